Background: an optimization exercise with open tools, aiming at small area and a short achievable clock period. Do not read the settings as production practice.
At most, simulation tests tie the RTL to the original design; equivalence was not proved.
Runs are listed by start time; runs that overlapped did not see each other's results, and the first one shown may already differ from the original design.
The series may have gaps, and a smaller design here may also do less where the tests do not look.
Only the layout flow was run in runs 2 and 3; the RTL was not checked for function there.
Power and IR drop assume default switching activity.

### config.mk
export PLATFORM = sky130hd
export DESIGN_NAME = srpt_grant_top
export DESIGN_NICKNAME = srpt_grant_top
export VERILOG_FILES = /design/flow/design.v
export SDC_FILE = /design/flow/constraint.sdc
export NUM_CORES = 4
export LEC_CHECK = 0
export CAP_MARGIN = 20
export CORE_MARGIN = 2
export CORE_UTILIZATION = 40
export SLEW_MARGIN = 20
### constraint.sdc
create_clock -name core_clock -period 10.5 [get_ports {ap_clk}]
set_input_delay 2.1000 -clock core_clock [delete_from_list [all_inputs] [get_ports {ap_clk}]]
set_output_delay 2.1000 -clock core_clock [all_outputs]
set_load 0.01 [all_outputs]
### design.v
package srpt_pkg;
   localparam int PEER_ID_W = 14;
   localparam int RPC_ID_W = 14;
   localparam int PKTS_W = 10;
   localparam int OFFSET_W = 32;
   localparam int HDR_W = PEER_ID_W + RPC_ID_W + 2 * PKTS_W + OFFSET_W;
   localparam int STATE_W = 3;
   localparam int ENTRY_W = PEER_ID_W + RPC_ID_W + 2 * PKTS_W + STATE_W;
   localparam int E_STATE_LO = 0;
   localparam int E_GRANT_LO = STATE_W;
   localparam int E_RECV_LO  = E_GRANT_LO + PKTS_W;
   localparam int E_RPC_LO   = E_RECV_LO + PKTS_W;
   localparam int E_PEER_LO  = E_RPC_LO + RPC_ID_W;
   localparam logic [STATE_W-1:0] SRPT_EMPTY  = 3'b100;
   localparam logic [STATE_W-1:0] SRPT_ACTIVE = 3'b110;
   localparam logic [ENTRY_W-1:0] SRPT_ENTRY_NONE = {{(ENTRY_W - STATE_W){1'b0}}, SRPT_EMPTY};
endpackage
module srpt_header_intake (
   input  logic                           ap_clk,
   input  logic                           ap_rst,
   input  logic                           header_valid_i,
   input  logic [srpt_pkg::HDR_W-1:0]     header_i,
   output logic                           push_o,
   output logic [srpt_pkg::ENTRY_W-1:0]   push_entry_o,
   output logic                           retire_o,
   output logic [srpt_pkg::PEER_ID_W-1:0] retire_peer_o,
   output logic [srpt_pkg::RPC_ID_W-1:0]  retire_rpc_o
);
   localparam int PEER_ID_W = srpt_pkg::PEER_ID_W;
   localparam int RPC_ID_W  = srpt_pkg::RPC_ID_W;
   localparam int PKTS_W    = srpt_pkg::PKTS_W;
   localparam int OFFSET_W  = srpt_pkg::OFFSET_W;
   logic [PEER_ID_W-1:0] hdr_peer;
   logic [RPC_ID_W-1:0]  hdr_rpc;
   logic [PKTS_W-1:0]    hdr_msg_len;
   logic [PKTS_W-1:0]    hdr_incoming;
   logic [OFFSET_W-1:0]  hdr_offset;
   assign {hdr_peer, hdr_rpc, hdr_msg_len, hdr_incoming, hdr_offset} = header_i;
   logic hdr_useful;
   logic hdr_first;
   logic [srpt_pkg::ENTRY_W-1:0] new_entry;
   assign hdr_useful = hdr_msg_len > hdr_incoming;
   assign hdr_first  = (hdr_offset == '0);
   assign new_entry = {hdr_peer, hdr_rpc, PKTS_W'(1), hdr_msg_len - PKTS_W'(1),
                       srpt_pkg::SRPT_ACTIVE};
   always_ff @(posedge ap_clk) begin
      if (ap_rst) begin
         push_o   <= 1'b0;
         retire_o <= 1'b0;
      end else begin
         push_o   <= header_valid_i && hdr_useful && hdr_first;
         retire_o <= header_valid_i && hdr_useful && !hdr_first;
      end
   end
   always_ff @(posedge ap_clk) begin
      if (header_valid_i) begin
         push_entry_o  <= new_entry;
         retire_peer_o <= hdr_peer;
         retire_rpc_o  <= hdr_rpc;
      end
   end
endmodule
module srpt_queue #(
   parameter int QUEUE_DEPTH = 16
) (
   input  logic                         ap_clk,
   input  logic                         ap_rst,
   input  logic                         push_i,
   input  logic [srpt_pkg::ENTRY_W-1:0] push_entry_i,
   input  logic                         pop_i,
   output logic [srpt_pkg::ENTRY_W-1:0] head_o
);
   localparam int EW = srpt_pkg::ENTRY_W;
   localparam int KW = srpt_pkg::PKTS_W;
   localparam int GL = srpt_pkg::E_GRANT_LO;
   logic [QUEUE_DEPTH-1:0][EW-1:0] queue_q;
   logic [QUEUE_DEPTH-1:0][EW-1:0] base_q;
   logic [QUEUE_DEPTH-1:0][EW-1:0] ins_q;
   logic [QUEUE_DEPTH-1:0][EW-1:0] even_q;
   logic [QUEUE_DEPTH-1:0][EW-1:0] odd_q;
   function automatic logic entry_better(input logic [EW-1:0] a, input logic [EW-1:0] b);
      logic a_occ;
      logic b_occ;
      a_occ = (a[2:0] != srpt_pkg::SRPT_EMPTY);
      b_occ = (b[2:0] != srpt_pkg::SRPT_EMPTY);
      if (a_occ != b_occ) begin
         entry_better = a_occ;
      end else begin
         entry_better = a_occ && (a[GL +: KW] < b[GL +: KW]);
      end
   endfunction
   assign head_o = queue_q[0];
   always_comb begin
      for (int k = 0; k < QUEUE_DEPTH - 1; k++) begin
         base_q[k] = pop_i ? queue_q[k + 1] : queue_q[k];
      end
      base_q[QUEUE_DEPTH - 1] = pop_i ? srpt_pkg::SRPT_ENTRY_NONE : queue_q[QUEUE_DEPTH - 1];
   end
   always_comb begin
      ins_q = base_q;
      if (push_i) begin
         if (entry_better(push_entry_i, base_q[0])) begin
            ins_q[0] = push_entry_i;
            ins_q[1] = base_q[0];
         end else begin
            ins_q[0] = base_q[0];
            ins_q[1] = push_entry_i;
         end
         for (int k = 2; k < QUEUE_DEPTH; k++) begin
            ins_q[k] = base_q[k - 1];
         end
      end
   end
   always_comb begin
      even_q = ins_q;
      for (int k = 0; k + 1 < QUEUE_DEPTH; k += 2) begin
         if (entry_better(ins_q[k + 1], ins_q[k])) begin
            even_q[k]     = ins_q[k + 1];
            even_q[k + 1] = ins_q[k];
         end
      end
   end
   always_comb begin
      odd_q = even_q;
      for (int k = 1; k + 1 < QUEUE_DEPTH; k += 2) begin
         if (entry_better(even_q[k + 1], even_q[k])) begin
            odd_q[k]     = even_q[k + 1];
            odd_q[k + 1] = even_q[k];
         end
      end
   end
   always_ff @(posedge ap_clk) begin
      if (ap_rst) begin
         for (int k = 0; k < QUEUE_DEPTH; k++) begin
            queue_q[k] <= srpt_pkg::SRPT_ENTRY_NONE;
         end
      end else begin
         queue_q <= odd_q;
      end
   end
endmodule
module srpt_active_set #(
   parameter int MAX_OVERCOMMIT = 4
) (
   input  logic                           ap_clk,
   input  logic                           ap_rst,
   input  logic [srpt_pkg::ENTRY_W-1:0]   head_i,
   output logic                           pop_o,
   input  logic                           retire_i,
   input  logic [srpt_pkg::PEER_ID_W-1:0] retire_peer_i,
   input  logic [srpt_pkg::RPC_ID_W-1:0]  retire_rpc_i,
   input  logic                           grant_full_i,
   output logic                           grant_valid_o,
   output logic [srpt_pkg::ENTRY_W-1:0]   grant_o
);
   localparam int EW     = srpt_pkg::ENTRY_W;
   localparam int PL     = srpt_pkg::E_PEER_LO;
   localparam int RL     = srpt_pkg::E_RPC_LO;
   localparam int SLOT_W = (MAX_OVERCOMMIT > 1) ? $clog2(MAX_OVERCOMMIT) : 1;
   logic [MAX_OVERCOMMIT-1:0][EW-1:0] slot_q;
   logic [MAX_OVERCOMMIT-1:0] slot_empty;
   logic [MAX_OVERCOMMIT-1:0] slot_match;
   logic [SLOT_W-1:0] match_idx;
   logic              match_hit;
   logic [SLOT_W-1:0] free_idx;
   logic              free_hit;
   logic              head_occupied;
   always_comb begin
      for (int k = 0; k < MAX_OVERCOMMIT; k++) begin
         slot_empty[k] = (slot_q[k][2:0] == srpt_pkg::SRPT_EMPTY);
         slot_match[k] = !slot_empty[k] &&
                         (slot_q[k][PL +: srpt_pkg::PEER_ID_W] == retire_peer_i) &&
                         (slot_q[k][RL +: srpt_pkg::RPC_ID_W] == retire_rpc_i);
      end
   end
   always_comb begin
      match_idx = '0;
      match_hit = 1'b0;
      for (int k = 0; k < MAX_OVERCOMMIT; k++) begin
         if (!match_hit && slot_match[k]) begin
            match_idx = SLOT_W'(k);
            match_hit = 1'b1;
         end
      end
   end
   always_comb begin
      free_idx = '0;
      free_hit = 1'b0;
      for (int k = 0; k < MAX_OVERCOMMIT; k++) begin
         if (!free_hit && slot_empty[k]) begin
            free_idx = SLOT_W'(k);
            free_hit = 1'b1;
         end
      end
   end
   assign head_occupied = (head_i[2:0] != srpt_pkg::SRPT_EMPTY);
   assign pop_o = head_occupied && free_hit && !grant_full_i;
   always_ff @(posedge ap_clk) begin
      if (ap_rst) begin
         for (int k = 0; k < MAX_OVERCOMMIT; k++) begin
            slot_q[k] <= srpt_pkg::SRPT_ENTRY_NONE;
         end
         grant_valid_o <= 1'b0;
         grant_o       <= '0;
      end else begin
         for (int k = 0; k < MAX_OVERCOMMIT; k++) begin
            if (retire_i && match_hit && match_idx == SLOT_W'(k)) begin
               slot_q[k] <= srpt_pkg::SRPT_ENTRY_NONE;
            end
            if (pop_o && free_idx == SLOT_W'(k)) begin
               slot_q[k] <= head_i;
            end
         end
         if (pop_o) begin
            grant_o <= head_i;
         end
         grant_valid_o <= pop_o;
      end
   end
endmodule
module srpt_grant_top #(
   parameter int QUEUE_DEPTH    = 16,
   parameter int MAX_OVERCOMMIT = 4
) (
   input  logic        ap_clk,
   input  logic        ap_rst,
   input  logic        header_valid_i,
   input  logic [79:0] header_i,
   input  logic        grant_full_i,
   output logic        grant_valid_o,
   output logic [50:0] grant_o
);
   logic                           push;
   logic [srpt_pkg::ENTRY_W-1:0]   push_entry;
   logic                           retire;
   logic [srpt_pkg::PEER_ID_W-1:0] retire_peer;
   logic [srpt_pkg::RPC_ID_W-1:0]  retire_rpc;
   logic [srpt_pkg::ENTRY_W-1:0]   head;
   logic                           pop;
   srpt_header_intake u_intake (
      .ap_clk         (ap_clk),
      .ap_rst         (ap_rst),
      .header_valid_i (header_valid_i),
      .header_i       (header_i),
      .push_o         (push),
      .push_entry_o   (push_entry),
      .retire_o       (retire),
      .retire_peer_o  (retire_peer),
      .retire_rpc_o   (retire_rpc)
   );
   srpt_queue #(
      .QUEUE_DEPTH (QUEUE_DEPTH)
   ) u_queue (
      .ap_clk       (ap_clk),
      .ap_rst       (ap_rst),
      .push_i       (push),
      .push_entry_i (push_entry),
      .pop_i        (pop),
      .head_o       (head)
   );
   srpt_active_set #(
      .MAX_OVERCOMMIT (MAX_OVERCOMMIT)
   ) u_active (
      .ap_clk        (ap_clk),
      .ap_rst        (ap_rst),
      .head_i        (head),
      .pop_o         (pop),
      .retire_i      (retire),
      .retire_peer_i (retire_peer),
      .retire_rpc_i  (retire_rpc),
      .grant_full_i  (grant_full_i),
      .grant_valid_o (grant_valid_o),
      .grant_o       (grant_o)
   );
endmodule
### run.sh
#!/bin/bash
# synth_recipe.tcl (not shown) runs the flow's synth.tcl, then flattens the netlist and writes it again
# the make line also repeats each setting of config.mk as NAME=value (left out here)
make -C /OpenROAD-flow-scripts/flow DESIGN_CONFIG=/design/flow/config.mk WORK_HOME=/design/flow/orfs CLKGATE_MAP_FILE= SYNTH_SCRIPT=/design/flow/synth_recipe.tcl finish
==> results.txt, run 1 <==
* Ys async rst share at 0%
* Grt peak-use layer: met2
* Unrepaired setup endpoints after global routing: no
* Cell area after synthesis at a little under 70000 um^2
* Placed Instances at about 10000
* Final setup fails at 0
* Clock sink total at between 1000 and 1500
* Switching part of the total at 37.4%
* FF+latch count, synth at around 1000
* First-pass detailed-route iteration total at 8
* GR Overflow Total at 0
* Reg power frac at 30.9%
* Tightest Pin Transition at 1110 ps
* Nets at 8170
* Die Area at ~170000 um^2
* Met1 usage at roughly a quarter
* Drt drc at 0
* Total I/O pin count at around 140
* TritonCTS clock tree: done
* Initial core utilization at around 40%
* Final ANT Viol Nets at 0
* Netlist cell types at 100
* Die extent in y at 415 um
* Area occupied by multi-input gates at 43500 um^2
* Ratio of cells with drive above 1 in the final layout at approximately 16%
* EDFF count, synth at 38
* Buffers on Ports at around 140
* Initial antenna violation count at 0
* Post-synth top cells: 1485 x nand2_1, 1383 x mux2i_1, 994 x dfxtp_1
* Layout Skew at 54.0 ps
* Worst setup margin at slightly below 700 ps
* Final Hold Fails at 0
* First-pass GRT wire length at ~300000 um
* Routed wire length at between 150000 and 200000 um
* CTS Buf Count at roughly 120
* CP Data Required Time at ~11000 ps
* Vias in the first global route at approximately 59000
* Drt initial violations at roughly 3900
* WL/cell at around 19 um
* Lkg Pwr at between 30 and 40 nW
* RePlAce Congestion at about 0.87
* Clk network pwr share at around 29%
* Core Area at 168000 um^2
* Slew HR at about a quarter
* Detail Placement HPWL at between 100000 and 150000 um
* Register area share after synthesis at 31.1%
* Post-synthesis average cell area at between 8 and 9 um^2
* CP Class: in2reg
* CP peak stage delay at 460 ps
* Clk Latency, worst-skew pair at about 780 ps
* Achievable frequency at approximately 100 MHz
* Setup TNS Final at 0 ps
* Tmin final at about 10000 ps
* Total vias in the final route at between 50000 and 60000
* Status: timing/DRC/antenna clean
* Share of the synthesized area in the top cell type at a little under 30%
* Synth Instances at 7947
* Total GRT Usage at a little over a fifth
* Pin count of the biggest net entering global routing at 228
* Die Width at just over 400 um
* Max Transition Viols Final at 0
* Pint at between 9 and 10 mW
* Met3 Track Usage GR at ~2.4%
* Pre-CTS WS at -359 ps
* Worst-path clk slew at about 60 ps
* Cell Count, Final, Fillers Out at 10200
* Total Power at 14.9 mW
* Pwr Density at roughly 200 nW/um^2
* Max IR drop VDD at ~0.00016 V
* Final std cell area, no fill at about 77000 um^2
* Cell with the most instances after synthesis: nand2_1
* Dpl cell area at 72400 um^2
* Slowest-stage cell, CP: a2111oi_2
* CTS H-tree lvls at 3
* CP most frequent cell: a21o_1
* Combinational power share at between 40% and 50%
* CTS max path bufs at 3
* Critical path capture point type: register
* Largest cells by area after synthesis: dfxtp_1 29%, mux2i_1 20%, mux2_2 9.8%, nand2_1 8.2%, a21oi_1 5.5%
* Fill cells at between 15000 and 20000
* Worst-path fanout max at 11
* Crit path max-delay family: compound AO/OA/AOI/OAI gates
* Ys Warns at 3
* Final critical-path share of the clock period at between 90 and 100%
* # diodes at 0
* Psw at about 5.6 mW
* Worst path bufs/invs at 8
* Biggest area consumer among synthesized cells: dfxtp_1
* Area growth syn-to-layout at 13.3%
* Startpoint Class: input port
* Routed vias/inst at about 5.7
* Row count at 150
* Crit path DAT at 10450 ps
* CTS Root Cell: clkbuf_16
* Max-cap violations at 0
* Storage cell area at about 21000 um^2
* Ys flop type: dfxtp_1
* Met2 Usage GRT at 38.2%
* Hold Crit Class: reg2reg
==> state kept, by name (all words and copies together), names as in the netlist <==
name and count:
u_active.grant_valid_o 1, u_intake.push_entry_o 11, u_intake.retire_rpc_o 13, u_intake.push_o 1, u_intake.retire_o 1, u_queue.queue_q 816, u_active.slot_q 124, u_active.grant_o 51
u_intake.retire_peer_o 14
==> layer usage <==
layer / wire [um] / vias to the layer above / share of wire, %
met5: 0 / - / 0
met4: 4590 / 0 / 2.4
met3: 7050 / 289 / 3.7
met2: 96400 / 1088 / 50
met1: 83100 / 28900 / 43
li1: - / 28400 / -
==> placed cells by master, fill, tap and decap left out, drive strengths merged, types with 50 or more instances in the layout <==
| cell type | instances |
|---|---|
| a211oi | 133 |
| a21o | 64 |
| a21oi | 739 |
| a22oi | 201 |
| and3 | 52 |
| buf | 398 |
| clkbuf | 181 |
| clkdlybuf4s50 | 132 |
| dfxtp | 994 |
| ha | 152 |
| inv | 132 |
| mux2 | 613 |
| mux2i | 1383 |
| nand2 | 1486 |
| nand3 | 66 |
| nand4 | 50 |
| nor2 | 395 |
| o21ai | 146 |
| xnor2 | 77 |
==> through the flow <==
| step | utilization (%) | hold slack, ps |
|---|---|---|
| floorplan | - | 431 |
| detailed placement | 43.2 | 448 |
| CTS | 45.6 | 456 |
| finish | 45.7 | 454 |
| global route | 45.7 | 467 |
| global placement | 43.2 | 446 |
==> area by class of cell <==
cell class | count | share of cell area [%]
inverters | 127 | 0.632
repair buffers | 533 | 6.17
clock inverters | 43 | 0.763
well taps | 2204 | 3.60
multi-input cells | 6122 | 56.8
clock buffers | 179 | 4.56
flip-flops and latches | 1032 | 27.5
==> worst paths after layout <==
kind | start | end | slack (ps) | cells past startpoint
hold reg to reg | u_active.grant_o[40]$_SDFFE_PP0N_ | u_active.grant_o[40]$_SDFFE_PP0N_ | 450 | 2
setup / recovery | grant_full_i | u_queue.queue_q[68]$_SDFF_PP0_ | 680 | 43
setup reg to reg | u_active.slot_q[53]$_SDFFE_PP1P_ | u_queue.queue_q[68]$_SDFF_PP0_ | 1230 | 43
hold / removal | u_active.grant_o[40]$_SDFFE_PP0N_ | u_active.grant_o[40]$_SDFFE_PP0N_ | 450 | 2
==> tightest hold or removal path: stages (launching register included) <==
cell     delay, ps
dfxtp_1        310
nand2_1         50
a21oi_1         50
==> kinds of logic (layout without fill, tap and decap cells) <==
| kind of cell | count (synthesis) | after routing | synth area share [%] |
|---|---|---|---|
| AO/OA/AOI/OAI | 1570 | 1570 | 14.8 |
| XOR/XNOR | 125 | 125 | 1.62 |
| adder cells (fa/ha/maj) | 153 | 153 | 2.83 |
| buffers and inverters | 793 | 882 | 4.92 |
| flip-flops | 1032 | 1032 | 31.1 |
| multiplexers | 1996 | 1996 | 30.7 |
| AND/OR/NAND/NOR | 2278 | 2278 | 14.1 |
==> power by group through the flow <==
stage | clock (mW) | combinational, mW | sequential [mW]
floorplan | 0 | 4.14 | 4.50
global placement | 0 | 5.74 | 4.70
detailed placement | 0 | 5.82 | 4.70
CTS | 4.42 | 5.85 | 4.61
global route | 4.57 | 6.51 | 4.64
finish | 4.32 | 6.00 | 4.62
==> timing repair <==
| item | CTS | global route |
|---|---|---|
| setup buffers | 0 | 5 |
| endpoints found under the setup margin | 0 | 52 |
| hold buffers | 0 | 0 |
| resized for setup | 0 | 7 |
==> run 2: changes to the inputs <==
==> design.v (replaced) <==
package srpt_pkg;
   localparam int PEER_ID_W = 14;
   localparam int RPC_ID_W = 14;
   localparam int PKTS_W = 10;
   localparam int OFFSET_W = 32;
   localparam int HDR_W = PEER_ID_W + RPC_ID_W + 2 * PKTS_W + OFFSET_W;
   localparam int STATE_W = 3;
   localparam int ENTRY_W = PEER_ID_W + RPC_ID_W + 2 * PKTS_W + STATE_W;
   localparam int E_STATE_LO = 0;
   localparam int E_GRANT_LO = STATE_W;
   localparam int E_RECV_LO  = E_GRANT_LO + PKTS_W;
   localparam int E_RPC_LO   = E_RECV_LO + PKTS_W;
   localparam int E_PEER_LO  = E_RPC_LO + RPC_ID_W;
   localparam logic [STATE_W-1:0] SRPT_EMPTY  = 3'b100;
   localparam logic [STATE_W-1:0] SRPT_ACTIVE = 3'b110;
   localparam logic [ENTRY_W-1:0] SRPT_ENTRY_NONE = {{(ENTRY_W - STATE_W){1'b0}}, SRPT_EMPTY};
endpackage
module srpt_header_intake (
   input  logic                           ap_clk,
   input  logic                           ap_rst,
   input  logic                           header_valid_i,
   input  logic [srpt_pkg::HDR_W-1:0]     header_i,
   output logic                           push_o,
   output logic                           retire_o,
   output logic [27:0]                    id_o,
   output logic [9:0]                     key_o
);
   logic [27:0] hdr_id;
   logic [9:0]  hdr_msg_len;
   logic [9:0]  hdr_incoming;
   logic [31:0] hdr_offset;
   assign {hdr_id, hdr_msg_len, hdr_incoming, hdr_offset} = header_i;
   logic hdr_useful;
   logic hdr_first;
   assign hdr_useful = hdr_msg_len > hdr_incoming;
   assign hdr_first  = (hdr_offset == '0);
   always_ff @(posedge ap_clk) begin
      if (ap_rst) begin
         push_o   <= 1'b0;
         retire_o <= 1'b0;
      end else begin
         push_o   <= header_valid_i && hdr_useful && hdr_first;
         retire_o <= header_valid_i && hdr_useful && !hdr_first;
      end
   end
   always_ff @(posedge ap_clk) begin
      id_o  <= hdr_id;
      key_o <= hdr_msg_len - 10'd1;
   end
endmodule
module srpt_queue #(
   parameter int QUEUE_DEPTH = 16
) (
   input  logic         ap_clk,
   input  logic         ap_rst,
   input  logic         push_i,
   input  logic [27:0]  push_id_i,
   input  logic [9:0]   push_key_i,
   input  logic         pop_i,
   output logic         head_occ_o,
   output logic [9:0]   head_key_o,
   output logic [27:0]  head_id_o
);
   localparam int N  = 16;
   localparam int PW = 4;
   logic [N-1:0][9:0]    key;
   logic [N-1:0][PW-1:0] ptr;
   logic [N-1:0][27:0]   id_mem;
   logic [N-1:0][9:0]    key_d;
   logic [N-1:0][PW-1:0] ptr_d;
   logic [N-1:0]         occ;
   logic [9:0]           nkey;
   logic [1:0]           ltn;
   logic [3:0]           ltqn;
   logic [PW-1:0]        wr_ptr;
   logic e_A_0;
   logic e_A_1;
   logic e_A_2;
   logic e_A_3;
   logic e_A_4;
   logic e_A_5;
   logic e_A_6;
   logic e_A_7;
   logic o_A_0;
   logic o_A_1;
   logic o_A_2;
   logic o_A_3;
   logic o_A_4;
   logic o_A_5;
   logic o_A_6;
   logic e_B_0;
   logic e_B_1;
   logic e_B_2;
   logic e_B_3;
   logic e_B_4;
   logic e_B_5;
   logic e_B_6;
   logic o_B_0;
   logic o_B_1;
   logic o_B_2;
   logic o_B_3;
   logic o_B_4;
   logic o_B_5;
   logic o_B_6;
   logic t_C;
   logic e_C_1;
   logic e_C_2;
   logic e_C_3;
   logic e_C_4;
   logic e_C_5;
   logic e_C_6;
   logic e_C_7;
   logic o_C_0;
   logic o_C_1;
   logic o_C_2;
   logic o_C_3;
   logic o_C_4;
   logic o_C_5;
   logic o_C_6;
   logic t_D;
   logic e_D_1;
   logic e_D_2;
   logic e_D_3;
   logic e_D_4;
   logic e_D_5;
   logic e_D_6;
   logic e_D_7;
   logic o_D_0;
   logic o_D_1;
   logic o_D_2;
   logic o_D_3;
   logic o_D_4;
   logic o_D_5;
   logic o_D_6;
   logic sel_0_1;
   logic sel_0_0;
   logic sel_0_2;
   logic sel_0_nC;
   logic sel_0_nD;
   logic sel_1_3;
   logic sel_1_2;
   logic sel_1_0;
   logic sel_1_1;
   logic sel_1_4;
   logic sel_1_nC;
   logic sel_1_nD;
   logic sel_2_0;
   logic sel_2_1;
   logic sel_2_3;
   logic sel_2_2;
   logic sel_2_4;
   logic sel_2_nC;
   logic sel_2_nD;
   logic sel_3_5;
   logic sel_3_4;
   logic sel_3_2;
   logic sel_3_3;
   logic sel_3_6;
   logic sel_3_1;
   logic sel_4_2;
   logic sel_4_3;
   logic sel_4_5;
   logic sel_4_4;
   logic sel_4_6;
   logic sel_4_1;
   logic sel_5_7;
   logic sel_5_6;
   logic sel_5_4;
   logic sel_5_5;
   logic sel_5_8;
   logic sel_5_3;
   logic sel_6_4;
   logic sel_6_5;
   logic sel_6_7;
   logic sel_6_6;
   logic sel_6_8;
   logic sel_6_3;
   logic sel_7_9;
   logic sel_7_8;
   logic sel_7_6;
   logic sel_7_7;
   logic sel_7_10;
   logic sel_7_5;
   logic sel_8_6;
   logic sel_8_7;
   logic sel_8_9;
   logic sel_8_8;
   logic sel_8_10;
   logic sel_8_5;
   logic sel_9_11;
   logic sel_9_10;
   logic sel_9_8;
   logic sel_9_9;
   logic sel_9_12;
   logic sel_9_7;
   logic sel_10_8;
   logic sel_10_9;
   logic sel_10_11;
   logic sel_10_10;
   logic sel_10_12;
   logic sel_10_7;
   logic sel_11_13;
   logic sel_11_12;
   logic sel_11_10;
   logic sel_11_11;
   logic sel_11_14;
   logic sel_11_9;
   logic sel_12_10;
   logic sel_12_11;
   logic sel_12_13;
   logic sel_12_12;
   logic sel_12_14;
   logic sel_12_9;
   logic sel_13_15;
   logic sel_13_14;
   logic sel_13_12;
   logic sel_13_13;
   logic sel_13_11;
   logic sel_14_12;
   logic sel_14_13;
   logic sel_14_15;
   logic sel_14_14;
   logic sel_14_11;
   logic sel_15_14;
   logic sel_15_15;
   logic sel_15_E;
   logic sel_15_13;
   logic lt_1_0;
   logic lt_2_0;
   logic lt_2_1;
   logic lt_3_0;
   logic lt_3_1;
   logic lt_3_2;
   logic lt_4_1;
   logic lt_4_2;
   logic lt_4_3;
   logic lt_5_2;
   logic lt_5_3;
   logic lt_5_4;
   logic lt_6_3;
   logic lt_6_4;
   logic lt_6_5;
   logic lt_7_4;
   logic lt_7_5;
   logic lt_7_6;
   logic lt_8_5;
   logic lt_8_6;
   logic lt_8_7;
   logic lt_9_6;
   logic lt_9_7;
   logic lt_9_8;
   logic lt_10_7;
   logic lt_10_8;
   logic lt_10_9;
   logic lt_11_8;
   logic lt_11_9;
   logic lt_11_10;
   logic lt_12_9;
   logic lt_12_10;
   logic lt_12_11;
   logic lt_13_10;
   logic lt_13_11;
   logic lt_13_12;
   logic lt_14_11;
   logic lt_14_12;
   logic lt_14_13;
   logic lt_15_12;
   logic lt_15_13;
   logic lt_15_14;
   assign nkey = push_key_i;
   always_comb begin
      for (int k = 0; k < N; k++) begin
         occ[k] = key[k] != 10'h3ff;
      end
   end
   assign ltn[0]  = nkey < key[0];
   assign ltn[1]  = nkey < key[1];
   assign ltqn[0] = 1'b0;
   assign ltqn[1] = key[1] < nkey;
   assign ltqn[2] = key[2] < nkey;
   assign ltqn[3] = key[3] < nkey;
   assign lt_1_0 = key[1] < key[0];
   assign lt_2_0 = key[2] < key[0];
   assign lt_2_1 = key[2] < key[1];
   assign lt_3_0 = key[3] < key[0];
   assign lt_3_1 = key[3] < key[1];
   assign lt_3_2 = key[3] < key[2];
   assign lt_4_1 = key[4] < key[1];
   assign lt_4_2 = key[4] < key[2];
   assign lt_4_3 = key[4] < key[3];
   assign lt_5_2 = key[5] < key[2];
   assign lt_5_3 = key[5] < key[3];
   assign lt_5_4 = key[5] < key[4];
   assign lt_6_3 = key[6] < key[3];
   assign lt_6_4 = key[6] < key[4];
   assign lt_6_5 = key[6] < key[5];
   assign lt_7_4 = key[7] < key[4];
   assign lt_7_5 = key[7] < key[5];
   assign lt_7_6 = key[7] < key[6];
   assign lt_8_5 = key[8] < key[5];
   assign lt_8_6 = key[8] < key[6];
   assign lt_8_7 = key[8] < key[7];
   assign lt_9_6 = key[9] < key[6];
   assign lt_9_7 = key[9] < key[7];
   assign lt_9_8 = key[9] < key[8];
   assign lt_10_7 = key[10] < key[7];
   assign lt_10_8 = key[10] < key[8];
   assign lt_10_9 = key[10] < key[9];
   assign lt_11_8 = key[11] < key[8];
   assign lt_11_9 = key[11] < key[9];
   assign lt_11_10 = key[11] < key[10];
   assign lt_12_9 = key[12] < key[9];
   assign lt_12_10 = key[12] < key[10];
   assign lt_12_11 = key[12] < key[11];
   assign lt_13_10 = key[13] < key[10];
   assign lt_13_11 = key[13] < key[11];
   assign lt_13_12 = key[13] < key[12];
   assign lt_14_11 = key[14] < key[11];
   assign lt_14_12 = key[14] < key[12];
   assign lt_14_13 = key[14] < key[13];
   assign lt_15_12 = key[15] < key[12];
   assign lt_15_13 = key[15] < key[13];
   assign lt_15_14 = key[15] < key[14];
   assign e_A_0 = (lt_1_0);
   assign e_A_1 = (lt_3_2);
   assign e_A_2 = (lt_5_4);
   assign e_A_3 = (lt_7_6);
   assign e_A_4 = (lt_9_8);
   assign e_A_5 = (lt_11_10);
   assign e_A_6 = (lt_13_12);
   assign e_A_7 = (lt_15_14);
   assign o_A_0 = (((e_A_0) & (e_A_1) & lt_3_0) | ((e_A_0) & (!e_A_1) & lt_2_0) | ((!e_A_0) & (e_A_1) & lt_3_1) | ((!e_A_0) & (!e_A_1) & lt_2_1));
   assign o_A_1 = (((e_A_1) & (e_A_2) & lt_5_2) | ((e_A_1) & (!e_A_2) & lt_4_2) | ((!e_A_1) & (e_A_2) & lt_5_3) | ((!e_A_1) & (!e_A_2) & lt_4_3));
   assign o_A_2 = (((e_A_2) & (e_A_3) & lt_7_4) | ((e_A_2) & (!e_A_3) & lt_6_4) | ((!e_A_2) & (e_A_3) & lt_7_5) | ((!e_A_2) & (!e_A_3) & lt_6_5));
   assign o_A_3 = (((e_A_3) & (e_A_4) & lt_9_6) | ((e_A_3) & (!e_A_4) & lt_8_6) | ((!e_A_3) & (e_A_4) & lt_9_7) | ((!e_A_3) & (!e_A_4) & lt_8_7));
   assign o_A_4 = (((e_A_4) & (e_A_5) & lt_11_8) | ((e_A_4) & (!e_A_5) & lt_10_8) | ((!e_A_4) & (e_A_5) & lt_11_9) | ((!e_A_4) & (!e_A_5) & lt_10_9));
   assign o_A_5 = (((e_A_5) & (e_A_6) & lt_13_10) | ((e_A_5) & (!e_A_6) & lt_12_10) | ((!e_A_5) & (e_A_6) & lt_13_11) | ((!e_A_5) & (!e_A_6) & lt_12_11));
   assign o_A_6 = (((e_A_6) & (e_A_7) & lt_15_12) | ((e_A_6) & (!e_A_7) & lt_14_12) | ((!e_A_6) & (e_A_7) & lt_15_13) | ((!e_A_6) & (!e_A_7) & lt_14_13));
   assign e_B_0 = (lt_2_1);
   assign e_B_1 = (lt_4_3);
   assign e_B_2 = (lt_6_5);
   assign e_B_3 = (lt_8_7);
   assign e_B_4 = (lt_10_9);
   assign e_B_5 = (lt_12_11);
   assign e_B_6 = (lt_14_13);
   assign o_B_0 = (((e_B_0) & (e_B_1) & lt_4_1) | ((e_B_0) & (!e_B_1) & lt_3_1) | ((!e_B_0) & (e_B_1) & lt_4_2) | ((!e_B_0) & (!e_B_1) & lt_3_2));
   assign o_B_1 = (((e_B_1) & (e_B_2) & lt_6_3) | ((e_B_1) & (!e_B_2) & lt_5_3) | ((!e_B_1) & (e_B_2) & lt_6_4) | ((!e_B_1) & (!e_B_2) & lt_5_4));
   assign o_B_2 = (((e_B_2) & (e_B_3) & lt_8_5) | ((e_B_2) & (!e_B_3) & lt_7_5) | ((!e_B_2) & (e_B_3) & lt_8_6) | ((!e_B_2) & (!e_B_3) & lt_7_6));
   assign o_B_3 = (((e_B_3) & (e_B_4) & lt_10_7) | ((e_B_3) & (!e_B_4) & lt_9_7) | ((!e_B_3) & (e_B_4) & lt_10_8) | ((!e_B_3) & (!e_B_4) & lt_9_8));
   assign o_B_4 = (((e_B_4) & (e_B_5) & lt_12_9) | ((e_B_4) & (!e_B_5) & lt_11_9) | ((!e_B_4) & (e_B_5) & lt_12_10) | ((!e_B_4) & (!e_B_5) & lt_11_10));
   assign o_B_5 = (((e_B_5) & (e_B_6) & lt_14_11) | ((e_B_5) & (!e_B_6) & lt_13_11) | ((!e_B_5) & (e_B_6) & lt_14_12) | ((!e_B_5) & (!e_B_6) & lt_13_12));
   assign o_B_6 = (((e_B_6) & lt_15_13) | ((!e_B_6) & lt_15_14));
   assign t_C = ltn[0];
   assign e_C_1 = (lt_2_1);
   assign e_C_2 = (lt_4_3);
   assign e_C_3 = (lt_6_5);
   assign e_C_4 = (lt_8_7);
   assign e_C_5 = (lt_10_9);
   assign e_C_6 = (lt_12_11);
   assign e_C_7 = (lt_14_13);
   assign o_C_0 = (((t_C) & (e_C_1) & lt_2_0) | ((t_C) & (!e_C_1) & lt_1_0) | ((!t_C) & (e_C_1) & ltqn[2]) | ((!t_C) & (!e_C_1) & ltqn[1]));
   assign o_C_1 = (((e_C_1) & (e_C_2) & lt_4_1) | ((e_C_1) & (!e_C_2) & lt_3_1) | ((!e_C_1) & (e_C_2) & lt_4_2) | ((!e_C_1) & (!e_C_2) & lt_3_2));
   assign o_C_2 = (((e_C_2) & (e_C_3) & lt_6_3) | ((e_C_2) & (!e_C_3) & lt_5_3) | ((!e_C_2) & (e_C_3) & lt_6_4) | ((!e_C_2) & (!e_C_3) & lt_5_4));
   assign o_C_3 = (((e_C_3) & (e_C_4) & lt_8_5) | ((e_C_3) & (!e_C_4) & lt_7_5) | ((!e_C_3) & (e_C_4) & lt_8_6) | ((!e_C_3) & (!e_C_4) & lt_7_6));
   assign o_C_4 = (((e_C_4) & (e_C_5) & lt_10_7) | ((e_C_4) & (!e_C_5) & lt_9_7) | ((!e_C_4) & (e_C_5) & lt_10_8) | ((!e_C_4) & (!e_C_5) & lt_9_8));
   assign o_C_5 = (((e_C_5) & (e_C_6) & lt_12_9) | ((e_C_5) & (!e_C_6) & lt_11_9) | ((!e_C_5) & (e_C_6) & lt_12_10) | ((!e_C_5) & (!e_C_6) & lt_11_10));
   assign o_C_6 = (((e_C_6) & (e_C_7) & lt_14_11) | ((e_C_6) & (!e_C_7) & lt_13_11) | ((!e_C_6) & (e_C_7) & lt_14_12) | ((!e_C_6) & (!e_C_7) & lt_13_12));
   assign t_D = ltn[1];
   assign e_D_1 = (lt_3_2);
   assign e_D_2 = (lt_5_4);
   assign e_D_3 = (lt_7_6);
   assign e_D_4 = (lt_9_8);
   assign e_D_5 = (lt_11_10);
   assign e_D_6 = (lt_13_12);
   assign e_D_7 = (lt_15_14);
   assign o_D_0 = (((t_D) & (e_D_1) & lt_3_1) | ((t_D) & (!e_D_1) & lt_2_1) | ((!t_D) & (e_D_1) & ltqn[3]) | ((!t_D) & (!e_D_1) & ltqn[2]));
   assign o_D_1 = (((e_D_1) & (e_D_2) & lt_5_2) | ((e_D_1) & (!e_D_2) & lt_4_2) | ((!e_D_1) & (e_D_2) & lt_5_3) | ((!e_D_1) & (!e_D_2) & lt_4_3));
   assign o_D_2 = (((e_D_2) & (e_D_3) & lt_7_4) | ((e_D_2) & (!e_D_3) & lt_6_4) | ((!e_D_2) & (e_D_3) & lt_7_5) | ((!e_D_2) & (!e_D_3) & lt_6_5));
   assign o_D_3 = (((e_D_3) & (e_D_4) & lt_9_6) | ((e_D_3) & (!e_D_4) & lt_8_6) | ((!e_D_3) & (e_D_4) & lt_9_7) | ((!e_D_3) & (!e_D_4) & lt_8_7));
   assign o_D_4 = (((e_D_4) & (e_D_5) & lt_11_8) | ((e_D_4) & (!e_D_5) & lt_10_8) | ((!e_D_4) & (e_D_5) & lt_11_9) | ((!e_D_4) & (!e_D_5) & lt_10_9));
   assign o_D_5 = (((e_D_5) & (e_D_6) & lt_13_10) | ((e_D_5) & (!e_D_6) & lt_12_10) | ((!e_D_5) & (e_D_6) & lt_13_11) | ((!e_D_5) & (!e_D_6) & lt_12_11));
   assign o_D_6 = (((e_D_6) & (e_D_7) & lt_15_12) | ((e_D_6) & (!e_D_7) & lt_14_12) | ((!e_D_6) & (e_D_7) & lt_15_13) | ((!e_D_6) & (!e_D_7) & lt_14_13));
   assign sel_0_1 = pop_i ? (push_i ? (!t_D) : (!e_B_0)) : (push_i ? 1'b0 : (e_A_0));
   assign sel_0_0 = pop_i ? (push_i ? 1'b0 : 1'b0) : (push_i ? (!t_C) : (!e_A_0));
   assign sel_0_2 = pop_i ? (push_i ? 1'b0 : (e_B_0)) : (push_i ? 1'b0 : 1'b0);
   assign sel_0_nC = pop_i ? (push_i ? 1'b0 : 1'b0) : (push_i ? (t_C) : 1'b0);
   assign sel_0_nD = pop_i ? (push_i ? (t_D) : 1'b0) : (push_i ? 1'b0 : 1'b0);
   assign sel_1_3 = pop_i ? (push_i ? ((e_D_1) & o_D_0) : ((!e_B_1) & o_B_0)) : (push_i ? 1'b0 : ((e_A_1) & o_A_0));
   assign sel_1_2 = pop_i ? (push_i ? ((!e_D_1) & o_D_0) : ((!e_B_0) & !o_B_0)) : (push_i ? ((e_C_1) & o_C_0) : ((!e_A_1) & o_A_0));
   assign sel_1_0 = pop_i ? (push_i ? 1'b0 : 1'b0) : (push_i ? ((t_C) & !o_C_0) : ((e_A_0) & !o_A_0));
   assign sel_1_1 = pop_i ? (push_i ? ((t_D) & !o_D_0) : ((e_B_0) & !o_B_0)) : (push_i ? ((!e_C_1) & o_C_0) : ((!e_A_0) & !o_A_0));
   assign sel_1_4 = pop_i ? (push_i ? 1'b0 : ((e_B_1) & o_B_0)) : (push_i ? 1'b0 : 1'b0);
   assign sel_1_nC = pop_i ? (push_i ? 1'b0 : 1'b0) : (push_i ? ((!t_C) & !o_C_0) : 1'b0);
   assign sel_1_nD = pop_i ? (push_i ? ((!t_D) & !o_D_0) : 1'b0) : (push_i ? 1'b0 : 1'b0);
   assign sel_2_0 = pop_i ? (push_i ? 1'b0 : 1'b0) : (push_i ? ((t_C) & o_C_0) : ((e_A_0) & o_A_0));
   assign sel_2_1 = pop_i ? (push_i ? ((t_D) & o_D_0) : ((e_B_0) & o_B_0)) : (push_i ? ((!e_C_1) & !o_C_0) : ((!e_A_0) & o_A_0));
   assign sel_2_3 = pop_i ? (push_i ? ((e_D_1) & !o_D_0) : ((!e_B_1) & !o_B_0)) : (push_i ? 1'b0 : ((e_A_1) & !o_A_0));
   assign sel_2_2 = pop_i ? (push_i ? ((!e_D_1) & !o_D_0) : ((!e_B_0) & o_B_0)) : (push_i ? ((e_C_1) & !o_C_0) : ((!e_A_1) & !o_A_0));
   assign sel_2_4 = pop_i ? (push_i ? 1'b0 : ((e_B_1) & !o_B_0)) : (push_i ? 1'b0 : 1'b0);
   assign sel_2_nC = pop_i ? (push_i ? 1'b0 : 1'b0) : (push_i ? ((!t_C) & o_C_0) : 1'b0);
   assign sel_2_nD = pop_i ? (push_i ? ((!t_D) & o_D_0) : 1'b0) : (push_i ? 1'b0 : 1'b0);
   assign sel_3_5 = pop_i ? (push_i ? ((e_D_2) & o_D_1) : ((!e_B_2) & o_B_1)) : (push_i ? 1'b0 : ((e_A_2) & o_A_1));
   assign sel_3_4 = pop_i ? (push_i ? ((!e_D_2) & o_D_1) : ((!e_B_1) & !o_B_1)) : (push_i ? ((e_C_2) & o_C_1) : ((!e_A_2) & o_A_1));
   assign sel_3_2 = pop_i ? (push_i ? ((e_D_1) & !o_D_1) : 1'b0) : (push_i ? ((!e_C_1) & !o_C_1) : ((e_A_1) & !o_A_1));
   assign sel_3_3 = pop_i ? (push_i ? ((!e_D_1) & !o_D_1) : ((e_B_1) & !o_B_1)) : (push_i ? ((!e_C_2) & o_C_1) : ((!e_A_1) & !o_A_1));
   assign sel_3_6 = pop_i ? (push_i ? 1'b0 : ((e_B_2) & o_B_1)) : (push_i ? 1'b0 : 1'b0);
   assign sel_3_1 = pop_i ? (push_i ? 1'b0 : 1'b0) : (push_i ? ((e_C_1) & !o_C_1) : 1'b0);
   assign sel_4_2 = pop_i ? (push_i ? ((e_D_1) & o_D_1) : 1'b0) : (push_i ? ((!e_C_1) & o_C_1) : ((e_A_1) & o_A_1));
   assign sel_4_3 = pop_i ? (push_i ? ((!e_D_1) & o_D_1) : ((e_B_1) & o_B_1)) : (push_i ? ((!e_C_2) & !o_C_1) : ((!e_A_1) & o_A_1));
   assign sel_4_5 = pop_i ? (push_i ? ((e_D_2) & !o_D_1) : ((!e_B_2) & !o_B_1)) : (push_i ? 1'b0 : ((e_A_2) & !o_A_1));
   assign sel_4_4 = pop_i ? (push_i ? ((!e_D_2) & !o_D_1) : ((!e_B_1) & o_B_1)) : (push_i ? ((e_C_2) & !o_C_1) : ((!e_A_2) & !o_A_1));
   assign sel_4_6 = pop_i ? (push_i ? 1'b0 : ((e_B_2) & !o_B_1)) : (push_i ? 1'b0 : 1'b0);
   assign sel_4_1 = pop_i ? (push_i ? 1'b0 : 1'b0) : (push_i ? ((e_C_1) & o_C_1) : 1'b0);
   assign sel_5_7 = pop_i ? (push_i ? ((e_D_3) & o_D_2) : ((!e_B_3) & o_B_2)) : (push_i ? 1'b0 : ((e_A_3) & o_A_2));
   assign sel_5_6 = pop_i ? (push_i ? ((!e_D_3) & o_D_2) : ((!e_B_2) & !o_B_2)) : (push_i ? ((e_C_3) & o_C_2) : ((!e_A_3) & o_A_2));
   assign sel_5_4 = pop_i ? (push_i ? ((e_D_2) & !o_D_2) : 1'b0) : (push_i ? ((!e_C_2) & !o_C_2) : ((e_A_2) & !o_A_2));
   assign sel_5_5 = pop_i ? (push_i ? ((!e_D_2) & !o_D_2) : ((e_B_2) & !o_B_2)) : (push_i ? ((!e_C_3) & o_C_2) : ((!e_A_2) & !o_A_2));
   assign sel_5_8 = pop_i ? (push_i ? 1'b0 : ((e_B_3) & o_B_2)) : (push_i ? 1'b0 : 1'b0);
   assign sel_5_3 = pop_i ? (push_i ? 1'b0 : 1'b0) : (push_i ? ((e_C_2) & !o_C_2) : 1'b0);
   assign sel_6_4 = pop_i ? (push_i ? ((e_D_2) & o_D_2) : 1'b0) : (push_i ? ((!e_C_2) & o_C_2) : ((e_A_2) & o_A_2));
   assign sel_6_5 = pop_i ? (push_i ? ((!e_D_2) & o_D_2) : ((e_B_2) & o_B_2)) : (push_i ? ((!e_C_3) & !o_C_2) : ((!e_A_2) & o_A_2));
   assign sel_6_7 = pop_i ? (push_i ? ((e_D_3) & !o_D_2) : ((!e_B_3) & !o_B_2)) : (push_i ? 1'b0 : ((e_A_3) & !o_A_2));
   assign sel_6_6 = pop_i ? (push_i ? ((!e_D_3) & !o_D_2) : ((!e_B_2) & o_B_2)) : (push_i ? ((e_C_3) & !o_C_2) : ((!e_A_3) & !o_A_2));
   assign sel_6_8 = pop_i ? (push_i ? 1'b0 : ((e_B_3) & !o_B_2)) : (push_i ? 1'b0 : 1'b0);
   assign sel_6_3 = pop_i ? (push_i ? 1'b0 : 1'b0) : (push_i ? ((e_C_2) & o_C_2) : 1'b0);
   assign sel_7_9 = pop_i ? (push_i ? ((e_D_4) & o_D_3) : ((!e_B_4) & o_B_3)) : (push_i ? 1'b0 : ((e_A_4) & o_A_3));
   assign sel_7_8 = pop_i ? (push_i ? ((!e_D_4) & o_D_3) : ((!e_B_3) & !o_B_3)) : (push_i ? ((e_C_4) & o_C_3) : ((!e_A_4) & o_A_3));
   assign sel_7_6 = pop_i ? (push_i ? ((e_D_3) & !o_D_3) : 1'b0) : (push_i ? ((!e_C_3) & !o_C_3) : ((e_A_3) & !o_A_3));
   assign sel_7_7 = pop_i ? (push_i ? ((!e_D_3) & !o_D_3) : ((e_B_3) & !o_B_3)) : (push_i ? ((!e_C_4) & o_C_3) : ((!e_A_3) & !o_A_3));
   assign sel_7_10 = pop_i ? (push_i ? 1'b0 : ((e_B_4) & o_B_3)) : (push_i ? 1'b0 : 1'b0);
   assign sel_7_5 = pop_i ? (push_i ? 1'b0 : 1'b0) : (push_i ? ((e_C_3) & !o_C_3) : 1'b0);
   assign sel_8_6 = pop_i ? (push_i ? ((e_D_3) & o_D_3) : 1'b0) : (push_i ? ((!e_C_3) & o_C_3) : ((e_A_3) & o_A_3));
   assign sel_8_7 = pop_i ? (push_i ? ((!e_D_3) & o_D_3) : ((e_B_3) & o_B_3)) : (push_i ? ((!e_C_4) & !o_C_3) : ((!e_A_3) & o_A_3));
   assign sel_8_9 = pop_i ? (push_i ? ((e_D_4) & !o_D_3) : ((!e_B_4) & !o_B_3)) : (push_i ? 1'b0 : ((e_A_4) & !o_A_3));
   assign sel_8_8 = pop_i ? (push_i ? ((!e_D_4) & !o_D_3) : ((!e_B_3) & o_B_3)) : (push_i ? ((e_C_4) & !o_C_3) : ((!e_A_4) & !o_A_3));
   assign sel_8_10 = pop_i ? (push_i ? 1'b0 : ((e_B_4) & !o_B_3)) : (push_i ? 1'b0 : 1'b0);
   assign sel_8_5 = pop_i ? (push_i ? 1'b0 : 1'b0) : (push_i ? ((e_C_3) & o_C_3) : 1'b0);
   assign sel_9_11 = pop_i ? (push_i ? ((e_D_5) & o_D_4) : ((!e_B_5) & o_B_4)) : (push_i ? 1'b0 : ((e_A_5) & o_A_4));
   assign sel_9_10 = pop_i ? (push_i ? ((!e_D_5) & o_D_4) : ((!e_B_4) & !o_B_4)) : (push_i ? ((e_C_5) & o_C_4) : ((!e_A_5) & o_A_4));
   assign sel_9_8 = pop_i ? (push_i ? ((e_D_4) & !o_D_4) : 1'b0) : (push_i ? ((!e_C_4) & !o_C_4) : ((e_A_4) & !o_A_4));
   assign sel_9_9 = pop_i ? (push_i ? ((!e_D_4) & !o_D_4) : ((e_B_4) & !o_B_4)) : (push_i ? ((!e_C_5) & o_C_4) : ((!e_A_4) & !o_A_4));
   assign sel_9_12 = pop_i ? (push_i ? 1'b0 : ((e_B_5) & o_B_4)) : (push_i ? 1'b0 : 1'b0);
   assign sel_9_7 = pop_i ? (push_i ? 1'b0 : 1'b0) : (push_i ? ((e_C_4) & !o_C_4) : 1'b0);
   assign sel_10_8 = pop_i ? (push_i ? ((e_D_4) & o_D_4) : 1'b0) : (push_i ? ((!e_C_4) & o_C_4) : ((e_A_4) & o_A_4));
   assign sel_10_9 = pop_i ? (push_i ? ((!e_D_4) & o_D_4) : ((e_B_4) & o_B_4)) : (push_i ? ((!e_C_5) & !o_C_4) : ((!e_A_4) & o_A_4));
   assign sel_10_11 = pop_i ? (push_i ? ((e_D_5) & !o_D_4) : ((!e_B_5) & !o_B_4)) : (push_i ? 1'b0 : ((e_A_5) & !o_A_4));
   assign sel_10_10 = pop_i ? (push_i ? ((!e_D_5) & !o_D_4) : ((!e_B_4) & o_B_4)) : (push_i ? ((e_C_5) & !o_C_4) : ((!e_A_5) & !o_A_4));
   assign sel_10_12 = pop_i ? (push_i ? 1'b0 : ((e_B_5) & !o_B_4)) : (push_i ? 1'b0 : 1'b0);
   assign sel_10_7 = pop_i ? (push_i ? 1'b0 : 1'b0) : (push_i ? ((e_C_4) & o_C_4) : 1'b0);
   assign sel_11_13 = pop_i ? (push_i ? ((e_D_6) & o_D_5) : ((!e_B_6) & o_B_5)) : (push_i ? 1'b0 : ((e_A_6) & o_A_5));
   assign sel_11_12 = pop_i ? (push_i ? ((!e_D_6) & o_D_5) : ((!e_B_5) & !o_B_5)) : (push_i ? ((e_C_6) & o_C_5) : ((!e_A_6) & o_A_5));
   assign sel_11_10 = pop_i ? (push_i ? ((e_D_5) & !o_D_5) : 1'b0) : (push_i ? ((!e_C_5) & !o_C_5) : ((e_A_5) & !o_A_5));
   assign sel_11_11 = pop_i ? (push_i ? ((!e_D_5) & !o_D_5) : ((e_B_5) & !o_B_5)) : (push_i ? ((!e_C_6) & o_C_5) : ((!e_A_5) & !o_A_5));
   assign sel_11_14 = pop_i ? (push_i ? 1'b0 : ((e_B_6) & o_B_5)) : (push_i ? 1'b0 : 1'b0);
   assign sel_11_9 = pop_i ? (push_i ? 1'b0 : 1'b0) : (push_i ? ((e_C_5) & !o_C_5) : 1'b0);
   assign sel_12_10 = pop_i ? (push_i ? ((e_D_5) & o_D_5) : 1'b0) : (push_i ? ((!e_C_5) & o_C_5) : ((e_A_5) & o_A_5));
   assign sel_12_11 = pop_i ? (push_i ? ((!e_D_5) & o_D_5) : ((e_B_5) & o_B_5)) : (push_i ? ((!e_C_6) & !o_C_5) : ((!e_A_5) & o_A_5));
   assign sel_12_13 = pop_i ? (push_i ? ((e_D_6) & !o_D_5) : ((!e_B_6) & !o_B_5)) : (push_i ? 1'b0 : ((e_A_6) & !o_A_5));
   assign sel_12_12 = pop_i ? (push_i ? ((!e_D_6) & !o_D_5) : ((!e_B_5) & o_B_5)) : (push_i ? ((e_C_6) & !o_C_5) : ((!e_A_6) & !o_A_5));
   assign sel_12_14 = pop_i ? (push_i ? 1'b0 : ((e_B_6) & !o_B_5)) : (push_i ? 1'b0 : 1'b0);
   assign sel_12_9 = pop_i ? (push_i ? 1'b0 : 1'b0) : (push_i ? ((e_C_5) & o_C_5) : 1'b0);
   assign sel_13_15 = pop_i ? (push_i ? ((e_D_7) & o_D_6) : (o_B_6)) : (push_i ? 1'b0 : ((e_A_7) & o_A_6));
   assign sel_13_14 = pop_i ? (push_i ? ((!e_D_7) & o_D_6) : ((!e_B_6) & !o_B_6)) : (push_i ? ((e_C_7) & o_C_6) : ((!e_A_7) & o_A_6));
   assign sel_13_12 = pop_i ? (push_i ? ((e_D_6) & !o_D_6) : 1'b0) : (push_i ? ((!e_C_6) & !o_C_6) : ((e_A_6) & !o_A_6));
   assign sel_13_13 = pop_i ? (push_i ? ((!e_D_6) & !o_D_6) : ((e_B_6) & !o_B_6)) : (push_i ? ((!e_C_7) & o_C_6) : ((!e_A_6) & !o_A_6));
   assign sel_13_11 = pop_i ? (push_i ? 1'b0 : 1'b0) : (push_i ? ((e_C_6) & !o_C_6) : 1'b0);
   assign sel_14_12 = pop_i ? (push_i ? ((e_D_6) & o_D_6) : 1'b0) : (push_i ? ((!e_C_6) & o_C_6) : ((e_A_6) & o_A_6));
   assign sel_14_13 = pop_i ? (push_i ? ((!e_D_6) & o_D_6) : ((e_B_6) & o_B_6)) : (push_i ? ((!e_C_7) & !o_C_6) : ((!e_A_6) & o_A_6));
   assign sel_14_15 = pop_i ? (push_i ? ((e_D_7) & !o_D_6) : (!o_B_6)) : (push_i ? 1'b0 : ((e_A_7) & !o_A_6));
   assign sel_14_14 = pop_i ? (push_i ? ((!e_D_7) & !o_D_6) : ((!e_B_6) & o_B_6)) : (push_i ? ((e_C_7) & !o_C_6) : ((!e_A_7) & !o_A_6));
   assign sel_14_11 = pop_i ? (push_i ? 1'b0 : 1'b0) : (push_i ? ((e_C_6) & o_C_6) : 1'b0);
   assign sel_15_14 = pop_i ? (push_i ? (e_D_7) : 1'b0) : (push_i ? (!e_C_7) : (e_A_7));
   assign sel_15_15 = pop_i ? (push_i ? (!e_D_7) : 1'b0) : (push_i ? 1'b0 : (!e_A_7));
   assign sel_15_E = pop_i ? (push_i ? 1'b0 : 1'b1) : (push_i ? 1'b0 : 1'b0);
   assign sel_15_13 = pop_i ? (push_i ? 1'b0 : 1'b0) : (push_i ? (e_C_7) : 1'b0);
   assign key_d[0] = ({10{sel_0_1}} & key[1]) | ({10{sel_0_0}} & key[0]) | ({10{sel_0_2}} & key[2]) | ({10{sel_0_nC}} & nkey) | ({10{sel_0_nD}} & nkey);
   assign ptr_d[0] = ({PW{sel_0_1}} & ptr[1]) | ({PW{sel_0_0}} & ptr[0]) | ({PW{sel_0_2}} & ptr[2]) | ({PW{sel_0_nC}} & ptr[15]) | ({PW{sel_0_nD}} & ptr[0]);
   assign key_d[1] = ({10{sel_1_3}} & key[3]) | ({10{sel_1_2}} & key[2]) | ({10{sel_1_0}} & key[0]) | ({10{sel_1_1}} & key[1]) | ({10{sel_1_4}} & key[4]) | ({10{sel_1_nC}} & nkey) | ({10{sel_1_nD}} & nkey);
   assign ptr_d[1] = ({PW{sel_1_3}} & ptr[3]) | ({PW{sel_1_2}} & ptr[2]) | ({PW{sel_1_0}} & ptr[0]) | ({PW{sel_1_1}} & ptr[1]) | ({PW{sel_1_4}} & ptr[4]) | ({PW{sel_1_nC}} & ptr[15]) | ({PW{sel_1_nD}} & ptr[0]);
   assign key_d[2] = ({10{sel_2_0}} & key[0]) | ({10{sel_2_1}} & key[1]) | ({10{sel_2_3}} & key[3]) | ({10{sel_2_2}} & key[2]) | ({10{sel_2_4}} & key[4]) | ({10{sel_2_nC}} & nkey) | ({10{sel_2_nD}} & nkey);
   assign ptr_d[2] = ({PW{sel_2_0}} & ptr[0]) | ({PW{sel_2_1}} & ptr[1]) | ({PW{sel_2_3}} & ptr[3]) | ({PW{sel_2_2}} & ptr[2]) | ({PW{sel_2_4}} & ptr[4]) | ({PW{sel_2_nC}} & ptr[15]) | ({PW{sel_2_nD}} & ptr[0]);
   assign key_d[3] = ({10{sel_3_5}} & key[5]) | ({10{sel_3_4}} & key[4]) | ({10{sel_3_2}} & key[2]) | ({10{sel_3_3}} & key[3]) | ({10{sel_3_6}} & key[6]) | ({10{sel_3_1}} & key[1]);
   assign ptr_d[3] = ({PW{sel_3_5}} & ptr[5]) | ({PW{sel_3_4}} & ptr[4]) | ({PW{sel_3_2}} & ptr[2]) | ({PW{sel_3_3}} & ptr[3]) | ({PW{sel_3_6}} & ptr[6]) | ({PW{sel_3_1}} & ptr[1]);
   assign key_d[4] = ({10{sel_4_2}} & key[2]) | ({10{sel_4_3}} & key[3]) | ({10{sel_4_5}} & key[5]) | ({10{sel_4_4}} & key[4]) | ({10{sel_4_6}} & key[6]) | ({10{sel_4_1}} & key[1]);
   assign ptr_d[4] = ({PW{sel_4_2}} & ptr[2]) | ({PW{sel_4_3}} & ptr[3]) | ({PW{sel_4_5}} & ptr[5]) | ({PW{sel_4_4}} & ptr[4]) | ({PW{sel_4_6}} & ptr[6]) | ({PW{sel_4_1}} & ptr[1]);
   assign key_d[5] = ({10{sel_5_7}} & key[7]) | ({10{sel_5_6}} & key[6]) | ({10{sel_5_4}} & key[4]) | ({10{sel_5_5}} & key[5]) | ({10{sel_5_8}} & key[8]) | ({10{sel_5_3}} & key[3]);
   assign ptr_d[5] = ({PW{sel_5_7}} & ptr[7]) | ({PW{sel_5_6}} & ptr[6]) | ({PW{sel_5_4}} & ptr[4]) | ({PW{sel_5_5}} & ptr[5]) | ({PW{sel_5_8}} & ptr[8]) | ({PW{sel_5_3}} & ptr[3]);
   assign key_d[6] = ({10{sel_6_4}} & key[4]) | ({10{sel_6_5}} & key[5]) | ({10{sel_6_7}} & key[7]) | ({10{sel_6_6}} & key[6]) | ({10{sel_6_8}} & key[8]) | ({10{sel_6_3}} & key[3]);
   assign ptr_d[6] = ({PW{sel_6_4}} & ptr[4]) | ({PW{sel_6_5}} & ptr[5]) | ({PW{sel_6_7}} & ptr[7]) | ({PW{sel_6_6}} & ptr[6]) | ({PW{sel_6_8}} & ptr[8]) | ({PW{sel_6_3}} & ptr[3]);
   assign key_d[7] = ({10{sel_7_9}} & key[9]) | ({10{sel_7_8}} & key[8]) | ({10{sel_7_6}} & key[6]) | ({10{sel_7_7}} & key[7]) | ({10{sel_7_10}} & key[10]) | ({10{sel_7_5}} & key[5]);
   assign ptr_d[7] = ({PW{sel_7_9}} & ptr[9]) | ({PW{sel_7_8}} & ptr[8]) | ({PW{sel_7_6}} & ptr[6]) | ({PW{sel_7_7}} & ptr[7]) | ({PW{sel_7_10}} & ptr[10]) | ({PW{sel_7_5}} & ptr[5]);
   assign key_d[8] = ({10{sel_8_6}} & key[6]) | ({10{sel_8_7}} & key[7]) | ({10{sel_8_9}} & key[9]) | ({10{sel_8_8}} & key[8]) | ({10{sel_8_10}} & key[10]) | ({10{sel_8_5}} & key[5]);
   assign ptr_d[8] = ({PW{sel_8_6}} & ptr[6]) | ({PW{sel_8_7}} & ptr[7]) | ({PW{sel_8_9}} & ptr[9]) | ({PW{sel_8_8}} & ptr[8]) | ({PW{sel_8_10}} & ptr[10]) | ({PW{sel_8_5}} & ptr[5]);
   assign key_d[9] = ({10{sel_9_11}} & key[11]) | ({10{sel_9_10}} & key[10]) | ({10{sel_9_8}} & key[8]) | ({10{sel_9_9}} & key[9]) | ({10{sel_9_12}} & key[12]) | ({10{sel_9_7}} & key[7]);
   assign ptr_d[9] = ({PW{sel_9_11}} & ptr[11]) | ({PW{sel_9_10}} & ptr[10]) | ({PW{sel_9_8}} & ptr[8]) | ({PW{sel_9_9}} & ptr[9]) | ({PW{sel_9_12}} & ptr[12]) | ({PW{sel_9_7}} & ptr[7]);
   assign key_d[10] = ({10{sel_10_8}} & key[8]) | ({10{sel_10_9}} & key[9]) | ({10{sel_10_11}} & key[11]) | ({10{sel_10_10}} & key[10]) | ({10{sel_10_12}} & key[12]) | ({10{sel_10_7}} & key[7]);
   assign ptr_d[10] = ({PW{sel_10_8}} & ptr[8]) | ({PW{sel_10_9}} & ptr[9]) | ({PW{sel_10_11}} & ptr[11]) | ({PW{sel_10_10}} & ptr[10]) | ({PW{sel_10_12}} & ptr[12]) | ({PW{sel_10_7}} & ptr[7]);
   assign key_d[11] = ({10{sel_11_13}} & key[13]) | ({10{sel_11_12}} & key[12]) | ({10{sel_11_10}} & key[10]) | ({10{sel_11_11}} & key[11]) | ({10{sel_11_14}} & key[14]) | ({10{sel_11_9}} & key[9]);
   assign ptr_d[11] = ({PW{sel_11_13}} & ptr[13]) | ({PW{sel_11_12}} & ptr[12]) | ({PW{sel_11_10}} & ptr[10]) | ({PW{sel_11_11}} & ptr[11]) | ({PW{sel_11_14}} & ptr[14]) | ({PW{sel_11_9}} & ptr[9]);
   assign key_d[12] = ({10{sel_12_10}} & key[10]) | ({10{sel_12_11}} & key[11]) | ({10{sel_12_13}} & key[13]) | ({10{sel_12_12}} & key[12]) | ({10{sel_12_14}} & key[14]) | ({10{sel_12_9}} & key[9]);
   assign ptr_d[12] = ({PW{sel_12_10}} & ptr[10]) | ({PW{sel_12_11}} & ptr[11]) | ({PW{sel_12_13}} & ptr[13]) | ({PW{sel_12_12}} & ptr[12]) | ({PW{sel_12_14}} & ptr[14]) | ({PW{sel_12_9}} & ptr[9]);
   assign key_d[13] = ({10{sel_13_15}} & key[15]) | ({10{sel_13_14}} & key[14]) | ({10{sel_13_12}} & key[12]) | ({10{sel_13_13}} & key[13]) | ({10{sel_13_11}} & key[11]);
   assign ptr_d[13] = ({PW{sel_13_15}} & ptr[15]) | ({PW{sel_13_14}} & ptr[14]) | ({PW{sel_13_12}} & ptr[12]) | ({PW{sel_13_13}} & ptr[13]) | ({PW{sel_13_11}} & ptr[11]);
   assign key_d[14] = ({10{sel_14_12}} & key[12]) | ({10{sel_14_13}} & key[13]) | ({10{sel_14_15}} & key[15]) | ({10{sel_14_14}} & key[14]) | ({10{sel_14_11}} & key[11]);
   assign ptr_d[14] = ({PW{sel_14_12}} & ptr[12]) | ({PW{sel_14_13}} & ptr[13]) | ({PW{sel_14_15}} & ptr[15]) | ({PW{sel_14_14}} & ptr[14]) | ({PW{sel_14_11}} & ptr[11]);
   assign key_d[15] = ({10{sel_15_14}} & key[14]) | ({10{sel_15_15}} & key[15]) | ({10{sel_15_E}} & 10'h3ff) | ({10{sel_15_13}} & key[13]);
   assign ptr_d[15] = ({PW{sel_15_14}} & ptr[14]) | ({PW{sel_15_15}} & ptr[15]) | ({PW{sel_15_E}} & ptr[0]) | ({PW{sel_15_13}} & ptr[13]);
   assign head_key_o = key[0];
   assign head_occ_o = occ[0];
   assign head_id_o  = id_mem[ptr[0]];
   assign wr_ptr = pop_i ? ptr[0] : ptr[N - 1];
   always_ff @(posedge ap_clk) begin
      if (ap_rst) begin
         for (int k = 0; k < N; k++) begin
            key[k] <= 10'h3ff;
            ptr[k] <= PW'(k);
         end
      end else begin
         key <= key_d;
         ptr <= ptr_d;
      end
   end
   always_ff @(posedge ap_clk) begin
      for (int k = 0; k < N; k++) begin
         if (push_i && wr_ptr == PW'(k)) begin
            id_mem[k] <= push_id_i;
         end
      end
   end
endmodule
module srpt_active_set #(
   parameter int MAX_OVERCOMMIT = 4
) (
   input  logic         ap_clk,
   input  logic         ap_rst,
   input  logic         head_occ_i,
   input  logic [9:0]   head_key_i,
   input  logic [27:0]  head_id_i,
   output logic         pop_o,
   input  logic         retire_i,
   input  logic [27:0]  retire_id_i,
   input  logic         grant_full_i,
   output logic         grant_valid_o,
   output logic [50:0]  grant_o
);
   localparam int M = MAX_OVERCOMMIT;
   logic [M-1:0]       occ;
   logic [M-1:0][27:0] slot_id;
   logic [M-1:0]       match;
   logic [M-1:0]       match_first;
   logic [M-1:0]       free_first;
   logic               gv;
   logic [27:0]        g_id;
   logic [9:0]         g_key;
   always_comb begin
      for (int k = 0; k < M; k++) begin
         match[k] = occ[k] && (slot_id[k] == retire_id_i);
      end
      for (int k = 0; k < M; k++) begin
         match_first[k] = match[k];
         free_first[k]  = !occ[k];
         for (int j = 0; j < k; j++) begin
            if (match[j]) match_first[k] = 1'b0;
            if (!occ[j]) free_first[k] = 1'b0;
         end
      end
   end
   assign pop_o = head_occ_i && !(&occ) && !grant_full_i;
   always_ff @(posedge ap_clk) begin
      if (ap_rst) begin
         occ <= '0;
         gv  <= 1'b0;
      end else begin
         for (int k = 0; k < M; k++) begin
            if (retire_i && match_first[k]) occ[k] <= 1'b0;
            if (pop_o && free_first[k]) occ[k] <= 1'b1;
         end
         gv <= pop_o;
      end
   end
   always_ff @(posedge ap_clk) begin
      for (int k = 0; k < M; k++) begin
         if (pop_o && free_first[k]) slot_id[k] <= head_id_i;
      end
      g_id  <= head_id_i;
      g_key <= head_key_i;
   end
   assign grant_valid_o = gv;
   assign grant_o = {g_id, 9'b0, gv, g_key, gv, gv, 1'b0};
endmodule
module srpt_grant_top #(
   parameter int QUEUE_DEPTH    = 16,
   parameter int MAX_OVERCOMMIT = 4
) (
   input  logic        ap_clk,
   input  logic        ap_rst,
   input  logic        header_valid_i,
   input  logic [79:0] header_i,
   input  logic        grant_full_i,
   output logic        grant_valid_o,
   output logic [50:0] grant_o
);
   logic        push;
   logic        retire;
   logic [27:0] in_id;
   logic [9:0]  in_key;
   logic        head_occ;
   logic [9:0]  head_key;
   logic [27:0] head_id;
   logic        pop;
   srpt_header_intake u_intake (
      .ap_clk         (ap_clk),
      .ap_rst         (ap_rst),
      .header_valid_i (header_valid_i),
      .header_i       (header_i),
      .push_o         (push),
      .retire_o       (retire),
      .id_o           (in_id),
      .key_o          (in_key)
   );
   srpt_queue #(
      .QUEUE_DEPTH (QUEUE_DEPTH)
   ) u_queue (
      .ap_clk     (ap_clk),
      .ap_rst     (ap_rst),
      .push_i     (push),
      .push_id_i  (in_id),
      .push_key_i (in_key),
      .pop_i      (pop),
      .head_occ_o (head_occ),
      .head_key_o (head_key),
      .head_id_o  (head_id)
   );
   srpt_active_set #(
      .MAX_OVERCOMMIT (MAX_OVERCOMMIT)
   ) u_active (
      .ap_clk        (ap_clk),
      .ap_rst        (ap_rst),
      .head_occ_i    (head_occ),
      .head_key_i    (head_key),
      .head_id_i     (head_id),
      .pop_o         (pop),
      .retire_i      (retire),
      .retire_id_i   (in_id),
      .grant_full_i  (grant_full_i),
      .grant_valid_o (grant_valid_o),
      .grant_o       (grant_o)
   );
endmodule
==> run 2 against run 1 <==
  * Fmax grew 73%
  * First-iteration DRC count grew 23%
  * Clock skew is 12 ps lower
  * Sequential power increased by 19%
  * Utilization rose by 0.21 points
  * Critical path depth decreased by 33
  * Non-clock buffer count decreased by 298
  * Routed wire length fell by 18%
  * Flip-flop and latch count fell by 165
==> results.txt, run 2 <==
* Status: timing/DRC/antenna clean
* Ys flop type: edfxtp_1
* Clk Latency, worst-skew pair at 690 ps (-90 ps)
* EDFF count, synth at 560 (+1400%)
* Cell with the most instances after synthesis: edfxtp_1
* Total I/O pin count at 136 (unchanged)
* Critical path capture point type: register
* Initial antenna violation count at 3 (+3)
* Critical path depth at 10 (-77%)
* First-pass GRT wire length at 233000 um (-23%)
* CP Class: in2reg
* Layout Skew at 42.0 ps (-12.1 ps)
* Met1 WL at 66400 um (-20%)
* TritonCTS clock tree: done
* Post-synthesis average cell area at 12.2 um^2 (+43%)
* Setup slack, reg-to-reg at 5450 ps (+4220 ps)
* Cell area after synthesis at 47700 um^2 (-29%)
* Total GRT Usage at 25.2% (+4.1 points)
* Worst path bufs/invs at 2 (-6)
* CP peak stage delay at 900 ps (+440 ps)
* Area growth syn-to-layout at 13.7%
* Vias in the first global route at 35100 (-40%)
* Drt drc at 0 (unchanged)
* Ys async rst share at 0% (unchanged)
* Post-CTS setup buffer count at 0 (unchanged)
* Most common cell after layout, fill and taps aside: edfxtp_1
* Slowest-stage cell, CP: o21ai_1
* Post-synth top cells: 560 x edfxtp_1, 426 x ha_1, 307 x dfxtp_1
* Crit path DAT at 6280 ps (-4170 ps)
* Clock sink total at 867 (-16%)
* CTS Buf Count at 93 (-21%)
* Main combinational cell family by area after synthesis: compound AO/OA/AOI/OAI gates
* Nets at 4539 (-44%)
* # hold bufs at CTS at 0 (unchanged)
* CP Cell Sequence: clkdlybuf4s50_1, a41oi_1, o41a_2, buf_4, nor2_4, nor2_2, nand2_1, o21ai_1, a222oi_1, nand3_1
* Initial core utilization at 40.4% (about the same)
* Hold Crit Class: reg2reg
* Final ANT Viol Nets at 0 (unchanged)
* Core Util, Final at 45.9% (+0.21 points)
* Buffers on Ports at 125 (-7.4%)
* Detail Placement HPWL at 103000 um (-20%)
* Compound-Gate Fraction of Synth Area at 19.7% (+4.9 points)
* Final critical-path share of the clock period at 54.1% (-39 points)
* CTS H-tree lvls at 3 (unchanged)
* Fill cells at 10600 (-34%)
* Unrepaired setup endpoints after global routing: no
* Reg2Reg Capture Point: u_queue.key[37]$_SDFF_PP1_
* Post-synthesis mux area share at 7.99% (-23 points)
* Hold depth at 0 (-2)
* Register area share after synthesis at 48.2% (+17 points)
* Total vias in the final route at 36900 (-37%)
* Final std cell area, no fill at 54200 um^2 (-29%)
* Synth Instances at 3919 (-51%)
* Row count at 126 (-16%)
* Achievable frequency at 176 MHz (+73%)
* Routed vias/inst at 6.54 (+14%)
* Tmin final at 5680 ps (-4130 ps)
* Post-cts resize count at 0 (unchanged)
* RePlAce Congestion at 0.945 (+8.6%)
* Max FFs per register at 448 (-45%)
* Max-cap violations at 0 (unchanged)
* Startpoint Class: input port
* Setup TNS Final at 0 ps (unchanged)
* Max Transition Viols Final at 0 (unchanged)
* Met3 wire length at 14300 um (+100%)
* Area share of xor/xnor cells in the synthesized design at 2.20% (+0.58 points)
* Core Area at 118000 um^2 (-30%)
* CTS Root Cell: clkbuf_16
* Hold Slack at 441 ps (-13.3 ps)
* Share of the synthesized area in the top cell type at 35.3% (+5.8 points)
* Routed wire length at 157000 um (-18%)
* CP Data Required Time at 11100 ps (-40 ps)
* WL met2 at 70700 um (-27%)
* Ys Warns at 3 (unchanged)
* Lkg Pwr at 20.7 nW (-39%)
* Drt initial violations at 4727 (+23%)
* Worst-path fanout max at 63 (+52)
* CTS max path bufs at 3 (unchanged)
* GR Overflow Total at 0 (unchanged)
* Slew HR at 22.6% (-3.1 points)
* Simple-Gate Fraction of Synth Area at 7.17% (-6.9 points)
* Netlist cell types at 95 (-5.0%)
* # diodes at 0 (unchanged)
* Die Width at 349 um (-16%)
* Die Area at 122000 um^2 (-29%)
* Ratio of cells with drive above 1 in the final layout at 11.5% (-4.3 points)
* Reg2reg path depth at 11 (-74%)
* First-pass detailed-route iteration total at 10 (+2)
* Most flop-heavy register: u_queue.id_mem
* Max IR drop VDD at 0.000212 V (+35%)
* Final Hold Fails at 0 (unchanged)
* Hold Path Origin: u_queue.key[6]$_SDFF_PP1_
* FF+latch count, synth at 867 (-16%)
* Biggest area consumer among synthesized cells: edfxtp_1
* Tightest Pin Transition at 1160 ps (+42.1 ps)
* Final setup fails at 0 (unchanged)
* Hold Path End: u_active.g_key[6]$_DFF_P_
* Die extent in y at 349 um (-16%)
* Top routing layer in use: met4
* Pwr Density at 361 nW/um^2 (+85%)
* Adder-Cell Fraction of Synth Area at 11.2% (+8.3 points)
* Crit path max-delay family: compound AO/OA/AOI/OAI gates
* Largest cells by area after synthesis: edfxtp_1 35%, dfxtp_1 13%, ha_1 11%, mux4_2 6.6%, a221o_1 5.2%
* WL/cell at 27.8 um (+49%)
* Dpl cell area at 50900 um^2 (-30%)
* Largest registers: u_queue.id_mem (448), u_queue.key (160), u_active.slot_id (112)
* Pin count of the biggest net entering global routing at 87 (-62%)
* Reg2reg start: u_queue.key[45]$_SDFF_PP1_
* Commonest non-fill, non-tap cells in the layout: 560 x edfxtp_1, 426 x ha_1, 303 x dfxtp_1, 248 x a221o_1, 243 x nand2_1
* Worst-path clk slew at 70 ps (about the same)
## run 2: changes by cell type after synthesis, sizes merged, moves of 243 or more
cell	change
dfxtp	-687
ha	+274
edfxtp	+522
nand2	-1241
a221o	+243
nor2	-289
mux2	-596
mux2i	-1337
a21oi	-610
## run 2: through the flow
step / std cells / power, mW / setup WS (ps)
3_5_place_dp: 5467 / 15.7 / 4260
5_1_grt: 5643 / 20.7 / 4740
2_1_floorplan: 3928 / 12.4 / 4530
4_1_cts: 5640 / 19.3 / 4960
6_report: 5643 / 19.6 / 4820
3_3_place_gp: 5463 / 15.6 / 4300
## run 2: logic make-up (layout without fill, tap and decap cells)
kind of cell    count (synthesis)  in the layout
simple gates                  703            703
compound gates               1182           1182
mux                           203            203
fa+ha+maj                     426            426
xor+xnor                      120            120
flops                         867            867
buf+inv                       417            596
other cells                     1             10
## run 2: cell type report
| class | instances | area, um^2 | area share, % |
|---|---|---|---|
| clock buffers | 123 | 2560 | 4.72 |
| clock inverters | 50 | 699 | 1.29 |
| inverters | 188 | 706 | 1.30 |
| multi-input cells | 2644 | 23200 | 42.8 |
| flip-flops and latches | 867 | 23000 | 42.4 |
| well taps | 1536 | 1920 | 3.54 |
| repair buffers | 235 | 2160 | 3.98 |
## run 2: worst max-delay path by stage
stage / from / end / slack, ps
2_1_floorplan: grant_full_i / u_active.slot_id[100]$_DFFE_PP_ / 4530
3_3_place_gp: grant_full_i / u_queue.ptr[43]$_SDFF_PP1_ / 4300
3_5_place_dp: grant_full_i / u_queue.key[100]$_SDFF_PP1_ / 4260
4_1_cts: grant_full_i / u_queue.key[100]$_SDFF_PP1_ / 4960
5_1_grt: grant_full_i / u_queue.ptr[40]$_SDFF_PP0_ / 4740
6_report: grant_full_i / u_queue.key[100]$_SDFF_PP1_ / 4820
## run 2: routing by layer
metal | up-vias | track usage, %
li1 | 16200 | -
met1 | 18300 | 35.3
met2 | 2007 | 39.6
met3 | 377 | 4.43
met4 | 0 | 7.86
met5 | - | 0
## run 2: power breakdown
part,switching (mW),total [mW],internal [mW]
clock,1.43,3.50,2.07
sequential,1.30,5.52,4.21
combinational,6.29,10.6,4.27
total,9.02,19.6,10.6
==> run 3: changes to the inputs <==
--- a/design.v
+++ b/design.v
@@ -269,4 +269,12 @@
    logic lt_15_14;
    assign nkey = push_key_i;
+   function automatic logic lt10(input logic [9:0] a, input logic [9:0] b);
+      logic r;
+      r = 1'b0;
+      for (int i = 0; i < 10; i++) begin
+         r = (!a[i] && b[i]) || (!(a[i] ^ b[i]) && r);
+      end
+      lt10 = r;
+   endfunction
    always_comb begin
       for (int k = 0; k < N; k++) begin
@@ -274,52 +282,52 @@
       end
    end
-   assign ltn[0]  = nkey < key[0];
-   assign ltn[1]  = nkey < key[1];
+   assign ltn[0]  = lt10(nkey, key[0]);
+   assign ltn[1]  = lt10(nkey, key[1]);
    assign ltqn[0] = 1'b0;
-   assign ltqn[1] = key[1] < nkey;
-   assign ltqn[2] = key[2] < nkey;
-   assign ltqn[3] = key[3] < nkey;
-   assign lt_1_0 = key[1] < key[0];
-   assign lt_2_0 = key[2] < key[0];
-   assign lt_2_1 = key[2] < key[1];
-   assign lt_3_0 = key[3] < key[0];
-   assign lt_3_1 = key[3] < key[1];
-   assign lt_3_2 = key[3] < key[2];
-   assign lt_4_1 = key[4] < key[1];
-   assign lt_4_2 = key[4] < key[2];
-   assign lt_4_3 = key[4] < key[3];
-   assign lt_5_2 = key[5] < key[2];
-   assign lt_5_3 = key[5] < key[3];
-   assign lt_5_4 = key[5] < key[4];
-   assign lt_6_3 = key[6] < key[3];
-   assign lt_6_4 = key[6] < key[4];
-   assign lt_6_5 = key[6] < key[5];
-   assign lt_7_4 = key[7] < key[4];
-   assign lt_7_5 = key[7] < key[5];
-   assign lt_7_6 = key[7] < key[6];
-   assign lt_8_5 = key[8] < key[5];
-   assign lt_8_6 = key[8] < key[6];
-   assign lt_8_7 = key[8] < key[7];
-   assign lt_9_6 = key[9] < key[6];
-   assign lt_9_7 = key[9] < key[7];
-   assign lt_9_8 = key[9] < key[8];
-   assign lt_10_7 = key[10] < key[7];
-   assign lt_10_8 = key[10] < key[8];
-   assign lt_10_9 = key[10] < key[9];
-   assign lt_11_8 = key[11] < key[8];
-   assign lt_11_9 = key[11] < key[9];
-   assign lt_11_10 = key[11] < key[10];
-   assign lt_12_9 = key[12] < key[9];
-   assign lt_12_10 = key[12] < key[10];
-   assign lt_12_11 = key[12] < key[11];
-   assign lt_13_10 = key[13] < key[10];
-   assign lt_13_11 = key[13] < key[11];
-   assign lt_13_12 = key[13] < key[12];
-   assign lt_14_11 = key[14] < key[11];
-   assign lt_14_12 = key[14] < key[12];
-   assign lt_14_13 = key[14] < key[13];
-   assign lt_15_12 = key[15] < key[12];
-   assign lt_15_13 = key[15] < key[13];
-   assign lt_15_14 = key[15] < key[14];
+   assign ltqn[1] = lt10(key[1], nkey);
+   assign ltqn[2] = lt10(key[2], nkey);
+   assign ltqn[3] = lt10(key[3], nkey);
+   assign lt_1_0 = lt10(key[1], key[0]);
+   assign lt_2_0 = lt10(key[2], key[0]);
+   assign lt_2_1 = lt10(key[2], key[1]);
+   assign lt_3_0 = lt10(key[3], key[0]);
+   assign lt_3_1 = lt10(key[3], key[1]);
+   assign lt_3_2 = lt10(key[3], key[2]);
+   assign lt_4_1 = lt10(key[4], key[1]);
+   assign lt_4_2 = lt10(key[4], key[2]);
+   assign lt_4_3 = lt10(key[4], key[3]);
+   assign lt_5_2 = lt10(key[5], key[2]);
+   assign lt_5_3 = lt10(key[5], key[3]);
+   assign lt_5_4 = lt10(key[5], key[4]);
+   assign lt_6_3 = lt10(key[6], key[3]);
+   assign lt_6_4 = lt10(key[6], key[4]);
+   assign lt_6_5 = lt10(key[6], key[5]);
+   assign lt_7_4 = lt10(key[7], key[4]);
+   assign lt_7_5 = lt10(key[7], key[5]);
+   assign lt_7_6 = lt10(key[7], key[6]);
+   assign lt_8_5 = lt10(key[8], key[5]);
+   assign lt_8_6 = lt10(key[8], key[6]);
+   assign lt_8_7 = lt10(key[8], key[7]);
+   assign lt_9_6 = lt10(key[9], key[6]);
+   assign lt_9_7 = lt10(key[9], key[7]);
+   assign lt_9_8 = lt10(key[9], key[8]);
+   assign lt_10_7 = lt10(key[10], key[7]);
+   assign lt_10_8 = lt10(key[10], key[8]);
+   assign lt_10_9 = lt10(key[10], key[9]);
+   assign lt_11_8 = lt10(key[11], key[8]);
+   assign lt_11_9 = lt10(key[11], key[9]);
+   assign lt_11_10 = lt10(key[11], key[10]);
+   assign lt_12_9 = lt10(key[12], key[9]);
+   assign lt_12_10 = lt10(key[12], key[10]);
+   assign lt_12_11 = lt10(key[12], key[11]);
+   assign lt_13_10 = lt10(key[13], key[10]);
+   assign lt_13_11 = lt10(key[13], key[11]);
+   assign lt_13_12 = lt10(key[13], key[12]);
+   assign lt_14_11 = lt10(key[14], key[11]);
+   assign lt_14_12 = lt10(key[14], key[12]);
+   assign lt_14_13 = lt10(key[14], key[13]);
+   assign lt_15_12 = lt10(key[15], key[12]);
+   assign lt_15_13 = lt10(key[15], key[13]);
+   assign lt_15_14 = lt10(key[15], key[14]);
    assign e_A_0 = (lt_1_0);
    assign e_A_1 = (lt_3_2);
--- a/config.mk
+++ b/config.mk
@@ -9,3 +9,4 @@
 export CORE_MARGIN = 2
 export CORE_UTILIZATION = 40
+export SETUP_SLACK_MARGIN = 5
 export SLEW_MARGIN = 20
==> run 3 against run 2 <==
  * Non-clock buffer count shrank 10
  * Routed wire length is 0.54% higher
  * Clock-buffer cell count grew 6
  * Worst setup slack better by 260 ps
  * Largest cell class unchanged
  * Combinational power is essentially flat
  * Fmax up 4.8%
  * Critical path type unchanged
  * Synthesized cell count rose by 1.7%
  * Worst hold slack gained 59 ps
  * Global-route usage down 0.067 points
==> results.txt, run 3 <==
* Status: timing/DRC/antenna clean
* TritonCTS clock tree: done
* Tmin final at 5420 ps (-261 ps)
* Biggest area consumer among synthesized cells: edfxtp_1
* CP Class: in2reg
* Worst-path fanout max at 51 (-19%)
* Hold depth at 2 (+2)
* Total Power at 19.6 mW (+0.35%)
* Cell with the most instances after synthesis: edfxtp_1
* CP peak stage delay at 980 ps (+80 ps)
* First-pass detailed-route iteration total at 6 (-4)
* Hold Crit Class: reg2reg
* Achievable frequency at 184 MHz (+4.8%)
* Buffers on Ports at 125 (unchanged)
* RePlAce Congestion at 0.925 (-2.1%)
* Startpoint Class: input port
* Share of the synthesized area in the top cell type at 35.3% (+0.081 points)
* Max-cap violations at 0 (unchanged)
* Worst-path clk slew at 60 ps (about the same)
* FF+latch count, synth at 867 (unchanged)
* Register area share after synthesis at 48.3% (+0.11 points)
* Lkg Pwr at 19.9 nW (-3.8%)
* CTS max path bufs at 3 (unchanged)
* Ratio of cells with drive above 1 in the final layout at 11.6% (+0.13 points)
* Final ANT Viol Nets at 0 (unchanged)
* WL/cell at 27.6 um (-0.64%)
* Reg2reg start: u_queue.key[79]$_SDFF_PP1_
* Cell Count, Final, Fillers Out at 5710 (+1.2%)
* Area occupied by multi-input gates at 23100 um^2 (-0.31%)
* Max FFs per register at 448 (unchanged)
* Most common cell after layout, fill and taps aside: edfxtp_1
* Setup slack, reg-to-reg at 5520 ps (+70 ps)
* CP Data Required Time at 11110 ps (about the same)
* EDFF count, synth at 560 (unchanged)
* Routed vias/inst at 6.49 (-0.73%)
* Fill cells at 10600 (-0.066%)
* CP Cell Sequence: clkdlybuf4s50_1, a41oi_1, o31a_2, buf_4, nor2_2, or3_1, o22ai_1, a221o_1, a221oi_1, nand2_1
* Largest registers: u_queue.id_mem (448), u_queue.key (160), u_active.slot_id (112)
* Detail Placement HPWL at 101000 um (-2.0%)
* Total GRT Usage at 25.1% (-0.067 points)
* Storage cell area at 23000 um^2 (unchanged)
* Slowest-stage cell, CP: o22ai_1
* Final setup fails at 0 (unchanged)
* Final Hold Fails at 0 (unchanged)
* Hold Path End: u_queue.key[139]$_SDFF_PP1_
* Drt drc at 0 (unchanged)
* CTS Root Cell: clkbuf_16
* Clock sink total at 867 (unchanged)
* Ys async rst share at 0% (unchanged)
* Largest cells by area after synthesis: edfxtp_1 35%, dfxtp_1 13%, ha_1 11%, mux4_2 6.6%, a22oi_1 3.3%
* Die Area at 122000 um^2 (-0.23%)
* First-pass GRT wire length at 232000 um (-0.48%)
* Most flop-heavy register: u_queue.id_mem
* Post-synthesis average cell area at 11.9 um^2 (-1.9%)
* Synth Instances at 3987 (+1.7%)
* Max IR drop VDD at 0.000219 V (+3.7%)
* Layout Skew at 28.8 ps (-13.1 ps)
* Total I/O pin count at 136 (unchanged)
* Core Area at 118000 um^2 (unchanged)
* Slew HR at 17.3% (-5.3 points)
* CTS Buf Count at 92 (-1.1%)
* Hold Path Origin: u_queue.key[159]$_SDFF_PP1_
* Routed wire length at 158000 um (+0.54%)
* Crit path DAT at 6030 ps (-250 ps)
* Total vias in the final route at 37100 (+0.45%)
* Initial antenna violation count at 6 (+3)
* Row count at 126 (unchanged)
* Max Transition Viols Final at 0 (unchanged)
* Setup TNS Final at 0 ps (unchanged)
* Unrepaired setup endpoints after global routing: no
* Drt initial violations at 4786 (+1.2%)
* Clk Latency, worst-skew pair at 690 ps (about the same)
* Initial core utilization at 40.3% (-0.092 points)
* Pin count of the biggest net entering global routing at 134 (+54%)
* Tightest Pin Transition at 1240 ps (+83.9 ps)
* Area growth syn-to-layout at 13.4%
* Nets at 4612 (+1.6%)
* Die extent in y at 349 um (-0.11%)
* Post-synth top cells: 560 x edfxtp_1, 434 x ha_1, 314 x nand2_1
* Netlist cell types at 99 (+4.2%)
* Final critical-path share of the clock period at 51.6% (-2.5 points)
* Reg2Reg Capture Point: u_queue.ptr[33]$_SDFF_PP0_
* CTS H-tree lvls at 3 (unchanged)
* Critical path capture point type: register
* Cell area after synthesis at 47600 um^2 (-0.23%)
* Ys Warns at 3 (unchanged)
* Die Width at 349 um (-0.11%)
* Commonest non-fill, non-tap cells in the layout: 560 x edfxtp_1, 434 x ha_1, 314 x nand2_1, 303 x dfxtp_1, 206 x a22oi_1
* Ys flop type: edfxtp_1
* GR Overflow Total at 0 (unchanged)
* Pwr Density at 364 nW/um^2 (+0.87%)
* Vias in the first global route at 35400 (+0.76%)
* Reg2reg path depth at 11 (unchanged)
* Placed Instances at 5533 (+1.2%)
-- run 3: cell type report --
| cell class | instances | share of cell area (%) |
|---|---|---|
| Multi-Input combinational cell | 2716 | 42.9 |
| Sequential cell | 867 | 42.6 |
| Clock buffer | 129 | 4.84 |
| Timing Repair Buffer | 225 | 3.71 |
| Tap cell | 1536 | 3.56 |
| Inverter | 192 | 1.34 |
| Clock inverter | 43 | 1.06 |
| Antenna cell | 2 | 0.00928 |
-- run 3: cells by family after synthesis --
logic type	Yosys count	share of synthesized area [%]
and+or+nand+nor	834	8.56
xor gates and xnor gates	120	2.21
AOI/OAI and AO/OA	1139	18.3
other	1	0.00788
DFF	867	48.3
buffers and inverters	413	3.66
muxes	179	7.60
adders and majority gates	434	11.4
-- run 3: routing by layer --
metal / GRT usage [%] / wire (um)
met1: 34.8 / 65100
met4: 10.2 / 6900
met5: 0 / 0
met2: 38.9 / 70500
met3: 4.50 / 15100
-- run 3: per-stage QoR --
step           worst slack [ps]  hold WS [ps]  utilization, %  instance area (um^2)
2_1_floorplan              5220           411               -                 47600
3_3_place_gp               4410           495            42.9                 50700
3_5_place_dp               4300           492            42.9                 50700
4_1_cts                    5160           504            45.6                 53900
5_1_grt                    5000           537            45.7                 53900
6_report                   5080           500            45.7                 53900
-- run 3: worst max-delay path by stage --
stage,start,slack (ps),cells after the start,end
3_5_place_dp,grant_full_i,4300,11,u_queue.ptr[24]$_SDFF_PP0_
3_3_place_gp,grant_full_i,4410,11,u_queue.ptr[24]$_SDFF_PP0_
5_1_grt,grant_full_i,5000,10,u_queue.key[84]$_SDFF_PP1_
4_1_cts,grant_full_i,5160,11,u_queue.ptr[48]$_SDFF_PP0_
6_report,grant_full_i,5080,10,u_queue.key[84]$_SDFF_PP1_
2_1_floorplan,grant_full_i,5220,9,u_queue.id_mem[308]$_DFFE_PP_
-- run 3: power breakdown --
group	switching, mW	total (mW)	internal [mW]
Clock	1.41	3.39	1.98
Sequential	1.40	5.61	4.20
Combinational	6.42	10.7	4.23
-- run 3: repair_timing --
action                                  4_1_cts  5_1_grt
gates cloned                                  0        0
pin swaps                                     0        1
gates resized for setup                       1        1
endpoints found under the setup margin        1        3
hold buffers                                  0        0
setup buffers                                 0        2
-- run 3: critical path, delay by kind of cell --
kind	cells	cell delay, ps
and+or+nand+nor	3	990
AOI/OAI and AO/OA	5	1910
buffers and inverters	2	950
==> run 4: changes to the inputs <==
--- a/design.v
+++ b/design.v
@@ -59,4 +59,5 @@
    input  logic         pop_i,
    output logic         head_occ_o,
+   output logic         head_occ_nx_o,
    output logic [9:0]   head_key_o,
    output logic [27:0]  head_id_o
@@ -273,5 +274,5 @@
       r = 1'b0;
       for (int i = 0; i < 10; i++) begin
-         r = (!a[i] && b[i]) || (!(a[i] ^ b[i]) && r);
+         r = (!a[i] && b[i]) || (!(a[i] && !b[i]) && r);
       end
       lt10 = r;
@@ -516,5 +517,11 @@
    assign head_key_o = key[0];
    assign head_occ_o = occ[0];
-   assign head_id_o  = id_mem[ptr[0]];
+   assign head_occ_nx_o = push_i || (pop_i ? (occ[1] || occ[2]) : (occ[0] || occ[1]));
+   always_comb begin
+      head_id_o = '0;
+      for (int k = 0; k < N; k++) begin
+         head_id_o = head_id_o | ({28{ptr[0] == PW'(k)}} & id_mem[k]);
+      end
+   end
    assign wr_ptr = pop_i ? ptr[0] : ptr[N - 1];
    always_ff @(posedge ap_clk) begin
@@ -542,5 +549,5 @@
    input  logic         ap_clk,
    input  logic         ap_rst,
-   input  logic         head_occ_i,
+   input  logic         head_occ_nx_i,
    input  logic [9:0]   head_key_i,
    input  logic [27:0]  head_id_i,
@@ -556,8 +563,10 @@
    logic [M-1:0][27:0] slot_id;
    logic [M-1:0]       match;
-   logic [M-1:0]       match_first;
-   logic [M-1:0]       free_first;
+   logic [M-1:0]       clr;
+   logic [M-1:0]       occ_r;
+   logic [M-1:0]       shift;
    logic               gv;
-   logic [27:0]        g_id;
+   logic [M-1:0]       occ_d;
+   logic               can_pop;
    logic [9:0]         g_key;
    always_comb begin
@@ -566,34 +575,44 @@
       end
       for (int k = 0; k < M; k++) begin
-         match_first[k] = match[k];
-         free_first[k]  = !occ[k];
+         clr[k] = retire_i && match[k];
          for (int j = 0; j < k; j++) begin
-            if (match[j]) match_first[k] = 1'b0;
-            if (!occ[j]) free_first[k] = 1'b0;
+            if (match[j]) clr[k] = 1'b0;
          end
+         occ_r[k] = occ[k] && !clr[k];
+      end
+      for (int k = 0; k < M; k++) begin
+         shift[k] = pop_o;
+         for (int j = 0; j < k; j++) begin
+            if (!occ[j]) shift[k] = 1'b0;
+         end
+      end
+   end
+   assign pop_o = can_pop && !grant_full_i;
+   always_comb begin
+      for (int k = 0; k < M; k++) begin
+         if (!shift[k]) occ_d[k] = occ_r[k];
+         else if (k == 0) occ_d[k] = 1'b1;
+         else occ_d[k] = occ_r[k - 1];
       end
    end
-   assign pop_o = head_occ_i && !(&occ) && !grant_full_i;
    always_ff @(posedge ap_clk) begin
       if (ap_rst) begin
-         occ <= '0;
-         gv  <= 1'b0;
+         occ     <= '0;
+         gv      <= 1'b0;
+         can_pop <= 1'b0;
       end else begin
-         for (int k = 0; k < M; k++) begin
-            if (retire_i && match_first[k]) occ[k] <= 1'b0;
-            if (pop_o && free_first[k]) occ[k] <= 1'b1;
-         end
-         gv <= pop_o;
+         occ     <= occ_d;
+         gv      <= pop_o;
+         can_pop <= head_occ_nx_i && !(&occ_d);
       end
    end
    always_ff @(posedge ap_clk) begin
       for (int k = 0; k < M; k++) begin
-         if (pop_o && free_first[k]) slot_id[k] <= head_id_i;
+         if (shift[k]) slot_id[k] <= (k == 0) ? head_id_i : slot_id[k - 1];
       end
-      g_id  <= head_id_i;
       g_key <= head_key_i;
    end
    assign grant_valid_o = gv;
-   assign grant_o = {g_id, 9'b0, gv, g_key, gv, gv, 1'b0};
+   assign grant_o = {slot_id[0], 9'b0, gv, g_key, gv, gv, 1'b0};
 endmodule
 module srpt_grant_top #(
@@ -614,4 +633,5 @@
    logic [9:0]  in_key;
    logic        head_occ;
+   logic        head_occ_nx;
    logic [9:0]  head_key;
    logic [27:0] head_id;
@@ -637,4 +657,5 @@
       .pop_i      (pop),
       .head_occ_o (head_occ),
+      .head_occ_nx_o (head_occ_nx),
       .head_key_o (head_key),
       .head_id_o  (head_id)
@@ -645,5 +666,5 @@
       .ap_clk        (ap_clk),
       .ap_rst        (ap_rst),
-      .head_occ_i    (head_occ),
+      .head_occ_nx_i (head_occ_nx),
       .head_key_i    (head_key),
       .head_id_i     (head_id),
==> flow/run.sh (new file) <==
#!/bin/bash
set -euo pipefail
bash standard.sh SETUP_SLACK_MARGIN=7 finish > standard_flow.log 2>&1
==> standard.sh (new file) <==
#!/bin/bash
# synth_recipe.tcl (not shown) runs the flow's synth.tcl, then flattens the netlist and writes it again
# the make line also repeats each setting of config.mk as NAME=value (left out here)
make -C /OpenROAD-flow-scripts/flow DESIGN_CONFIG=/design/flow/config.mk WORK_HOME=/design/flow/orfs CLKGATE_MAP_FILE= SYNTH_SCRIPT=/design/flow/synth_recipe.tcl "${@:-finish}"
--- a/config.mk
+++ b/config.mk
@@ -9,4 +9,3 @@
 export CORE_MARGIN = 2
 export CORE_UTILIZATION = 40
-export SETUP_SLACK_MARGIN = 5
 export SLEW_MARGIN = 20
removed: run.sh
==> run 4 against run 3 <==
  * Still clean on timing, DRC and antenna
  * Register-to-register slack gained 1400 ps
  * Worst hold slack lost 28 ps
  * Power grew 9.2%
  * Fmax grew 50%
  * Via count grew 14%
  * Critical endpoint is now u_queue.key[11]$_SDFF_PP1_
==> results.txt, run 4 <==
* Met1 usage at 41.6% (+6.8 points)
* Total Power at 21.4 mW (+9.2%)
* Detail Placement HPWL at 112000 um (+10%)
* Routed vias/inst at 7.01 (+8.1%)
* Largest cells by area after synthesis: edfxtp_1 37%, dfxtp_1 12%, a221o_1 5.9%, a221oi_1 4.4%, nand2_1 3.3%
* Post-synthesis average cell area at 10.5 um^2 (-12%)
* Placed Instances at 5558 (+0.45%)
* Tightest Pin Transition at 1260 ps (+16.5 ps)
* Dpl cell area at 47600 um^2 (-6.2%)
* Initial antenna violation count at 3 (-3)
* Core Area at 111000 um^2 (-6.0%)
* Met3 Track Usage GR at 6.57% (+2.1 points)
* Synth Instances at 4257 (+6.8%)
* Total I/O pin count at 136 (unchanged)
* Ratio of cells with drive above 1 in the final layout at 24.2% (+13 points)
* Final Hold Fails at 0 (unchanged)
* CP peak stage delay at 340 ps (-640 ps)
* Achievable frequency at 277 MHz (+50%)
* Most flop-heavy register: u_queue.id_mem
* Setup slack, reg-to-reg at 6930 ps (+1410 ps)
* Clk Latency, worst-skew pair at 730 ps (+40 ps)
* Nets at 4543 (-1.5%)
* Simple-Gate Fraction of Synth Area at 11.6% (+3.1 points)
* Drt drc at 0 (unchanged)
* TritonCTS clock tree: done
* Total vias in the final route at 42200 (+14%)
* Total GRT Usage at 30.7% (+5.6 points)
* CTS Root Cell: clkbuf_16
* CTS Buf Count at 92 (unchanged)
* Die extent in y at 339 um (-2.8%)
* Worst Setup EP: u_queue.key[11]$_SDFF_PP1_
* Buffers on Ports at 125 (unchanged)
* CP Cell Sequence: buf_8, nand2b_4, buf_12, inv_16, buf_6, nand2_8, buf_12, nor3_4, a31o_1, a211o_4, a221o_1, a221o_1
* Biggest area consumer among synthesized cells: edfxtp_1
* Met2 Usage GRT at 47.4% (+8.4 points)
* Setup TNS Final at 0 ps (unchanged)
* Unrepaired setup endpoints after global routing: yes
* Final std cell area, no fill at 55800 um^2 (+3.4%)
* Tmin final at 3610 ps (-1820 ps)
* Routed wire length at 186000 um (+18%)
* CP Class: in2reg
* Cell Count, Final, Fillers Out at 6016 (+5.4%)
* First-pass detailed-route iteration total at 10 (+4)
* Initial core utilization at 40.5% (+0.17 points)
* Lkg Pwr at 19.4 nW (-2.7%)
* Slowest-stage cell, CP: a211o_4
* Drt initial violations at 6912 (+44%)
* CTS H-tree lvls at 3 (unchanged)
* Grt peak-use layer: met2
* First-pass GRT wire length at 268000 um (+16%)
* Largest registers: u_queue.id_mem (448), u_queue.key (160), u_active.slot_id (112)
* Worst-path fanout max at 6 (-88%)
* Die Area at 115000 um^2 (-5.6%)
* EDFF count, synth at 560 (unchanged)
* WL/cell at 31.0 um (+12%)
* Final critical-path share of the clock period at 34.4% (-17 points)
* Clock sink total at 840 (-3.1%)
* FF+latch count, synth at 840 (-3.1%)
* Netlist cell types at 108 (+9.1%)
* Area share of xor/xnor cells in the synthesized design at 2.34% (+0.13 points)
* Max Transition Viols Final at 0 (unchanged)
* Pwr Density at 385 nW/um^2 (+5.6%)
* Ys flop type: edfxtp_1
* Cell with the most instances after synthesis: edfxtp_1
* Max FFs per register at 448 (unchanged)
* Commonest non-fill, non-tap cells in the layout: 560 x edfxtp_1, 365 x nand2_1, 277 x buf_4, 264 x a221o_1, 182 x a221oi_1
* RePlAce Congestion at 0.959 (+3.7%)
* Ys async rst share at 0% (unchanged)
* Share of the synthesized area in the top cell type at 37.4% (+2.1 points)
* Area growth syn-to-layout at 24.2%
* Compound-Gate Fraction of Synth Area at 27.0% (+8.7 points)
* Fill cells at 9808 (-7.4%)
* Max-cap violations at 0 (unchanged)
* Crit path from: grant_full_i
* Die Width at 339 um (-2.8%)
* Worst-path clk slew at 60 ps (about the same)
* Layout Skew at 41.0 ps (+12.1 ps)
* Startpoint Class: input port
* Register area share after synthesis at 49.9% (+1.7 points)
* Reg2reg path depth at 12 (+1)
* Critical path capture point type: register
* Post-synthesis mux area share at 0.769% (-6.8 points)
* Crit path DAT at 4190 ps (-1840 ps)
* Slew HR at 16.2% (-1.1 points)
* Final ANT Viol Nets at 0 (unchanged)
* Cell area after synthesis at 44900 um^2 (-5.6%)
* Reg2Reg Capture Point: u_queue.ptr[22]$_SDFF_PP1_
* Hold Crit Class: reg2reg
* CTS max path bufs at 3 (unchanged)
* Status: timing/DRC/antenna clean
* Most common cell after layout, fill and taps aside: edfxtp_1
* Main combinational cell family by area after synthesis: compound AO/OA/AOI/OAI gates
* Final setup fails at 0 (unchanged)
* Vias in the first global route at 38700 (+9.4%)
* Row count at 122 (-3.2%)
* Reg2reg start: u_queue.key[60]$_SDFF_PP1_
* Ys Warns at 3 (unchanged)
* GR Overflow Total at 0 (unchanged)
* Post-synth top cells: 560 x edfxtp_1, 389 x nand2_1, 280 x dfxtp_1
* Pin count of the biggest net entering global routing at 87 (-35%)
* CP Data Required Time at 11090 ps (-20 ps)
* Adder-Cell Fraction of Synth Area at 2.38% (-9.0 points)
* Max IR drop VDD at 0.000254 V (+16%)
run 4: area by class of cell:
| type | count | area (um^2) | area share [%] |
|---|---|---|---|
| inverter | 194 | 823 | 1.48 |
| clock inverter | 46 | 588 | 1.05 |
| antenna | 1 | 2.50 | 0.00449 |
| tap | 1488 | 1860 | 3.34 |
| sequential | 840 | 22700 | 40.8 |
| timing repair buffer | 498 | 4830 | 8.66 |
| clock buffer | 127 | 2550 | 4.58 |
| timing repair inverter | 2 | 16.3 | 0.0292 |
| multi-input combinational | 2820 | 22400 | 40.1 |
run 4: repair_timing:
| item | 4_1_cts | 5_1_grt |
|---|---|---|
| setup buffers | 150 | 106 |
| pin swaps | 84 | 89 |
| endpoints found under the hold margin | 0 | 0 |
| setup endpoints to repair | 802 | 389 |
| cloned | 22 | 6 |
| hold buffers | 0 | 0 |
| resized for setup | 554 | 259 |
run 4: layer usage:
metal / share of wire [%] / vias up
met2: 44 / 3287
met1: 38 / 20700
met5: 0.022 / -
li1: - / 17400
met4: 5.6 / 6
met3: 12 / 742
run 4: how the worst min path moves through the flow:
| stage | slack, ps | startpoint | end | depth (start not counted) |
|---|---|---|---|---|
| 2_1_floorplan | 330 | u_queue.key[5]$_SDFF_PP1_ | u_active.g_key[5]$_DFF_P_ | 0 |
| 3_3_place_gp | 450 | u_active.slot_id[70]$_DFFE_PP_ | u_active.slot_id[98]$_DFFE_PP_ | 0 |
| 3_5_place_dp | 460 | u_active.slot_id[50]$_DFFE_PP_ | u_active.slot_id[78]$_DFFE_PP_ | 0 |
| 4_1_cts | 470 | u_active.slot_id[45]$_DFFE_PP_ | u_active.slot_id[73]$_DFFE_PP_ | 0 |
| 5_1_grt | 480 | u_active.slot_id[78]$_DFFE_PP_ | u_active.slot_id[106]$_DFFE_PP_ | 0 |
| 6_report | 470 | u_active.slot_id[55]$_DFFE_PP_ | u_active.slot_id[83]$_DFFE_PP_ | 0 |
run 4: metrics by stage:
stage | hold slack [ps] | util [%] | setup WS, ps
2_1_floorplan | 326 | - | 6490
3_3_place_gp | 449 | 42.8 | 4740
3_5_place_dp | 458 | 42.8 | 4730
4_1_cts | 473 | 48.4 | 6920
5_1_grt | 481 | 50.3 | 6840
6_report | 473 | 50.3 | 6890
run 4: cell families after synthesis:
group | Yosys count
other | 1
AND/OR/NAND/NOR | 1068
buffers and inverters | 620
multiplexers | 31
AO/OA/AOI/OAI | 1474
flip-flops | 840
adder cells (fa/ha/maj) | 103
XOR/XNOR | 120
run 4: report_power, final:
| part | total (mW) | internal [mW] | switching [mW] |
|---|---|---|---|
| logic | 12.7 | 5.40 | 7.33 |
| registers | 5.35 | 4.06 | 1.29 |
| clock network | 3.36 | 1.92 | 1.44 |
run 4: worst max-delay path: cells and delay by family:
| family | cells | cell delay [ps] |
|---|---|---|
| and+or+nand+nor | 3 | 330 |
| AOI/OAI and AO/OA | 4 | 1180 |
| buffers and inverters | 5 | 550 |
==> run 5: changes to the inputs <==
--- a/design.v
+++ b/design.v
@@ -74,5 +74,4 @@
    logic [1:0]           ltn;
    logic [3:0]           ltqn;
-   logic [PW-1:0]        wr_ptr;
    logic e_A_0;
    logic e_A_1;
@@ -271,10 +270,22 @@
    assign nkey = push_key_i;
    function automatic logic lt10(input logic [9:0] a, input logic [9:0] b);
-      logic r;
-      r = 1'b0;
-      for (int i = 0; i < 10; i++) begin
-         r = (!a[i] && b[i]) || (!(a[i] && !b[i]) && r);
+      logic [15:0] g;
+      logic [15:0] n;
+      for (int i = 0; i < 16; i++) begin
+         if (i < 10) begin
+            g[i] = !a[i] && b[i];
+            n[i] = !(a[i] && !b[i]);
+         end else begin
+            g[i] = 1'b0;
+            n[i] = 1'b1;
+         end
+      end
+      for (int w = 1; w < 16; w = w * 2) begin
+         for (int i = 0; i < 16; i += 2 * w) begin
+            g[i] = g[i + w] || (n[i + w] && g[i]);
+            n[i] = n[i + w] && n[i];
+         end
       end
-      lt10 = r;
+      lt10 = g[0];
    endfunction
    always_comb begin
@@ -339,11 +350,11 @@
    assign e_A_6 = (lt_13_12);
    assign e_A_7 = (lt_15_14);
-   assign o_A_0 = (((e_A_0) & (e_A_1) & lt_3_0) | ((e_A_0) & (!e_A_1) & lt_2_0) | ((!e_A_0) & (e_A_1) & lt_3_1) | ((!e_A_0) & (!e_A_1) & lt_2_1));
-   assign o_A_1 = (((e_A_1) & (e_A_2) & lt_5_2) | ((e_A_1) & (!e_A_2) & lt_4_2) | ((!e_A_1) & (e_A_2) & lt_5_3) | ((!e_A_1) & (!e_A_2) & lt_4_3));
-   assign o_A_2 = (((e_A_2) & (e_A_3) & lt_7_4) | ((e_A_2) & (!e_A_3) & lt_6_4) | ((!e_A_2) & (e_A_3) & lt_7_5) | ((!e_A_2) & (!e_A_3) & lt_6_5));
-   assign o_A_3 = (((e_A_3) & (e_A_4) & lt_9_6) | ((e_A_3) & (!e_A_4) & lt_8_6) | ((!e_A_3) & (e_A_4) & lt_9_7) | ((!e_A_3) & (!e_A_4) & lt_8_7));
-   assign o_A_4 = (((e_A_4) & (e_A_5) & lt_11_8) | ((e_A_4) & (!e_A_5) & lt_10_8) | ((!e_A_4) & (e_A_5) & lt_11_9) | ((!e_A_4) & (!e_A_5) & lt_10_9));
-   assign o_A_5 = (((e_A_5) & (e_A_6) & lt_13_10) | ((e_A_5) & (!e_A_6) & lt_12_10) | ((!e_A_5) & (e_A_6) & lt_13_11) | ((!e_A_5) & (!e_A_6) & lt_12_11));
-   assign o_A_6 = (((e_A_6) & (e_A_7) & lt_15_12) | ((e_A_6) & (!e_A_7) & lt_14_12) | ((!e_A_6) & (e_A_7) & lt_15_13) | ((!e_A_6) & (!e_A_7) & lt_14_13));
+   assign o_A_0 = (lt_3_0 | lt_2_0 | lt_3_1 | lt_2_1);
+   assign o_A_1 = (lt_5_2 | lt_4_2 | lt_5_3 | lt_4_3);
+   assign o_A_2 = (lt_7_4 | lt_6_4 | lt_7_5 | lt_6_5);
+   assign o_A_3 = (lt_9_6 | lt_8_6 | lt_9_7 | lt_8_7);
+   assign o_A_4 = (lt_11_8 | lt_10_8 | lt_11_9 | lt_10_9);
+   assign o_A_5 = (lt_13_10 | lt_12_10 | lt_13_11 | lt_12_11);
+   assign o_A_6 = (lt_15_12 | lt_14_12 | lt_15_13 | lt_14_13);
    assign e_B_0 = (lt_2_1);
    assign e_B_1 = (lt_4_3);
@@ -353,11 +364,11 @@
    assign e_B_5 = (lt_12_11);
    assign e_B_6 = (lt_14_13);
-   assign o_B_0 = (((e_B_0) & (e_B_1) & lt_4_1) | ((e_B_0) & (!e_B_1) & lt_3_1) | ((!e_B_0) & (e_B_1) & lt_4_2) | ((!e_B_0) & (!e_B_1) & lt_3_2));
-   assign o_B_1 = (((e_B_1) & (e_B_2) & lt_6_3) | ((e_B_1) & (!e_B_2) & lt_5_3) | ((!e_B_1) & (e_B_2) & lt_6_4) | ((!e_B_1) & (!e_B_2) & lt_5_4));
-   assign o_B_2 = (((e_B_2) & (e_B_3) & lt_8_5) | ((e_B_2) & (!e_B_3) & lt_7_5) | ((!e_B_2) & (e_B_3) & lt_8_6) | ((!e_B_2) & (!e_B_3) & lt_7_6));
-   assign o_B_3 = (((e_B_3) & (e_B_4) & lt_10_7) | ((e_B_3) & (!e_B_4) & lt_9_7) | ((!e_B_3) & (e_B_4) & lt_10_8) | ((!e_B_3) & (!e_B_4) & lt_9_8));
-   assign o_B_4 = (((e_B_4) & (e_B_5) & lt_12_9) | ((e_B_4) & (!e_B_5) & lt_11_9) | ((!e_B_4) & (e_B_5) & lt_12_10) | ((!e_B_4) & (!e_B_5) & lt_11_10));
-   assign o_B_5 = (((e_B_5) & (e_B_6) & lt_14_11) | ((e_B_5) & (!e_B_6) & lt_13_11) | ((!e_B_5) & (e_B_6) & lt_14_12) | ((!e_B_5) & (!e_B_6) & lt_13_12));
-   assign o_B_6 = (((e_B_6) & lt_15_13) | ((!e_B_6) & lt_15_14));
+   assign o_B_0 = (lt_4_1 | lt_3_1 | lt_4_2 | lt_3_2);
+   assign o_B_1 = (lt_6_3 | lt_5_3 | lt_6_4 | lt_5_4);
+   assign o_B_2 = (lt_8_5 | lt_7_5 | lt_8_6 | lt_7_6);
+   assign o_B_3 = (lt_10_7 | lt_9_7 | lt_10_8 | lt_9_8);
+   assign o_B_4 = (lt_12_9 | lt_11_9 | lt_12_10 | lt_11_10);
+   assign o_B_5 = (lt_14_11 | lt_13_11 | lt_14_12 | lt_13_12);
+   assign o_B_6 = (lt_15_13 | lt_15_14);
    assign t_C = ltn[0];
    assign e_C_1 = (lt_2_1);
@@ -368,11 +379,11 @@
    assign e_C_6 = (lt_12_11);
    assign e_C_7 = (lt_14_13);
-   assign o_C_0 = (((t_C) & (e_C_1) & lt_2_0) | ((t_C) & (!e_C_1) & lt_1_0) | ((!t_C) & (e_C_1) & ltqn[2]) | ((!t_C) & (!e_C_1) & ltqn[1]));
-   assign o_C_1 = (((e_C_1) & (e_C_2) & lt_4_1) | ((e_C_1) & (!e_C_2) & lt_3_1) | ((!e_C_1) & (e_C_2) & lt_4_2) | ((!e_C_1) & (!e_C_2) & lt_3_2));
-   assign o_C_2 = (((e_C_2) & (e_C_3) & lt_6_3) | ((e_C_2) & (!e_C_3) & lt_5_3) | ((!e_C_2) & (e_C_3) & lt_6_4) | ((!e_C_2) & (!e_C_3) & lt_5_4));
-   assign o_C_3 = (((e_C_3) & (e_C_4) & lt_8_5) | ((e_C_3) & (!e_C_4) & lt_7_5) | ((!e_C_3) & (e_C_4) & lt_8_6) | ((!e_C_3) & (!e_C_4) & lt_7_6));
-   assign o_C_4 = (((e_C_4) & (e_C_5) & lt_10_7) | ((e_C_4) & (!e_C_5) & lt_9_7) | ((!e_C_4) & (e_C_5) & lt_10_8) | ((!e_C_4) & (!e_C_5) & lt_9_8));
-   assign o_C_5 = (((e_C_5) & (e_C_6) & lt_12_9) | ((e_C_5) & (!e_C_6) & lt_11_9) | ((!e_C_5) & (e_C_6) & lt_12_10) | ((!e_C_5) & (!e_C_6) & lt_11_10));
-   assign o_C_6 = (((e_C_6) & (e_C_7) & lt_14_11) | ((e_C_6) & (!e_C_7) & lt_13_11) | ((!e_C_6) & (e_C_7) & lt_14_12) | ((!e_C_6) & (!e_C_7) & lt_13_12));
+   assign o_C_0 = (lt_2_0 | lt_1_0 | ltqn[2] | ltqn[1]);
+   assign o_C_1 = (lt_4_1 | lt_3_1 | lt_4_2 | lt_3_2);
+   assign o_C_2 = (lt_6_3 | lt_5_3 | lt_6_4 | lt_5_4);
+   assign o_C_3 = (lt_8_5 | lt_7_5 | lt_8_6 | lt_7_6);
+   assign o_C_4 = (lt_10_7 | lt_9_7 | lt_10_8 | lt_9_8);
+   assign o_C_5 = (lt_12_9 | lt_11_9 | lt_12_10 | lt_11_10);
+   assign o_C_6 = (lt_14_11 | lt_13_11 | lt_14_12 | lt_13_12);
    assign t_D = ltn[1];
    assign e_D_1 = (lt_3_2);
@@ -383,11 +394,11 @@
    assign e_D_6 = (lt_13_12);
    assign e_D_7 = (lt_15_14);
-   assign o_D_0 = (((t_D) & (e_D_1) & lt_3_1) | ((t_D) & (!e_D_1) & lt_2_1) | ((!t_D) & (e_D_1) & ltqn[3]) | ((!t_D) & (!e_D_1) & ltqn[2]));
-   assign o_D_1 = (((e_D_1) & (e_D_2) & lt_5_2) | ((e_D_1) & (!e_D_2) & lt_4_2) | ((!e_D_1) & (e_D_2) & lt_5_3) | ((!e_D_1) & (!e_D_2) & lt_4_3));
-   assign o_D_2 = (((e_D_2) & (e_D_3) & lt_7_4) | ((e_D_2) & (!e_D_3) & lt_6_4) | ((!e_D_2) & (e_D_3) & lt_7_5) | ((!e_D_2) & (!e_D_3) & lt_6_5));
-   assign o_D_3 = (((e_D_3) & (e_D_4) & lt_9_6) | ((e_D_3) & (!e_D_4) & lt_8_6) | ((!e_D_3) & (e_D_4) & lt_9_7) | ((!e_D_3) & (!e_D_4) & lt_8_7));
-   assign o_D_4 = (((e_D_4) & (e_D_5) & lt_11_8) | ((e_D_4) & (!e_D_5) & lt_10_8) | ((!e_D_4) & (e_D_5) & lt_11_9) | ((!e_D_4) & (!e_D_5) & lt_10_9));
-   assign o_D_5 = (((e_D_5) & (e_D_6) & lt_13_10) | ((e_D_5) & (!e_D_6) & lt_12_10) | ((!e_D_5) & (e_D_6) & lt_13_11) | ((!e_D_5) & (!e_D_6) & lt_12_11));
-   assign o_D_6 = (((e_D_6) & (e_D_7) & lt_15_12) | ((e_D_6) & (!e_D_7) & lt_14_12) | ((!e_D_6) & (e_D_7) & lt_15_13) | ((!e_D_6) & (!e_D_7) & lt_14_13));
+   assign o_D_0 = (lt_3_1 | lt_2_1 | ltqn[3] | ltqn[2]);
+   assign o_D_1 = (lt_5_2 | lt_4_2 | lt_5_3 | lt_4_3);
+   assign o_D_2 = (lt_7_4 | lt_6_4 | lt_7_5 | lt_6_5);
+   assign o_D_3 = (lt_9_6 | lt_8_6 | lt_9_7 | lt_8_7);
+   assign o_D_4 = (lt_11_8 | lt_10_8 | lt_11_9 | lt_10_9);
+   assign o_D_5 = (lt_13_10 | lt_12_10 | lt_13_11 | lt_12_11);
+   assign o_D_6 = (lt_15_12 | lt_14_12 | lt_15_13 | lt_14_13);
    assign sel_0_1 = pop_i ? (push_i ? (!t_D) : (!e_B_0)) : (push_i ? 1'b0 : (e_A_0));
    assign sel_0_0 = pop_i ? (push_i ? 1'b0 : 1'b0) : (push_i ? (!t_C) : (!e_A_0));
@@ -524,5 +535,4 @@
       end
    end
-   assign wr_ptr = pop_i ? ptr[0] : ptr[N - 1];
    always_ff @(posedge ap_clk) begin
       if (ap_rst) begin
@@ -538,5 +548,5 @@
    always_ff @(posedge ap_clk) begin
       for (int k = 0; k < N; k++) begin
-         if (push_i && wr_ptr == PW'(k)) begin
+         if (push_i && (pop_i ? (ptr[0] == PW'(k)) : (ptr[N - 1] == PW'(k)))) begin
             id_mem[k] <= push_id_i;
          end
@@ -563,10 +573,10 @@
    logic [M-1:0][27:0] slot_id;
    logic [M-1:0]       match;
-   logic [M-1:0]       clr;
-   logic [M-1:0]       occ_r;
-   logic [M-1:0]       shift;
+   logic [M-1:0]       match_first;
+   logic [M-1:0]       free_first;
    logic               gv;
    logic [M-1:0]       occ_d;
    logic               can_pop;
+   logic [27:0]        g_id;
    logic [9:0]         g_key;
    always_comb begin
@@ -575,14 +585,9 @@
       end
       for (int k = 0; k < M; k++) begin
-         clr[k] = retire_i && match[k];
-         for (int j = 0; j < k; j++) begin
-            if (match[j]) clr[k] = 1'b0;
-         end
-         occ_r[k] = occ[k] && !clr[k];
-      end
-      for (int k = 0; k < M; k++) begin
-         shift[k] = pop_o;
+         match_first[k] = match[k];
+         free_first[k]  = !occ[k];
          for (int j = 0; j < k; j++) begin
-            if (!occ[j]) shift[k] = 1'b0;
+            if (match[j]) match_first[k] = 1'b0;
+            if (!occ[j]) free_first[k] = 1'b0;
          end
       end
@@ -591,7 +596,5 @@
    always_comb begin
       for (int k = 0; k < M; k++) begin
-         if (!shift[k]) occ_d[k] = occ_r[k];
-         else if (k == 0) occ_d[k] = 1'b1;
-         else occ_d[k] = occ_r[k - 1];
+         occ_d[k] = (occ[k] && !(retire_i && match_first[k])) || (pop_o && free_first[k]);
       end
    end
@@ -609,10 +612,11 @@
    always_ff @(posedge ap_clk) begin
       for (int k = 0; k < M; k++) begin
-         if (shift[k]) slot_id[k] <= (k == 0) ? head_id_i : slot_id[k - 1];
+         if (pop_o && free_first[k]) slot_id[k] <= head_id_i;
       end
+      g_id  <= head_id_i;
       g_key <= head_key_i;
    end
    assign grant_valid_o = gv;
-   assign grant_o = {slot_id[0], 9'b0, gv, g_key, gv, gv, 1'b0};
+   assign grant_o = {g_id, 9'b0, gv, g_key, gv, gv, 1'b0};
 endmodule
 module srpt_grant_top #(
==> flow/run.sh (replaced) <==
#!/bin/bash
# The standard layout (standard.sh: standard synthesis, then ORFS floorplan to
# finish) with these changes to how the layout is made; the clock, the constraints and
# every other setting are the standard flow's:
#  - the port buffers that buffer_ports inserts on every input and output are buf_1
#    (the repair resizes them where timing needs it).
set -euo pipefail
bash standard.sh SETUP_SLACK_MARGIN=7 \
   "BUFFER_PORTS_ARGS=-buffer_cell sky130_fd_sc_hd__buf_1" finish > standard_flow.log 2>&1
==> run 5 against run 4 <==
  * Worst hold slack better by 9.7 ps
  * Flip-flop and latch count up 28
  * Still clean
  * Power down 22%
  * Highest routed layer unchanged
  * Routed wire length down 8.4%
  * Clock-buffer cell count down 1
  * Clock skew down 11 ps
  * Area after synthesis down 2.8%
  * Final area down 6.6%
  * Largest power group unchanged
  * Worst setup slack better by 110 ps
  * Critical endpoint is now u_queue.key[21]$_SDFF_PP1_
==> results.txt, run 5 <==
* Largest cells by area after synthesis: edfxtp_1 39%, dfxtp_1 14%, a221oi_1 5.2%, a221o_1 4.5%, clkbuf_1 2.4%
* Pwr Density at 322 nW/um^2 (-16%)
* CTS max path bufs at 3 (unchanged)
* Critical path capture point type: register
* Post-synthesis average cell area at 10.9 um^2 (+3.4%)
* Pin count of the biggest net entering global routing at 74 (-15%)
* Core Util, Final at 48.0% (-2.3 points)
* Drt initial violations at 5802 (-16%)
* Pre-CTS WS at 4960 ps (+227 ps)
* CP Class: in2reg
* Slew HR at 20.2% (+4.0 points)
* Die extent in y at 334 um (-1.4%)
* Clock sink total at 868 (+3.3%)
* Pint at 9.35 mW (-18%)
* CTS Buf Count at 95 (+3.3%)
* Switching part of the total at 44.2% (-2.7 points)
* CP Cell Sequence: buf_12, nor2b_4, buf_12, nor2_4, buf_4, clkbuf_16, a32o_4, buf_4, a221oi_2, o2111ai_1, a21o_1
* Row count at 121 (-0.82%)
* Worst-path fanout max at 14 (+8)
* Worst setup margin at 7010 ps (+115 ps)
* Drt drc at 0 (unchanged)
* CP Data Required Time at 11090 ps (about the same)
* CP peak stage delay at 410 ps (+70 ps)
* Register area share after synthesis at 52.6% (+2.7 points)
* Max FFs per register at 448 (unchanged)
* Cell with the most instances after synthesis: edfxtp_1
* Area growth syn-to-layout at 19.3%
* WL/cell at 30.6 um (-1.2%)
* Cell area after synthesis at 43700 um^2 (-2.8%)
* Placed Instances at 5240 (-5.7%)
* Combinational power share at 46.5% (-13 points)
* FF+latch count, synth at 868 (+3.3%)
* Max-cap violations at 0 (unchanged)
* Hold Crit Class: reg2reg
* Share of the synthesized area in the top cell type at 38.5% (+1.1 points)
* Ys async rst share at 0% (unchanged)
* First-pass GRT wire length at 249000 um (-7.4%)
* Commonest non-fill, non-tap cells in the layout: 560 x edfxtp_1, 246 x nand2_1, 230 x a221oi_1, 194 x a221o_1, 189 x buf_4
* Total I/O pin count at 136 (unchanged)
* Tightest Pin Transition at 1190 ps (-64.6 ps)
* Setup slack, reg-to-reg at 7030 ps (+100 ps)
* First-pass detailed-route iteration total at 10 (unchanged)
* Netlist cell types at 102 (-5.6%)
* Most flop-heavy register: u_queue.id_mem
* Die Area at 112000 um^2 (-2.8%)
* Buffers on Ports at 125 (unchanged)
* Final ANT Viol Nets at 0 (unchanged)
* Final Hold Fails at 0 (unchanged)
* Die Width at 334 um (-1.4%)
* Fill cells at 9713 (-0.97%)
* Largest registers: u_queue.id_mem (448), u_queue.key (160), u_active.slot_id (112)
* Ys Warns at 3 (unchanged)
* Final setup fails at 0 (unchanged)
* Lkg Pwr at 17.5 nW (-9.6%)
* Dpl cell area at 45800 um^2 (-3.7%)
* CTS H-tree lvls at 3 (unchanged)
* Vias in the first global route at 36200 (-6.4%)
* Final std cell area, no fill at 52100 um^2 (-6.6%)
* Final critical-path share of the clock period at 33.3% (-1.1 points)
* Detail Placement HPWL at 106000 um (-5.4%)
* Nets at 4180 (-8.0%)
* Post-synth top cells: 560 x edfxtp_1, 308 x dfxtp_1, 279 x clkbuf_1
* Max Transition Viols Final at 0 (unchanged)
* Unrepaired setup endpoints after global routing: yes
* Biggest area consumer among synthesized cells: edfxtp_1
* Clk network pwr share at 20.5% (+4.8 points)
* Total GRT Usage at 29.3% (-1.4 points)
* Reg power frac at 33.0% (+8.1 points)
* Most common cell after layout, fill and taps aside: edfxtp_1
* GR Overflow Total at 0 (unchanged)
* Routed vias/inst at 6.97 (-0.66%)
* Hold Slack at 482 ps (+9.65 ps)
* Initial core utilization at 40.2% (-0.25 points)
* Tmin final at 3490 ps (-115 ps)
* Setup TNS Final at 0 ps (unchanged)
* TritonCTS clock tree: done
* Total Power at 16.8 mW (-22%)
* Ys flop type: edfxtp_1
* Synth Instances at 4002 (-6.0%)
* EDFF count, synth at 560 (unchanged)
* Achievable frequency at 286 MHz (+3.3%)
* Core Area at 109000 um^2 (-2.2%)
* Initial antenna violation count at 5 (+2)
* Status: timing/DRC/antenna clean
* Total vias in the final route at 38900 (-7.9%)
* Layout Skew at 29.5 ps (-11.5 ps)
* Max IR drop VDD at 0.000176 V (-31%)
* Psw at 7.41 mW (-26%)
* Cell Count, Final, Fillers Out at 5579 (-7.3%)
* Crit path DAT at 4080 ps (-110 ps)
* Ratio of cells with drive above 1 in the final layout at 19.8% (-4.4 points)
* Clk Latency, worst-skew pair at 710 ps (-20 ps)
* CTS Root Cell: clkbuf_16
* Routed wire length at 171000 um (-8.4%)
* Startpoint Class: input port
* Slowest-stage cell, CP: a32o_4
* RePlAce Congestion at 0.955 (-0.43%)
* # hold bufs at CTS at 0 (unchanged)
* Worst-path clk slew at 60 ps (about the same)
-- run 5: cell families (layout without fill, tap and decap cells) --
group / after synthesis / after routing / share of synthesized area, %
xor+xnor: 120 / 120 / 2.41
buf+inv: 580 / 725 / 5.44
flops: 868 / 868 / 52.6
compound gates: 1469 / 1470 / 27.3
other cells: 1 / 13 / 0.00859
simple gates: 867 / 871 / 9.87
mux: 2 / 2 / 0.0459
fa+ha+maj: 95 / 96 / 2.26
-- run 5: layout make-up --
cell class                      count  area, um^2  area share, %
Antenna cell                        3        7.51         0.0144
Clock inverter                     48         606           1.16
Sequential cell                   868       23300           44.7
Inverter                          183         777           1.49
Clock buffer                      126        2580           4.96
Timing Repair Buffer              368        2870           5.51
Tap cell                         1414        1770           3.40
Multi-Input combinational cell   2569       20200           38.8
-- run 5: final timing paths --
path                                                  from                    endpoint  depth (start not counted)
worst max register to register  u_queue.key[30]$_SDFF_PP1_  u_queue.key[47]$_SDFF_PP1_                         11
worst max-delay path                          grant_full_i  u_queue.key[21]$_SDFF_PP1_                         11
worst min register to register   u_queue.key[3]$_SDFF_PP1_   u_active.g_key[3]$_DFF_P_                          0
worst min-delay path             u_queue.key[3]$_SDFF_PP1_   u_active.g_key[3]$_DFF_P_                          0
-- run 5: critical path: cells and delay by family --
kind            cells  cell delay (ps)
compound gates      4              980
buf+inv             5              780
simple gates        2              200
-- run 5: routing by layer --
metal | vias to the layer above | part of all wire (%) | GRT usage (%)
met1 | 19300 | 40 | 40.6
li1 | 16400 | - | -
met5 | - | 0.0070 | 0
met2 | 2631 | 46 | 46.7
met3 | 475 | 11 | 5.36
met4 | 2 | 3.4 | 8.67
-- run 5: power by group through the flow --
| stage | sequential (mW) | combinational [mW] | clock [mW] |
|---|---|---|---|
| floorplan | 4.55 | 5.13 | 0 |
| global placement | 5.46 | 6.30 | 0 |
| detailed placement | 5.45 | 6.35 | 0 |
| CTS | 5.42 | 6.96 | 3.48 |
| global route | 5.54 | 8.25 | 3.61 |
| finish | 5.53 | 7.79 | 3.44 |
-- run 5: repair_timing --
item,in CTS,in global routing
pin swaps,31,40
setup buffers,63,89
setup endpoints to repair,672,466
resized for setup,291,193
gates cloned,4,6
==> run 6: changes to the inputs <==
==> flow/run.sh (replaced) <==
#!/bin/bash
# The standard layout (standard.sh: standard synthesis, then ORFS floorplan to
# finish) with these changes to how the layout is made; the clock, the constraints and
# every other setting are the standard flow's:
#  - clock tree sinks are clustered up to 20 to a leaf buffer, within 100 um;
#  - the port buffers that buffer_ports inserts on every input and output are buf_1
#    (the repair resizes them where timing needs it).
set -euo pipefail
bash standard.sh SETUP_SLACK_MARGIN=7 CTS_CLUSTER_SIZE=20 CTS_CLUSTER_DIAMETER=100 \
   "BUFFER_PORTS_ARGS=-buffer_cell sky130_fd_sc_hd__buf_1" finish > standard_flow.log 2>&1
==> run 6 against run 5 <==
  * Non-clock buffer count increased by 10
  * Still clean on timing, DRC and antenna
  * Worst hold slack worse by 25 ps
  * Critical endpoint is now u_queue.id_mem[245]$_DFFE_PP_
  * Global-route usage is 0.26 points lower
  * Worst setup slack got worse by 52 ps
  * Largest power group unchanged
  * Routed wire length hardly changed
  * Power fell by 5.5%
  * Utilization down 1.2 points
  * Flip-flop and latch count unchanged
  * Die area stayed put
  * Largest cell class unchanged
  * First-iteration DRC count increased by 5.7%
==> results.txt, run 6 <==
* Final Hold Fails at 0 (unchanged)
* Final setup fails at 0 (unchanged)
* Compound-Gate Fraction of Synth Area at 27.3% (unchanged)
* CTS max path bufs at 3 (unchanged)
* Slew HR at 33.5% (+13 points)
* First-pass GRT wire length at 246000 um (-0.90%)
* Worst setup margin at 6960 ps (-52.3 ps)
* Clk Latency, worst-skew pair at 710 ps (about the same)
* Pwr Density at 312 nW/um^2 (-3.1%)
* Drt initial violations at 6135 (+5.7%)
* CTS Buf Count at 53 (-44%)
* CP peak stage delay at 530 ps (+120 ps)
* Final critical-path share of the clock period at 33.8% (+0.50 points)
* FF+latch count, synth at 868 (unchanged)
* Detail Placement HPWL at 106000 um (unchanged)
* Startpoint Class: input port
* Hold Crit Class: reg2reg
* Max Transition Viols Final at 0 (unchanged)
* Layout Skew at 32.4 ps (+2.93 ps)
* Tmin final at 3540 ps (+52.3 ps)
* Post-synth top cells: 560 x edfxtp_1, 308 x dfxtp_1, 279 x clkbuf_1
* Critical path capture point type: register
* Core Util, Final at 46.8% (-1.2 points)
* RePlAce Congestion at 0.955 (unchanged)
* Clock sink total at 868 (unchanged)
* Total vias in the final route at 38800 (-0.26%)
* EDFF count, synth at 560 (unchanged)
* Cell area after synthesis at 43700 um^2 (unchanged)
* Main combinational cell family by area after synthesis: compound AO/OA/AOI/OAI gates
* WL/cell at 31.0 um (+1.2%)
* Routed wire length at 171000 um (about the same)
* Crit path DAT at 3870 ps (-210 ps)
* Adder-Cell Fraction of Synth Area at 2.26% (unchanged)
* Setup TNS Final at 0 ps (unchanged)
* Pin count of the biggest net entering global routing at 74 (unchanged)
* Ys Warns at 3 (unchanged)
* Final std cell area, no fill at 50800 um^2 (-2.5%)
* Row count at 121 (unchanged)
* First-pass detailed-route iteration total at 13 (+3)
* CP Data Required Time at 10820 ps (-270 ps)
* Nets at 4149 (-0.74%)
* Post-synthesis mux area share at 0.0459% (unchanged)
* Ys flop type: edfxtp_1
* Area growth syn-to-layout at 16.4%
* Slowest-stage cell, CP: or3_4
* Lkg Pwr at 16.9 nW (-3.7%)
* Drt drc at 0 (unchanged)
* Area share of xor/xnor cells in the synthesized design at 2.41% (unchanged)
* Share of the synthesized area in the top cell type at 38.5% (unchanged)
* Pre-CTS WS at 4960 ps (unchanged)
* Max FFs per register at 448 (unchanged)
* Initial core utilization at 40.2% (unchanged)
* Area occupied by multi-input gates at 20300 um^2 (+0.32%)
* Max-cap violations at 0 (unchanged)
* CP Cell Sequence: buf_8, nand2b_4, buf_4, nand2_4, or3_4, o2bb2ai_4, buf_6
* Vias in the first global route at 35700 (-1.4%)
* TritonCTS clock tree: done
* Buffers on Ports at 125 (unchanged)
* Worst-path fanout max at 28 (+14)
* Most common cell after layout, fill and taps aside: edfxtp_1
* Fill cells at 9848 (+1.4%)
* # hold bufs at CTS at 0 (unchanged)
* CP Class: in2reg
* Largest registers: u_queue.id_mem (448), u_queue.key (160), u_active.slot_id (112)
* Total Power at 15.8 mW (-5.5%)
* Cell with the most instances after synthesis: edfxtp_1
* Ratio of cells with drive above 1 in the final layout at 18.8% (-1.0 points)
* Worst-path clk slew at 80 ps (+20 ps)
* CTS H-tree lvls at 2 (-1)
* Status: timing/DRC/antenna clean
* Achievable frequency at 282 MHz (-1.5%)
* Ys async rst share at 0% (unchanged)
* CTS Root Cell: clkbuf_16
* Storage cell area at 23300 um^2 (about the same)
* GR Overflow Total at 0 (unchanged)
* Die Area at 112000 um^2 (unchanged)
* Placed Instances at 5240 (unchanged)
* Commonest non-fill, non-tap cells in the layout: 560 x edfxtp_1, 247 x nand2_1, 230 x a221oi_1, 194 x a221o_1, 193 x buf_4
* Largest cells by area after synthesis: edfxtp_1 39%, dfxtp_1 14%, a221oi_1 5.2%, a221o_1 4.5%, clkbuf_1 2.4%
* Crit path max-delay family: simple AND/OR/NAND/NOR gates
* Max IR drop VDD at 0.000204 V (+16%)
* Total I/O pin count at 136 (unchanged)
* Biggest area consumer among synthesized cells: edfxtp_1
* Most flop-heavy register: u_queue.id_mem
* Cell Count, Final, Fillers Out at 5511 (-1.2%)
* Routed vias/inst at 7.04 (+0.97%)
* Simple-Gate Fraction of Synth Area at 9.87% (unchanged)
* Die Width at 334 um (unchanged)
* Core Area at 109000 um^2 (unchanged)
* Netlist cell types at 102 (unchanged)
* Synth Instances at 4002 (unchanged)
* Final ANT Viol Nets at 0 (unchanged)
* Worst path bufs/invs at 3 (-2)
* Hold Slack at 457 ps (-25.2 ps)
* Post-synthesis average cell area at 10.9 um^2 (unchanged)
* Die extent in y at 334 um (unchanged)
* Dpl cell area at 45800 um^2 (unchanged)
* Total GRT Usage at 29.1% (-0.26 points)
* Register area share after synthesis at 52.6% (unchanged)
* Unrepaired setup endpoints after global routing: yes
* Initial antenna violation count at 4 (-1)
* Tightest Pin Transition at 996 ps (-196 ps)
run 6: cell count changes in the layout (fill, tap and decap cells not counted), moves of 4 or more:
cell / previous run / this run
buf_8: 3 / 10
buf_4: 189 / 193
clkinv_1: 11 / 1
buf_12: 32 / 27
bufinv_16: 9 / 5
clkinv_4: 4 / 0
clkbuf_16: 97 / 55
clkinv_2: 21 / 7
clkbuf_8: 9 / 1
clkbuf_1: 22 / 27
run 6: what timing repair did:
item / in CTS / in global routing
gates cloned: 4 / 9
gates resized for setup: 279 / 213
endpoints found under the setup margin: 675 / 440
hold endpoints to repair: 0 / 0
pin swaps: 28 / 58
setup buffers: 59 / 101
run 6: worst paths after layout:
| path | start | to | slack [ps] | cells past startpoint |
|---|---|---|---|---|
| max | grant_full_i | u_queue.id_mem[245]$_DFFE_PP_ | 6960 | 7 |
| min | u_queue.key[0]$_SDFF_PP1_ | u_active.g_key[0]$_DFF_P_ | 460 | 0 |
| max reg2reg | u_queue.key[30]$_SDFF_PP1_ | u_queue.key[25]$_SDFF_PP1_ | 7030 | 14 |
| min reg2reg | u_queue.key[0]$_SDFF_PP1_ | u_active.g_key[0]$_DFF_P_ | 460 | 0 |
run 6: cell families (layout without fill, tap and decap cells):
family / count (synthesis) / in the layout
buffers and inverters: 580 / 657
and+or+nand+nor: 867 / 870
DFF: 868 / 868
AOI/OAI and AO/OA: 1469 / 1472
muxes: 2 / 2
other: 1 / 12
adders and majority gates: 95 / 96
xor gates and xnor gates: 120 / 120
run 6: area by class of cell:
cell class                      instances  share of cell area [%]
Sequential cell                       868                    45.8
Multi-Input combinational cell       2570                    39.9
Timing Repair Buffer                  378                    5.79
Tap cell                             1414                    3.48
Clock buffer                           81                    2.84
Inverter                              183                    1.54
Clock inverter                         15                   0.616
Antenna cell                            2                 0.00985
run 6: power breakdown:
group	internal [mW]	switching, mW	leakage [nW]	total, mW
clock network	1.10	1.25	0.833	2.36
logic	3.22	4.72	8.45	7.95
registers	4.23	1.29	7.59	5.52
total	8.56	7.27	16.9	15.8
run 6: per-layer routing:
layer  GRT usage [%]  up-vias  wire, um
met2            46.3     2692     78700
met1            40.6    19300     68500
met4            8.67        0      5480
met3            4.70      423     18000
met5               0        -         0
li1                -    16300         -
==> run 7: changes to the inputs <==
--- a/flow/run.sh
+++ b/flow/run.sh
@@ -7,4 +7,4 @@
 #    (the repair resizes them where timing needs it).
 set -euo pipefail
-bash standard.sh SETUP_SLACK_MARGIN=7 CTS_CLUSTER_SIZE=20 CTS_CLUSTER_DIAMETER=100 \
+bash standard.sh SETUP_SLACK_MARGIN=7.15 CTS_CLUSTER_SIZE=20 CTS_CLUSTER_DIAMETER=100 \
    "BUFFER_PORTS_ARGS=-buffer_cell sky130_fd_sc_hd__buf_1" finish > standard_flow.log 2>&1
==> run 7 against run 6 <==
  * Still clean
  * Largest power group unchanged
  * Sequential share of layout area shrank 1.3 points
  * Synthesized cell count is the same
  * Clock power shrank 5%
  * Critical path depth grew 3
  * Sequential power shrank 0.7%
  * Final area grew 3.3%
  * Fmax grew 0.53%
  * Die area is the same
==> results.txt, run 7 <==
* Status: timing/DRC/antenna clean
* GR Overflow Total at 0 (unchanged)
* Placed Instances at 5249 (+0.17%)
* Tmin final at 3530 ps (-18.6 ps)
* Total Power at 16.5 mW (+4.1%)
* Cell area after synthesis at 43700 um^2 (unchanged)
* Most flop-heavy register: u_queue.id_mem
* Cell with the most instances after synthesis: edfxtp_1
* Initial antenna violation count at 2 (-2)
* Final critical-path share of the clock period at 33.6% (-0.18 points)
* Slew HR at 23.3% (-10 points)
* Slowest-stage cell, CP: a221oi_1
* Worst-path clk slew at 90 ps (about the same)
* Psw at 7.48 mW (+2.9%)
* Ratio of cells with drive above 1 in the final layout at 22.2% (+3.4 points)
* Ys Warns at 3 (unchanged)
* Lkg Pwr at 17.6 nW (+4.5%)
* Critical path capture point type: register
* Unrepaired setup endpoints after global routing: yes
* Die Width at 334 um (unchanged)
* Commonest non-fill, non-tap cells in the layout: 560 x edfxtp_1, 280 x buf_4, 247 x nand2_1, 215 x a221oi_1, 193 x a221o_1
* Switching part of the total at 45.4% (-0.51 points)
* Clk network pwr share at 13.7% (-1.2 points)
* Ys async rst share at 0% (unchanged)
* Share of the synthesized area in the top cell type at 38.5% (unchanged)
* Core Area at 109000 um^2 (unchanged)
* Max FFs per register at 448 (unchanged)
* Pint at 8.99 mW (+5.0%)
* Die extent in y at 334 um (unchanged)
* Drt initial violations at 6001 (-2.2%)
* Achievable frequency at 284 MHz (+0.53%)
* Crit path max-delay family: compound AO/OA/AOI/OAI gates
* Crit path DAT at 4120 ps (+250 ps)
* Tightest Pin Transition at 1150 ps (+151 ps)
* Reg power frac at 33.3% (-1.6 points)
* Pwr Density at 314 nW/um^2 (+0.77%)
* Final setup fails at 0 (unchanged)
* TritonCTS clock tree: done
* CTS H-tree lvls at 2 (unchanged)
* Area occupied by multi-input gates at 20600 um^2 (+1.7%)
* Drt drc at 0 (unchanged)
* Routed wire length at 173000 um (+1.3%)
* CTS Root Cell: clkbuf_16
* Met2 Usage GRT at 46.8% (+0.49 points)
* Synth Instances at 4002 (unchanged)
* Netlist cell types at 102 (unchanged)
* Total GRT Usage at 29.1% (+0.084 points)
* CP Data Required Time at 11090 ps (+270 ps)
* CTS max path bufs at 3 (unchanged)
* Routed vias/inst at 7.04 (+0.12%)
* Nets at 4273 (+3.0%)
* Max-cap violations at 0 (unchanged)
* Register area share after synthesis at 52.6% (unchanged)
* Startpoint Class: register
* Ys flop type: edfxtp_1
* Vias in the first global route at 36200 (+1.4%)
* Fill cells at 9604 (-2.5%)
* Met3 Track Usage GR at 5.32% (+0.63 points)
* Worst path bufs/invs at 3 (unchanged)
* Hold Crit Class: reg2reg
* Layout Skew at 47.0 ps (+14.5 ps)
* Total vias in the final route at 39700 (+2.4%)
* CP peak stage delay at 570 ps (+40 ps)
* Combinational power share at 53.1% (+2.9 points)
* Storage cell area at 23400 um^2 (+0.35%)
* Post-synthesis average cell area at 10.9 um^2 (unchanged)
* Cell Count, Final, Fillers Out at 5636 (+2.3%)
* Total I/O pin count at 136 (unchanged)
* Final Hold Fails at 0 (unchanged)
* Initial core utilization at 40.2% (unchanged)
* Post-synth top cells: 560 x edfxtp_1, 308 x dfxtp_1, 279 x clkbuf_1
* Met1 usage at 39.7% (-0.85 points)
* WL/cell at 30.7 um (-0.96%)
* Largest cells by area after synthesis: edfxtp_1 39%, dfxtp_1 14%, a221oi_1 5.2%, a221o_1 4.5%, clkbuf_1 2.4%
* # hold bufs at CTS at 0 (unchanged)
* CTS Buf Count at 52 (-1.9%)
* CP Class: reg2reg
* Clk Latency, worst-skew pair at 690 ps (-20 ps)
* Biggest area consumer among synthesized cells: edfxtp_1
* Grt peak-use layer: met2
* Final ANT Viol Nets at 0 (unchanged)
* RePlAce Congestion at 0.947 (-0.81%)
* Buffers on Ports at 125 (unchanged)
* Area growth syn-to-layout at 20.2%
* Row count at 121 (unchanged)
* Clock sink total at 868 (unchanged)
* First-pass detailed-route iteration total at 9 (-4)
* Max IR drop VDD at 0.000196 V (-3.8%)
* CP Cell Sequence: inv_1, a221oi_1, o21ai_0, a41oi_1, nor2_1, buf_4, a32oi_4, clkinvlp_4, a221o_1, a221o_1
* Pin count of the biggest net entering global routing at 82 (+11%)
* Most common cell after layout, fill and taps aside: edfxtp_1
* Largest registers: u_queue.id_mem (448), u_queue.key (160), u_active.slot_id (112)
* First-pass GRT wire length at 248000 um (+0.62%)
* Setup TNS Final at 0 ps (unchanged)
* EDFF count, synth at 560 (unchanged)
* FF+latch count, synth at 868 (unchanged)
* Max Transition Viols Final at 0 (unchanged)
* Worst-path fanout max at 15 (-46%)
* Die Area at 112000 um^2 (unchanged)
* CP most frequent cell: a221o_1
* Detail Placement HPWL at 104000 um (-1.4%)
-- run 7: stage by stage --
stage / cell area (um^2) / hold WS [ps] / setup slack (ps) / utilization (%)
2_1_floorplan: 44700 / 329 / 6400 / -
3_3_place_gp: 45800 / 481 / 5000 / 42.2
3_5_place_dp: 45800 / 486 / 5000 / 42.2
4_1_cts: 50200 / 473 / 7090 / 46.3
5_1_grt: 52400 / 451 / 6880 / 48.3
6_report: 52500 / 443 / 6970 / 48.3
-- run 7: power groups by stage --
| stage | sequential (mW) | clock [mW] | combinational [mW] |
|---|---|---|---|
| final | 5.48 | 2.25 | 8.74 |
| after floorplan | 4.55 | 0 | 5.13 |
| after global routing | 5.48 | 2.40 | 9.20 |
| after CTS | 5.40 | 2.29 | 7.41 |
| after detailed placement | 5.44 | 0 | 6.36 |
| after global placement | 5.45 | 0 | 6.32 |
-- run 7: layout make-up --
class,count,share of cell area (%)
diodes,3,0.0143
inverters,183,1.48
multi-input cells,2572,39.3
flip-flops and latches,868,44.5
repair inverters,1,0.0143
well taps,1414,3.37
clock buffers,83,2.76
repair buffers,500,8.13
clock inverters,12,0.398
-- run 7: cells by family (layout without fill, tap and decap cells) --
family          count (synthesis)  in the layout  synth area share [%]
flops                         868            868                  52.6
xor+xnor                      120            120                  2.41
mux                             2              2                0.0459
fa+ha+maj                      95             96                  2.26
compound gates               1469           1471                  27.3
other cells                     1             13               0.00859
buf+inv                       580            779                  5.44
simple gates                  867            873                  9.87
-- run 7: path summary, 6_finish.rpt --
check / startpoint / to / slack [ps] / cells after the start
worst max-delay path: u_queue.key[72]$_SDFF_PP1_ / u_queue.key[79]$_SDFF_PP1_ / 6970 / 10
worst min-delay path: u_queue.key[0]$_SDFF_PP1_ / u_active.g_key[0]$_DFF_P_ / 440 / 0
worst max register to register: u_queue.key[72]$_SDFF_PP1_ / u_queue.key[79]$_SDFF_PP1_ / 6970 / 10
worst min register to register: u_queue.key[0]$_SDFF_PP1_ / u_active.g_key[0]$_DFF_P_ / 440 / 0
-- run 7: routing by layer --
metal | share of wire [%] | wire length [um]
met2 | 46 | 79600
met4 | 3.9 | 6710
met1 | 39 | 67600
met3 | 11 | 18900
met5 | 0 | 0
-- run 7: what timing repair did --
item	in CTS	in global routing
setup buffers	131	141
pin swaps	62	89
gates cloned	9	8
endpoints found under the setup margin	721	429
gates resized for setup	428	213
==> run 8: changes to the inputs <==
--- a/design.v
+++ b/design.v
@@ -59,5 +59,6 @@
    input  logic         pop_i,
    output logic         head_occ_o,
-   output logic         head_occ_nx_o,
+   output logic         head_occ_nx_pop_o,
+   output logic         head_occ_nx_nopop_o,
    output logic [9:0]   head_key_o,
    output logic [27:0]  head_id_o
@@ -528,5 +529,6 @@
    assign head_key_o = key[0];
    assign head_occ_o = occ[0];
-   assign head_occ_nx_o = push_i || (pop_i ? (occ[1] || occ[2]) : (occ[0] || occ[1]));
+   assign head_occ_nx_pop_o   = push_i || occ[1] || occ[2];
+   assign head_occ_nx_nopop_o = push_i || occ[0] || occ[1];
    always_comb begin
       head_id_o = '0;
@@ -559,5 +561,6 @@
    input  logic         ap_clk,
    input  logic         ap_rst,
-   input  logic         head_occ_nx_i,
+   input  logic         head_occ_nx_pop_i,
+   input  logic         head_occ_nx_nopop_i,
    input  logic [9:0]   head_key_i,
    input  logic [27:0]  head_id_i,
@@ -594,4 +597,8 @@
    end
    assign pop_o = can_pop && !grant_full_i;
+   logic clr_any;
+   logic one_free;
+   assign clr_any  = retire_i && (|match);
+   assign one_free = (occ == 4'b1110) || (occ == 4'b1101) || (occ == 4'b1011) || (occ == 4'b0111);
    always_comb begin
       for (int k = 0; k < M; k++) begin
@@ -607,5 +614,6 @@
          occ     <= occ_d;
          gv      <= pop_o;
-         can_pop <= head_occ_nx_i && !(&occ_d);
+         can_pop <= pop_o ? (head_occ_nx_pop_i && !(!clr_any && one_free))
+                          : (head_occ_nx_nopop_i && !(!clr_any && (&occ)));
       end
    end
@@ -637,5 +645,6 @@
    logic [9:0]  in_key;
    logic        head_occ;
-   logic        head_occ_nx;
+   logic        head_occ_nx_pop;
+   logic        head_occ_nx_nopop;
    logic [9:0]  head_key;
    logic [27:0] head_id;
@@ -661,5 +670,6 @@
       .pop_i      (pop),
       .head_occ_o (head_occ),
-      .head_occ_nx_o (head_occ_nx),
+      .head_occ_nx_pop_o   (head_occ_nx_pop),
+      .head_occ_nx_nopop_o (head_occ_nx_nopop),
       .head_key_o (head_key),
       .head_id_o  (head_id)
@@ -670,5 +680,6 @@
       .ap_clk        (ap_clk),
       .ap_rst        (ap_rst),
-      .head_occ_nx_i (head_occ_nx),
+      .head_occ_nx_pop_i   (head_occ_nx_pop),
+      .head_occ_nx_nopop_i (head_occ_nx_nopop),
       .head_key_i    (head_key),
       .head_id_i     (head_id),
--- a/flow/run.sh
+++ b/flow/run.sh
@@ -7,4 +7,4 @@
 #    (the repair resizes them where timing needs it).
 set -euo pipefail
-bash standard.sh SETUP_SLACK_MARGIN=7.15 CTS_CLUSTER_SIZE=20 CTS_CLUSTER_DIAMETER=100 \
+bash standard.sh SETUP_SLACK_MARGIN=7 CTS_CLUSTER_SIZE=20 CTS_CLUSTER_DIAMETER=100 \
    "BUFFER_PORTS_ARGS=-buffer_cell sky130_fd_sc_hd__buf_1" finish > standard_flow.log 2>&1
==> run 8 against run 7 <==
  * Sequential share of layout area shrank 0.89 points
  * Still clean
  * Area after synthesis grew 2.5%
  * Register-to-register slack is essentially flat
  * Worst hold slack gained 34 ps
==> results.txt, run 8 <==
* Tmin final at 3550 ps (+21.6 ps)
* CTS max path bufs at 3 (unchanged)
* Hold Crit Class: reg2reg
* Worst setup margin at 6950 ps (-21.6 ps)
* Most flop-heavy register: u_queue.id_mem
* Drt drc at 0 (unchanged)
* Total GRT Usage at 29.7% (+0.58 points)
* Pwr Density at 314 nW/um^2 (about the same)
* RePlAce Congestion at 0.953 (+0.68%)
* Netlist cell types at 103 (+0.98%)
* Worst-path fanout max at 7 (-8)
* Max Transition Viols Final at 0 (unchanged)
* Vias in the first global route at 37200 (+2.7%)
* Core Util, Final at 48.3% (about the same)
* Unrepaired setup endpoints after global routing: yes
* Ratio of cells with drive above 1 in the final layout at 22.4% (+0.21 points)
* Crit path max-delay family: simple AND/OR/NAND/NOR gates
* Clk Latency, worst-skew pair at 720 ps (+30 ps)
* EDFF count, synth at 560 (unchanged)
* Drt initial violations at 6770 (+13%)
* CP Data Required Time at 11090 ps (about the same)
* Final ANT Viol Nets at 0 (unchanged)
* Final critical-path share of the clock period at 33.8% (+0.21 points)
* FF+latch count, synth at 868 (unchanged)
* Clock sink total at 868 (unchanged)
* First-pass GRT wire length at 259000 um (+4.5%)
* Die extent in y at 338 um (+1.2%)
* Core Area at 111000 um^2 (+2.1%)
* Initial core utilization at 40.4% (+0.14 points)
* Pin count of the biggest net entering global routing at 187 (+130%)
* TritonCTS clock tree: done
* Layout Skew at 37.0 ps (-9.95 ps)
* Largest registers: u_queue.id_mem (448), u_queue.key (160), u_active.slot_id (112)
* Cell area after synthesis at 44700 um^2 (+2.5%)
* Die Width at 338 um (+1.2%)
* Total vias in the final route at 41300 (+3.9%)
* Crit path DAT at 4140 ps (+20 ps)
* CP most frequent cell: buf_12
* Pre-CTS WS at 4890 ps (-116 ps)
* Max FFs per register at 448 (unchanged)
* Slew HR at 27.0% (+3.7 points)
* GR Overflow Total at 0 (unchanged)
* Max IR drop VDD at 0.000203 V (+3.6%)
* Commonest non-fill, non-tap cells in the layout: 560 x edfxtp_1, 324 x buf_4, 295 x nand2_1, 236 x a221o_1, 229 x a221oi_1
* Startpoint Class: input port
* Largest cells by area after synthesis: edfxtp_1 38%, dfxtp_1 14%, a221o_1 5.4%, a221oi_1 4.9%, nand2_1 2.6%
* Routed vias/inst at 6.99 (-0.77%)
* CP Class: in2reg
* Ys async rst share at 0% (unchanged)
* Synth Instances at 4176 (+4.3%)
* Setup TNS Final at 0 ps (unchanged)
* Register area share after synthesis at 51.4% (-1.3 points)
* CTS Buf Count at 54 (+3.8%)
* Status: timing/DRC/antenna clean
* CTS Root Cell: clkbuf_16
* # hold bufs at CTS at 0 (unchanged)
* Max-cap violations at 0 (unchanged)
* First-pass detailed-route iteration total at 10 (+1)
* Most common cell after layout, fill and taps aside: edfxtp_1
* Post-synthesis average cell area at 10.7 um^2 (-1.8%)
* Initial antenna violation count at 2 (unchanged)
* Ys flop type: edfxtp_1
* CTS H-tree lvls at 2 (unchanged)
* Area growth syn-to-layout at 19.6%
* Ys Warns at 3 (unchanged)
* CP peak stage delay at 440 ps (-130 ps)
* Final Hold Fails at 0 (unchanged)
* Lkg Pwr at 18.4 nW (+4.3%)
* Die Area at 115000 um^2 (+2.4%)
* Total I/O pin count at 136 (unchanged)
* Post-synth top cells: 560 x edfxtp_1, 309 x nand2_1, 308 x clkbuf_1, 308 x dfxtp_1, 250 x a221oi_1
* WL/cell at 31.1 um (+1.5%)
* Cell with the most instances after synthesis: edfxtp_1
* Final std cell area, no fill at 53500 um^2 (+2.0%)
* Nets at 4467 (+4.5%)
* Achievable frequency at 282 MHz (-0.61%)
* Buffers on Ports at 125 (unchanged)
* # diodes at 0 (-3)
* Worst path bufs/invs at 3 (unchanged)
* Slowest-stage cell, CP: and3b_2
* Routed wire length at 184000 um (+6.4%)
* Final setup fails at 0 (unchanged)
* Share of the synthesized area in the top cell type at 37.6% (-0.92 points)
* Hold Slack at 478 ps (+34.2 ps)
* CP Cell Sequence: buf_6, nor2b_4, buf_12, nor2_4, buf_12, nand2_1, o221ai_2, and3b_2, a221o_1
* Tightest Pin Transition at 1080 ps (-65.8 ps)
* Row count at 122 (+0.83%)
* Dpl cell area at 47100 um^2 (+2.8%)
* Detail Placement HPWL at 109000 um (+4.1%)
* Worst-path clk slew at 90 ps (about the same)
* Placed Instances at 5492 (+4.6%)
* Total Power at 16.8 mW (+1.9%)
* Critical path capture point type: register
* Cell Count, Final, Fillers Out at 5904 (+4.8%)
* Biggest area consumer among synthesized cells: edfxtp_1
==> run 8: changes by cell type in the layout (fill, tap and decap cells not counted), sizes merged, moves of 14 or more <==
cell     before  now
a2111o        1   15
a211o        15   33
a21oi        87  114
a221o       196  243
a222oi      101   47
a22oi       116   81
and2         13   31
buf         490  517
inv         159  179
nand2       267  313
nand2b       78   97
nor3         47   66
o2bb2ai      17   42
==> run 8: kinds of logic (layout without fill, tap and decap cells) <==
| logic type | after synthesis | in the layout | share of synthesized area, % |
|---|---|---|---|
| flops | 868 | 868 | 51.4 |
| buf+inv | 602 | 815 | 5.48 |
| compound gates | 1520 | 1526 | 27.8 |
| simple gates | 963 | 975 | 10.6 |
| xor+xnor | 121 | 121 | 2.37 |
| mux | 6 | 6 | 0.143 |
| other cells | 1 | 10 | 0.00838 |
| fa+ha+maj | 95 | 95 | 2.20 |
==> run 8: where the power goes <==
group	internal (mW)	switching (mW)
clock	1.04	1.28
combinational	3.63	5.46
sequential	4.23	1.16
==> run 8: final timing paths <==
path / start / to / slack [ps] / cells after the start
max: grant_full_i / u_queue.ptr[28]$_SDFF_PP1_ / 6950 / 9
min: u_queue.key[1]$_SDFF_PP1_ / u_active.g_key[1]$_DFF_P_ / 480 / 0
max reg2reg: u_queue.key[87]$_SDFF_PP1_ / u_queue.ptr[28]$_SDFF_PP1_ / 6960 / 9
min reg2reg: u_queue.key[1]$_SDFF_PP1_ / u_active.g_key[1]$_DFF_P_ / 480 / 0
==> run 8: what timing repair did <==
item,4_1_cts,5_1_grt
endpoints found under the setup margin,674,318
pin swaps,43,68
resized for setup,359,236
cloned,10,14
setup buffers,104,184
==> run 8: worst reg2reg max path, stage by stage (launching register included) <==
cell      delay, ps
dfxtp_2         680
inv_1           230
o221ai_1        300
nor3_1           90
or3_4           420
or4_4           530
nor2_4          190
o221ai_2        230
and3b_2         440
a221o_1         320
==> run 8: layer usage <==
metal  part of all wire [%]  global-route usage [%]  vias up  wire (um)
met5                 0.0049                       0        -          9
li1                       -                       -    17200          -
met2                     45                    46.8     3088      82100
met4                    4.9                    11.6        2       9090
met3                     12                    5.88      656      21500
met1                     39                    40.3    20300      71300
==> run 8: area by class of cell <==
class / instances / area (um^2)
timing repair buffer: 522 / 4090
clock inverter: 15 / 229
tap: 1488 / 1860
sequential: 868 / 23300
inverter: 193 / 811
clock buffer: 85 / 1490
fill: 10000 / 57300
multi-input combinational: 2733 / 21700

-- static timing again, ports no longer ideal --
No port has a modelled driver above. Below, the same layouts with a new extraction and two added sets of constraints.
Step 1 sets driving cells, clkbuf_16 on the clock port and buf_2 on the other inputs (assumed; they add their load-dependent delay and slew).
Step 2, shift: input delay + t, output delay - t, t = (earliest + latest rising clock arrival at the registers) / 2. This alone moves slack from input paths to output paths.
Three values: no drivers, after step 1, after step 2; two values: the first two.
run	t, ns	setup slack, ns	worst setup path at the end	clock arrival spread, ns	slew at the worst register clock pin (ns)
run 1	0.840	0.684 / 0.753 / -0.087	input to register	0.054 / 0.054	0.07 / 0.07
run 2	0.740	4.816 / 4.862 / 4.122	input to register	0.042 / 0.042	0.07 / 0.07
run 3	0.746	5.077 / 5.127 / 4.381	input to register	0.029 / 0.030	0.06 / 0.06
run 4	0.782	6.893 / 6.886 / 6.137	input to register	0.053 / 0.053	0.07 / 0.07
run 5	0.768	7.008 / 6.954 / 6.186	input to register	0.033 / 0.033	0.07 / 0.07
run 6	0.756	6.955 / 6.878 / 6.123	input to register	0.035 / 0.035	0.10 / 0.10
run 7	0.734	6.974 / 6.974 / 6.244	input to register	0.050 / 0.050	0.10 / 0.10
run 8	0.780	6.952 / 6.959 / 6.203	input to register	0.037 / 0.037	0.10 / 0.10
With both steps, setup timing fails in run 1, where it was met with ideal ports. For run 6, which loses most, drivers alone change the setup slack by -0.077 ns; drivers and shift together by -0.832 ns.
